What follows belongs to an exercise in optimizing a design on an open flow for a short achievable clock period and few clock cycles; a production flow would make more cautious choices.
RTL that was checked went through simulation tests only; none was proved equivalent to the original.
Runs are listed by start time; runs that overlapped did not see each other's results, and the first one shown may already differ from the original design.
The series may have gaps, and a smaller design here may also do less where the tests do not look.
No functional check of the RTL was part of runs 2 to 5, 7 and 8.

<file path="run.sh">
#!/bin/bash
# synth_recipe.tcl (not shown) runs the flow's synth.tcl, then flattens the netlist and writes it again
# the make line also repeats each setting of config.mk as NAME=value (left out here)
make -C /OpenROAD-flow-scripts/flow DESIGN_CONFIG=/design/flow/config.mk WORK_HOME=/design/flow/orfs CLKGATE_MAP_FILE= SYNTH_SCRIPT=/design/flow/synth_recipe.tcl finish
</file>
<file path="config.mk">
export PLATFORM = sky130hd
export DESIGN_NAME = processor
export DESIGN_NICKNAME = processor
export VERILOG_FILES = /design/flow/design.v
export SDC_FILE = /design/flow/constraint.sdc
export NUM_CORES = 4
export LEC_CHECK = 0
export CAP_MARGIN = 20
export CORE_MARGIN = 2
export CORE_UTILIZATION = 40
export SLEW_MARGIN = 20
</file>
<file path="constraint.sdc">
create_clock -name core_clock -period 6.5 [get_ports {clock}]
set_input_delay 1.3000 -clock core_clock [delete_from_list [all_inputs] [get_ports {clock}]]
set_output_delay 1.3000 -clock core_clock [all_outputs]
set_load 0.01 [all_outputs]
</file>
<file path="design.v">
`default_nettype none
package cpu_pkg;
    localparam int WORD_W = 32;
    localparam int REG_W  = 5;
    localparam int OP_W   = 5;
    typedef logic [WORD_W-1:0] word_t;     
    typedef logic [WORD_W-1:0] insn_t;
    typedef logic [REG_W-1:0]  reg_idx_t;
    typedef logic [OP_W-1:0]   opcode_t;
    typedef logic [OP_W-1:0]   alu_op_t;
    typedef enum logic [1:0] {FWD_RF, FWD_MEM, FWD_WB} fwd_sel_t;
    localparam opcode_t OP_RTYPE = 5'd0;
    localparam opcode_t OP_J     = 5'd1;
    localparam opcode_t OP_BNE   = 5'd2;
    localparam opcode_t OP_JAL   = 5'd3;
    localparam opcode_t OP_JR    = 5'd4;
    localparam opcode_t OP_ADDI  = 5'd5;
    localparam opcode_t OP_BLT   = 5'd6;
    localparam opcode_t OP_SW    = 5'd7;
    localparam opcode_t OP_LW    = 5'd8;
    localparam alu_op_t ALU_ADD = 5'd0;
    localparam alu_op_t ALU_SUB = 5'd1;
    localparam alu_op_t ALU_AND = 5'd2;
    localparam alu_op_t ALU_OR  = 5'd3;
    localparam alu_op_t ALU_SLL = 5'd4;
    localparam alu_op_t ALU_SRA = 5'd5;
    localparam int OPC_HI   = 31;
    localparam int OPC_LO   = 27;
    localparam int RD_HI    = 26;
    localparam int RD_LO    = 22;
    localparam int RS_HI    = 21;
    localparam int RS_LO    = 17;
    localparam int RT_HI    = 16;
    localparam int RT_LO    = 12;
    localparam int SHAMT_HI = 11;
    localparam int SHAMT_LO = 7;
    localparam int FUNC_HI  = 6;
    localparam int FUNC_LO  = 2;
    localparam int IMM_HI   = 16;    
    localparam int IMM_LO   = 0;
    localparam int TGT_HI   = 26;    
    localparam int TGT_LO   = 0;
    localparam reg_idx_t LINK_REG = 5'd31;    
    localparam insn_t    NOP_INSN = '0;       
endpackage
`default_nettype wire
`timescale 1ns/1ns
`default_nettype none
module fetch_stage (
    input  logic           clock,
    input  logic           rst_n,
    input  logic           stall,
    input  logic           redirect,
    input  cpu_pkg::word_t redirect_pc,
    input  cpu_pkg::insn_t q_imem,
    output cpu_pkg::word_t address_imem,
    output cpu_pkg::insn_t fd_insn,
    output cpu_pkg::word_t fd_pc_next
);
    cpu_pkg::word_t pc;
    cpu_pkg::word_t pc_plus1;
    assign pc_plus1     = pc + 32'd1;    
    assign address_imem = pc;
    always_ff @(posedge clock) begin
        if (!rst_n) begin
            pc <= '0;
        end else if (redirect) begin
            pc <= redirect_pc;
        end else if (!stall) begin
            pc <= pc_plus1;
        end
    end
    always_ff @(posedge clock) begin
        if (!rst_n) begin
            fd_insn <= cpu_pkg::NOP_INSN;
        end else if (redirect) begin
            fd_insn <= cpu_pkg::NOP_INSN;           
        end else if (!stall) begin
            fd_insn <= q_imem;
        end
    end
    always_ff @(posedge clock) begin
        if (!stall) begin
            fd_pc_next <= pc_plus1;        
        end
    end
endmodule
`default_nettype wire
`timescale 1ns/1ns
`default_nettype none
module decode_stage (
    input  logic              clock,
    input  logic              rst_n,
    input  logic              stall,
    input  logic              flush,
    input  cpu_pkg::insn_t    fd_insn,
    input  cpu_pkg::word_t    fd_pc_next,
    input  cpu_pkg::word_t    data_readRegA,
    input  cpu_pkg::word_t    data_readRegB,
    input  logic              wb_fwd_a,
    input  logic              wb_fwd_b,
    input  cpu_pkg::word_t    data_writeReg,
    output cpu_pkg::reg_idx_t ctrl_readRegA,
    output cpu_pkg::reg_idx_t ctrl_readRegB,
    output cpu_pkg::insn_t    dx_insn,
    output cpu_pkg::word_t    dx_pc_next,
    output cpu_pkg::word_t    dx_a,
    output cpu_pkg::word_t    dx_b,
    output cpu_pkg::word_t    dx_imm,
    output cpu_pkg::reg_idx_t dx_src_a,
    output cpu_pkg::reg_idx_t dx_src_b
);
    cpu_pkg::opcode_t  opcode;
    logic     is_branch;
    logic     reads_rd_b;    
    cpu_pkg::reg_idx_t rd;
    cpu_pkg::reg_idx_t rs;
    cpu_pkg::reg_idx_t rt;
    cpu_pkg::word_t    a_val;
    cpu_pkg::word_t    b_val;
    cpu_pkg::word_t    imm_ext;
    assign opcode     = fd_insn[cpu_pkg::OPC_HI:cpu_pkg::OPC_LO];
    assign rd         = fd_insn[cpu_pkg::RD_HI:cpu_pkg::RD_LO];
    assign rs         = fd_insn[cpu_pkg::RS_HI:cpu_pkg::RS_LO];
    assign rt         = fd_insn[cpu_pkg::RT_HI:cpu_pkg::RT_LO];
    assign is_branch  = (opcode == cpu_pkg::OP_BNE) || (opcode == cpu_pkg::OP_BLT);
    assign reads_rd_b = (opcode == cpu_pkg::OP_SW) || (opcode == cpu_pkg::OP_JR);
    assign ctrl_readRegA = is_branch ? rd : rs;
    assign ctrl_readRegB = is_branch ? rs : (reads_rd_b ? rd : rt);
    assign a_val   = wb_fwd_a ? data_writeReg : data_readRegA;
    assign b_val   = wb_fwd_b ? data_writeReg : data_readRegB;
    assign imm_ext = {{(cpu_pkg::WORD_W-cpu_pkg::IMM_HI-1){fd_insn[cpu_pkg::IMM_HI]}}, fd_insn[cpu_pkg::IMM_HI:cpu_pkg::IMM_LO]};
    always_ff @(posedge clock) begin
        if (!rst_n || stall || flush) begin
            dx_insn  <= cpu_pkg::NOP_INSN;          
            dx_src_a <= '0;
            dx_src_b <= '0;
        end else begin
            dx_insn  <= fd_insn;
            dx_src_a <= ctrl_readRegA;     
            dx_src_b <= ctrl_readRegB;
        end
    end
    always_ff @(posedge clock) begin
        dx_pc_next <= fd_pc_next;
        dx_a       <= a_val;
        dx_b       <= b_val;
        dx_imm     <= imm_ext;
    end
endmodule
`default_nettype wire
`timescale 1ns/1ns
`default_nettype none
module hazard_unit (
    input  cpu_pkg::reg_idx_t ctrl_readRegA,
    input  cpu_pkg::reg_idx_t ctrl_readRegB,
    input  cpu_pkg::reg_idx_t dx_src_a,
    input  cpu_pkg::reg_idx_t dx_src_b,
    input  cpu_pkg::insn_t    dx_insn,
    input  cpu_pkg::reg_idx_t xm_dest,
    input  logic              xm_writes,
    input  cpu_pkg::reg_idx_t wb_dest,
    input  logic              wb_writes,
    input  logic              redirect,
    output logic              stall,
    output logic              flush,
    output logic              wb_fwd_a,
    output logic              wb_fwd_b,
    output cpu_pkg::fwd_sel_t fwd_a,
    output cpu_pkg::fwd_sel_t fwd_b
);
    cpu_pkg::reg_idx_t dx_rd;
    logic     dx_is_load;
    function automatic logic [1:0] pick_fwd(input cpu_pkg::reg_idx_t src, input cpu_pkg::reg_idx_t m_dest,
                                          input logic m_wr, input cpu_pkg::reg_idx_t w_dest,
                                          input logic w_wr);
        cpu_pkg::fwd_sel_t sel;
        sel = cpu_pkg::FWD_RF;
        if (m_wr && src == m_dest) begin
            sel = cpu_pkg::FWD_MEM;
        end else if (w_wr && src == w_dest) begin
            sel = cpu_pkg::FWD_WB;
        end
        pick_fwd = sel;
    endfunction
    assign fwd_a = cpu_pkg::fwd_sel_t'(pick_fwd(dx_src_a, xm_dest, xm_writes, wb_dest, wb_writes));
    assign fwd_b = cpu_pkg::fwd_sel_t'(pick_fwd(dx_src_b, xm_dest, xm_writes, wb_dest, wb_writes));
    assign wb_fwd_a = wb_writes && (ctrl_readRegA == wb_dest);
    assign wb_fwd_b = wb_writes && (ctrl_readRegB == wb_dest);
    assign dx_rd      = dx_insn[cpu_pkg::RD_HI:cpu_pkg::RD_LO];
    assign dx_is_load = (dx_insn[cpu_pkg::OPC_HI:cpu_pkg::OPC_LO] == cpu_pkg::OP_LW);
    assign stall      = dx_is_load && (dx_rd != '0)
                        && ((dx_rd == ctrl_readRegA) || (dx_rd == ctrl_readRegB));
    assign flush = redirect;    
endmodule
`default_nettype wire
`timescale 1ns/1ns
`default_nettype none
module execute_stage (
    input  logic              clock,
    input  logic              rst_n,
    input  cpu_pkg::insn_t    dx_insn,
    input  cpu_pkg::word_t    dx_pc_next,
    input  cpu_pkg::word_t    dx_a,
    input  cpu_pkg::word_t    dx_b,
    input  cpu_pkg::word_t    dx_imm,
    input  cpu_pkg::fwd_sel_t fwd_a,
    input  cpu_pkg::fwd_sel_t fwd_b,
    input  cpu_pkg::word_t    xm_value,
    input  cpu_pkg::word_t    wb_value,
    output logic              redirect,
    output cpu_pkg::word_t    redirect_pc,
    output cpu_pkg::insn_t    xm_insn,
    output cpu_pkg::word_t    xm_result,
    output cpu_pkg::word_t    xm_store_data
);
    cpu_pkg::opcode_t                      opcode;
    cpu_pkg::alu_op_t                      alu_op;
    logic [cpu_pkg::SHAMT_HI-cpu_pkg::SHAMT_LO:0]   shamt;
    logic                         uses_imm;    
    logic                         is_jal;
    logic                         is_jump;
    logic                         taken;
    cpu_pkg::word_t                        op_a;
    cpu_pkg::word_t                        op_b;
    cpu_pkg::word_t                        alu_b;
    cpu_pkg::word_t                        alu_out;
    cpu_pkg::word_t                        br_target;
    cpu_pkg::word_t                        jmp_target;
    function automatic logic [31:0] pick_operand(input cpu_pkg::fwd_sel_t sel, input cpu_pkg::word_t rf,
                                           input cpu_pkg::word_t mem, input cpu_pkg::word_t wb);
        cpu_pkg::word_t val;
        case (sel)
            cpu_pkg::FWD_MEM: val = mem;
            cpu_pkg::FWD_WB:  val = wb;
            default: val = rf;
        endcase
        pick_operand = val;
    endfunction
    assign op_a = pick_operand(fwd_a, dx_a, xm_value, wb_value);
    assign op_b = pick_operand(fwd_b, dx_b, xm_value, wb_value);
    assign opcode   = dx_insn[cpu_pkg::OPC_HI:cpu_pkg::OPC_LO];
    assign shamt    = dx_insn[cpu_pkg::SHAMT_HI:cpu_pkg::SHAMT_LO];
    assign uses_imm = (opcode == cpu_pkg::OP_ADDI) || (opcode == cpu_pkg::OP_LW) || (opcode == cpu_pkg::OP_SW);
    assign alu_op   = (opcode == cpu_pkg::OP_RTYPE) ? dx_insn[cpu_pkg::FUNC_HI:cpu_pkg::FUNC_LO] : cpu_pkg::ALU_ADD;
    assign alu_b    = uses_imm ? dx_imm : op_b;
    always_comb begin
        case (alu_op)
            cpu_pkg::ALU_ADD: alu_out = op_a + alu_b;
            cpu_pkg::ALU_SUB: alu_out = op_a - alu_b;
            cpu_pkg::ALU_AND: alu_out = op_a & alu_b;
            cpu_pkg::ALU_OR:  alu_out = op_a | alu_b;
            cpu_pkg::ALU_SLL: alu_out = op_a << shamt;
            cpu_pkg::ALU_SRA: alu_out = cpu_pkg::word_t'($signed(op_a) >>> shamt);
            default: alu_out = '0;           
        endcase
    end
    assign taken = ((opcode == cpu_pkg::OP_BNE) && (op_a != op_b))
                   || ((opcode == cpu_pkg::OP_BLT) && ($signed(op_a) < $signed(op_b)));
    assign is_jal     = (opcode == cpu_pkg::OP_JAL);
    assign is_jump    = (opcode == cpu_pkg::OP_J) || is_jal || (opcode == cpu_pkg::OP_JR);
    assign br_target  = dx_pc_next + dx_imm;
    assign jmp_target = (opcode == cpu_pkg::OP_JR) ? op_b       
                        : {{(cpu_pkg::WORD_W-cpu_pkg::TGT_HI-1){dx_insn[cpu_pkg::TGT_HI]}}, dx_insn[cpu_pkg::TGT_HI:cpu_pkg::TGT_LO]};
    assign redirect    = taken || is_jump;
    assign redirect_pc = taken ? br_target : jmp_target;
    always_ff @(posedge clock) begin
        if (!rst_n) begin
            xm_insn <= cpu_pkg::NOP_INSN;
        end else begin
            xm_insn <= dx_insn;
        end
    end
    always_ff @(posedge clock) begin
        xm_result     <= is_jal ? dx_pc_next : alu_out;    
        xm_store_data <= op_b;
    end
endmodule
`default_nettype wire
`timescale 1ns/1ns
`default_nettype none
module mem_wb_stage (
    input  logic              clock,
    input  logic              rst_n,
    input  cpu_pkg::insn_t    xm_insn,
    input  cpu_pkg::word_t    xm_result,
    input  cpu_pkg::word_t    xm_store_data,
    input  cpu_pkg::word_t    q_dmem,
    output cpu_pkg::word_t    address_dmem,
    output cpu_pkg::word_t    data,
    output logic              wren,
    output cpu_pkg::reg_idx_t xm_dest,
    output logic              xm_writes,
    output cpu_pkg::word_t    xm_value,
    output logic              ctrl_writeEnable,
    output cpu_pkg::reg_idx_t ctrl_writeReg,
    output cpu_pkg::word_t    data_writeReg
);
    cpu_pkg::opcode_t  opcode;
    logic     is_load;
    logic     mw_load;
    logic     mw_writes;
    cpu_pkg::reg_idx_t mw_dest;
    cpu_pkg::word_t    mw_result;
    cpu_pkg::word_t    mw_loaded;
    assign opcode  = xm_insn[cpu_pkg::OPC_HI:cpu_pkg::OPC_LO];
    assign is_load = (opcode == cpu_pkg::OP_LW);
    assign address_dmem = xm_result;
    assign data         = xm_store_data;
    assign wren         = (opcode == cpu_pkg::OP_SW);
    assign xm_dest   = (opcode == cpu_pkg::OP_JAL) ? cpu_pkg::LINK_REG : xm_insn[cpu_pkg::RD_HI:cpu_pkg::RD_LO];
    assign xm_writes = ((opcode == cpu_pkg::OP_RTYPE) || (opcode == cpu_pkg::OP_ADDI) || is_load
                        || (opcode == cpu_pkg::OP_JAL)) && (xm_dest != '0);    
    assign xm_value  = xm_result;    
    always_ff @(posedge clock) begin
        if (!rst_n) begin
            mw_writes <= 1'b0;
            mw_load   <= 1'b0;
            mw_dest   <= '0;
        end else begin
            mw_writes <= xm_writes;
            mw_load   <= is_load;
            mw_dest   <= xm_dest;
        end
    end
    always_ff @(posedge clock) begin
        mw_result <= xm_result;
        mw_loaded <= q_dmem;
    end
    assign ctrl_writeEnable = mw_writes;
    assign ctrl_writeReg    = mw_dest;
    assign data_writeReg    = mw_load ? mw_loaded : mw_result;
endmodule
`default_nettype wire
`timescale 1ns/1ns
`default_nettype none
module processor (
    input  logic              clock,
    input  logic              rst_n,
    output cpu_pkg::word_t    address_imem,
    input  cpu_pkg::insn_t    q_imem,
    output cpu_pkg::word_t    address_dmem,
    output cpu_pkg::word_t    data,
    output logic              wren,
    input  cpu_pkg::word_t    q_dmem,
    output logic              ctrl_writeEnable,
    output cpu_pkg::reg_idx_t ctrl_writeReg,
    output cpu_pkg::reg_idx_t ctrl_readRegA,
    output cpu_pkg::reg_idx_t ctrl_readRegB,
    output cpu_pkg::word_t    data_writeReg,
    input  cpu_pkg::word_t    data_readRegA,
    input  cpu_pkg::word_t    data_readRegB
);
    cpu_pkg::insn_t    fd_insn;
    cpu_pkg::word_t    fd_pc_next;
    logic     stall;
    logic     flush;
    logic     redirect;
    cpu_pkg::word_t    redirect_pc;
    logic     wb_fwd_a;
    logic     wb_fwd_b;
    cpu_pkg::insn_t    dx_insn;
    cpu_pkg::word_t    dx_pc_next;
    cpu_pkg::word_t    dx_a;
    cpu_pkg::word_t    dx_b;
    cpu_pkg::word_t    dx_imm;
    cpu_pkg::reg_idx_t dx_src_a;
    cpu_pkg::reg_idx_t dx_src_b;
    cpu_pkg::fwd_sel_t fwd_a;
    cpu_pkg::fwd_sel_t fwd_b;
    cpu_pkg::insn_t    xm_insn;
    cpu_pkg::word_t    xm_result;
    cpu_pkg::word_t    xm_store_data;
    cpu_pkg::reg_idx_t xm_dest;
    logic     xm_writes;
    cpu_pkg::word_t    xm_value;
    fetch_stage fetch_i (
        .clock(clock), .rst_n(rst_n), .stall(stall), .redirect(redirect),
        .redirect_pc(redirect_pc), .q_imem(q_imem), .address_imem(address_imem),
        .fd_insn(fd_insn), .fd_pc_next(fd_pc_next)
    );
    decode_stage decode_i (
        .clock(clock), .rst_n(rst_n), .stall(stall), .flush(flush),
        .fd_insn(fd_insn), .fd_pc_next(fd_pc_next),
        .data_readRegA(data_readRegA), .data_readRegB(data_readRegB),
        .wb_fwd_a(wb_fwd_a), .wb_fwd_b(wb_fwd_b), .data_writeReg(data_writeReg),
        .ctrl_readRegA(ctrl_readRegA), .ctrl_readRegB(ctrl_readRegB),
        .dx_insn(dx_insn), .dx_pc_next(dx_pc_next), .dx_a(dx_a), .dx_b(dx_b),
        .dx_imm(dx_imm), .dx_src_a(dx_src_a), .dx_src_b(dx_src_b)
    );
    hazard_unit hazard_i (
        .ctrl_readRegA(ctrl_readRegA), .ctrl_readRegB(ctrl_readRegB),
        .dx_src_a(dx_src_a), .dx_src_b(dx_src_b), .dx_insn(dx_insn),
        .xm_dest(xm_dest), .xm_writes(xm_writes),
        .wb_dest(ctrl_writeReg), .wb_writes(ctrl_writeEnable), .redirect(redirect),
        .stall(stall), .flush(flush), .wb_fwd_a(wb_fwd_a), .wb_fwd_b(wb_fwd_b),
        .fwd_a(fwd_a), .fwd_b(fwd_b)
    );
    execute_stage execute_i (
        .clock(clock), .rst_n(rst_n), .dx_insn(dx_insn), .dx_pc_next(dx_pc_next),
        .dx_a(dx_a), .dx_b(dx_b), .dx_imm(dx_imm), .fwd_a(fwd_a), .fwd_b(fwd_b),
        .xm_value(xm_value), .wb_value(data_writeReg),
        .redirect(redirect), .redirect_pc(redirect_pc), .xm_insn(xm_insn),
        .xm_result(xm_result), .xm_store_data(xm_store_data)
    );
    mem_wb_stage mem_wb_i (
        .clock(clock), .rst_n(rst_n), .xm_insn(xm_insn), .xm_result(xm_result),
        .xm_store_data(xm_store_data), .q_dmem(q_dmem),
        .address_dmem(address_dmem), .data(data), .wren(wren),
        .xm_dest(xm_dest), .xm_writes(xm_writes), .xm_value(xm_value),
        .ctrl_writeEnable(ctrl_writeEnable), .ctrl_writeReg(ctrl_writeReg),
        .data_writeReg(data_writeReg)
    );
endmodule
`default_nettype wire
</file>
==> metrics.md, run 1 <==
| Metric | Value |
|---|---|
| Status | no timing/DRC/antenna violations |
| Setup total negative slack | 0 ns |
| Largest net degree at the start of global routing | 47 |
| Crit-path max FO | 12 |
| Num ports | 275 |
| Worst R2R Path Depth | 24 |
| Post-synth EDFFs | 32 |
| Worst-Margin Slew | between 1 and 1.5 ns |
| # DRC | 0 |
| Setup violators final | 0 |
| Vias | between 20000 and 30000 |
| CTS buffer count | 45 |
| RSZ-0062 raised after global routing | no |
| CTS clk-pin slew, worst paths | ~0.07 ns |
| Crit path DAT | just under 7 ns |
| CTS max path bufs | 3 |
| R2R Setup Slk | ~0.27 ns |
| Iteration-0 DRC count of the detailed router | approximately 3000 |
| Critical path type | reg2reg |
| GR Overflow Total | 0 |
| Final hold violations | 0 |
| Worst Hold Depth | 0 |
| Synth cell types | approximately 100 |
| Port bufs | 274 |
| Share of layout cells above drive strength 1 | 0.165 |
| Area delta synth->final | 27.0% |
| Register area | 8260 sq um |
| Slew Limit Fails | 0 |
| Final WL | roughly 130 mm |
| Yosys reg bits | slightly below 400 |
| Cells after synthesis | 2800 |
| Initial Util | 0.403 |
| Syn Nets | slightly above 3000 |
| Max Clock Skew | approximately 0.024 ns |
| Clk sink count | roughly 400 |
| Core area | between 60000 and 70000 sq um |
| First-pass GRT wire length | 185 mm |
| Commonest non-fill, non-tap cell in the layout | dfxtp_1 |
| Destination of the worst hold path | decode_i.dx_pc_next[7] |
| DIE AREA | between 60000 and 70000 sq um |
| RR Endpoint | execute_i.xm_result[31] |
| Main combinational cell family by area after synthesis | compound AO/OA/AOI/OAI gates |
| Initial antenna violation count | 11 |
| Critical Path RT | between 7 and 8 ns |
| HPWL after detailed placement | around 110 mm |
| Hold WC Path Type | reg2reg |
| Most frequent cells in the layout | dfxtp_1 (358), clkdlybuf4s50_1 (274), nor2_1 (259), nand2_1 (211), buf_4 (198) |
| Synthesized-area fraction occupied by and/or/nand/nor cells | 0.156 |
| Crit. End Element | flip-flop |
| Htree depth | 2 |
| Worst R2R Start | mem_wb_i.mw_dest[3] |
| Complex-gate fraction of the synthesized area | 0.202 |
| Nets | 3418 |
| Sequential area share after synthesis | 0.332 |
| Area of the multi-input gates | 15700 sq um |
| CTS tree | done |
| Clk root buf | clkbuf_16 |
| Xor/xnor cell area share of the yosys netlist | 0.0566 |
| First-pass detailed-route iteration total | 6 |
| # rows | 91 |
| Max Clock Freq | ~160 MHz |
| Antenna Nets Post-Route | 0 |
| Fin crit period | approximately 6.2 ns |
| CP startpoint | mem_wb_i.mw_dest[3] |
| Synth Cell Area | about 25000 sq um |
| Synth warnings | 5 |
| All-Layer GR Usage | 0.407 |
| Hold_sp | fetch_i.fd_pc_next[7] |
| Fill cells | ~5700 |
| Clk latency of the worst-skew pair | 0.61 ns |
| Post-synthesis adder-cell area fraction | 0.0535 |
| Number of global-route vias before repair | approximately 24000 |
| Via density | 6.29 |
| Routed len/inst | between 30 and 40 um |
| Tightest slew margin relative to the limit | 0.195 |
| Synthesized area per cell | roughly 8.9 sq um |
| Synth Flop Type | dfxtp_1 |
| Period utilization | 0.958 |
| # Max-Cap Violations | 0 |
| Worst setup SP type | flip-flop |
| Routability cong. | around 1.1 |
| Die Wd | about 250 um |
| Mux share of post-synthesis cell area | 0.159 |
| Die Ht | 253 um |
| Ys async rst share | 0 |
-- synthesized netlist by cell type, types with 27 or more instances --
| master | instances | area share |
|---|---|---|
| o21ai_0 | 159 | 0.032 |
| nand3_1 | 50 | 0.010 |
| clkbuf_1 | 105 | 0.016 |
| nor3_1 | 58 | 0.012 |
| xor2_1 | 71 | 0.025 |
| mux2i_1 | 155 | 0.062 |
| ha_1 | 99 | 0.050 |
| and2_1 | 68 | 0.017 |
| nand2_1 | 212 | 0.032 |
| o21a_1 | 31 | 0.0094 |
| a211oi_1 | 48 | 0.015 |
| inv_1 | 101 | 0.015 |
| nand4_1 | 31 | 0.0078 |
| a21oi_1 | 149 | 0.030 |
| o22ai_1 | 36 | 0.0091 |
| o211ai_1 | 27 | 0.0082 |
| xnor2_1 | 87 | 0.031 |
| a21o_1 | 49 | 0.015 |
| nor2_1 | 259 | 0.039 |
| mux2_2 | 139 | 0.063 |
| mux4_2 | 29 | 0.026 |
| dfxtp_1 | 364 | 0.29 |
| edfxtp_1 | 32 | 0.039 |
-- worst max path at each step --
stage	depth (start not counted)	end
detailed placement	24	execute_i.xm_result[31]
CTS	24	execute_i.xm_result[31]
global placement	21	execute_i.xm_result[30]
floorplan	29	execute_i.xm_result[31]
finish	24	execute_i.xm_result[31]
global route	27	execute_i.xm_result[31]
-- metrics by stage --
stage	utilization	area (sq um)	worst slack (ns)	instances	hold slack, ns
5_1_grt	0.512	31500	0.0194	4060	0.343
6_report	0.512	31500	0.273	4067	0.339
2_1_floorplan	-	24800	0.623	2800	0.323
4_1_cts	0.509	31300	0.105	4049	0.341
3_3_place_gp	0.482	29700	0.229	3966	0.324
3_5_place_dp	0.482	29700	0.171	3966	0.327
-- cell type report --
type,instances,share of cell area
diodes,7,0.000555
clock buffers,61,0.0409
clock inverters,22,0.0113
inverters,112,0.0133
multi-input cells,2148,0.497
flip-flops and latches,396,0.262
well taps,837,0.0332
repair buffers,484,0.142
-- worst max-delay path, stage by stage (launching register included) --
cell and delay (ns):
dfxtp_1 0.48, xnor2_1 0.16, nand4_1 0.12, buf_4 0.19, nor2_4 0.31, buf_12 0.20, mux2_2 0.35, mux2i_1 0.49
a21o_1 0.38, o211ai_2 0.24, nor2_1 0.23, nor2_1 0.09, xor2_1 0.15, ha_1 0.35, a21o_1 0.21, a21o_1 0.18
a21o_1 0.20, a2111oi_1 0.43, nor3_1 0.15, a211oi_2 0.29, o21bai_1 0.14, nand4_1 0.10, and4b_1 0.18, xnor3_1 0.38
o221ai_1 0.15
-- flip-flops by register name, indices dropped and copies added, names as in the netlist --
signal                   flops
decode_i.dx_a               32
decode_i.dx_b               32
decode_i.dx_imm             17
decode_i.dx_insn            32
decode_i.dx_pc_next         32
decode_i.dx_src_a            5
decode_i.dx_src_b            5
execute_i.xm_insn           10
execute_i.xm_result         32
execute_i.xm_store_data     32
fetch_i.fd_insn             32
fetch_i.fd_pc_next          32
fetch_i.pc                  32
mem_wb_i.mw_dest             5
mem_wb_i.mw_load             1
mem_wb_i.mw_loaded          32
mem_wb_i.mw_result          32
mem_wb_i.mw_writes           1
-- cells by family (layout without fill, tap and decap cells) --
group / Yosys count / after routing
muxes: 335 / 335
adders and majority gates: 106 / 106
xor gates and xnor gates: 159 / 159
buffers and inverters: 256 / 679
AOI/OAI and AO/OA: 739 / 739
and+or+nand+nor: 809 / 809
other: 0 / 7
DFF: 396 / 396
-- per-layer routing --
layer	up-vias	part of all wire	track usage
li1	11100	-	-
met1	12500	0.39	0.508
met2	1547	0.43	0.628
met3	407	0.089	0.0866
met4	6	0.082	0.279
met5	-	0.00033	0
-- what timing repair did --
item | 4_1_cts | 5_1_grt
hold buffers | 0 | 0
resized for setup | 0 | 11
setup buffers | 0 | 10
endpoints found under the setup margin | 0 | 10
Testbench counts, summed over its fixed seeds: cycles 155,086.
Power of run 1 is not shown: the default activity estimate is doubtful for this run.
==> run 2: changes to the inputs <==
==> design.v (replaced) <==
`default_nettype none
package cpu_pkg;
    localparam int WORD_W = 32;
    localparam int REG_W  = 5;
    localparam int OP_W   = 5;
    typedef logic [WORD_W-1:0] word_t;     
    typedef logic [WORD_W-1:0] insn_t;
    typedef logic [REG_W-1:0]  reg_idx_t;
    typedef logic [OP_W-1:0]   opcode_t;
    typedef logic [OP_W-1:0]   alu_op_t;
    typedef enum logic [1:0] {FWD_RF, FWD_MEM, FWD_WB} fwd_sel_t;
    localparam opcode_t OP_RTYPE = 5'd0;
    localparam opcode_t OP_J     = 5'd1;
    localparam opcode_t OP_BNE   = 5'd2;
    localparam opcode_t OP_JAL   = 5'd3;
    localparam opcode_t OP_JR    = 5'd4;
    localparam opcode_t OP_ADDI  = 5'd5;
    localparam opcode_t OP_BLT   = 5'd6;
    localparam opcode_t OP_SW    = 5'd7;
    localparam opcode_t OP_LW    = 5'd8;
    localparam alu_op_t ALU_ADD = 5'd0;
    localparam alu_op_t ALU_SUB = 5'd1;
    localparam alu_op_t ALU_AND = 5'd2;
    localparam alu_op_t ALU_OR  = 5'd3;
    localparam alu_op_t ALU_SLL = 5'd4;
    localparam alu_op_t ALU_SRA = 5'd5;
    localparam int OPC_HI   = 31;
    localparam int OPC_LO   = 27;
    localparam int RD_HI    = 26;
    localparam int RD_LO    = 22;
    localparam int RS_HI    = 21;
    localparam int RS_LO    = 17;
    localparam int RT_HI    = 16;
    localparam int RT_LO    = 12;
    localparam int SHAMT_HI = 11;
    localparam int SHAMT_LO = 7;
    localparam int FUNC_HI  = 6;
    localparam int FUNC_LO  = 2;
    localparam int IMM_HI   = 16;    
    localparam int IMM_LO   = 0;
    localparam int TGT_HI   = 26;    
    localparam int TGT_LO   = 0;
    localparam reg_idx_t LINK_REG = 5'd31;    
    localparam insn_t    NOP_INSN = '0;       
endpackage
`default_nettype wire
`timescale 1ns/1ns
`default_nettype none
module processor (
    input  logic              clock,
    input  logic              rst_n,
    output cpu_pkg::word_t    address_imem,
    input  cpu_pkg::insn_t    q_imem,
    output cpu_pkg::word_t    address_dmem,
    output cpu_pkg::word_t    data,
    output logic              wren,
    input  cpu_pkg::word_t    q_dmem,
    output logic              ctrl_writeEnable,
    output cpu_pkg::reg_idx_t ctrl_writeReg,
    output cpu_pkg::reg_idx_t ctrl_readRegA,
    output cpu_pkg::reg_idx_t ctrl_readRegB,
    output cpu_pkg::word_t    data_writeReg,
    input  cpu_pkg::word_t    data_readRegA,
    input  cpu_pkg::word_t    data_readRegB
);
    logic [31:0] pc;
    logic [31:0] ras [4];
    logic [1:0]  ras_sp;             
    logic        x_valid;
    logic        x_rtype;
    logic [4:0]  x_func;
    logic [4:0]  x_shamt;
    logic        x_useimm;           
    logic        x_bne;
    logic        x_blt;
    logic        x_jal;
    logic        x_jr;
    logic        x_lw;
    logic        x_sw;
    logic        x_wr;               
    logic [4:0]  x_dest;
    logic [31:0] x_imm;
    logic [31:0] x_pc1;              
    logic        x_pred;             
    logic [31:0] x_alt;              
    logic [4:0]  ra_q;               
    logic [4:0]  rb_q;               
    logic        a_ml, a_m, a_w, a_rf;
    logic        b_ml, b_m, b_w, b_rf;
    logic        m_wr;
    logic        m_lw;
    logic        m_sw;
    logic [4:0]  m_dest;
    logic [31:0] m_res;
    logic [31:0] m_st;
    logic        w_wr;
    logic [4:0]  w_dest;
    logic [31:0] w_val;
    logic [31:0] pc1;
    logic [4:0]  f_op;
    logic [4:0]  f_rd, f_rs, f_rt;
    logic [31:0] f_imm;
    logic [31:0] f_tgt;
    logic [31:0] f_brt;
    logic        f_rtype, f_j, f_bne, f_jal, f_jr, f_addi, f_blt, f_sw, f_lw;
    logic        f_br;
    logic        f_pred;
    logic        f_wr_any;
    logic [4:0]  f_dest;
    logic        f_wr;
    logic [4:0]  f_ra, f_rb;
    logic [31:0] f_npc;
    logic [31:0] ras_top;
    assign address_imem = pc;
    assign pc1   = pc + 32'd1;
    assign f_op  = q_imem[31:27];
    assign f_rd  = q_imem[26:22];
    assign f_rs  = q_imem[21:17];
    assign f_rt  = q_imem[16:12];
    assign f_imm = {{15{q_imem[16]}}, q_imem[16:0]};
    assign f_tgt = {{5{q_imem[26]}}, q_imem[26:0]};
    assign f_brt = pc1 + f_imm;
    assign f_rtype = (f_op == 5'd0);
    assign f_j     = (f_op == 5'd1);
    assign f_bne   = (f_op == 5'd2);
    assign f_jal   = (f_op == 5'd3);
    assign f_jr    = (f_op == 5'd4);
    assign f_addi  = (f_op == 5'd5);
    assign f_blt   = (f_op == 5'd6);
    assign f_sw    = (f_op == 5'd7);
    assign f_lw    = (f_op == 5'd8);
    assign f_br    = f_bne | f_blt;
    assign f_pred  = f_br & q_imem[16];
    assign f_wr_any = f_rtype | f_addi | f_lw | f_jal;
    assign f_dest   = f_jal ? 5'd31 : f_rd;
    assign f_wr     = f_wr_any & (f_dest != 5'd0);
    assign f_ra = f_br ? f_rd : f_rs;
    assign f_rb = f_br ? f_rs : ((f_sw | f_jr) ? f_rd : f_rt);
    assign ras_top = ras[ras_sp];
    always_comb begin
        if (f_j | f_jal)      f_npc = f_tgt;
        else if (f_pred)      f_npc = f_brt;
        else if (f_jr)        f_npc = ras_top;
        else                  f_npc = pc1;
    end
    logic [31:0] opa, opb, alu_b;
    logic [31:0] sum, diff, res;
    logic        taken;
    logic        misp;
    logic [31:0] fix_pc;
    assign opa = ({32{a_rf}} & data_readRegA) | ({32{a_ml}} & q_dmem)
               | ({32{a_m}} & m_res) | ({32{a_w}} & w_val);
    assign opb = ({32{b_rf}} & data_readRegB) | ({32{b_ml}} & q_dmem)
               | ({32{b_m}} & m_res) | ({32{b_w}} & w_val);
    assign alu_b = x_useimm ? x_imm : opb;
    assign sum   = opa + alu_b;
    assign diff  = opa - opb;
    always_comb begin
        res = 32'd0;
        if (x_jal)            res = x_pc1;
        else if (x_useimm)    res = sum;
        else if (x_rtype) begin
            case (x_func)
                5'd0: res = sum;
                5'd1: res = diff;
                5'd2: res = opa & opb;
                5'd3: res = opa | opb;
                5'd4: res = opa << x_shamt;
                5'd5: res = $unsigned($signed(opa) >>> x_shamt);
                default: res = 32'd0;
            endcase
        end
    end
    assign taken = (x_bne & (opa != opb)) | (x_blt & ($signed(opa) < $signed(opb)));
    assign misp   = x_valid & (((x_bne | x_blt) & (taken != x_pred))
                               | (x_jr & (opb != x_alt)));
    assign fix_pc = x_jr ? opb : x_alt;
    assign address_dmem     = m_res;
    assign data             = m_st;
    assign wren             = m_sw;
    assign ctrl_writeEnable = w_wr;
    assign ctrl_writeReg    = w_dest;
    assign data_writeReg    = w_val;
    assign ctrl_readRegA    = ra_q;
    assign ctrl_readRegB    = rb_q;
    logic xw, mw;
    logic a_x, a_mm, b_x, b_mm;
    assign xw   = x_valid & x_wr;      
    assign mw   = m_wr;                
    assign a_x  = xw & (f_ra == x_dest);
    assign a_mm = mw & (f_ra == m_dest);
    assign b_x  = xw & (f_rb == x_dest);
    assign b_mm = mw & (f_rb == m_dest);
    always_ff @(posedge clock) begin
        if (!rst_n) begin
            pc      <= 32'd0;
            x_valid <= 1'b0;
            ras_sp  <= 2'd0;
            ras[0]  <= 32'd0;
            ras[1]  <= 32'd0;
            ras[2]  <= 32'd0;
            ras[3]  <= 32'd0;
        end else if (misp) begin
            pc      <= fix_pc;
            x_valid <= 1'b0;
        end else begin
            pc      <= f_npc;
            x_valid <= 1'b1;
            if (f_jal) begin
                ras[ras_sp + 2'd1] <= pc1;
                ras_sp             <= ras_sp + 2'd1;
            end else if (f_jr) begin
                ras_sp             <= ras_sp - 2'd1;
            end
        end
    end
    always_ff @(posedge clock) begin
        x_rtype  <= f_rtype;
        x_func   <= q_imem[6:2];
        x_shamt  <= q_imem[11:7];
        x_useimm <= f_addi | f_lw | f_sw;
        x_bne    <= f_bne;
        x_blt    <= f_blt;
        x_jal    <= f_jal;
        x_jr     <= f_jr;
        x_lw     <= f_lw;
        x_sw     <= f_sw;
        x_wr     <= f_wr;
        x_dest   <= f_dest;
        x_imm    <= f_imm;
        x_pc1    <= pc1;
        x_pred   <= f_pred;
        x_alt    <= f_jr ? ras_top : (f_pred ? pc1 : f_brt);
        ra_q     <= f_ra;
        rb_q     <= f_rb;
        a_ml     <= a_x & x_lw;
        a_m      <= a_x & ~x_lw;
        a_w      <= ~a_x & a_mm;
        a_rf     <= ~a_x & ~a_mm;
        b_ml     <= b_x & x_lw;
        b_m      <= b_x & ~x_lw;
        b_w      <= ~b_x & b_mm;
        b_rf     <= ~b_x & ~b_mm;
    end
    always_ff @(posedge clock) begin
        if (!rst_n) begin
            m_wr <= 1'b0;
            m_lw <= 1'b0;
            m_sw <= 1'b0;
            w_wr <= 1'b0;
        end else begin
            m_wr <= x_valid & x_wr;
            m_lw <= x_valid & x_lw;
            m_sw <= x_valid & x_sw;
            w_wr <= m_wr;
        end
    end
    always_ff @(posedge clock) begin
        m_dest <= x_dest;
        m_res  <= res;
        m_st   <= opb;
        w_dest <= m_dest;
        w_val  <= m_lw ? q_dmem : m_res;
    end
endmodule
`default_nettype wire
==> run 2 against run 1 <==
  * Still clean on timing, DRC and antenna
  * Flip-flop and latch count shrank 7
  * Clock skew grew 0.0096 ns
  * Sequential share of layout area grew 2.0 points
  * Wire length shrank 17%
  * Critical path depth shrank 10
  * Highest routed layer is now met4
  * First-iteration DRC count grew 1.4%
  * Die area grew 7.3%
  * Worst hold slack gained 0.051 ns
  * Via count shrank 1.9%
  * Utilization shrank 2.2 points
  * Global-route usage shrank 9.4 points
  * Cell count grew 1.8%
==> metrics.md, run 2 <==
| Metric | Value |
|---|---|
| Crit. End Element | flip-flop |
| CTS max path bufs | 3 (unchanged) |
| Clk root buf | clkbuf_16 |
| Hold buffer count at cts | 0 (unchanged) |
| Critical Path RT | 7.00 ns (-0.03 ns) |
| Fin crit period | 5.73 ns (-0.499 ns) |
| Critical path type | in2reg |
| Hold WC Path Type | reg2reg |
| Synth Flop Type | dfxtp_1 |
| Iteration-0 DRC count of the detailed router | 2997 (+1.4%) |
| DIE AREA | 68800 sq um (+7.3%) |
| Nets | 3532 (+3.3%) |
| Area delta synth->final | 20.8% |
| Setup violators final | 0 (unchanged) |
| Main combinational cell family by area after synthesis | compound AO/OA/AOI/OAI gates |
| Synth top area share | 0.196 (-0.0976) |
| First-pass detailed-route iteration total | 6 (unchanged) |
| Worst setup SP type | input port |
| Slew Limit Fails | 0 (unchanged) |
| Synth Cell Area | 26700 sq um (+7.5%) |
| RSZ-0062 raised after global routing | no |
| Tightest slew margin relative to the limit | 0.275 (+0.0801) |
| Largest net degree at the start of global routing | 81 (+72%) |
| Most frequent cells in the layout | nor2_1 (318), clkdlybuf4s50_1 (274), nand2_1 (258), dfxtp_1 (253), a21oi_1 (230) |
| Worst Hold Depth | 0 (unchanged) |
| Htree depth | 2 (unchanged) |
| Core area | 65900 sq um (+6.9%) |
| Yosys reg bits | 389 (-1.8%) |
| Final WL | 111 mm (-17%) |
| Mux share of post-synthesis cell area | 0.112 (-0.0467) |
| Sequential area share after synthesis | 0.340 (+0.00768) |
| Synth cell types | 88 (-14%) |
| Max FFs per register | approximately 130 |
| Final hold violations | 0 (unchanged) |
| Synthesized area per cell | 8.93 sq um (+0.70%) |
| Xor/xnor cell area share of the yosys netlist | 0.0541 (-0.00248) |
| Port bufs | 274 (unchanged) |
| Setup Fix Bufs, Post-CTS | 0 (unchanged) |
| Initial Util | 0.405 (+0.00204) |
| Initial antenna violation count | 2 (-9) |
| Num ports | 275 (unchanged) |
| Count leader, synth | nor2_1 |
| All-Layer GR Usage | 0.313 (-0.0937) |
| Largest reg by FF count | ras |
| Ys async rst share | 0 (unchanged) |
| Syn Nets | 3280 (+8.2%) |
| Vias | 25100 (-1.9%) |
| Max Clock Freq | 175 MHz (+8.7%) |
| Share of layout cells above drive strength 1 | 0.122 (-0.0426) |
| # Max-Cap Violations | 0 (unchanged) |
| Worst-Margin Slew | 1.07 ns (-0.135 ns) |
| Final hold slack | 0.390 ns (+0.0509 ns) |
| Top cells by count, synth | nor2_1 (319), dfxtp_1 (261), nand2_1 (259) |
| Routability cong. | 1.01 (-7.0%) |
| # rows | 94 (+3.3%) |
| Max Clock Skew | 0.0332 ns (+0.00955 ns) |
| Commonest non-fill, non-tap cell in the layout | nor2_1 |
| GR Overflow Total | 0 (unchanged) |
| Largest cells by area after synthesis | dfxtp_1 (20%), edfxtp_1 (14%), ha_1 (7.5%) |
| Post-synthesis adder-cell area fraction | 0.0768 (+0.0233) |
| Synthesized-area fraction occupied by and/or/nand/nor cells | 0.141 (-0.0147) |
| Die Ht | 262 um (+3.6%) |
| Antenna Nets Post-Route | 0 (unchanged) |
| Via density | 6.07 (-3.6%) |
| Clk latency of the worst-skew pair | 0.62 ns (about the same) |
| Clk sink count | 389 (-1.8%) |
| Worst R2R Path Depth | 14 (-42%) |
| Synth warnings | 1 (-4) |
| Post-synth EDFFs | 128 (+300%) |
| CTS tree | done |
| Crit path DAT | 6.23 ns (-0.52 ns) |
| Crit-path max FO | 35 (+23) |
| Routed len/inst | 26.8 um (-18%) |
| Complex-gate fraction of the synthesized area | 0.225 (+0.0232) |
| CTS clk-pin slew, worst paths | 0.07 ns (about the same) |
| Dominant cell type by area after synthesis | dfxtp_1 |
| Status | no timing/DRC/antenna violations |
| Post-cts resize count | 0 (unchanged) |
| Number of global-route vias before repair | 24400 (-0.27%) |
| CTS buffer count | 44 (-2.2%) |
| Cells after synthesis | 2988 (+6.7%) |
| HPWL after detailed placement | 87.9 mm (-16%) |
| First-pass GRT wire length | 163 mm (-12%) |
| Die Wd | 262 um (+3.6%) |
| Period utilization | 0.881 (-0.0768) |
| # DRC | 0 (unchanged) |
| Fill cells | 6228 (+8.5%) |
-- run 2: cell count changes after synthesis, sizes merged, moves of 56 or more --
cell and delta:
mux2i -117, ha +60, inv +56, edfxtp +96
a21oi +81, nor2 +88, a22oi +128, dfxtp -103
mux2 -81
-- run 2: layer usage --
layer	vias up	wire, um	global-route usage
li1	11500	-	-
met1	12200	49300	0.446
met2	1204	49500	0.489
met3	179	8220	0.0403
met4	0	4040	0.107
met5	-	0	0
-- run 2: area by class of cell --
type / count / area, sq um / area share
flip-flops and latches: 389 / 9080 / 0.282
multi-input cells: 2252 / 16300 / 0.506
clock inverters: 24 / 295 / 0.00915
repair buffers: 387 / 3670 / 0.114
diodes: 1 / 2.50 / 0.0000776
clock buffers: 56 / 1200 / 0.0371
well taps: 864 / 1080 / 0.0335
inverters: 166 / 623 / 0.0193
-- run 2: cells by family (layout without fill, tap and decap cells) --
group                    Yosys count  count (layout)
flip-flops                       389             389
buffers and inverters            347             633
adder cells (fa/ha/maj)          162             162
multiplexers                     190             190
XOR/XNOR                         165             165
AO/OA/AOI/OAI                    904             904
other                              0               1
AND/OR/NAND/NOR                  831             831
-- run 2: stage by stage --
| stage | setup TNS [ns] | area (sq um) | instances | worst slack [ns] | util |
|---|---|---|---|---|---|
| finish | 0 | 32300 | 4139 | 0.772 | 0.490 |
| global route | 0 | 32300 | 4138 | 0.574 | 0.490 |
| CTS | 0 | 32300 | 4138 | 0.890 | 0.490 |
| detailed placement | 0 | 30800 | 4058 | 0.295 | 0.467 |
| global placement | 0 | 30800 | 4058 | 0.387 | 0.467 |
| floorplan | -76.92 | 26700 | 2988 | -0.801 | - |
-- run 2: path summary, 6_finish.rpt --
check	start	end	slack [ns]
worst max-delay path	q_dmem[28]	pc[10]	0.77
worst min-delay path	x_dest[3]	m_dest[3]	0.39
worst max register to register	b_ml	pc[10]	0.94
worst min register to register	x_dest[3]	m_dest[3]	0.39
-- run 2: worst max-delay path, cell delays in order --
cell and delay, ns:
clkdlybuf4s50_1 0.45, a22oi_1 0.25, nand2_1 0.13, ha_1 0.46, nor4b_1 0.96, nand4_1 0.20, or4_1 0.57, mux2i_1 0.16
and2_1 0.18, o41ai_4 0.38, buf_4 0.39, buf_4 0.39, nor2_1 0.09, a311oi_1 0.29
Power of run 2 is not shown: the default activity estimate is doubtful for this run.
==> run 3: changes to the inputs <==
--- a/config.mk
+++ b/config.mk
@@ -5,7 +5,9 @@
 export SDC_FILE = /design/flow/constraint.sdc
 export NUM_CORES = 4
 export LEC_CHECK = 0
+export ABC_CLOCK_PERIOD_IN_PS = 2500
 export CAP_MARGIN = 20
 export CORE_MARGIN = 2
 export CORE_UTILIZATION = 40
+export SETUP_SLACK_MARGIN = 3.0
 export SLEW_MARGIN = 20
==> run 3 against run 2 <==
  * Still clean
  * Cell count increased by 5.7%
  * Cell area increased by 20%
  * Wire length increased by 10%
  * Setup slack improved by 0.79 ns
  * Synthesized area unchanged
  * Clock-buffer cell count decreased by 5
  * Die area unchanged
  * Worst hold slack improved by 0.0015 ns
  * Global-route usage increased by 2.2 points
  * Flip-flop and latch count unchanged
  * Critical path depth increased by 1
  * Critical endpoint is now ras[3][0]
==> metrics.md, run 3 <==
| Metric | Value |
|---|---|
| Status | no timing/DRC/antenna violations |
| R2R Setup Slk | 1.73 ns (+0.79 ns) |
| CTS tree | done |
| Clk latency of the worst-skew pair | 0.60 ns (-0.02 ns) |
| Yosys reg bits | 389 (unchanged) |
| CTS max path bufs | 3 (unchanged) |
| WL met1 | 50.7 mm (+2.8%) |
| Tightest slew margin relative to the limit | 0.168 (-0.107) |
| Largest net degree at the start of global routing | 92 (+14%) |
| CP delay by family, top | buffers and inverters |
| CP max stage cell | or4_4 |
| Area delta synth->final | 45.3% |
| Crit. End Element | flip-flop |
| Largest cells by area after synthesis | dfxtp_1 (20%), edfxtp_1 (14%), ha_1 (7.5%) |
| Die Wd | 262 um (unchanged) |
| Via density | 6.18 (+1.9%) |
| DIE AREA | 68800 sq um (unchanged) |
| Nets | 3767 (+6.7%) |
| Dominant cell type by area after synthesis | dfxtp_1 |
| Inserted Diodes | 0 (-1) |
| # Max-Cap Violations | 0 (unchanged) |
| Synth Flop Type | dfxtp_1 |
| Syn Nets | 3280 (unchanged) |
| GR Overflow Total | 0 (unchanged) |
| Vias | 27000 (+7.7%) |
| Final hold violations | 0 (unchanged) |
| Initial antenna violation count | 1 (-1) |
| Initial Util | 0.405 (unchanged) |
| Ys async rst share | 0 (unchanged) |
| HPWL after detailed placement | 85.4 mm (-2.8%) |
| Met3 routed WL | 10.0 mm (+22%) |
| Synth Cell Area | 26700 sq um (unchanged) |
| First-pass detailed-route iteration total | 6 (unchanged) |
| Mux share of post-synthesis cell area | 0.112 (unchanged) |
| Worst setup SP type | input port |
| Num ports | 275 (unchanged) |
| # rows | 94 (unchanged) |
| Crit path DAT | 5.24 ns (-0.99 ns) |
| Die Ht | 262 um (unchanged) |
| Core area | 65900 sq um (unchanged) |
| Worst-Margin Slew | 1.25 ns (+0.174 ns) |
| Antenna Nets Post-Route | 0 (unchanged) |
| Top cells by count, synth | nor2_1 (319), dfxtp_1 (261), nand2_1 (259) |
| Routability cong. | 1.01 (+0.24%) |
| Setup violators final | 0 (unchanged) |
| CTS clk-pin slew, worst paths | 0.06 ns (about the same) |
| Post-synth EDFFs | 128 (unchanged) |
| Cells after synthesis | 2988 (unchanged) |
| WP buf/inv | 5 (+2) |
| Port bufs | 274 (unchanged) |
| CTS buffer count | 45 (+2.3%) |
| Sequential area share after synthesis | 0.340 (unchanged) |
| Post-synthesis adder-cell area fraction | 0.0768 (unchanged) |
| Routed len/inst | 28.0 um (+4.2%) |
| Complex-gate fraction of the synthesized area | 0.225 (unchanged) |
| Most frequent cells in the layout | buf_4 (241), dfxtp_1 (235), clkdlybuf4s50_1 (232), nor2_1 (215), nand2_1 (206) |
| Clk sink count | 389 (unchanged) |
| Crit path cell chain | clkdlybuf4s50_1 > a221o_1 > ha_4 > nor4b_4 > buf_6 > nand4_1 > or4_4 > mux2i_1 > and2_4 > o41ai_4 > buf_4 > nand2_8 > buf_4 > o21ai_4 > buf_12 |
| CP dominant cell by count | buf_4 |
| Hold WC Path Type | reg2reg |
| Synthesized area per cell | 8.93 sq um (unchanged) |
| Commonest non-fill, non-tap cell in the layout | buf_4 |
| RSZ-0062 raised after global routing | yes |
| Synth cell types | 88 (unchanged) |
| Fin crit period | 4.94 ns (-0.786 ns) |
| Share of layout cells above drive strength 1 | 0.330 (+0.208) |
| # DRC | 0 (unchanged) |
| Period utilization | 0.760 (-0.121) |
| Max FFs per register | 128 (unchanged) |
| Critical Path RT | 6.80 ns (-0.20 ns) |
| Max incr delay on CP | 0.53 ns (-0.43 ns) |
| Main combinational cell family by area after synthesis | compound AO/OA/AOI/OAI gates |
| Max Clock Skew | 0.0188 ns (-0.0144 ns) |
| Largest reg by FF count | ras |
| Synth top area share | 0.196 (unchanged) |
| Htree depth | 2 (unchanged) |
| Max Used Layer | met4 |
| Synth warnings | 1 (unchanged) |
| Xor/xnor cell area share of the yosys netlist | 0.0541 (unchanged) |
| Crit-path max FO | 16 (-54%) |
| Final WL | 122 mm (+10%) |
| Max Clock Freq | 202 MHz (+16%) |
| Count leader, synth | nor2_1 |
| Clk root buf | clkbuf_16 |
| Iteration-0 DRC count of the detailed router | 2802 (-6.5%) |
| Synthesized-area fraction occupied by and/or/nand/nor cells | 0.141 (unchanged) |
| Slew Limit Fails | 0 (unchanged) |
| Number of global-route vias before repair | 26200 (+7.7%) |
| Setup total negative slack | 0 ns (unchanged) |
| First-pass GRT wire length | 175 mm (+7.4%) |
| All-Layer GR Usage | 0.335 (+0.0223) |
| Critical path type | in2reg |
| WL met2 | 55.1 mm (+11%) |
==> run 3: repair_timing <==
action / in CTS / in global routing
cloned: 17 / 5
setup endpoints to repair: 358 / 358
setup buffers: 174 / 58
hold buffers: 0 / 0
hold endpoints to repair: 0 / 0
pin swaps: 148 / 111
resized for setup: 654 / 277
==> run 3: worst reg2reg max path: stages (launching register included) <==
cell and delay, ns:
dfxtp_1 0.48, buf_4 0.38, a22oi_1 0.21, nand2_2 0.17, ha_4 0.17, inv_4 0.04, fa_2 0.39, nor2b_4 0.15
o311ai_4 0.37, a211oi_4 0.14, o2111ai_4 0.27, nand4_1 0.22, and3_4 0.22, o41ai_4 0.32, buf_4 0.22, nand2_8 0.06
buf_4 0.18, o21ai_4 0.25, buf_12 0.22
==> run 3: cells by family (layout without fill, tap and decap cells) <==
kind of cell    Yosys count  after routing
xor+xnor                165            165
flops                   389            389
simple gates            831            831
fa+ha+maj               162            162
buf+inv                 347            869
mux                     190            190
compound gates          904            904
==> run 3: metrics by stage <==
step / cells / instance area (sq um) / hold slack, ns / util / setup slack, ns
after floorplan: 2988 / 27200 / 0.373 / - / 1.03
final: 4374 / 38800 / 0.392 / 0.589 / 1.56
after global routing: 4374 / 38800 / 0.409 / 0.589 / 1.53
after global placement: 4038 / 31000 / 0.383 / 0.471 / 0.266
after detailed placement: 4038 / 31000 / 0.385 / 0.471 / 0.324
after CTS: 4311 / 37000 / 0.393 / 0.562 / 1.63
==> run 3: final cells by class <==
class / instances / area [sq um]
Timing Repair Buffer: 621 / 6310
Fill cell: 5528 / 27100
Clock buffer: 51 / 1170
Inverter: 166 / 643
Sequential cell: 389 / 9130
Tap cell: 864 / 1080
Multi-Input combinational cell: 2252 / 20100
Clock inverter: 31 / 402
==> run 3: routing by layer <==
metal / global-route usage / vias up
li1: - / 12000
met2: 0.526 / 1518
met5: 0 / -
met4: 0.149 / 0
met3: 0.0456 / 283
met1: 0.461 / 13300
==> run 3: final timing paths <==
check	start	end	cells past startpoint
max reg2reg	b_m	ras[3][0]	18
min reg2reg	x_dest[1]	m_dest[1]	0
min	x_dest[1]	m_dest[1]	0
max	data_readRegA[30]	ras[3][0]	15
Power of run 3 is not shown: the default activity estimate is doubtful for this run.
==> run 4: changes to the inputs <==
--- a/design.v
+++ b/design.v
@@ -66,14 +66,17 @@
     logic [31:0] pc;
     logic [31:0] ras [4];
     logic [1:0]  ras_sp;             
+    logic [15:0] bht_v;
+    logic [1:0]  bht_c [16];
+    logic        u_v;                
+    logic [3:0]  u_idx;
+    logic        u_t;
+    logic        rec;
+    logic [31:0] rec_pc;
     logic        x_valid;
-    logic        x_rtype;
-    logic [4:0]  x_func;
     logic [4:0]  x_shamt;
-    logic        x_useimm;           
     logic        x_bne;
     logic        x_blt;
-    logic        x_jal;
     logic        x_jr;
     logic        x_lw;
     logic        x_sw;
@@ -81,8 +84,10 @@
     logic [4:0]  x_dest;
     logic [31:0] x_imm;
     logic [31:0] x_pc1;              
+    logic [3:0]  x_idx;              
     logic        x_pred;             
     logic [31:0] x_alt;              
+    logic        s_addi, s_add, s_sub, s_and, s_or, s_sll, s_sra, s_jal;
     logic [4:0]  ra_q;               
     logic [4:0]  rb_q;               
     logic        a_ml, a_m, a_w, a_rf;
@@ -98,12 +103,13 @@
     logic [31:0] w_val;
     logic [31:0] pc1;
     logic [4:0]  f_op;
-    logic [4:0]  f_rd, f_rs, f_rt;
+    logic [4:0]  f_rd, f_rs, f_rt, f_func;
     logic [31:0] f_imm;
     logic [31:0] f_tgt;
     logic [31:0] f_brt;
     logic        f_rtype, f_j, f_bne, f_jal, f_jr, f_addi, f_blt, f_sw, f_lw;
     logic        f_br;
+    logic        f_static;
     logic        f_pred;
     logic        f_wr_any;
     logic [4:0]  f_dest;
@@ -111,15 +117,17 @@
     logic [4:0]  f_ra, f_rb;
     logic [31:0] f_npc;
     logic [31:0] ras_top;
+    logic [3:0]  f_idx;
     assign address_imem = pc;
     assign pc1   = pc + 32'd1;
-    assign f_op  = q_imem[31:27];
-    assign f_rd  = q_imem[26:22];
-    assign f_rs  = q_imem[21:17];
-    assign f_rt  = q_imem[16:12];
-    assign f_imm = {{15{q_imem[16]}}, q_imem[16:0]};
-    assign f_tgt = {{5{q_imem[26]}}, q_imem[26:0]};
-    assign f_brt = pc1 + f_imm;
+    assign f_op   = q_imem[31:27];
+    assign f_rd   = q_imem[26:22];
+    assign f_rs   = q_imem[21:17];
+    assign f_rt   = q_imem[16:12];
+    assign f_func = q_imem[6:2];
+    assign f_imm  = {{15{q_imem[16]}}, q_imem[16:0]};
+    assign f_tgt  = {{5{q_imem[26]}}, q_imem[26:0]};
+    assign f_brt  = pc1 + f_imm;
     assign f_rtype = (f_op == 5'd0);
     assign f_j     = (f_op == 5'd1);
     assign f_bne   = (f_op == 5'd2);
@@ -129,52 +137,47 @@
     assign f_blt   = (f_op == 5'd6);
     assign f_sw    = (f_op == 5'd7);
     assign f_lw    = (f_op == 5'd8);
-    assign f_br    = f_bne | f_blt;
-    assign f_pred  = f_br & q_imem[16];
+    assign f_br    = (f_bne | f_blt) & (q_imem[16:0] != 17'd0);
+    assign f_idx    = pc[3:0];
+    assign f_static = q_imem[16] | (f_bne & (f_rd != f_rs));
+    assign f_pred   = f_br & (bht_v[f_idx] ? bht_c[f_idx][1] : f_static);
     assign f_wr_any = f_rtype | f_addi | f_lw | f_jal;
     assign f_dest   = f_jal ? 5'd31 : f_rd;
     assign f_wr     = f_wr_any & (f_dest != 5'd0);
-    assign f_ra = f_br ? f_rd : f_rs;
-    assign f_rb = f_br ? f_rs : ((f_sw | f_jr) ? f_rd : f_rt);
+    assign f_ra = (f_bne | f_blt) ? f_rd : f_rs;
+    assign f_rb = (f_bne | f_blt) ? f_rs : ((f_sw | f_jr) ? f_rd : f_rt);
     assign ras_top = ras[ras_sp];
     always_comb begin
-        if (f_j | f_jal)      f_npc = f_tgt;
+        if (rec)              f_npc = rec_pc;
+        else if (f_j | f_jal) f_npc = f_tgt;
         else if (f_pred)      f_npc = f_brt;
         else if (f_jr)        f_npc = ras_top;
         else                  f_npc = pc1;
     end
-    logic [31:0] opa, opb, alu_b;
-    logic [31:0] sum, diff, res;
+    logic        xv;
+    logic [31:0] opa, opb;
+    logic [31:0] sum_i, sum_r, diff, res;
     logic        taken;
     logic        misp;
-    logic [31:0] fix_pc;
+    assign xv  = x_valid & ~rec;       
     assign opa = ({32{a_rf}} & data_readRegA) | ({32{a_ml}} & q_dmem)
                | ({32{a_m}} & m_res) | ({32{a_w}} & w_val);
     assign opb = ({32{b_rf}} & data_readRegB) | ({32{b_ml}} & q_dmem)
                | ({32{b_m}} & m_res) | ({32{b_w}} & w_val);
-    assign alu_b = x_useimm ? x_imm : opb;
-    assign sum   = opa + alu_b;
+    assign sum_i = opa + x_imm;
+    assign sum_r = opa + opb;
     assign diff  = opa - opb;
-    always_comb begin
-        res = 32'd0;
-        if (x_jal)            res = x_pc1;
-        else if (x_useimm)    res = sum;
-        else if (x_rtype) begin
-            case (x_func)
-                5'd0: res = sum;
-                5'd1: res = diff;
-                5'd2: res = opa & opb;
-                5'd3: res = opa | opb;
-                5'd4: res = opa << x_shamt;
-                5'd5: res = $unsigned($signed(opa) >>> x_shamt);
-                default: res = 32'd0;
-            endcase
-        end
-    end
+    assign res = ({32{s_addi}} & sum_i)
+               | ({32{s_add}}  & sum_r)
+               | ({32{s_sub}}  & diff)
+               | ({32{s_and}}  & (opa & opb))
+               | ({32{s_or}}   & (opa | opb))
+               | ({32{s_sll}}  & (opa << x_shamt))
+               | ({32{s_sra}}  & $unsigned($signed(opa) >>> x_shamt))
+               | ({32{s_jal}}  & x_pc1);
     assign taken = (x_bne & (opa != opb)) | (x_blt & ($signed(opa) < $signed(opb)));
-    assign misp   = x_valid & (((x_bne | x_blt) & (taken != x_pred))
-                               | (x_jr & (opb != x_alt)));
-    assign fix_pc = x_jr ? opb : x_alt;
+    assign misp = xv & (((x_bne | x_blt) & (taken != x_pred))
+                        | (x_jr & (opb != x_alt)));
     assign address_dmem     = m_res;
     assign data             = m_st;
     assign wren             = m_sw;
@@ -195,33 +198,52 @@
         if (!rst_n) begin
             pc      <= 32'd0;
             x_valid <= 1'b0;
+            rec     <= 1'b0;
             ras_sp  <= 2'd0;
             ras[0]  <= 32'd0;
             ras[1]  <= 32'd0;
             ras[2]  <= 32'd0;
             ras[3]  <= 32'd0;
-        end else if (misp) begin
-            pc      <= fix_pc;
-            x_valid <= 1'b0;
         end else begin
             pc      <= f_npc;
-            x_valid <= 1'b1;
-            if (f_jal) begin
-                ras[ras_sp + 2'd1] <= pc1;
-                ras_sp             <= ras_sp + 2'd1;
-            end else if (f_jr) begin
-                ras_sp             <= ras_sp - 2'd1;
+            x_valid <= ~rec;
+            rec     <= misp;
+            if (!rec) begin
+                if (f_jal) begin
+                    ras[ras_sp + 2'd1] <= pc1;
+                    ras_sp             <= ras_sp + 2'd1;
+                end else if (f_jr) begin
+                    ras_sp             <= ras_sp - 2'd1;
+                end
             end
         end
     end
     always_ff @(posedge clock) begin
-        x_rtype  <= f_rtype;
-        x_func   <= q_imem[6:2];
+        rec_pc <= x_jr ? opb : x_alt;
+    end
+    always_ff @(posedge clock) begin
+        if (!rst_n) begin
+            bht_v <= 16'd0;
+            u_v   <= 1'b0;
+            for (int i = 0; i < 16; i++) bht_c[i] <= 2'd0;
+        end else begin
+            u_v   <= xv & (x_bne | x_blt);
+            if (u_v) begin
+                bht_v[u_idx] <= 1'b1;
+                if (!bht_v[u_idx])                        bht_c[u_idx] <= u_t ? 2'd3 : 2'd0;
+                else if (u_t && bht_c[u_idx] != 2'd3)     bht_c[u_idx] <= bht_c[u_idx] + 2'd1;
+                else if (!u_t && bht_c[u_idx] != 2'd0)    bht_c[u_idx] <= bht_c[u_idx] - 2'd1;
+            end
+        end
+    end
+    always_ff @(posedge clock) begin
+        u_idx <= x_idx;
+        u_t   <= taken;
+    end
+    always_ff @(posedge clock) begin
         x_shamt  <= q_imem[11:7];
-        x_useimm <= f_addi | f_lw | f_sw;
-        x_bne    <= f_bne;
-        x_blt    <= f_blt;
-        x_jal    <= f_jal;
+        x_bne    <= f_bne & f_br;
+        x_blt    <= f_blt & f_br;
         x_jr     <= f_jr;
         x_lw     <= f_lw;
         x_sw     <= f_sw;
@@ -229,8 +251,17 @@
         x_dest   <= f_dest;
         x_imm    <= f_imm;
         x_pc1    <= pc1;
+        x_idx    <= f_idx;
         x_pred   <= f_pred;
         x_alt    <= f_jr ? ras_top : (f_pred ? pc1 : f_brt);
+        s_addi   <= f_addi | f_lw | f_sw;
+        s_add    <= f_rtype & (f_func == 5'd0);
+        s_sub    <= f_rtype & (f_func == 5'd1);
+        s_and    <= f_rtype & (f_func == 5'd2);
+        s_or     <= f_rtype & (f_func == 5'd3);
+        s_sll    <= f_rtype & (f_func == 5'd4);
+        s_sra    <= f_rtype & (f_func == 5'd5);
+        s_jal    <= f_jal;
         ra_q     <= f_ra;
         rb_q     <= f_rb;
         a_ml     <= a_x & x_lw;
@@ -249,9 +280,9 @@
             m_sw <= 1'b0;
             w_wr <= 1'b0;
         end else begin
-            m_wr <= x_valid & x_wr;
-            m_lw <= x_valid & x_lw;
-            m_sw <= x_valid & x_sw;
+            m_wr <= xv & x_wr;
+            m_lw <= xv & x_lw;
+            m_sw <= xv & x_sw;
             w_wr <= m_wr;
         end
     end
--- a/config.mk
+++ b/config.mk
@@ -5,9 +5,9 @@
 export SDC_FILE = /design/flow/constraint.sdc
 export NUM_CORES = 4
 export LEC_CHECK = 0
-export ABC_CLOCK_PERIOD_IN_PS = 2500
+export ABC_CLOCK_PERIOD_IN_PS = 2000
 export CAP_MARGIN = 20
 export CORE_MARGIN = 2
 export CORE_UTILIZATION = 40
-export SETUP_SLACK_MARGIN = 3.0
+export SETUP_SLACK_MARGIN = 3.5
 export SLEW_MARGIN = 20
==> run 4 against run 3 <==
  * Still clean
  * Synthesized cell count grew 20%
  * Cell area up 24%
  * Non-clock buffer count is 284 higher
  * Via count grew 22%
  * Worst hold slack got worse by 0.064 ns
  * Clock skew increased by 0.037 ns
  * Utilization grew 2.2 points
  * Maximum frequency up 22%
  * Flip-flop and latch count increased by 96
  * Highest routed layer is now met5
==> metrics.md, run 4 <==
| Metric | Value |
|---|---|
| CTS tree | done |
| Routed len/inst | 26.6 um (-5.0%) |
| DIE AREA | 81300 sq um (+18%) |
| CTS max path bufs | 3 (unchanged) |
| Max incr delay on CP | 0.54 ns (about the same) |
| Critical path type | in2reg |
| CP startpoint | q_dmem[3] |
| Number of global-route vias before repair | 31200 (+19%) |
| Core area | 78600 sq um (+19%) |
| Synth Flop Type | dfxtp_1 |
| Largest cells by area after synthesis | dfxtp_1 (21%), edfxtp_1 (15%), ha_1 (6.7%) |
| Worst setup path end | m_res[31] |
| Most frequent cells in the layout | buf_4 (454), nor2_1 (348), dfxtp_1 (273), a21oi_1 (268), nand2_1 (231) |
| Antenna Nets Post-Route | 0 (unchanged) |
| Util after Layout | 0.611 (+0.0223) |
| Tightest slew margin relative to the limit | 0.227 (+0.0589) |
| CP dominant cell by count | buf_6 |
| Slew Limit Fails | 0 (unchanged) |
| Met3 Resource Use GR | 0.0570 (+0.0113) |
| Synthesized area per cell | 8.86 sq um (-0.88%) |
| Worst R2R Path Depth | 13 (-5) |
| Yosys reg bits | 485 (+25%) |
| Synth top area share | 0.206 (+0.0100) |
| # Max-Cap Violations | 0 (unchanged) |
| # rows | 103 (+9.6%) |
| Routability cong. | 1.06 (+5.4%) |
| Final WL | 144 mm (+18%) |
| Synth Cell Area | 31600 sq um (+18%) |
| Htree depth | 2 (unchanged) |
| CTS clk-pin slew, worst paths | 0.06 ns (about the same) |
| Max FFs per register | 128 (unchanged) |
| Fin cells | 5420 (+24%) |
| Port bufs | 274 (unchanged) |
| Clk latency of the worst-skew pair | 0.67 ns (+0.07 ns) |
| Worst Hold Depth | 0 (unchanged) |
| Largest reg by FF count | ras |
| Clk sink count | 485 (+25%) |
| CTS buffer count | 56 (+24%) |
| Crit. End Element | flip-flop |
| Clk root buf | clkbuf_16 |
| Die Ht | 285 um (+8.7%) |
| Crit path DAT | 4.54 ns (-0.70 ns) |
| RR Endpoint | m_res[31] |
| First-pass GRT wire length | 205 mm (+17%) |
| Max Clock Freq | 247 MHz (+22%) |
| Commonest non-fill, non-tap cell in the layout | buf_4 |
| Post-synth EDFFs | 160 (+25%) |
| Worst-Margin Slew | 1.15 ns (-0.0941 ns) |
| Fin crit period | 4.05 ns (-0.891 ns) |
| Initial Util | 0.402 (-0.00306) |
| Final hold violations | 0 (unchanged) |
| First-pass detailed-route iteration total | 6 (unchanged) |
| Worst setup SP type | input port |
| Worst R2R Start | a_m |
| Status | no timing/DRC/antenna violations |
| Count leader, synth | nor2_1 |
| GR Overflow Total | 0 (unchanged) |
| Via density | 6.09 (-1.6%) |
| Placed Area | 37000 sq um (+19%) |
| Sequential area share after synthesis | 0.358 (+0.0180) |
| R2R Setup Slk | 2.55 ns (+0.82 ns) |
| # DRC | 0 (unchanged) |
| Nets | 4622 (+23%) |
| Die Wd | 285 um (+8.7%) |
| Synth warnings | 1 (unchanged) |
| Crit-path max FO | 4 (-12) |
| Hold WC Path Type | reg2reg |
| Synth cell types | 89 (+1.1%) |
| Crit path cell chain | buf_8 > a22oi_2 > nand2_2 > buf_6 > buf_6 > ha_4 > a21oi_4 > nor2b_4 > or4b_4 > o2111ai_4 > and4b_2 > o31a_1 > o31ai_1 > or4_1 |
| Critical Path RT | 6.99 ns (+0.19 ns) |
| Num ports | 275 (unchanged) |
| Top cells by count, synth | nor2_1 (379), a21oi_1 (360), dfxtp_1 (325) |
| Ys async rst share | 0 (unchanged) |
| Cells after synthesis | 3571 (+20%) |
| Hold buffer count at cts | 0 (unchanged) |
| Vias | 33000 (+22%) |
| Period utilization | 0.623 (-0.137) |
| GRT met2 Usage | 0.537 (+0.0112) |
| Dominant cell type by area after synthesis | dfxtp_1 |
| Design Area, Final | 48000 sq um (+24%) |
| Iteration-0 DRC count of the detailed router | 3601 (+29%) |
| CP max stage cell | or4b_4 |
| Syn Nets | 3872 (+18%) |
| M1 GR Usage | 0.432 (-0.0287) |
| Grt peak-use layer | met2 |
| HPWL after detailed placement | 98.2 mm (+15%) |
| Setup total negative slack | 0 ns (unchanged) |
| Share of layout cells above drive strength 1 | 0.394 (+0.0645) |
| RSZ-0062 raised after global routing | yes |
| All-Layer GR Usage | 0.332 (-0.00357) |
| Area delta synth->final | 51.9% |
| Largest net degree at the start of global routing | 85 (-7.6%) |
| Placed cells | 4749 (+18%) |
| Initial antenna violation count | 4 (+3) |
| Max Clock Skew | 0.0553 ns (+0.0366 ns) |
| Setup violators final | 0 (unchanged) |
==> run 4: cell type report <==
| class | count | area, sq um |
|---|---|---|
| Fill cell | 6486 | 30600 |
| Multi-Input combinational cell | 2689 | 24300 |
| Sequential cell | 485 | 11400 |
| Timing Repair Buffer | 905 | 8310 |
| Clock buffer | 74 | 1600 |
| Tap cell | 1050 | 1310 |
| Inverter | 184 | 764 |
| Clock inverter | 31 | 323 |
| Antenna cell | 2 | 5.00 |
==> run 4: worst min path at each step <==
stage	startpoint	to	slack, ns
final	x_idx[0]	u_idx[0]	0.33
after floorplan	x_idx[0]	u_idx[0]	0.31
after global routing	x_idx[0]	u_idx[0]	0.34
after global placement	x_idx[0]	u_idx[0]	0.31
after detailed placement	x_idx[0]	u_idx[0]	0.31
after CTS	x_idx[0]	u_idx[0]	0.33
==> run 4: per-stage QoR <==
stage	hold WS (ns)	setup slack (ns)
after floorplan	0.310	2.36
after global placement	0.310	-0.361
after detailed placement	0.314	-0.221
after CTS	0.326	2.46
after global routing	0.339	2.43
final	0.328	2.45
==> run 4: critical path: cells and delay by family <==
kind	cells	cell delay, ns
buffers and inverters	3	0.39
AND/OR/NAND/NOR	5	1.63
AO/OA/AOI/OAI	5	1.06
adder cells (fa/ha/maj)	1	0.17
==> run 4: layer usage <==
layer	wire (um)	part of all wire
met1	56900	0.40
met3	12500	0.087
met2	65900	0.46
met5	14	0.000097
met4	8800	0.061
==> run 4: cells by family (layout without fill, tap and decap cells) <==
group / Yosys count / count (layout) / share of synthesized area
xor gates and xnor gates: 155 / 155 / 0.0429
muxes: 203 / 203 / 0.103
and+or+nand+nor: 1021 / 1031 / 0.145
AOI/OAI and AO/OA: 1128 / 1129 / 0.232
buffers and inverters: 408 / 1194 / 0.0507
DFF: 485 / 485 / 0.358
other: 0 / 2 / 0
adders and majority gates: 171 / 171 / 0.0681
==> run 4: repair_timing <==
action	4_1_cts	5_1_grt
cloned	9	7
setup buffers	366	182
pin swaps	271	282
setup endpoints to repair	365	218
gates resized for setup	913	400
Power of run 4 is not shown: the default activity estimate is doubtful for this run.
==> run 5: changes to the inputs <==
--- a/config.mk
+++ b/config.mk
@@ -9,5 +9,5 @@
 export CAP_MARGIN = 20
 export CORE_MARGIN = 2
 export CORE_UTILIZATION = 40
-export SETUP_SLACK_MARGIN = 3.5
+export SETUP_SLACK_MARGIN = 4.2
 export SLEW_MARGIN = 20
==> run 5 against run 4 <==
  * Still clean
  * Cell count rose by 3.0%
  * Maximum frequency fell by 0.17%
  * Critical path type is now reg2reg
  * Setup slack lost 0.0067 ns
  * Flip-flop and latch count did not move
  * Clock skew rose by 0.013 ns
  * Clock-buffer cell count fell by 9
  * Largest cell class unchanged
==> metrics.md, run 5 <==
| Metric | Value |
|---|---|
| Initial antenna violation count | 3 (-1) |
| Via density | 6.09 (+0.13%) |
| Vias | 34000 (+3.1%) |
| Antenna Nets Post-Route | 0 (unchanged) |
| # rows | 103 (unchanged) |
| Max Clock Skew | 0.0680 ns (+0.0127 ns) |
| Register area | 11700 sq um (+2.4%) |
| CTS buffer count | 54 (-3.6%) |
| Critical path type | reg2reg |
| Worst-Margin Slew | 1.10 ns (-0.0547 ns) |
| Clk root buf | clkbuf_16 |
| Top cells by count, synth | nor2_1 (379), a21oi_1 (360), dfxtp_1 (325) |
| Iteration-0 DRC count of the detailed router | 4047 (+12%) |
| DP Worst Slack | -0.257 ns (-0.0351 ns) |
| Fill cells | 5902 (-9.0%) |
| Synth warnings | 1 (unchanged) |
| Fin crit period | 4.06 ns (+0.00673 ns) |
| Area delta synth->final | 64.4% |
| Nets | 4785 (+3.5%) |
| HPWL after detailed placement | 98.2 mm (about the same) |
| Synth Flop Type | dfxtp_1 |
| # Max-Cap Violations | 0 (unchanged) |
| Number of global-route vias before repair | 33100 (+5.9%) |
| Setup total negative slack | 0 ns (unchanged) |
| First-pass GRT wire length | 217 mm (+5.9%) |
| Crit-path max FO | 7 (+3) |
| Design Area, Final | 52000 sq um (+8.2%) |
| Critical Path RT | 7.03 ns (+0.04 ns) |
| Synth top area share | 0.206 (unchanged) |
| Ys async rst share | 0 (unchanged) |
| Routed len/inst | 27.4 um (+2.9%) |
| RSZ-0062 raised after global routing | yes |
| Synth cell types | 89 (unchanged) |
| Setup violators final | 0 (unchanged) |
| Routability cong. | 1.01 (-4.6%) |
| Area of the multi-input gates | 25500 sq um (+4.8%) |
| Largest net degree at the start of global routing | 85 (unchanged) |
| Initial Util | 0.402 (unchanged) |
| Largest reg by FF count | ras |
| GR Overflow Total | 0 (unchanged) |
| Hold buffer count at cts | 0 (unchanged) |
| First-pass detailed-route iteration total | 7 (+1) |
| Final hold slack | 0.326 ns (-0.00217 ns) |
| Placed Area | 37400 sq um (+1.0%) |
| Synthesized area per cell | 8.86 sq um (unchanged) |
| Slew Limit Fails | 0 (unchanged) |
| Num ports | 275 (unchanged) |
| CTS max path bufs | 3 (unchanged) |
| All-Layer GR Usage | 0.353 (+0.0209) |
| Count leader, synth | nor2_1 |
| Setup WS post-layout | 2.44 ns (-0.00673 ns) |
| Yosys reg bits | 485 (unchanged) |
| CTS clk-pin slew, worst paths | 0.06 ns (about the same) |
| Post-synth EDFFs | 160 (unchanged) |
| Dominant cell type by area after synthesis | dfxtp_1 |
| Crit path DAT | 4.58 ns (+0.04 ns) |
| Synth Cell Area | 31600 sq um (unchanged) |
| Final hold violations | 0 (unchanged) |
| CTS tree | done |
| # DRC | 0 (unchanged) |
| Clk latency of the worst-skew pair | 0.67 ns (about the same) |
| Syn Nets | 3872 (unchanged) |
| Core area | 78600 sq um (unchanged) |
| Worst setup SP type | flip-flop |
| DIE AREA | 81300 sq um (unchanged) |
| Cells after synthesis | 3571 (unchanged) |
| Commonest non-fill, non-tap cell in the layout | buf_4 |
| Share of layout cells above drive strength 1 | 0.509 (+0.115) |
| Clk sink count | 485 (unchanged) |
| Most frequent cells in the layout | buf_4 (450), buf_6 (398), nor2_1 (268), a21oi_1 (243), nand2_1 (226) |
| Hold WC Path Type | reg2reg |
| Sequential area share after synthesis | 0.358 (unchanged) |
| Final WL | 153 mm (+5.9%) |
| Crit. End Element | flip-flop |
| Max Clock Freq | 246 MHz (-0.17%) |
| Max FFs per register | 128 (unchanged) |
| Tightest slew margin relative to the limit | 0.268 (+0.0412) |
| Status | no timing/DRC/antenna violations |
| Port bufs | 274 (unchanged) |
| Largest cells by area after synthesis | dfxtp_1 (21%), edfxtp_1 (15%), ha_1 (6.7%) |
| Die Ht | 285 um (unchanged) |
| Die Wd | 285 um (unchanged) |
| Htree depth | 2 (unchanged) |
| Period utilization | 0.624 (+0.00104) |
## run 5: cell counts after synthesis
No cell type changed its count.
## run 5: cells by family (layout without fill, tap and decap cells)
family	Yosys count	after routing	share of synthesized area
xor+xnor	155	155	0.0429
other cells	0	3	0
mux	203	203	0.103
fa+ha+maj	171	171	0.0681
buf+inv	408	1347	0.0507
compound gates	1128	1129	0.232
simple gates	1021	1039	0.145
flops	485	485	0.358
## run 5: cell type report
class / instances / area share
inverters: 184 / 0.0157
clock inverters: 36 / 0.00888
clock buffers: 65 / 0.0290
multi-input cells: 2697 / 0.490
diodes: 3 / 0.000144
repair buffers: 1062 / 0.206
well taps: 1050 / 0.0253
flip-flops and latches: 485 / 0.225
## run 5: worst paths after layout
path,slack (ns),cells after the start,endpoint,startpoint
worst min-delay path,0.33,0,u_idx[1],x_idx[1]
worst min register to register,0.33,0,u_idx[1],x_idx[1]
worst max-delay path,2.44,18,pc[31],pc[1]
worst max register to register,2.44,18,pc[31],pc[1]
## run 5: timing repair
| item | in CTS | in global routing |
|---|---|---|
| endpoints found under the setup margin | 605 | 578 |
| cloned | 31 | 5 |
| gates resized for setup | 2021 | 501 |
| setup buffers | 538 | 164 |
| pin swaps | 375 | 294 |
## run 5: critical path, cell delays in order (launching register included)
cell and delay, ns:
dfxtp_2 0.33, buf_12 0.13, buf_12 0.12, nand2_4 0.05, nor2_4 0.05, and3_4 0.19, xnor2_4 0.35, inv_2 0.11
ha_4 0.26, o21ai_4 0.18, a21oi_2 0.10, a221oi_4 0.35, a31oi_4 0.16, o31a_1 0.30, o21ba_4 0.24, a41o_1 0.21
o41ai_2 0.35, a311oi_2 0.10, a31oi_2 0.32
## run 5: stage by stage
| step | cells | utilization |
|---|---|---|
| 6_report | 5582 | 0.661 |
| 2_1_floorplan | 3571 | - |
| 3_3_place_gp | 4740 | 0.476 |
| 3_5_place_dp | 4740 | 0.476 |
| 5_1_grt | 5579 | 0.661 |
| 4_1_cts | 5410 | 0.619 |
## run 5: routing by layer
layer	track usage	vias to the layer above	part of all wire	wire, um
met5	0	-	0.000072	11
met3	0.0587	447	0.087	13300
li1	-	15100	-	-
met2	0.565	1889	0.46	69900
met1	0.452	16600	0.39	59300
met4	0.200	2	0.067	10200
Power of run 5 is not shown: the default activity estimate is doubtful for this run.
==> run 6: changes to the inputs <==
--- a/design.v
+++ b/design.v
@@ -167,13 +167,15 @@
     assign sum_i = opa + x_imm;
     assign sum_r = opa + opb;
     assign diff  = opa - opb;
+    logic [31:0] sra;
+    assign sra = $signed(opa) >>> x_shamt;
     assign res = ({32{s_addi}} & sum_i)
                | ({32{s_add}}  & sum_r)
                | ({32{s_sub}}  & diff)
                | ({32{s_and}}  & (opa & opb))
                | ({32{s_or}}   & (opa | opb))
                | ({32{s_sll}}  & (opa << x_shamt))
-               | ({32{s_sra}}  & $unsigned($signed(opa) >>> x_shamt))
+               | ({32{s_sra}}  & sra)
                | ({32{s_jal}}  & x_pc1);
     assign taken = (x_bne & (opa != opb)) | (x_blt & ($signed(opa) < $signed(opb)));
     assign misp = xv & (((x_bne | x_blt) & (taken != x_pred))
--- a/config.mk
+++ b/config.mk
@@ -9,5 +9,5 @@
 export CAP_MARGIN = 20
 export CORE_MARGIN = 2
 export CORE_UTILIZATION = 40
-export SETUP_SLACK_MARGIN = 4.2
+export SETUP_SLACK_MARGIN = 3.5
 export SLEW_MARGIN = 20
==> run 6 against run 5 <==
  * Die area unchanged
  * Utilization down 5.0 points
  * Via count shrank 3.0%
  * Critical path type is now in2reg
  * Largest cell class unchanged
  * Highest routed layer unchanged
==> metrics.md, run 6 <==
| Metric | Value |
|---|---|
| Status | no timing/DRC/antenna violations |
| Top cells by count, synth | nor2_1 (379), a21oi_1 (360), dfxtp_1 (325) |
| Fin crit period | 4.05 ns (-0.00673 ns) |
| Tightest slew margin relative to the limit | 0.227 (-0.0412) |
| DIE AREA | 81300 sq um (unchanged) |
| Crit. End Element | flip-flop |
| Dominant cell type by area after synthesis | dfxtp_1 |
| All-Layer GR Usage | 0.332 (-0.0209) |
| Final WL | 144 mm (-5.6%) |
| # Max-Cap Violations | 0 (unchanged) |
| Most frequent cells in the layout | buf_4 (454), nor2_1 (348), dfxtp_1 (273), a21oi_1 (268), nand2_1 (231) |
| CP max stage cell | or4b_4 |
| GR Overflow Total | 0 (unchanged) |
| Met3 routed WL | 12.5 mm (-6.1%) |
| Placed Area | 37000 sq um (-1.0%) |
| Largest cells by area after synthesis | dfxtp_1 (21%), edfxtp_1 (15%), ha_1 (6.7%) |
| Worst R2R Start | a_m |
| CP dominant cell by count | buf_6 |
| Clk root buf | clkbuf_16 |
| WL met1 | 56.9 mm (-3.9%) |
| Share of layout cells above drive strength 1 | 0.394 (-0.115) |
| Synth cell types | 89 (unchanged) |
| Number of global-route vias before repair | 31200 (-5.6%) |
| CTS clk-pin slew, worst paths | 0.06 ns (about the same) |
| Commonest non-fill, non-tap cell in the layout | buf_4 |
| CTS tree | done |
| Period utilization | 0.623 (-0.00104) |
| R2R Setup Slk | 2.55 ns (+0.11 ns) |
| CP startpoint | q_dmem[3] |
| Ys async rst share | 0 (unchanged) |
| Worst-Margin Slew | 1.15 ns (+0.0547 ns) |
| Max incr delay on CP | 0.54 ns (+0.19 ns) |
| # DRC | 0 (unchanged) |
| # rows | 103 (unchanged) |
| Hold WC Path Type | reg2reg |
| Critical path type | in2reg |
| Max FFs per register | 128 (unchanged) |
| Syn Nets | 3872 (unchanged) |
| Fill cells | 6486 (+9.9%) |
| First-pass detailed-route iteration total | 6 (-1) |
| Hold buffer count at cts | 0 (unchanged) |
| Worst R2R Path Depth | 13 (-5) |
| RR Endpoint | m_res[31] |
| Setup violators final | 0 (unchanged) |
| Count leader, synth | nor2_1 |
| Crit path cell chain | buf_8 > a22oi_2 > nand2_2 > buf_6 > buf_6 > ha_4 > a21oi_4 > nor2b_4 > or4b_4 > o2111ai_4 > and4b_2 > o31a_1 > o31ai_1 > or4_1 |
| First-pass GRT wire length | 205 mm (-5.5%) |
| Slew Limit Fails | 0 (unchanged) |
| Routability cong. | 1.06 (+4.9%) |
| Max Used Layer | met5 |
| Worst setup SP type | input port |
| Htree depth | 2 (unchanged) |
| Design Area, Final | 48000 sq um (-7.6%) |
| Yosys reg bits | 485 (unchanged) |
| Die Ht | 285 um (unchanged) |
| Largest reg by FF count | ras |
| Max Clock Skew | 0.0553 ns (-0.0127 ns) |
| Max Clock Freq | 247 MHz (+0.17%) |
| Synth Cell Area | 31600 sq um (unchanged) |
| CTS buffer count | 56 (+3.7%) |
| Crit-path max FO | 4 (-3) |
| CTS max path bufs | 3 (unchanged) |
| HPWL after detailed placement | 98.2 mm (about the same) |
| Clk latency of the worst-skew pair | 0.67 ns (about the same) |
| Nets | 4622 (-3.4%) |
| Via density | 6.09 (-0.13%) |
| Synth Flop Type | dfxtp_1 |
| Synthesized area per cell | 8.86 sq um (unchanged) |
| Crit path DAT | 4.54 ns (-0.04 ns) |
| Die Wd | 285 um (unchanged) |
| Num ports | 275 (unchanged) |
| Final hold violations | 0 (unchanged) |
| Synth top area share | 0.206 (unchanged) |
| Critical Path RT | 6.99 ns (-0.04 ns) |
| RSZ-0062 raised after global routing | yes |
| Cells after synthesis | 3571 (unchanged) |
| Post-synth EDFFs | 160 (unchanged) |
| Vias | 33000 (-3.0%) |
| Synth warnings | 1 (unchanged) |
| WL met2 | 65.9 mm (-5.8%) |
| Largest net degree at the start of global routing | 85 (unchanged) |
| Iteration-0 DRC count of the detailed router | 3601 (-11%) |
| Routed len/inst | 26.6 um (-2.8%) |
| Port bufs | 274 (unchanged) |
| Area of the multi-input gates | 24300 sq um (-4.6%) |
| Register area | 11400 sq um (-2.3%) |
| Worst setup path end | m_res[31] |
| Antenna Nets Post-Route | 0 (unchanged) |
| Clk sink count | 485 (unchanged) |
| Area delta synth->final | 51.9% |
| Initial Util | 0.402 (unchanged) |
| Core area | 78600 sq um (unchanged) |
| Sequential area share after synthesis | 0.358 (unchanged) |
| Initial antenna violation count | 4 (+1) |
## run 6: cell counts after synthesis
No cell type changed its count.
## run 6: metrics by stage
step	hold WS, ns	utilization	cells	setup TNS, ns	setup slack (ns)
2_1_floorplan	0.310	-	3571	0	2.36
3_3_place_gp	0.310	0.471	4749	-0.431	-0.361
3_5_place_dp	0.314	0.471	4749	-0.221	-0.221
4_1_cts	0.326	0.572	5229	0	2.46
5_1_grt	0.339	0.611	5420	0	2.43
6_report	0.328	0.611	5420	0	2.45
## run 6: critical path: cells and delay by family
family | cells | cell delay (ns)
and+or+nand+nor | 5 | 1.63
AOI/OAI and AO/OA | 5 | 1.06
buffers and inverters | 3 | 0.39
adders and majority gates | 1 | 0.17
## run 6: layer usage
layer | vias to the layer above | global-route usage
li1 | 14700 | -
met1 | 16100 | 0.432
met2 | 1708 | 0.537
met3 | 414 | 0.0570
met4 | 2 | 0.154
met5 | - | 0
## run 6: how the worst min path moves through the flow
stage	to	slack (ns)	cells after the start	startpoint
floorplan	u_idx[0]	0.31	0	x_idx[0]
CTS	u_idx[0]	0.33	0	x_idx[0]
detailed placement	u_idx[0]	0.31	0	x_idx[0]
global route	u_idx[0]	0.34	0	x_idx[0]
finish	u_idx[0]	0.33	0	x_idx[0]
global placement	u_idx[0]	0.31	0	x_idx[0]
## run 6: final cells by class
| class | instances | share of cell area |
|---|---|---|
| Multi-Input combinational cell | 2689 | 0.506 |
| Sequential cell | 485 | 0.238 |
| Timing Repair Buffer | 905 | 0.173 |
| Clock buffer | 74 | 0.0334 |
| Tap cell | 1050 | 0.0273 |
| Inverter | 184 | 0.0159 |
| Clock inverter | 31 | 0.00672 |
| Antenna cell | 2 | 0.000104 |
## run 6: cell families (layout without fill, tap and decap cells)
kind of cell,Yosys count,in the layout,synth area share
adders and majority gates,171,171,0.0681
muxes,203,203,0.103
DFF,485,485,0.358
xor gates and xnor gates,155,155,0.0429
other,0,2,0
and+or+nand+nor,1021,1031,0.145
AOI/OAI and AO/OA,1128,1129,0.232
buffers and inverters,408,1194,0.0507
## run 6: repair_timing
item	CTS	global route
pin swaps	271	282
resized for setup	913	400
cloned	9	7
setup buffers	366	182
setup endpoints to repair	365	218
Testbench counts for the RTL of run 6, summed over its fixed seeds: cycles 112,797.
Power of run 6 is not shown: the default activity estimate is doubtful for this run.
==> run 7: changes to the inputs <==
==> design.v (replaced) <==
`default_nettype none
package cpu_pkg;
    localparam int WORD_W = 32;
    localparam int REG_W  = 5;
    localparam int OP_W   = 5;
    typedef logic [WORD_W-1:0] word_t;     
    typedef logic [WORD_W-1:0] insn_t;
    typedef logic [REG_W-1:0]  reg_idx_t;
    typedef logic [OP_W-1:0]   opcode_t;
    typedef logic [OP_W-1:0]   alu_op_t;
    typedef enum logic [1:0] {FWD_RF, FWD_MEM, FWD_WB} fwd_sel_t;
    localparam opcode_t OP_RTYPE = 5'd0;
    localparam opcode_t OP_J     = 5'd1;
    localparam opcode_t OP_BNE   = 5'd2;
    localparam opcode_t OP_JAL   = 5'd3;
    localparam opcode_t OP_JR    = 5'd4;
    localparam opcode_t OP_ADDI  = 5'd5;
    localparam opcode_t OP_BLT   = 5'd6;
    localparam opcode_t OP_SW    = 5'd7;
    localparam opcode_t OP_LW    = 5'd8;
    localparam alu_op_t ALU_ADD = 5'd0;
    localparam alu_op_t ALU_SUB = 5'd1;
    localparam alu_op_t ALU_AND = 5'd2;
    localparam alu_op_t ALU_OR  = 5'd3;
    localparam alu_op_t ALU_SLL = 5'd4;
    localparam alu_op_t ALU_SRA = 5'd5;
    localparam int OPC_HI   = 31;
    localparam int OPC_LO   = 27;
    localparam int RD_HI    = 26;
    localparam int RD_LO    = 22;
    localparam int RS_HI    = 21;
    localparam int RS_LO    = 17;
    localparam int RT_HI    = 16;
    localparam int RT_LO    = 12;
    localparam int SHAMT_HI = 11;
    localparam int SHAMT_LO = 7;
    localparam int FUNC_HI  = 6;
    localparam int FUNC_LO  = 2;
    localparam int IMM_HI   = 16;    
    localparam int IMM_LO   = 0;
    localparam int TGT_HI   = 26;    
    localparam int TGT_LO   = 0;
    localparam reg_idx_t LINK_REG = 5'd31;    
    localparam insn_t    NOP_INSN = '0;       
endpackage
`default_nettype wire
`timescale 1ns/1ns
`default_nettype none
module processor (
    input  logic              clock,
    input  logic              rst_n,
    output cpu_pkg::word_t    address_imem,
    input  cpu_pkg::insn_t    q_imem,
    output cpu_pkg::word_t    address_dmem,
    output cpu_pkg::word_t    data,
    output logic              wren,
    input  cpu_pkg::word_t    q_dmem,
    output logic              ctrl_writeEnable,
    output cpu_pkg::reg_idx_t ctrl_writeReg,
    output cpu_pkg::reg_idx_t ctrl_readRegA,
    output cpu_pkg::reg_idx_t ctrl_readRegB,
    output cpu_pkg::word_t    data_writeReg,
    input  cpu_pkg::word_t    data_readRegA,
    input  cpu_pkg::word_t    data_readRegB
);
    logic [31:0] pc;
    logic [31:0] ras [4];
    logic [1:0]  ras_sp;             
    logic [15:0] bht_v;
    logic [1:0]  bht_c [16];
    logic        u_v;                
    logic [3:0]  u_idx;
    logic        u_t;
    logic        rec;
    logic [31:0] rec_pc;
    logic        d_valid;
    logic [4:0]  d_shamt;
    logic        d_bne, d_blt, d_jr, d_lw, d_sw;
    logic        d_wr;               
    logic [4:0]  d_dest;
    logic        d_useimm;           
    logic [31:0] d_imm;
    logic [31:0] d_pc1;              
    logic [3:0]  d_idx;              
    logic        d_pred;             
    logic [31:0] d_ras;              
    logic        d_and, d_or, d_sll, d_sra, d_jal;
    logic        d_r_sum, d_r_dif, d_r_lg;
    logic [4:0]  d_ra;               
    logic [4:0]  d_rb;               
    logic        d_aw, d_bw;         
    logic        x_valid;
    logic [4:0]  x_shamt;
    logic        x_bne, x_blt, x_jr, x_lw, x_sw;
    logic        x_wr;
    logic [4:0]  x_dest;
    logic [31:0] x_imm;
    logic [31:0] x_pc1;
    logic [3:0]  x_idx;
    logic        x_pred;
    logic [31:0] x_alt;              
    logic        s_and, s_or, s_sll, s_sra, s_jal;
    logic        x_r_sum, x_r_dif, x_r_lg;
    logic [31:0] dx_a, dx_b;
    logic        xa_d, xa_ms, xa_md, xa_ml, xa_w;
    logic        xb_d, xb_ms, xb_md, xb_ml, xb_w;
    logic        xc_d, xc_ms, xc_md, xc_ml, xc_w, xc_i;
    logic        m_wr;
    logic        m_lw;
    logic        m_sw;
    logic [4:0]  m_dest;
    logic [31:0] m_sum;              
    logic [31:0] m_dif;              
    logic [31:0] m_lg;               
    logic        m_r_sum, m_r_dif, m_r_lg;
    logic [31:0] m_st;
    logic        w_wr;
    logic [4:0]  w_dest;
    logic [31:0] w_val;
    logic [31:0] pc1;
    logic [4:0]  f_op;
    logic [4:0]  f_rd, f_rs, f_rt, f_func;
    logic [31:0] f_imm;
    logic [31:0] f_tgt;
    logic [31:0] f_brt;
    logic        f_rtype, f_j, f_bne, f_jal, f_jr, f_addi, f_blt, f_sw, f_lw;
    logic        f_br, f_short;
    logic        f_static;
    logic        f_pred;
    logic        f_wr_any;
    logic [4:0]  f_dest;
    logic        f_wr;
    logic [4:0]  f_ra, f_rb;
    logic        f_usea, f_useb;
    logic [31:0] f_npc;
    logic [31:0] ras_top;
    logic [3:0]  f_idx;
    logic        stall;
    assign address_imem = pc;
    assign pc1   = pc + 32'd1;
    assign f_op   = q_imem[31:27];
    assign f_rd   = q_imem[26:22];
    assign f_rs   = q_imem[21:17];
    assign f_rt   = q_imem[16:12];
    assign f_func = q_imem[6:2];
    assign f_imm  = {{15{q_imem[16]}}, q_imem[16:0]};
    assign f_tgt  = {{5{q_imem[26]}}, q_imem[26:0]};
    logic [8:0]  brt_lo;
    logic [23:0] pc_hi_p, pc_hi_m;
    logic        hi_0, hi_p, hi_m;
    assign f_short = (q_imem[16:7] == 10'h000) | (q_imem[16:7] == 10'h3ff);
    assign brt_lo  = {1'b0, pc[7:0]} + {1'b0, q_imem[7:0]} + 9'd1;
    assign pc_hi_p = pc[31:8] + 24'd1;
    assign pc_hi_m = pc[31:8] - 24'd1;
    assign hi_0    = (q_imem[16] == brt_lo[8]);
    assign hi_p    = ~q_imem[16] & brt_lo[8];
    assign hi_m    = q_imem[16] & ~brt_lo[8];
    assign f_brt[7:0]  = brt_lo[7:0];
    assign f_brt[31:8] = ({24{hi_0}} & pc[31:8]) | ({24{hi_p}} & pc_hi_p)
                       | ({24{hi_m}} & pc_hi_m);
    assign f_rtype = (f_op == 5'd0);
    assign f_j     = (f_op == 5'd1);
    assign f_bne   = (f_op == 5'd2);
    assign f_jal   = (f_op == 5'd3);
    assign f_jr    = (f_op == 5'd4);
    assign f_addi  = (f_op == 5'd5);
    assign f_blt   = (f_op == 5'd6);
    assign f_sw    = (f_op == 5'd7);
    assign f_lw    = (f_op == 5'd8);
    assign f_br    = (f_bne | f_blt) & (q_imem[16:0] != 17'd0);
    assign f_idx    = pc[3:0];
    assign f_static = q_imem[16] | (f_bne & (f_rd != f_rs));
    assign f_pred   = f_br & f_short & (bht_v[f_idx] ? bht_c[f_idx][1] : f_static);
    assign f_wr_any = f_rtype | f_addi | f_lw | f_jal;
    assign f_dest   = f_jal ? 5'd31 : f_rd;
    assign f_wr     = f_wr_any & (f_dest != 5'd0);
    assign f_ra   = (f_bne | f_blt) ? f_rd : f_rs;
    assign f_rb   = (f_bne | f_blt) ? f_rs : ((f_sw | f_jr) ? f_rd : f_rt);
    assign f_usea = f_rtype | f_addi | f_lw | f_sw | f_bne | f_blt;
    assign f_useb = f_rtype | f_sw | f_bne | f_blt | f_jr;
    assign ras_top = ras[ras_sp];
    assign stall = ~rec & d_valid & d_lw & d_wr
                 & ((f_usea & (f_ra == d_dest)) | (f_useb & (f_rb == d_dest)));
    logic n_hold, n_tgt, n_brt, n_ras, n_seq, n_go;
    assign n_go   = ~rec & ~stall;
    assign n_hold = ~rec & stall;
    assign n_tgt  = n_go & (f_j | f_jal);
    assign n_brt  = n_go & f_pred;
    assign n_ras  = n_go & f_jr;
    assign n_seq  = n_go & ~(f_j | f_jal | f_pred | f_jr);
    assign f_npc  = ({32{rec}} & rec_pc) | ({32{n_hold}} & pc) | ({32{n_tgt}} & f_tgt)
                  | ({32{n_brt}} & f_brt) | ({32{n_ras}} & ras_top) | ({32{n_seq}} & pc1);
    logic dv;
    logic mx_a, mx_b, mm_a, mm_b;
    assign dv   = d_valid & ~rec;
    assign mx_a = x_valid & x_wr & (d_ra == x_dest);
    assign mx_b = x_valid & x_wr & (d_rb == x_dest);
    assign mm_a = m_wr & (d_ra == m_dest);
    assign mm_b = m_wr & (d_rb == m_dest);
    logic        xv;
    logic [31:0] opa, opb, addb;
    logic [31:0] sum, dif, sra, lg;
    logic        ne, lt, taken;
    logic        misp;
    assign xv  = x_valid & ~rec;       
    assign opa  = ({32{xa_d}}  & dx_a)  | ({32{xa_ms}} & m_sum) | ({32{xa_md}} & m_dif)
                | ({32{xa_ml}} & m_lg)  | ({32{xa_w}}  & w_val);
    assign opb  = ({32{xb_d}}  & dx_b)  | ({32{xb_ms}} & m_sum) | ({32{xb_md}} & m_dif)
                | ({32{xb_ml}} & m_lg)  | ({32{xb_w}}  & w_val);
    assign addb = ({32{xc_d}}  & dx_b)  | ({32{xc_ms}} & m_sum) | ({32{xc_md}} & m_dif)
                | ({32{xc_ml}} & m_lg)  | ({32{xc_w}}  & w_val) | ({32{xc_i}} & x_imm);
    assign sum = opa + addb;
    assign dif = opa - opb;
    assign sra = $signed(opa) >>> x_shamt;
    assign lg  = ({32{s_and}} & (opa & opb))
               | ({32{s_or}}  & (opa | opb))
               | ({32{s_sll}} & (opa << x_shamt))
               | ({32{s_sra}} & sra)
               | ({32{s_jal}} & x_pc1);
    assign ne    = (opa != opb);
    assign lt    = ($signed(opa) < $signed(opb));
    assign taken = (x_bne & ne) | (x_blt & lt);
    assign misp = xv & (((x_bne | x_blt) & (taken != x_pred))
                        | (x_jr & (opb != x_alt)));
    logic [31:0] m_val;
    assign m_val = ({32{m_r_sum}} & m_sum) | ({32{m_r_dif}} & m_dif) | ({32{m_r_lg}} & m_lg);
    assign address_dmem     = m_sum;
    assign data             = m_st;
    assign wren             = m_sw;
    assign ctrl_writeEnable = w_wr;
    assign ctrl_writeReg    = w_dest;
    assign data_writeReg    = w_val;
    assign ctrl_readRegA    = d_ra;
    assign ctrl_readRegB    = d_rb;
    always_ff @(posedge clock) begin
        if (!rst_n) begin
            pc      <= 32'd0;
            d_valid <= 1'b0;
            x_valid <= 1'b0;
            rec     <= 1'b0;
            ras_sp  <= 2'd0;
            ras[0]  <= 32'd0;
            ras[1]  <= 32'd0;
            ras[2]  <= 32'd0;
            ras[3]  <= 32'd0;
        end else begin
            pc      <= f_npc;
            d_valid <= n_go;
            x_valid <= dv;
            rec     <= misp;
            if (~rec & f_jal) begin
                ras[ras_sp + 2'd1] <= pc1;
            end
            if (~rec & f_jal) begin
                ras_sp <= ras_sp + 2'd1;
            end else if (n_go & f_jr) begin
                ras_sp <= ras_sp - 2'd1;
            end
        end
    end
    always_ff @(posedge clock) begin
        rec_pc <= x_jr ? opb : x_alt;
    end
    always_ff @(posedge clock) begin
        if (!rst_n) begin
            bht_v <= 16'd0;
            u_v   <= 1'b0;
            for (int i = 0; i < 16; i++) bht_c[i] <= 2'd0;
        end else begin
            u_v   <= xv & (x_bne | x_blt);
            if (u_v) begin
                bht_v[u_idx] <= 1'b1;
                if (!bht_v[u_idx])                        bht_c[u_idx] <= u_t ? 2'd3 : 2'd0;
                else if (u_t && bht_c[u_idx] != 2'd3)     bht_c[u_idx] <= bht_c[u_idx] + 2'd1;
                else if (!u_t && bht_c[u_idx] != 2'd0)    bht_c[u_idx] <= bht_c[u_idx] - 2'd1;
            end
        end
    end
    always_ff @(posedge clock) begin
        u_idx <= x_idx;
        u_t   <= taken;
    end
    always_ff @(posedge clock) begin
        d_shamt  <= q_imem[11:7];
        d_bne    <= f_bne & f_br;
        d_blt    <= f_blt & f_br;
        d_jr     <= f_jr;
        d_lw     <= f_lw;
        d_sw     <= f_sw;
        d_wr     <= f_wr;
        d_dest   <= f_dest;
        d_useimm <= f_addi | f_lw | f_sw;
        d_imm    <= f_imm;
        d_pc1    <= pc1;
        d_idx    <= f_idx;
        d_pred   <= f_pred;
        d_ras    <= ras_top;
        d_and    <= f_rtype & (f_func == 5'd2);
        d_or     <= f_rtype & (f_func == 5'd3);
        d_sll    <= f_rtype & (f_func == 5'd4);
        d_sra    <= f_rtype & (f_func == 5'd5);
        d_jal    <= f_jal;
        d_r_sum  <= f_addi | f_lw | f_sw | (f_rtype & (f_func == 5'd0));
        d_r_dif  <= f_rtype & (f_func == 5'd1);
        d_r_lg   <= f_jal | (f_rtype & ((f_func == 5'd2) | (f_func == 5'd3)
                                       | (f_func == 5'd4) | (f_func == 5'd5)));
        d_ra     <= f_ra;
        d_rb     <= f_rb;
        d_aw     <= m_wr & (f_ra == m_dest);
        d_bw     <= m_wr & (f_rb == m_dest);
    end
    always_ff @(posedge clock) begin
        x_shamt <= d_shamt;
        x_bne   <= d_bne;
        x_blt   <= d_blt;
        x_jr    <= d_jr;
        x_lw    <= d_lw;
        x_sw    <= d_sw;
        x_wr    <= d_wr;
        x_dest  <= d_dest;
        x_imm   <= d_imm;
        x_pc1   <= d_pc1;
        x_idx   <= d_idx;
        x_pred  <= d_pred;
        x_alt   <= d_jr ? d_ras : (d_pred ? d_pc1 : d_pc1 + d_imm);
        s_and   <= d_and;
        s_or    <= d_or;
        s_sll   <= d_sll;
        s_sra   <= d_sra;
        s_jal   <= d_jal;
        x_r_sum <= d_r_sum;
        x_r_dif <= d_r_dif;
        x_r_lg  <= d_r_lg;
        dx_a    <= d_aw ? w_val : data_readRegA;
        dx_b    <= d_bw ? w_val : data_readRegB;
        xa_d    <= ~mx_a & ~mm_a;
        xa_ms   <= mx_a & x_r_sum;
        xa_md   <= mx_a & x_r_dif;
        xa_ml   <= mx_a & x_r_lg;
        xa_w    <= ~mx_a & mm_a;
        xb_d    <= ~mx_b & ~mm_b;
        xb_ms   <= mx_b & x_r_sum;
        xb_md   <= mx_b & x_r_dif;
        xb_ml   <= mx_b & x_r_lg;
        xb_w    <= ~mx_b & mm_b;
        xc_d    <= ~d_useimm & ~mx_b & ~mm_b;
        xc_ms   <= ~d_useimm & mx_b & x_r_sum;
        xc_md   <= ~d_useimm & mx_b & x_r_dif;
        xc_ml   <= ~d_useimm & mx_b & x_r_lg;
        xc_w    <= ~d_useimm & ~mx_b & mm_b;
        xc_i    <= d_useimm;
    end
    always_ff @(posedge clock) begin
        if (!rst_n) begin
            m_wr <= 1'b0;
            m_lw <= 1'b0;
            m_sw <= 1'b0;
            w_wr <= 1'b0;
        end else begin
            m_wr <= xv & x_wr;
            m_lw <= xv & x_lw;
            m_sw <= xv & x_sw;
            w_wr <= m_wr;
        end
    end
    always_ff @(posedge clock) begin
        m_dest  <= x_dest;
        m_sum   <= sum;
        m_dif   <= dif;
        m_lg    <= lg;
        m_r_sum <= x_r_sum;
        m_r_dif <= x_r_dif;
        m_r_lg  <= x_r_lg;
        m_st    <= opb;
        w_dest  <= m_dest;
        w_val   <= m_lw ? q_dmem : m_val;
    end
endmodule
`default_nettype wire
--- a/config.mk
+++ b/config.mk
@@ -5,9 +5,8 @@
 export SDC_FILE = /design/flow/constraint.sdc
 export NUM_CORES = 4
 export LEC_CHECK = 0
-export ABC_CLOCK_PERIOD_IN_PS = 2000
 export CAP_MARGIN = 20
 export CORE_MARGIN = 2
 export CORE_UTILIZATION = 40
-export SETUP_SLACK_MARGIN = 3.5
+export SETUP_SLACK_MARGIN = 3.8
 export SLEW_MARGIN = 20
==> run 7 against run 6 <==
  * Via count grew 12%
  * Setup slack gained 0.15 ns
  * Maximum frequency increased by 3.7%
  * Clock skew is 0.020 ns lower
  * Utilization is 6.2 points lower
  * Critical path type is now reg2reg
  * Die area rose by 22%
  * Global-route usage grew 0.34 points
  * Cell count increased by 11%
  * Register-to-register slack improved by 0.04 ns
  * Clock-buffer cell count grew 38
  * Flip-flop and latch count increased by 248
  * Critical path depth grew 3
==> metrics.md, run 7 <==
| Metric | Value |
|---|---|
| Status | no timing/DRC/antenna violations |
| Synth top area share | 0.297 (+0.0908) |
| Fin crit period | 3.91 ns (-0.145 ns) |
| Clk root buf | clkbuf_16 |
| # DRC | 0 (unchanged) |
| Top cells by count, synth | dfxtp_1 (573), nand2_1 (444), nor2_1 (320) |
| Final hold violations | 0 (unchanged) |
| Slew Limit Fails | 0 (unchanged) |
| Largest cells by area after synthesis | dfxtp_1 (30%), edfxtp_1 (12%), ha_1 (5.8%) |
| Destination of the worst hold path | u_idx[0] |
| Hold WC Path Type | reg2reg |
| Max Clock Skew | 0.0354 ns (-0.0200 ns) |
| Area of the multi-input gates | 24100 sq um (-0.94%) |
| DIE AREA | 99200 sq um (+22%) |
| RSZ-0062 raised after global routing | yes |
| Worst setup SP type | flip-flop |
| Most frequent cells in the layout | dfxtp_1 (439), nand2_1 (404), nor2_1 (294), buf_4 (261), inv_1 (196) |
| R2R Setup Slk | 2.59 ns (+0.04 ns) |
| Max Clock Freq | 256 MHz (+3.7%) |
| Hold buffer count at cts | 0 (unchanged) |
| Synth cell types | 87 (-2.2%) |
| Synthesized area per cell | 9.37 sq um (+5.8%) |
| Number of global-route vias before repair | 35300 (+13%) |
| Die Ht | 315 um (+10%) |
| # Max-Cap Violations | 0 (unchanged) |
| Htree depth | 3 (+1) |
| GR Overflow Total | 0 (unchanged) |
| Clk latency of the worst-skew pair | 0.68 ns (about the same) |
| Critical Path RT | 7.09 ns (+0.10 ns) |
| CTS clk-pin slew, worst paths | 0.06 ns (about the same) |
| First-pass GRT wire length | 245 mm (+20%) |
| Worst Hold Depth | 0 (unchanged) |
| Synth warnings | 1 (unchanged) |
| Final hold slack | 0.321 ns (-0.00706 ns) |
| Cells after synthesis | 4128 (+16%) |
| Die Wd | 315 um (+10%) |
| Max FFs per register | 128 (unchanged) |
| Commonest non-fill, non-tap cell in the layout | dfxtp_1 |
| # rows | 114 (+11%) |
| DP Worst Slack | 1.32 ns (+1.54 ns) |
| Final WL | 172 mm (+20%) |
| Crit path DAT | 4.50 ns (-0.04 ns) |
| Period utilization | 0.601 (-0.0223) |
| Hold_sp | x_idx[0] |
| CTS max path bufs | 3 (unchanged) |
| Synth Cell Area | 38700 sq um (+22%) |
| Syn Nets | 4441 (+15%) |
| Yosys reg bits | 733 (+51%) |
| Vias | 36900 (+12%) |
| Sequential area share after synthesis | 0.421 (+0.0631) |
| Register area | 16600 sq um (+45%) |
| RR Endpoint | m_sum[28] |
| Port bufs | 274 (unchanged) |
| Largest reg by FF count | ras |
| Core area | 96300 sq um (+22%) |
| Initial antenna violation count | 5 (+1) |
| HPWL after detailed placement | 118 mm (+20%) |
| Crit. End Element | flip-flop |
| Num ports | 275 (unchanged) |
| Fill cells | 8504 (+31%) |
| Worst R2R Path Depth | 17 (+4) |
| Iteration-0 DRC count of the detailed router | 4520 (+26%) |
| First-pass detailed-route iteration total | 10 (+4) |
| Synth Flop Type | dfxtp_1 |
| Critical path type | reg2reg |
| Crit-path max FO | 3 (-1) |
| Clk sink count | 733 (+51%) |
| Worst R2R Start | xa_ms |
| All-Layer GR Usage | 0.335 (+0.00339) |
| Dominant cell type by area after synthesis | dfxtp_1 |
| Routability cong. | 1.03 (-3.0%) |
| Ys async rst share | 0 (unchanged) |
| Setup violators final | 0 (unchanged) |
| Largest net degree at the start of global routing | 73 (-14%) |
| Routed len/inst | 28.7 um (+8.0%) |
| Share of layout cells above drive strength 1 | 0.299 (-0.0955) |
| Antenna Nets Post-Route | 0 (unchanged) |
| Tightest slew margin relative to the limit | 0.113 (-0.114) |
| Setup total negative slack | 0 ns (unchanged) |
| Setup WS post-layout | 2.59 ns (+0.145 ns) |
| Initial Util | 0.402 (-0.000516) |
| Via density | 6.15 (+1.1%) |
| Count leader, synth | dfxtp_1 |
| CTS tree | done |
| CTS buffer count | 82 (+46%) |
| Nets | 4968 (+7.5%) |
| Post-synth EDFFs | 160 (unchanged) |
| Worst-Margin Slew | 1.33 ns (+0.178 ns) |
| Area delta synth->final | 36.7% |
run 7: changes by cell type after synthesis, moves of 57 or more:
cell | previous run | this run
nand2_1 | 284 | 444
xnor2_1 | 67 | 124
a22oi_1 | 78 | 188
a222oi_1 | 2 | 78
a21oi_1 | 360 | 231
dfxtp_1 | 325 | 573
nor2_1 | 379 | 320
run 7: worst max-delay path by stage:
stage,slack [ns],to,start
final,2.59,m_sum[28],xa_ms
after global routing,2.54,m_dif[30],xa_ms
after CTS,2.69,m_dif[30],xa_ms
after detailed placement,1.32,pc[18],q_imem[27]
after global placement,1.11,pc[7],q_imem[28]
after floorplan,2.76,pc[13],q_imem[0]
run 7: cells by family (layout without fill, tap and decap cells):
family	count (synthesis)	after routing	share of synthesized area
AND/OR/NAND/NOR	1216	1219	0.147
AO/OA/AOI/OAI	1080	1081	0.189
XOR/XNOR	178	178	0.0403
other	0	2	0
adder cells (fa/ha/maj)	183	183	0.0600
flip-flops	733	733	0.421
multiplexers	266	266	0.0950
buffers and inverters	472	1063	0.0479
run 7: final cells by class:
type	instances	area share
timing repair inverter	2	0.000520
inverter	216	0.0166
antenna	2	0.0000946
timing repair buffer	693	0.129
multi-input combinational	2927	0.455
sequential	733	0.313
clock buffer	112	0.0431
tap	1276	0.0302
clock inverter	40	0.0119
run 7: through the flow:
step	utilization	std cells	area (sq um)
finish	0.549	6001	52900
CTS	0.528	5905	50900
global placement	0.450	5484	43300
global route	0.549	5999	52900
detailed placement	0.450	5485	43400
floorplan	-	4128	40000
run 7: per-layer routing:
metal,up-vias,part of all wire,GRT usage
li1,16200,-,-
met1,17900,0.39,0.423
met5,-,0.00027,0
met3,632,0.091,0.0631
met2,2194,0.45,0.533
met4,6,0.074,0.201
run 7: critical path: stages (launching register included):
cell and delay, ns:
dfxtp_4 0.35, buf_12 0.14, a222oi_1 0.59, nand2_2 0.21
buf_4 0.19, buf_6 0.11, ha_4 0.17, inv_2 0.05
fa_2 0.21, nor2b_2 0.06, o21a_4 0.22, o21ai_4 0.25
a2111oi_4 0.10, buf_4 0.19, o31ai_4 0.40, o21ai_4 0.12
o31ai_4 0.24, a21boi_2 0.22
run 7: repair_timing:
| action | CTS | global route |
|---|---|---|
| endpoints found under the setup margin | 625 | 270 |
| pin swaps | 231 | 205 |
| gates resized for setup | 944 | 286 |
| setup buffers | 256 | 92 |
| cloned | 12 | 2 |
Power of run 7 is not shown: the default activity estimate is doubtful for this run.
==> run 8: changes to the inputs <==
==> design.v (replaced) <==
`default_nettype none
package cpu_pkg;
    localparam int WORD_W = 32;
    localparam int REG_W  = 5;
    localparam int OP_W   = 5;
    typedef logic [WORD_W-1:0] word_t;     
    typedef logic [WORD_W-1:0] insn_t;
    typedef logic [REG_W-1:0]  reg_idx_t;
    typedef logic [OP_W-1:0]   opcode_t;
    typedef logic [OP_W-1:0]   alu_op_t;
    typedef enum logic [1:0] {FWD_RF, FWD_MEM, FWD_WB} fwd_sel_t;
    localparam opcode_t OP_RTYPE = 5'd0;
    localparam opcode_t OP_J     = 5'd1;
    localparam opcode_t OP_BNE   = 5'd2;
    localparam opcode_t OP_JAL   = 5'd3;
    localparam opcode_t OP_JR    = 5'd4;
    localparam opcode_t OP_ADDI  = 5'd5;
    localparam opcode_t OP_BLT   = 5'd6;
    localparam opcode_t OP_SW    = 5'd7;
    localparam opcode_t OP_LW    = 5'd8;
    localparam alu_op_t ALU_ADD = 5'd0;
    localparam alu_op_t ALU_SUB = 5'd1;
    localparam alu_op_t ALU_AND = 5'd2;
    localparam alu_op_t ALU_OR  = 5'd3;
    localparam alu_op_t ALU_SLL = 5'd4;
    localparam alu_op_t ALU_SRA = 5'd5;
    localparam int OPC_HI   = 31;
    localparam int OPC_LO   = 27;
    localparam int RD_HI    = 26;
    localparam int RD_LO    = 22;
    localparam int RS_HI    = 21;
    localparam int RS_LO    = 17;
    localparam int RT_HI    = 16;
    localparam int RT_LO    = 12;
    localparam int SHAMT_HI = 11;
    localparam int SHAMT_LO = 7;
    localparam int FUNC_HI  = 6;
    localparam int FUNC_LO  = 2;
    localparam int IMM_HI   = 16;    
    localparam int IMM_LO   = 0;
    localparam int TGT_HI   = 26;    
    localparam int TGT_LO   = 0;
    localparam reg_idx_t LINK_REG = 5'd31;    
    localparam insn_t    NOP_INSN = '0;       
endpackage
`default_nettype wire
`timescale 1ns/1ns
`default_nettype none
module processor (
    input  logic              clock,
    input  logic              rst_n,
    output cpu_pkg::word_t    address_imem,
    input  cpu_pkg::insn_t    q_imem,
    output cpu_pkg::word_t    address_dmem,
    output cpu_pkg::word_t    data,
    output logic              wren,
    input  cpu_pkg::word_t    q_dmem,
    output logic              ctrl_writeEnable,
    output cpu_pkg::reg_idx_t ctrl_writeReg,
    output cpu_pkg::reg_idx_t ctrl_readRegA,
    output cpu_pkg::reg_idx_t ctrl_readRegB,
    output cpu_pkg::word_t    data_writeReg,
    input  cpu_pkg::word_t    data_readRegA,
    input  cpu_pkg::word_t    data_readRegB
);
    logic [31:0] pc;
    logic [31:0] ras [4];
    logic [1:0]  ras_sp;             
    logic [15:0] bht_v;
    logic [1:0]  bht_c [16];
    logic        u_v;                
    logic [3:0]  u_idx;
    logic        u_t;
    logic        rec;
    logic [31:0] rec_pc;
    logic        d_valid;
    logic [4:0]  d_shamt;
    logic        d_bne, d_blt, d_jr, d_lw, d_sw;
    logic        d_wr;               
    logic        d_late;             
    logic        d_hz;               
    logic        x_hz;               
    logic [4:0]  d_dest;
    logic        d_useimm;           
    logic [31:0] d_imm;
    logic [31:0] d_pc1;              
    logic [3:0]  d_idx;              
    logic        d_pred;             
    logic [31:0] d_ras;              
    logic        d_and, d_or, d_sll, d_sra, d_jal;
    logic        d_r_sum, d_r_dif, d_r_lg;
    logic [4:0]  d_ra;               
    logic [4:0]  d_rb;               
    logic        d_aw, d_bw;         
    logic        x_valid;
    logic [4:0]  x_shamt;
    logic        x_bne, x_blt, x_jr, x_lw, x_sw;
    logic        x_wr;
    logic        x_useimm;
    logic [4:0]  x_dest;
    logic [31:0] x_imm;
    logic [31:0] x_pc1;
    logic [3:0]  x_idx;
    logic        x_pred;
    logic        x_jrp;              
    logic [31:0] x_ras;
    logic [16:0] x_alt_lo;           
    logic        s_and, s_or, s_sll, s_sra, s_jal;
    logic        x_r_sum, x_r_dif, x_r_lg;
    logic [31:0] dx_a, dx_b;
    logic        xa0, xa1s, xa1d, xa1l, xa2, xa3;
    logic        xb0, xb1s, xb1d, xb1l, xb2, xb3;
    logic        xc0, xc1s, xc1d, xc1l, xc2, xc3, xci;    
    logic        xa1, xb1;
    logic        m_valid;
    logic [4:0]  m_shamt;
    logic        m_bne, m_blt, m_jr, m_lw, m_sw, m_wr;
    logic        m_useimm;
    logic [4:0]  m_dest;
    logic [15:0] m_imm_hi;
    logic [15:0] m_pc1_hi;
    logic [3:0]  m_idx;
    logic        m_pred;
    logic [31:0] m_alt;              
    logic        m_and, m_or, m_sll, m_sra, m_jal;
    logic        m_r_sum, m_r_dif, m_r_lg;
    logic [15:0] m_sum_lo, m_dif_lo, m_lg_lo;    
    logic        m_c_sum, m_c_dif;   
    logic        m_ne_lo, m_ltu_lo;  
    logic [15:0] m_a_lo, m_b_lo;     
    logic [15:0] m_a_hi, m_b_hi;     
    logic        ma0, ma1s, ma1d, ma1l, ma2;
    logic        mb0, mb1s, mb1d, mb1l, mb2;
    logic        mc0, mc1s, mc1d, mc1l, mc2, mci;    
    logic        n_wr, n_lw, n_sw;
    logic [4:0]  n_dest;
    logic [15:0] n_sum_hi, n_dif_hi, n_lg_hi;    
    logic        n_r_sum, n_r_dif, n_r_lg;
    logic [15:0] n_lo;               
    logic [31:0] n_addr;
    logic [31:0] n_st;
    logic        w_wr;
    logic [4:0]  w_dest;
    logic [31:0] w_val;
    logic [31:0] pc1;
    logic [4:0]  f_op;
    logic [4:0]  f_rd, f_rs, f_rt, f_func;
    logic [31:0] f_imm;
    logic [31:0] f_tgt;
    logic [31:0] f_brt;
    logic        f_rtype, f_j, f_bne, f_jal, f_jr, f_addi, f_blt, f_sw, f_lw;
    logic        f_br, f_short;
    logic        f_static;
    logic        f_pred;
    logic        f_wr_any;
    logic [4:0]  f_dest;
    logic        f_wr;
    logic [4:0]  f_ra, f_rb;
    logic [31:0] f_npc;
    logic [31:0] ras_top;
    logic [3:0]  f_idx;
    logic        stall;
    assign address_imem = pc;
    assign pc1   = pc + 32'd1;
    assign f_op   = q_imem[31:27];
    assign f_rd   = q_imem[26:22];
    assign f_rs   = q_imem[21:17];
    assign f_rt   = q_imem[16:12];
    assign f_func = q_imem[6:2];
    assign f_imm  = {{15{q_imem[16]}}, q_imem[16:0]};
    assign f_tgt  = {{5{q_imem[26]}}, q_imem[26:0]};
    logic [9:0]  brt_lo;             
    logic [23:0] pc_hi_p, pc_hi_m;
    logic        hi_0, hi_p, hi_m;
    assign f_short = (q_imem[16:7] == 10'h000) | (q_imem[16:7] == 10'h3ff);
    assign brt_lo  = {1'b0, pc[7:0], 1'b1} + {1'b0, q_imem[7:0], 1'b1};
    assign pc_hi_p = pc[31:8] + 24'd1;
    assign pc_hi_m = pc[31:8] - 24'd1;
    assign hi_0    = (q_imem[16] == brt_lo[9]);
    assign hi_p    = ~q_imem[16] & brt_lo[9];
    assign hi_m    = q_imem[16] & ~brt_lo[9];
    assign f_brt[7:0]  = brt_lo[8:1];
    assign f_brt[31:8] = ({24{hi_0}} & pc[31:8]) | ({24{hi_p}} & pc_hi_p)
                       | ({24{hi_m}} & pc_hi_m);
    assign f_rtype = (f_op == 5'd0);
    assign f_j     = (f_op == 5'd1);
    assign f_bne   = (f_op == 5'd2);
    assign f_jal   = (f_op == 5'd3);
    assign f_jr    = (f_op == 5'd4);
    assign f_addi  = (f_op == 5'd5);
    assign f_blt   = (f_op == 5'd6);
    assign f_sw    = (f_op == 5'd7);
    assign f_lw    = (f_op == 5'd8);
    assign f_br    = (f_bne | f_blt) & (q_imem[16:0] != 17'd0);
    assign f_idx    = pc[3:0];
    assign f_static = q_imem[16] | (f_bne & (f_rd != f_rs));
    assign f_pred   = f_br & f_short & (bht_v[f_idx] ? bht_c[f_idx][1] : f_static);
    assign f_wr_any = f_rtype | f_addi | f_lw | f_jal;
    assign f_dest   = f_jal ? 5'd31 : f_rd;
    assign f_wr     = f_wr_any & (f_dest != 5'd0);
    assign f_ra   = (f_bne | f_blt) ? f_rd : f_rs;
    assign f_rb   = (f_bne | f_blt) ? f_rs : ((f_sw | f_jr) ? f_rd : f_rt);
    assign ras_top = ras[ras_sp];
    logic u_rs, u_rt, u_rd;
    logic hold_d, hold_x;
    assign u_rs   = f_rtype | f_addi | f_lw | f_sw | f_bne | f_blt;
    assign u_rt   = f_rtype;
    assign u_rd   = f_sw | f_bne | f_blt | f_jr;
    assign hold_d = d_hz & ((u_rs & (f_rs == d_dest)) | (u_rt & (f_rt == d_dest))
                          | (u_rd & (f_rd == d_dest)));
    assign hold_x = x_hz & ((u_rs & (f_rs == x_dest)) | (u_rt & (f_rt == x_dest))
                          | (u_rd & (f_rd == x_dest)));
    assign stall  = ~rec & (hold_d | hold_x);
    logic n_tgt, n_brt, n_ras, n_seq, n_go;
    logic [31:0] f_pred_pc;
    assign n_go   = ~rec & ~stall;
    assign n_tgt  = f_j | f_jal;
    assign n_brt  = f_pred;
    assign n_ras  = f_jr;
    assign n_seq  = ~(f_j | f_jal | f_pred | f_jr);
    assign f_pred_pc = ({32{n_tgt}} & f_tgt) | ({32{n_brt}} & f_brt)
                     | ({32{n_ras}} & ras_top) | ({32{n_seq}} & pc1);
    assign f_npc  = ({32{rec}} & rec_pc) | ({32{~rec & stall}} & pc)
                  | ({32{n_go}} & f_pred_pc);
    logic dv;
    logic p1a, p1b, p2a, p2b, p3a, p3b;
    logic [16:0] alt_lo;
    assign dv  = d_valid & ~rec;
    assign p1a = x_valid & x_wr & (d_ra == x_dest);
    assign p1b = x_valid & x_wr & (d_rb == x_dest);
    assign p2a = m_valid & m_wr & (d_ra == m_dest);
    assign p2b = m_valid & m_wr & (d_rb == m_dest);
    assign p3a = n_wr & (d_ra == n_dest);
    assign p3b = n_wr & (d_rb == n_dest);
    assign alt_lo = {1'b0, d_pc1[15:0]} + {1'b0, d_imm[15:0]};
    logic        xv;
    logic [15:0] opa_l, opb_l, addb_l;
    logic [16:0] sum_l, dif_l;
    logic [15:0] lg_l;
    logic [31:0] sll_l;
    assign xv = x_valid & ~rec;
    assign opa_l  = ({16{xa0}}  & dx_a[15:0]) | ({16{xa1s}} & m_sum_lo) | ({16{xa1d}} & m_dif_lo)
                  | ({16{xa1l}} & m_lg_lo)    | ({16{xa2}}  & n_lo)     | ({16{xa3}}  & w_val[15:0]);
    assign opb_l  = ({16{xb0}}  & dx_b[15:0]) | ({16{xb1s}} & m_sum_lo) | ({16{xb1d}} & m_dif_lo)
                  | ({16{xb1l}} & m_lg_lo)    | ({16{xb2}}  & n_lo)     | ({16{xb3}}  & w_val[15:0]);
    assign addb_l = ({16{xc0}}  & dx_b[15:0]) | ({16{xc1s}} & m_sum_lo) | ({16{xc1d}} & m_dif_lo)
                  | ({16{xc1l}} & m_lg_lo)    | ({16{xc2}}  & n_lo)     | ({16{xc3}}  & w_val[15:0])
                  | ({16{xci}}  & x_imm[15:0]);
    assign sum_l = {1'b0, opa_l} + {1'b0, addb_l};
    assign dif_l = {1'b0, opa_l} - {1'b0, opb_l};    
    assign sll_l = {16'd0, opa_l} << x_shamt;
    assign lg_l  = ({16{s_and}} & (opa_l & opb_l))
                 | ({16{s_or}}  & (opa_l | opb_l))
                 | ({16{s_sll}} & sll_l[15:0])
                 | ({16{s_jal}} & x_pc1[15:0]);
    logic        mv;
    logic [15:0] opa_h, opb_h, addb_h;
    logic [15:0] sum_h, dif_h, lg_h;
    logic [31:0] opa_f, opb_f;
    logic [31:0] sll_f, sra_f;
    logic        ne, lt, taken;
    logic        misp;
    assign mv = m_valid & ~rec;
    assign opa_h  = ({16{ma1s}} & n_sum_hi) | ({16{ma1d}} & n_dif_hi) | ({16{ma1l}} & n_lg_hi)
                  | ({16{ma2}}  & w_val[31:16]) | ({16{ma0}} & m_a_hi);
    assign opb_h  = ({16{mb1s}} & n_sum_hi) | ({16{mb1d}} & n_dif_hi) | ({16{mb1l}} & n_lg_hi)
                  | ({16{mb2}}  & w_val[31:16]) | ({16{mb0}} & m_b_hi);
    assign addb_h = ({16{mc1s}} & n_sum_hi) | ({16{mc1d}} & n_dif_hi) | ({16{mc1l}} & n_lg_hi)
                  | ({16{mc2}}  & w_val[31:16]) | ({16{mc0}} & m_b_hi) | ({16{mci}} & m_imm_hi);
    logic [16:0] sum_h1, dif_h1;
    assign sum_h1 = {opa_h, 1'b1} + {addb_h, m_c_sum};
    assign dif_h1 = {opa_h, 1'b0} - {opb_h, m_c_dif};
    assign sum_h  = sum_h1[16:1];
    assign dif_h  = dif_h1[16:1];
    assign opa_f = {opa_h, m_a_lo};
    assign opb_f = {opb_h, m_b_lo};
    assign sll_f = opa_f << m_shamt;
    assign sra_f = $signed(opa_f) >>> m_shamt;
    assign lg_h  = ({16{m_and}} & (opa_h & opb_h))
                 | ({16{m_or}}  & (opa_h | opb_h))
                 | ({16{m_sll}} & sll_f[31:16])
                 | ({16{m_sra}} & sra_f[31:16])
                 | ({16{m_jal}} & m_pc1_hi);
    assign ne    = m_ne_lo | (opa_h != opb_h);
    assign lt    = ($signed(opa_h) < $signed(opb_h)) | ((opa_h == opb_h) & m_ltu_lo);
    assign taken = (m_bne & ne) | (m_blt & lt);
    assign misp = mv & (((m_bne | m_blt) & (taken != m_pred))
                        | (m_jr & (opb_f != m_alt)));
    logic [15:0] n_hi;
    assign n_hi = ({16{n_r_sum}} & n_sum_hi) | ({16{n_r_dif}} & n_dif_hi) | ({16{n_r_lg}} & n_lg_hi);
    assign address_dmem     = n_addr;
    assign data             = n_st;
    assign wren             = n_sw;
    assign ctrl_writeEnable = w_wr;
    assign ctrl_writeReg    = w_dest;
    assign data_writeReg    = w_val;
    assign ctrl_readRegA    = d_ra;
    assign ctrl_readRegB    = d_rb;
    always_ff @(posedge clock) begin
        if (!rst_n) begin
            pc      <= 32'd0;
            d_valid <= 1'b0;
            x_valid <= 1'b0;
            d_hz    <= 1'b0;
            x_hz    <= 1'b0;
            m_valid <= 1'b0;
            rec     <= 1'b0;
            ras_sp  <= 2'd0;
            ras[0]  <= 32'd0;
            ras[1]  <= 32'd0;
            ras[2]  <= 32'd0;
            ras[3]  <= 32'd0;
        end else begin
            pc      <= f_npc;
            d_valid <= n_go;
            x_valid <= dv;
            d_hz    <= n_go & f_wr & (f_lw | (f_rtype & (f_func == 5'd5)));
            x_hz    <= dv & d_wr & d_lw;
            m_valid <= xv;
            rec     <= misp;
            if (~rec & f_jal) begin
                ras[ras_sp + 2'd1] <= pc1;
            end
            if (~rec & f_jal) begin
                ras_sp <= ras_sp + 2'd1;
            end else if (n_go & f_jr) begin
                ras_sp <= ras_sp - 2'd1;
            end
        end
    end
    always_ff @(posedge clock) begin
        rec_pc <= m_jr ? opb_f : m_alt;
    end
    always_ff @(posedge clock) begin
        if (!rst_n) begin
            bht_v <= 16'd0;
            u_v   <= 1'b0;
            for (int i = 0; i < 16; i++) bht_c[i] <= 2'd0;
        end else begin
            u_v   <= mv & (m_bne | m_blt);
            if (u_v) begin
                bht_v[u_idx] <= 1'b1;
                if (!bht_v[u_idx])                        bht_c[u_idx] <= u_t ? 2'd3 : 2'd0;
                else if (u_t && bht_c[u_idx] != 2'd3)     bht_c[u_idx] <= bht_c[u_idx] + 2'd1;
                else if (!u_t && bht_c[u_idx] != 2'd0)    bht_c[u_idx] <= bht_c[u_idx] - 2'd1;
            end
        end
    end
    always_ff @(posedge clock) begin
        u_idx <= m_idx;
        u_t   <= taken;
    end
    always_ff @(posedge clock) begin
        d_shamt  <= q_imem[11:7];
        d_bne    <= f_bne & f_br;
        d_blt    <= f_blt & f_br;
        d_jr     <= f_jr;
        d_lw     <= f_lw;
        d_sw     <= f_sw;
        d_wr     <= f_wr;
        d_late   <= f_lw | (f_rtype & (f_func == 5'd5));
        d_dest   <= f_dest;
        d_useimm <= f_addi | f_lw | f_sw;
        d_imm    <= f_imm;
        d_pc1    <= pc1;
        d_idx    <= f_idx;
        d_pred   <= f_pred;
        d_ras    <= ras_top;
        d_and    <= f_rtype & (f_func == 5'd2);
        d_or     <= f_rtype & (f_func == 5'd3);
        d_sll    <= f_rtype & (f_func == 5'd4);
        d_sra    <= f_rtype & (f_func == 5'd5);
        d_jal    <= f_jal;
        d_r_sum  <= f_addi | f_lw | f_sw | (f_rtype & (f_func == 5'd0));
        d_r_dif  <= f_rtype & (f_func == 5'd1);
        d_r_lg   <= f_jal | (f_rtype & ((f_func == 5'd2) | (f_func == 5'd3)
                                       | (f_func == 5'd4) | (f_func == 5'd5)));
        d_ra     <= f_ra;
        d_rb     <= f_rb;
        d_aw     <= n_wr & (f_ra == n_dest);
        d_bw     <= n_wr & (f_rb == n_dest);
    end
    always_ff @(posedge clock) begin
        x_shamt  <= d_shamt;
        x_bne    <= d_bne;
        x_blt    <= d_blt;
        x_jr     <= d_jr;
        x_lw     <= d_lw;
        x_sw     <= d_sw;
        x_wr     <= d_wr;
        x_useimm <= d_useimm;
        x_dest   <= d_dest;
        x_imm    <= d_imm;
        x_pc1    <= d_pc1;
        x_idx    <= d_idx;
        x_pred   <= d_pred;
        x_jrp    <= d_jr;
        x_ras    <= d_ras;
        x_alt_lo <= alt_lo;
        s_and    <= d_and;
        s_or     <= d_or;
        s_sll    <= d_sll;
        s_sra    <= d_sra;
        s_jal    <= d_jal;
        x_r_sum  <= d_r_sum;
        x_r_dif  <= d_r_dif;
        x_r_lg   <= d_r_lg;
        dx_a     <= d_aw ? w_val : data_readRegA;
        dx_b     <= d_bw ? w_val : data_readRegB;
        xa1      <= p1a;
        xb1      <= p1b;
        xa0      <= ~p1a & ~p2a & ~p3a;
        xa1s     <= p1a & x_r_sum;
        xa1d     <= p1a & x_r_dif;
        xa1l     <= p1a & x_r_lg;
        xa2      <= ~p1a & p2a;
        xa3      <= ~p1a & ~p2a & p3a;
        xb0      <= ~p1b & ~p2b & ~p3b;
        xb1s     <= p1b & x_r_sum;
        xb1d     <= p1b & x_r_dif;
        xb1l     <= p1b & x_r_lg;
        xb2      <= ~p1b & p2b;
        xb3      <= ~p1b & ~p2b & p3b;
        xc0      <= ~d_useimm & ~p1b & ~p2b & ~p3b;
        xc1s     <= ~d_useimm & p1b & x_r_sum;
        xc1d     <= ~d_useimm & p1b & x_r_dif;
        xc1l     <= ~d_useimm & p1b & x_r_lg;
        xc2      <= ~d_useimm & ~p1b & p2b;
        xc3      <= ~d_useimm & ~p1b & ~p2b & p3b;
        xci      <= d_useimm;
    end
    always_ff @(posedge clock) begin
        m_shamt  <= x_shamt;
        m_bne    <= x_bne;
        m_blt    <= x_blt;
        m_jr     <= x_jr;
        m_lw     <= x_lw;
        m_sw     <= x_sw;
        m_wr     <= x_wr;
        m_useimm <= x_useimm;
        m_dest   <= x_dest;
        m_imm_hi <= x_imm[31:16];
        m_pc1_hi <= x_pc1[31:16];
        m_idx    <= x_idx;
        m_pred   <= x_pred;
        m_alt    <= x_jrp  ? x_ras
                  : x_pred ? x_pc1
                  : {x_pc1[31:16] + x_imm[31:16] + {15'd0, x_alt_lo[16]}, x_alt_lo[15:0]};
        m_and    <= s_and;
        m_or     <= s_or;
        m_sll    <= s_sll;
        m_sra    <= s_sra;
        m_jal    <= s_jal;
        m_r_sum  <= x_r_sum;
        m_r_dif  <= x_r_dif;
        m_r_lg   <= x_r_lg;
        m_sum_lo <= sum_l[15:0];
        m_dif_lo <= dif_l[15:0];
        m_lg_lo  <= lg_l;
        m_c_sum  <= sum_l[16];
        m_c_dif  <= dif_l[16];
        m_ne_lo  <= (opa_l != opb_l);
        m_ltu_lo <= dif_l[16];
        m_a_lo   <= opa_l;
        m_b_lo   <= opb_l;
        m_a_hi   <= xa3 ? w_val[31:16] : dx_a[31:16];
        m_b_hi   <= xb3 ? w_val[31:16] : dx_b[31:16];
        ma0      <= ~xa1 & ~xa2;
        ma1s     <= xa1 & m_r_sum;
        ma1d     <= xa1 & m_r_dif;
        ma1l     <= xa1 & m_r_lg;
        ma2      <= xa2;
        mb0      <= ~xb1 & ~xb2;
        mb1s     <= xb1 & m_r_sum;
        mb1d     <= xb1 & m_r_dif;
        mb1l     <= xb1 & m_r_lg;
        mb2      <= xb2;
        mc0      <= ~x_useimm & ~xb1 & ~xb2;
        mc1s     <= ~x_useimm & xb1 & m_r_sum;
        mc1d     <= ~x_useimm & xb1 & m_r_dif;
        mc1l     <= ~x_useimm & xb1 & m_r_lg;
        mc2      <= ~x_useimm & xb2;
        mci      <= x_useimm;
    end
    always_ff @(posedge clock) begin
        if (!rst_n) begin
            n_wr <= 1'b0;
            n_lw <= 1'b0;
            n_sw <= 1'b0;
            w_wr <= 1'b0;
        end else begin
            n_wr <= mv & m_wr;
            n_lw <= mv & m_lw;
            n_sw <= mv & m_sw;
            w_wr <= n_wr;
        end
    end
    always_ff @(posedge clock) begin
        n_dest   <= m_dest;
        n_sum_hi <= sum_h;
        n_dif_hi <= dif_h;
        n_lg_hi  <= lg_h;
        n_r_sum  <= m_r_sum;
        n_r_dif  <= m_r_dif;
        n_r_lg   <= m_r_lg;
        n_lo     <= ({16{m_r_sum}} & m_sum_lo) | ({16{m_r_dif}} & m_dif_lo)
                  | ({16{m_r_lg & ~m_sra}} & m_lg_lo) | ({16{m_sra}} & sra_f[15:0]);
        n_addr   <= {sum_h, m_sum_lo};
        n_st     <= opb_f;
        w_dest   <= n_dest;
        w_val    <= n_lw ? q_dmem : {n_hi, n_lo};
    end
endmodule
`default_nettype wire
--- a/config.mk
+++ b/config.mk
@@ -8,5 +8,5 @@
 export CAP_MARGIN = 20
 export CORE_MARGIN = 2
 export CORE_UTILIZATION = 40
-export SETUP_SLACK_MARGIN = 3.8
+export SETUP_SLACK_MARGIN = 4.0
 export SLEW_MARGIN = 20
==> run 8 against run 7 <==
  * First-iteration DRC count is 17% higher
  * Utilization is 0.073 points higher
  * Wire length is 1.6% higher
  * Via count is 7.0% higher
  * Still clean
  * Global-route usage is 4.3 points lower
  * Largest cell class unchanged
  * Cell count is 9.9% higher
  * Highest routed layer unchanged
  * Non-clock buffer count is 88 higher
  * Critical path type is now in2reg
  * Cell area is 15% higher
  * Worst hold slack worse by 0.028 ns
  * Sequential share of layout area is 3.3 points higher
  * Clock skew is 0.021 ns higher
==> metrics.md, run 8 <==
| Metric | Value |
|---|---|
| Status | no timing/DRC/antenna violations |
| Synth Cell Area | 44500 sq um (+15%) |
| # Max-Cap Violations | 0 (unchanged) |
| Max incr delay on CP | 0.34 ns (-0.25 ns) |
| Slew Limit Fails | 0 (unchanged) |
| Final WL | 175 mm (+1.6%) |
| Max FFs per register | 128 (unchanged) |
| Share of layout cells above drive strength 1 | 0.351 (+0.0525) |
| Die Ht | 337 um (+7.1%) |
| Setup total negative slack | 0 ns (unchanged) |
| CTS max path bufs | 3 (unchanged) |
| DIE AREA | 114000 sq um (+15%) |
| First-pass detailed-route iteration total | 12 (+2) |
| RSZ-0062 raised after global routing | yes |
| Number of global-route vias before repair | 37200 (+5.3%) |
| Crit path DAT | 4.17 ns (-0.33 ns) |
| Max Clock Skew | 0.0560 ns (+0.0207 ns) |
| WP buf/inv | 5 (unchanged) |
| # rows | 122 (+7.0%) |
| Largest cells by area after synthesis | dfxtp_1 (36%), edfxtp_1 (11%), ha_1 (5.0%) |
| Most frequent cells in the layout | dfxtp_1 (657), nor2_1 (333), buf_4 (327), nand2_1 (306), buf_6 (220) |
| Largest net degree at the start of global routing | 78 (+6.8%) |
| Crit path cell chain | buf_12 > inv_12 > ha_4 > fa_2 > nor2b_1 > o21ai_1 > nand2b_1 > a21o_1 > a21o_1 > a21o_1 > a21o_1 > inv_2 > ha_4 > buf_12 > buf_8 > a221oi_4 > a21oi_2 > a221oi_2 > a2bb2oi_1 > nor2_1 |
| Iteration-0 DRC count of the detailed router | 5304 (+17%) |
| Die Wd | 337 um (+7.1%) |
| Tightest slew margin relative to the limit | 0.252 (+0.139) |
| Synth warnings | 1 (unchanged) |
| Register area | 21100 sq um (+27%) |
| Post-synth EDFFs | 160 (unchanged) |
| Initial antenna violation count | 12 (+7) |
| Nets | 5335 (+7.4%) |
| # DRC | 0 (unchanged) |
| Num ports | 275 (unchanged) |
| Area of the multi-input gates | 25800 sq um (+7.0%) |
| Period utilization | 0.551 (-0.0498) |
| Clk sink count | 951 (+30%) |
| Max Clock Freq | 279 MHz (+9.0%) |
| Commonest non-fill, non-tap cell in the layout | dfxtp_1 |
| Cells after synthesis | 4438 (+7.5%) |
| Worst-Margin Slew | 1.12 ns (-0.208 ns) |
| CTS buffer count | 100 (+22%) |
| Clk latency of the worst-skew pair | 0.72 ns (+0.04 ns) |
| Htree depth | 3 (unchanged) |
| First-pass GRT wire length | 249 mm (+1.4%) |
| Fin crit period | 3.58 ns (-0.324 ns) |
| All-Layer GR Usage | 0.292 (-0.0434) |
| Via density | 5.98 (-2.7%) |
| HPWL after detailed placement | 116 mm (-2.1%) |
| Yosys reg bits | 951 (+30%) |
| Crit-path max FO | 7 (+4) |
| CP max stage cell | fa_2 |
| CP delay by family, top | compound AO/OA/AOI/OAI gates |
| Hold WC Path Type | reg2reg |
| Routability cong. | 0.976 (-5.2%) |
| Top cells by count, synth | dfxtp_1 (791), nor2_1 (369), nand2_1 (330) |
| Setup violators final | 0 (unchanged) |
| Worst setup SP type | input port |
| Antenna Nets Post-Route | 0 (unchanged) |
| Count leader, synth | dfxtp_1 |
| Synth cell types | 89 (+2.3%) |
| Core area | 111000 sq um (+15%) |
| Initial Util | 0.402 (+0.000579) |
| Synth Flop Type | dfxtp_1 |
| Critical Path RT | 7.09 ns (about the same) |
| Largest reg by FF count | ras |
| GR Overflow Total | 0 (unchanged) |
| Dominant cell type by area after synthesis | dfxtp_1 |
| CTS tree | done |
| CTS clk-pin slew, worst paths | 0.06 ns (about the same) |
| Syn Nets | 4753 (+7.0%) |
| Final hold violations | 0 (unchanged) |
| Fin cells | 6598 (+9.9%) |
| Routed len/inst | 26.5 um (-7.6%) |
| Ys async rst share | 0 (unchanged) |
| Hold buffer count at cts | 0 (unchanged) |
| Fill cells | 9510 (+12%) |
| Clk root buf | clkbuf_16 |
| CP dominant cell by count | a21o_1 |
| Sequential area share after synthesis | 0.464 (+0.0434) |
| Synthesized area per cell | 10.0 sq um (+6.9%) |
| Synth top area share | 0.356 (+0.0596) |
| Port bufs | 274 (unchanged) |
| Vias | 39500 (+7.0%) |
| Area delta synth->final | 36.7% (about the same) |
| Critical path type | in2reg |
| Placed cells | 5945 (+8.4%) |
| Crit. End Element | flip-flop |
## run 8: path summary, 6_finish.rpt
kind	slack (ns)	endpoint	from	cells past startpoint
worst max-delay path	2.92	pc[12]	q_imem[0]	20
worst min-delay path	0.29	x_pc1[19]	d_pc1[19]	0
worst max register to register	3.19	pc[12]	pc[0]	19
worst min register to register	0.29	x_pc1[19]	d_pc1[19]	0
## run 8: per-stage QoR
stage	util	worst slack (ns)	hold slack (ns)	instance area [sq um]
6_report	0.550	2.92	0.293	60800
5_1_grt	0.550	2.80	0.294	60800
4_1_cts	0.525	3.02	0.286	58000
3_5_place_dp	0.444	1.29	0.312	49000
3_3_place_gp	0.444	1.30	0.310	49000
2_1_floorplan	-	2.61	0.309	45700
## run 8: worst register-to-register path, stage by stage (launching register included)
cell	delay [ns]
dfxtp_2	0.33
inv_1	0.08
ha_4	0.17
fa_2	0.34
nor2b_1	0.13
o21ai_1	0.06
nand2b_1	0.09
a21o_1	0.12
a21o_1	0.13
a21o_1	0.11
a21o_1	0.20
inv_2	0.07
ha_4	0.23
buf_12	0.17
buf_8	0.14
a221oi_4	0.23
a21oi_2	0.06
a221oi_2	0.27
a2bb2oi_1	0.19
nor2_1	0.05
## run 8: cell type report
type | instances | area share
Clock buffer | 140 | 0.0496
Timing Repair Buffer | 781 | 0.124
Inverter | 202 | 0.0138
Sequential cell | 951 | 0.347
Timing Repair inverter | 1 | 0.000494
Tap cell | 1488 | 0.0306
Clock inverter | 46 | 0.0111
Antenna cell | 6 | 0.000247
Multi-Input combinational cell | 2983 | 0.424
## run 8: repair_timing
| action | 4_1_cts | 5_1_grt |
|---|---|---|
| endpoints found under the setup margin | 655 | 500 |
| cloned | 11 | 6 |
| pin swaps | 185 | 217 |
| setup buffers | 340 | 104 |
| gates resized for setup | 1485 | 432 |
## run 8: cells by family after synthesis
group                    synth area share
AND/OR/NAND/NOR                     0.131
AO/OA/AOI/OAI                       0.158
flip-flops                          0.464
buffers and inverters              0.0452
multiplexers                        0.106
XOR/XNOR                           0.0429
adder cells (fa/ha/maj)            0.0534
## run 8: metal layers
layer / vias to the layer above / GRT usage / routed length [um]
li1: 17400 / - / -
met1: 19200 / 0.401 / 71700
met2: 2374 / 0.446 / 76300
met3: 506 / 0.0714 / 19400
met4: 8 / 0.103 / 7730
met5: - / 0 / 50
Power of run 8 is not shown: the default activity estimate is doubtful for this run.
==> run 9: changes to the inputs <==
--- a/design.v
+++ b/design.v
@@ -69,8 +69,14 @@
     logic [15:0] bht_v;
     logic [1:0]  bht_c [16];
     logic        u_v;                
-    logic [3:0]  u_idx;
+    logic [9:0]  u_idx;
     logic        u_t;
+    logic        u_back;             
+    logic [15:0] lp_v;
+    logic [3:0]  lp_cnt  [16];
+    logic [3:0]  lp_trip [16];
+    logic [5:0]  lp_tag  [16];
+    logic        d_back, x_back, m_back;
     logic        rec;
     logic [31:0] rec_pc;
     logic        d_valid;
@@ -84,14 +90,17 @@
     logic        d_useimm;           
     logic [31:0] d_imm;
     logic [31:0] d_pc1;              
-    logic [3:0]  d_idx;              
+    logic [9:0]  d_idx;              
     logic        d_pred;             
     logic [31:0] d_ras;              
     logic        d_and, d_or, d_sll, d_sra, d_jal;
     logic        d_r_sum, d_r_dif, d_r_lg;
     logic [4:0]  d_ra;               
     logic [4:0]  d_rb;               
-    logic        d_aw, d_bw;         
+    logic        d_a2s, d_a2d, d_a2l, d_a3, d_a3q, d_a4, d_arf;
+    logic        d_a3h, d_a3qh, d_a4h, d_arfh;
+    logic        d_b2s, d_b2d, d_b2l, d_b3, d_b3q, d_b4, d_brf;
+    logic        d_b3h, d_b3qh, d_b4h, d_brfh;
     logic        x_valid;
     logic [4:0]  x_shamt;
     logic        x_bne, x_blt, x_jr, x_lw, x_sw;
@@ -100,26 +109,25 @@
     logic [4:0]  x_dest;
     logic [31:0] x_imm;
     logic [31:0] x_pc1;
-    logic [3:0]  x_idx;
+    logic [9:0]  x_idx;
     logic        x_pred;
     logic        x_jrp;              
     logic [31:0] x_ras;
     logic [16:0] x_alt_lo;           
     logic        s_and, s_or, s_sll, s_sra, s_jal;
     logic        x_r_sum, x_r_dif, x_r_lg;
-    logic [31:0] dx_a, dx_b;
-    logic        xa0, xa1s, xa1d, xa1l, xa2, xa3;
-    logic        xb0, xb1s, xb1d, xb1l, xb2, xb3;
-    logic        xc0, xc1s, xc1d, xc1l, xc2, xc3, xci;    
+    logic [31:0] dx_a, dx_b, dx_c;   
+    logic        xa0, xa1s, xa1d, xa1l, xa2;
+    logic        xb0, xb1s, xb1d, xb1l, xb2;
+    logic        xc0, xc1s, xc1d, xc1l, xc2;
     logic        xa1, xb1;
     logic        m_valid;
     logic [4:0]  m_shamt;
     logic        m_bne, m_blt, m_jr, m_lw, m_sw, m_wr;
     logic        m_useimm;
     logic [4:0]  m_dest;
-    logic [15:0] m_imm_hi;
     logic [15:0] m_pc1_hi;
-    logic [3:0]  m_idx;
+    logic [9:0]  m_idx;
     logic        m_pred;
     logic [31:0] m_alt;              
     logic        m_and, m_or, m_sll, m_sra, m_jal;
@@ -128,10 +136,10 @@
     logic        m_c_sum, m_c_dif;   
     logic        m_ne_lo, m_ltu_lo;  
     logic [15:0] m_a_lo, m_b_lo;     
-    logic [15:0] m_a_hi, m_b_hi;     
-    logic        ma0, ma1s, ma1d, ma1l, ma2;
-    logic        mb0, mb1s, mb1d, mb1l, mb2;
-    logic        mc0, mc1s, mc1d, mc1l, mc2, mci;    
+    logic [15:0] m_a_hi, m_b_hi, m_c_hi;    
+    logic        ma0, ma1s, ma1d, ma1l;
+    logic        mb0, mb1s, mb1d, mb1l;
+    logic        mc0, mc1s, mc1d, mc1l;    
     logic        n_wr, n_lw, n_sw;
     logic [4:0]  n_dest;
     logic [15:0] n_sum_hi, n_dif_hi, n_lg_hi;    
@@ -158,7 +166,7 @@
     logic [4:0]  f_ra, f_rb;
     logic [31:0] f_npc;
     logic [31:0] ras_top;
-    logic [3:0]  f_idx;
+    logic [9:0]  f_idx;
     logic        stall;
     assign address_imem = pc;
     assign pc1   = pc + 32'd1;
@@ -192,9 +200,13 @@
     assign f_sw    = (f_op == 5'd7);
     assign f_lw    = (f_op == 5'd8);
     assign f_br    = (f_bne | f_blt) & (q_imem[16:0] != 17'd0);
-    assign f_idx    = pc[3:0];
+    assign f_idx    = pc[9:0];
     assign f_static = q_imem[16] | (f_bne & (f_rd != f_rs));
-    assign f_pred   = f_br & f_short & (bht_v[f_idx] ? bht_c[f_idx][1] : f_static);
+    logic f_lp_hit, f_lp_exit;
+    assign f_lp_hit  = lp_v[f_idx[3:0]] & (lp_tag[f_idx[3:0]] == f_idx[9:4]);
+    assign f_lp_exit = (lp_cnt[f_idx[3:0]] == lp_trip[f_idx[3:0]]);
+    assign f_pred    = f_br & f_short & ((q_imem[16] & f_lp_hit) ? ~f_lp_exit
+                                         : (bht_v[f_idx[3:0]] ? bht_c[f_idx[3:0]][1] : f_static));
     assign f_wr_any = f_rtype | f_addi | f_lw | f_jal;
     assign f_dest   = f_jal ? 5'd31 : f_rd;
     assign f_wr     = f_wr_any & (f_dest != 5'd0);
@@ -222,17 +234,28 @@
                      | ({32{n_ras}} & ras_top) | ({32{n_seq}} & pc1);
     assign f_npc  = ({32{rec}} & rec_pc) | ({32{~rec & stall}} & pc)
                   | ({32{n_go}} & f_pred_pc);
+    logic [15:0] n_hi;
+    assign n_hi = ({16{n_r_sum}} & n_sum_hi) | ({16{n_r_dif}} & n_dif_hi) | ({16{n_r_lg}} & n_lg_hi);
     logic dv;
-    logic p1a, p1b, p2a, p2b, p3a, p3b;
+    logic p1a, p1b, p2a, p2b;
     logic [16:0] alt_lo;
     assign dv  = d_valid & ~rec;
     assign p1a = x_valid & x_wr & (d_ra == x_dest);
     assign p1b = x_valid & x_wr & (d_rb == x_dest);
     assign p2a = m_valid & m_wr & (d_ra == m_dest);
     assign p2b = m_valid & m_wr & (d_rb == m_dest);
-    assign p3a = n_wr & (d_ra == n_dest);
-    assign p3b = n_wr & (d_rb == n_dest);
     assign alt_lo = {1'b0, d_pc1[15:0]} + {1'b0, d_imm[15:0]};
+    logic [31:0] cap_a, cap_b;
+    assign cap_a[15:0]  = ({16{d_a2s}} & m_sum_lo) | ({16{d_a2d}} & m_dif_lo) | ({16{d_a2l}} & m_lg_lo)
+                        | ({16{d_a3}}  & n_lo)     | ({16{d_a3q}} & q_dmem[15:0])
+                        | ({16{d_a4}}  & w_val[15:0]) | ({16{d_arf}} & data_readRegA[15:0]);
+    assign cap_a[31:16] = ({16{d_a3h}} & n_hi) | ({16{d_a3qh}} & q_dmem[31:16])
+                        | ({16{d_a4h}} & w_val[31:16]) | ({16{d_arfh}} & data_readRegA[31:16]);
+    assign cap_b[15:0]  = ({16{d_b2s}} & m_sum_lo) | ({16{d_b2d}} & m_dif_lo) | ({16{d_b2l}} & m_lg_lo)
+                        | ({16{d_b3}}  & n_lo)     | ({16{d_b3q}} & q_dmem[15:0])
+                        | ({16{d_b4}}  & w_val[15:0]) | ({16{d_brf}} & data_readRegB[15:0]);
+    assign cap_b[31:16] = ({16{d_b3h}} & n_hi) | ({16{d_b3qh}} & q_dmem[31:16])
+                        | ({16{d_b4h}} & w_val[31:16]) | ({16{d_brfh}} & data_readRegB[31:16]);
     logic        xv;
     logic [15:0] opa_l, opb_l, addb_l;
     logic [16:0] sum_l, dif_l;
@@ -240,12 +263,11 @@
     logic [31:0] sll_l;
     assign xv = x_valid & ~rec;
     assign opa_l  = ({16{xa0}}  & dx_a[15:0]) | ({16{xa1s}} & m_sum_lo) | ({16{xa1d}} & m_dif_lo)
-                  | ({16{xa1l}} & m_lg_lo)    | ({16{xa2}}  & n_lo)     | ({16{xa3}}  & w_val[15:0]);
+                  | ({16{xa1l}} & m_lg_lo);
     assign opb_l  = ({16{xb0}}  & dx_b[15:0]) | ({16{xb1s}} & m_sum_lo) | ({16{xb1d}} & m_dif_lo)
-                  | ({16{xb1l}} & m_lg_lo)    | ({16{xb2}}  & n_lo)     | ({16{xb3}}  & w_val[15:0]);
-    assign addb_l = ({16{xc0}}  & dx_b[15:0]) | ({16{xc1s}} & m_sum_lo) | ({16{xc1d}} & m_dif_lo)
-                  | ({16{xc1l}} & m_lg_lo)    | ({16{xc2}}  & n_lo)     | ({16{xc3}}  & w_val[15:0])
-                  | ({16{xci}}  & x_imm[15:0]);
+                  | ({16{xb1l}} & m_lg_lo);
+    assign addb_l = ({16{xc0}}  & dx_c[15:0]) | ({16{xc1s}} & m_sum_lo) | ({16{xc1d}} & m_dif_lo)
+                  | ({16{xc1l}} & m_lg_lo);
     assign sum_l = {1'b0, opa_l} + {1'b0, addb_l};
     assign dif_l = {1'b0, opa_l} - {1'b0, opb_l};    
     assign sll_l = {16'd0, opa_l} << x_shamt;
@@ -262,11 +284,11 @@
     logic        misp;
     assign mv = m_valid & ~rec;
     assign opa_h  = ({16{ma1s}} & n_sum_hi) | ({16{ma1d}} & n_dif_hi) | ({16{ma1l}} & n_lg_hi)
-                  | ({16{ma2}}  & w_val[31:16]) | ({16{ma0}} & m_a_hi);
+                  | ({16{ma0}}  & m_a_hi);
     assign opb_h  = ({16{mb1s}} & n_sum_hi) | ({16{mb1d}} & n_dif_hi) | ({16{mb1l}} & n_lg_hi)
-                  | ({16{mb2}}  & w_val[31:16]) | ({16{mb0}} & m_b_hi);
+                  | ({16{mb0}}  & m_b_hi);
     assign addb_h = ({16{mc1s}} & n_sum_hi) | ({16{mc1d}} & n_dif_hi) | ({16{mc1l}} & n_lg_hi)
-                  | ({16{mc2}}  & w_val[31:16]) | ({16{mc0}} & m_b_hi) | ({16{mci}} & m_imm_hi);
+                  | ({16{mc0}}  & m_c_hi);
     logic [16:0] sum_h1, dif_h1;
     assign sum_h1 = {opa_h, 1'b1} + {addb_h, m_c_sum};
     assign dif_h1 = {opa_h, 1'b0} - {opb_h, m_c_dif};
@@ -286,8 +308,6 @@
     assign taken = (m_bne & ne) | (m_blt & lt);
     assign misp = mv & (((m_bne | m_blt) & (taken != m_pred))
                         | (m_jr & (opb_f != m_alt)));
-    logic [15:0] n_hi;
-    assign n_hi = ({16{n_r_sum}} & n_sum_hi) | ({16{n_r_dif}} & n_dif_hi) | ({16{n_r_lg}} & n_lg_hi);
     assign address_dmem     = n_addr;
     assign data             = n_st;
     assign wren             = n_sw;
@@ -315,7 +335,7 @@
             d_valid <= n_go;
             x_valid <= dv;
             d_hz    <= n_go & f_wr & (f_lw | (f_rtype & (f_func == 5'd5)));
-            x_hz    <= dv & d_wr & d_lw;
+            x_hz    <= dv & d_wr & (d_lw | d_sra);
             m_valid <= xv;
             rec     <= misp;
             if (~rec & f_jal) begin
@@ -339,17 +359,55 @@
         end else begin
             u_v   <= mv & (m_bne | m_blt);
             if (u_v) begin
-                bht_v[u_idx] <= 1'b1;
-                if (!bht_v[u_idx])                        bht_c[u_idx] <= u_t ? 2'd3 : 2'd0;
-                else if (u_t && bht_c[u_idx] != 2'd3)     bht_c[u_idx] <= bht_c[u_idx] + 2'd1;
-                else if (!u_t && bht_c[u_idx] != 2'd0)    bht_c[u_idx] <= bht_c[u_idx] - 2'd1;
+                bht_v[u_idx[3:0]] <= 1'b1;
+                if (!bht_v[u_idx[3:0]])                            bht_c[u_idx[3:0]] <= u_t ? 2'd3 : 2'd0;
+                else if (u_t && bht_c[u_idx[3:0]] != 2'd3)         bht_c[u_idx[3:0]] <= bht_c[u_idx[3:0]] + 2'd1;
+                else if (!u_t && bht_c[u_idx[3:0]] != 2'd0)        bht_c[u_idx[3:0]] <= bht_c[u_idx[3:0]] - 2'd1;
             end
         end
     end
     always_ff @(posedge clock) begin
-        u_idx <= m_idx;
-        u_t   <= taken;
+        u_idx  <= m_idx;
+        u_t    <= taken;
+        u_back <= m_back;
+    end
+    logic [3:0] lp_base;
+    logic       lp_same;
+    always_ff @(posedge clock) begin
+        lp_same <= (lp_tag[m_idx[3:0]] == m_idx[9:4]);
+        lp_base <= (lp_tag[m_idx[3:0]] == m_idx[9:4]) ? lp_cnt[m_idx[3:0]] : 4'd0;
+    end
+    always_ff @(posedge clock) begin
+        if (!rst_n) begin
+            lp_v <= 16'd0;
+            for (int i = 0; i < 16; i++) begin
+                lp_cnt[i]  <= 4'd0;
+                lp_trip[i] <= 4'd0;
+                lp_tag[i]  <= 6'd0;
+            end
+        end else if (u_v & u_back) begin
+            lp_tag[u_idx[3:0]] <= u_idx[9:4];
+            if (u_t) begin
+                if (lp_base == 4'd15) begin
+                    lp_v[u_idx[3:0]] <= 1'b0;
+                end else begin
+                    lp_v[u_idx[3:0]]   <= lp_same & lp_v[u_idx[3:0]];
+                    lp_cnt[u_idx[3:0]] <= lp_base + 4'd1;
+                end
+            end else begin
+                lp_v[u_idx[3:0]]    <= (lp_base != 4'd15);
+                lp_trip[u_idx[3:0]] <= lp_base;
+                lp_cnt[u_idx[3:0]]  <= 4'd0;
+            end
+        end
     end
+    logic fa2, fa3, fa4, fb2, fb3, fb4;
+    assign fa2 = x_valid & x_wr & (f_ra == x_dest);
+    assign fa3 = m_valid & m_wr & (f_ra == m_dest);
+    assign fa4 = n_wr & (f_ra == n_dest);
+    assign fb2 = x_valid & x_wr & (f_rb == x_dest);
+    assign fb3 = m_valid & m_wr & (f_rb == m_dest);
+    assign fb4 = n_wr & (f_rb == n_dest);
     always_ff @(posedge clock) begin
         d_shamt  <= q_imem[11:7];
         d_bne    <= f_bne & f_br;
@@ -364,6 +422,7 @@
         d_imm    <= f_imm;
         d_pc1    <= pc1;
         d_idx    <= f_idx;
+        d_back   <= q_imem[16];
         d_pred   <= f_pred;
         d_ras    <= ras_top;
         d_and    <= f_rtype & (f_func == 5'd2);
@@ -377,8 +436,28 @@
                                        | (f_func == 5'd4) | (f_func == 5'd5)));
         d_ra     <= f_ra;
         d_rb     <= f_rb;
-        d_aw     <= n_wr & (f_ra == n_dest);
-        d_bw     <= n_wr & (f_rb == n_dest);
+        d_a2s    <= fa2 & x_r_sum;
+        d_a2d    <= fa2 & x_r_dif;
+        d_a2l    <= fa2 & x_r_lg;
+        d_a3     <= ~fa2 & fa3 & ~m_lw;
+        d_a3q    <= ~fa2 & fa3 & m_lw;
+        d_a4     <= ~fa2 & ~fa3 & fa4;
+        d_arf    <= ~fa2 & ~fa3 & ~fa4;
+        d_a3h    <= fa3 & ~m_lw;
+        d_a3qh   <= fa3 & m_lw;
+        d_a4h    <= ~fa3 & fa4;
+        d_arfh   <= ~fa3 & ~fa4;
+        d_b2s    <= fb2 & x_r_sum;
+        d_b2d    <= fb2 & x_r_dif;
+        d_b2l    <= fb2 & x_r_lg;
+        d_b3     <= ~fb2 & fb3 & ~m_lw;
+        d_b3q    <= ~fb2 & fb3 & m_lw;
+        d_b4     <= ~fb2 & ~fb3 & fb4;
+        d_brf    <= ~fb2 & ~fb3 & ~fb4;
+        d_b3h    <= fb3 & ~m_lw;
+        d_b3qh   <= fb3 & m_lw;
+        d_b4h    <= ~fb3 & fb4;
+        d_brfh   <= ~fb3 & ~fb4;
     end
     always_ff @(posedge clock) begin
         x_shamt  <= d_shamt;
@@ -393,6 +472,7 @@
         x_imm    <= d_imm;
         x_pc1    <= d_pc1;
         x_idx    <= d_idx;
+        x_back   <= d_back;
         x_pred   <= d_pred;
         x_jrp    <= d_jr;
         x_ras    <= d_ras;
@@ -405,29 +485,26 @@
         x_r_sum  <= d_r_sum;
         x_r_dif  <= d_r_dif;
         x_r_lg   <= d_r_lg;
-        dx_a     <= d_aw ? w_val : data_readRegA;
-        dx_b     <= d_bw ? w_val : data_readRegB;
+        dx_a     <= cap_a;
+        dx_b     <= cap_b;
+        dx_c     <= d_useimm ? d_imm : cap_b;
         xa1      <= p1a;
         xb1      <= p1b;
-        xa0      <= ~p1a & ~p2a & ~p3a;
+        xa0      <= ~p1a;
         xa1s     <= p1a & x_r_sum;
         xa1d     <= p1a & x_r_dif;
         xa1l     <= p1a & x_r_lg;
         xa2      <= ~p1a & p2a;
-        xa3      <= ~p1a & ~p2a & p3a;
-        xb0      <= ~p1b & ~p2b & ~p3b;
+        xb0      <= ~p1b;
         xb1s     <= p1b & x_r_sum;
         xb1d     <= p1b & x_r_dif;
         xb1l     <= p1b & x_r_lg;
         xb2      <= ~p1b & p2b;
-        xb3      <= ~p1b & ~p2b & p3b;
-        xc0      <= ~d_useimm & ~p1b & ~p2b & ~p3b;
+        xc0      <= d_useimm | ~p1b;
         xc1s     <= ~d_useimm & p1b & x_r_sum;
         xc1d     <= ~d_useimm & p1b & x_r_dif;
         xc1l     <= ~d_useimm & p1b & x_r_lg;
         xc2      <= ~d_useimm & ~p1b & p2b;
-        xc3      <= ~d_useimm & ~p1b & ~p2b & p3b;
-        xci      <= d_useimm;
     end
     always_ff @(posedge clock) begin
         m_shamt  <= x_shamt;
@@ -439,9 +516,9 @@
         m_wr     <= x_wr;
         m_useimm <= x_useimm;
         m_dest   <= x_dest;
-        m_imm_hi <= x_imm[31:16];
         m_pc1_hi <= x_pc1[31:16];
         m_idx    <= x_idx;
+        m_back   <= x_back;
         m_pred   <= x_pred;
         m_alt    <= x_jrp  ? x_ras
                   : x_pred ? x_pc1
@@ -463,24 +540,21 @@
         m_ltu_lo <= dif_l[16];
         m_a_lo   <= opa_l;
         m_b_lo   <= opb_l;
-        m_a_hi   <= xa3 ? w_val[31:16] : dx_a[31:16];
-        m_b_hi   <= xb3 ? w_val[31:16] : dx_b[31:16];
-        ma0      <= ~xa1 & ~xa2;
+        m_a_hi   <= xa2 ? n_hi : dx_a[31:16];
+        m_b_hi   <= xb2 ? n_hi : dx_b[31:16];
+        m_c_hi   <= xc2 ? n_hi : dx_c[31:16];
+        ma0      <= ~xa1;
         ma1s     <= xa1 & m_r_sum;
         ma1d     <= xa1 & m_r_dif;
         ma1l     <= xa1 & m_r_lg;
-        ma2      <= xa2;
-        mb0      <= ~xb1 & ~xb2;
+        mb0      <= ~xb1;
         mb1s     <= xb1 & m_r_sum;
         mb1d     <= xb1 & m_r_dif;
         mb1l     <= xb1 & m_r_lg;
-        mb2      <= xb2;
-        mc0      <= ~x_useimm & ~xb1 & ~xb2;
+        mc0      <= x_useimm | ~xb1;
         mc1s     <= ~x_useimm & xb1 & m_r_sum;
         mc1d     <= ~x_useimm & xb1 & m_r_dif;
         mc1l     <= ~x_useimm & xb1 & m_r_lg;
-        mc2      <= ~x_useimm & xb2;
-        mci      <= x_useimm;
     end
     always_ff @(posedge clock) begin
         if (!rst_n) begin
==> run 9 against run 8 <==
  * Worst hold slack improved by 0.026 ns
  * First-iteration DRC count is 23% higher
  * Non-clock buffer count up 206
  * Synthesized cell count increased by 27%
  * Still clean
  * Register-to-register slack worse by 0.24 ns
  * Synthesized area grew 32%
  * Sequential share of layout area up 2.5 points
  * Cell count increased by 27%
  * Highest routed layer unchanged
  * Cell area is 31% higher
  * Critical path depth shrank 4
==> metrics.md, run 9 <==
| Metric | Value |
|---|---|
| All-Layer GR Usage | 0.284 (-0.00812) |
| Largest reg by FF count | ras |
| CP startpoint | pc[0] |
| Synth Flop Type | dfxtp_1 |
| Max Clock Skew | 0.0484 ns (-0.00768 ns) |
| # DRC | 0 (unchanged) |
| Worst R2R Start | pc[0] |
| Post-synth EDFFs | 384 (+140%) |
| DIE AREA | 150000 sq um (+32%) |
| Count leader, synth | dfxtp_1 |
| CTS buffer count | 137 (+37%) |
| Dominant cell type by area after synthesis | dfxtp_1 |
| Clk root buf | clkbuf_16 |
| Synthesized area per cell | 10.5 sq um (+4.4%) |
| RSZ-0062 raised after global routing | yes |
| Area delta synth->final | 35.8% |
| Num ports | 275 (unchanged) |
| Worst Hold Depth | 0 (unchanged) |
| Port bufs | 274 (unchanged) |
| Clk sink count | 1271 (+34%) |
| Tightest slew margin relative to the limit | 0.202 (-0.0501) |
| Most frequent cells in the layout | dfxtp_1 (725), buf_4 (477), nor2_1 (422), edfxtp_1 (384), nand2_1 (334) |
| Setup total negative slack | 0 ns (unchanged) |
| CTS clk-pin slew, worst paths | 0.06 ns (about the same) |
| Number of global-route vias before repair | 48200 (+30%) |
| Htree depth | 4 (+1) |
| Crit path DAT | 4.20 ns (+0.03 ns) |
| Yosys reg bits | 1271 (+34%) |
| Syn Nets | 5934 (+25%) |
| Setup violators final | 0 (unchanged) |
| Ys async rst share | 0 (unchanged) |
| Die Wd | 387 um (+15%) |
| CTS max path bufs | 3 (unchanged) |
| Worst-Margin Slew | 1.20 ns (+0.0735 ns) |
| Period utilization | 0.546 (-0.00552) |
| Status | no timing/DRC/antenna violations |
| Initial antenna violation count | 20 (+8) |
| Max FFs per register | 128 (unchanged) |
| CTS tree | done |
| Destination of the worst hold path | x_ras[2] |
| Fill cells | 12200 (+29%) |
| Cells after synthesis | 5617 (+27%) |
| Crit. End Element | flip-flop |
| # rows | 140 (+15%) |
| GR Overflow Total | 0 (unchanged) |
| Hold_sp | d_ras[2] |
| Critical Path RT | 7.15 ns (+0.06 ns) |
| HPWL after detailed placement | 147 mm (+27%) |
| RR Endpoint | pc[23] |
| Core area | 146000 sq um (+32%) |
| Largest cells by area after synthesis | dfxtp_1 (30%), edfxtp_1 (20%), mux4_2 (7.1%) |
| Synth Cell Area | 58800 sq um (+32%) |
| Routability cong. | 0.963 (-1.4%) |
| Top flop regs | ras (128), lp_tag (96) |
| Sequential area share after synthesis | 0.498 (+0.0341) |
| Vias | 50000 (+27%) |
| Final hold violations | 0 (unchanged) |
| Critical path type | reg2reg |
| Iteration-0 DRC count of the detailed router | 6524 (+23%) |
| Die Ht | 387 um (+15%) |
| Top cells by count, synth | dfxtp_1 (887), nor2_1 (499), nand2_1 (476) |
| First-pass GRT wire length | 321 mm (+29%) |
| Hold WC Path Type | reg2reg |
| Worst setup SP type | flip-flop |
| Hold buffer count at cts | 0 (unchanged) |
| Worst R2R Path Depth | 16 (-3) |
| First-pass detailed-route iteration total | 9 (-3) |
| Clk latency of the worst-skew pair | 0.80 ns (+0.08 ns) |
| Crit-path max FO | 8 (+1) |
| Slew Limit Fails | 0 (unchanged) |
| Routed len/inst | 26.8 um (+0.96%) |
| Initial Util | 0.403 (+0.000964) |
| Largest net degree at the start of global routing | 66 (-15%) |
| # Max-Cap Violations | 0 (unchanged) |
| Synth top area share | 0.302 (-0.0540) |
| Antenna Nets Post-Route | 0 (unchanged) |
| Commonest non-fill, non-tap cell in the layout | dfxtp_1 |
| Via density | 5.97 (-0.30%) |
| Fin crit period | 3.55 ns (-0.0359 ns) |
| Synth cell types | 80 (-10%) |
| Share of layout cells above drive strength 1 | 0.365 (+0.0134) |
| Final WL | 224 mm (+28%) |
| Max Clock Freq | 282 MHz (+1.0%) |
| R2R Setup Slk | 2.95 ns (-0.24 ns) |
| Nets | 6657 (+25%) |
| Synth warnings | 1 (unchanged) |
## run 9: logic make-up after synthesis
logic type,share of synthesized area
flops,0.498
simple gates,0.126
mux,0.103
fa+ha+maj,0.0410
buf+inv,0.0432
compound gates,0.151
xor+xnor,0.0374
## run 9: worst max-delay path, cell delays in order, from the launching register on
cell and delay, ns:
dfxtp_4 0.36, buf_8 0.14, buf_12 0.15, buf_12 0.11, buf_16 0.12, buf_8 0.13, mux4_2 0.49, a22o_1 0.24
a221oi_2 0.20, xnor2_1 0.16, nand4_1 0.23, mux2_4 0.39, nand2_8 0.12, buf_12 0.14, inv_8 0.05, a21o_1 0.15
a22o_1 0.19
## run 9: worst max path at each step
stage	endpoint	slack, ns
finish	pc[23]	2.95
global route	pc[23]	2.86
CTS	pc[20]	2.99
detailed placement	pc[23]	1.43
global placement	pc[23]	1.45
floorplan	pc[20]	2.73
## run 9: final cells by class
type	count	area, sq um	share of cell area
repair buffers	987	9850	0.123
flip-flops and latches	1271	29700	0.372
well taps	1917	2400	0.0300
multi-input cells	3699	32000	0.401
inverters	243	1010	0.0126
clock buffers	201	4000	0.0502
diodes	10	25.0	0.000313
clock inverters	49	846	0.0106
repair inverters	1	5.00	0.0000627
## run 9: stage by stage
step / util / hold slack (ns) / area, sq um / cells / worst slack, ns
after global routing: 0.548 / 0.324 / 79800 / 8371 / 2.86
final: 0.548 / 0.319 / 79800 / 8378 / 2.95
after CTS: 0.522 / 0.321 / 76000 / 8183 / 2.99
after global placement: 0.443 / 0.310 / 64600 / 7478 / 1.45
after detailed placement: 0.443 / 0.312 / 64600 / 7478 / 1.43
after floorplan: - / 0.310 / 61000 / 5617 / 2.73
## run 9: what timing repair did
action	in CTS	in global routing
cloned	16	10
setup buffers	439	175
gates resized for setup	1588	560
pin swaps	231	303
setup endpoints to repair	1130	639
## run 9: metal layers
layer  part of all wire  GRT usage
met1               0.38      0.361
met2               0.47      0.457
met3              0.091     0.0584
met4              0.058      0.143
met5            0.00024          0
Testbench counts for the RTL of run 9, summed over its fixed seeds: cycles 117,873.
Power of run 9 is not shown: the default activity estimate is doubtful for this run.
==> run 10: changes to the inputs <==
--- a/design.v
+++ b/design.v
@@ -177,17 +177,24 @@
     assign f_func = q_imem[6:2];
     assign f_imm  = {{15{q_imem[16]}}, q_imem[16:0]};
     assign f_tgt  = {{5{q_imem[26]}}, q_imem[26:0]};
-    logic [9:0]  brt_lo;             
+    logic [4:0]  brt_a;              
+    logic [4:0]  brt_b0, brt_b1;     
+    logic        c4, c8;
     logic [23:0] pc_hi_p, pc_hi_m;
     logic        hi_0, hi_p, hi_m;
     assign f_short = (q_imem[16:7] == 10'h000) | (q_imem[16:7] == 10'h3ff);
-    assign brt_lo  = {1'b0, pc[7:0], 1'b1} + {1'b0, q_imem[7:0], 1'b1};
+    assign brt_a   = {1'b0, pc[3:0]} + {1'b0, q_imem[3:0]} + 5'd1;
+    assign brt_b0  = {1'b0, pc[7:4]} + {1'b0, q_imem[7:4]};
+    assign brt_b1  = {1'b0, pc[7:4]} + {1'b0, q_imem[7:4]} + 5'd1;
+    assign c4      = brt_a[4];
+    assign c8      = (c4 & brt_b1[4]) | (~c4 & brt_b0[4]);
     assign pc_hi_p = pc[31:8] + 24'd1;
     assign pc_hi_m = pc[31:8] - 24'd1;
-    assign hi_0    = (q_imem[16] == brt_lo[9]);
-    assign hi_p    = ~q_imem[16] & brt_lo[9];
-    assign hi_m    = q_imem[16] & ~brt_lo[9];
-    assign f_brt[7:0]  = brt_lo[8:1];
+    assign hi_0    = (q_imem[16] == c8);
+    assign hi_p    = ~q_imem[16] & c8;
+    assign hi_m    = q_imem[16] & ~c8;
+    assign f_brt[3:0]  = brt_a[3:0];
+    assign f_brt[7:4]  = ({4{c4}} & brt_b1[3:0]) | ({4{~c4}} & brt_b0[3:0]);
     assign f_brt[31:8] = ({24{hi_0}} & pc[31:8]) | ({24{hi_p}} & pc_hi_p)
                        | ({24{hi_m}} & pc_hi_m);
     assign f_rtype = (f_op == 5'd0);
@@ -202,11 +209,22 @@
     assign f_br    = (f_bne | f_blt) & (q_imem[16:0] != 17'd0);
     assign f_idx    = pc[9:0];
     assign f_static = q_imem[16] | (f_bne & (f_rd != f_rs));
-    logic f_lp_hit, f_lp_exit;
-    assign f_lp_hit  = lp_v[f_idx[3:0]] & (lp_tag[f_idx[3:0]] == f_idx[9:4]);
-    assign f_lp_exit = (lp_cnt[f_idx[3:0]] == lp_trip[f_idx[3:0]]);
-    assign f_pred    = f_br & f_short & ((q_imem[16] & f_lp_hit) ? ~f_lp_exit
-                                         : (bht_v[f_idx[3:0]] ? bht_c[f_idx[3:0]][1] : f_static));
+    logic [15:0] pb_back, pb_hist;
+    always_comb begin
+        for (int i = 0; i < 16; i++) begin
+            pb_back[i] = lp_v[i] ? (lp_cnt[i] != lp_trip[i]) : (~bht_v[i] | bht_c[i][1]);
+            pb_hist[i] = bht_c[i][1];
+        end
+    end
+    logic [15:0] f_sel;
+    logic        f_pb_back, f_pb_hist, f_pb_v;
+    always_comb begin
+        for (int i = 0; i < 16; i++) f_sel[i] = (pc[3:0] == i[3:0]);
+    end
+    assign f_pb_back = |(f_sel & pb_back);
+    assign f_pb_hist = |(f_sel & pb_hist);
+    assign f_pb_v    = |(f_sel & bht_v);
+    assign f_pred = f_br & f_short & (q_imem[16] ? f_pb_back : (f_pb_v ? f_pb_hist : f_static));
     assign f_wr_any = f_rtype | f_addi | f_lw | f_jal;
     assign f_dest   = f_jal ? 5'd31 : f_rd;
     assign f_wr     = f_wr_any & (f_dest != 5'd0);
@@ -222,18 +240,25 @@
                           | (u_rd & (f_rd == d_dest)));
     assign hold_x = x_hz & ((u_rs & (f_rs == x_dest)) | (u_rt & (f_rt == x_dest))
                           | (u_rd & (f_rd == x_dest)));
-    assign stall  = ~rec & (hold_d | hold_x);
-    logic n_tgt, n_brt, n_ras, n_seq, n_go;
-    logic [31:0] f_pred_pc;
-    assign n_go   = ~rec & ~stall;
+    assign stall  = ~rec & ~fixing & (hold_d | hold_x);
+    logic        d_fixv;
+    logic        d_fix_up;           
+    logic [7:0]  d_fix_lo;
+    logic [23:0] d_fix_hp, d_fix_hm;
+    logic [31:0] d_fix_pc;
+    logic        fixing;
+    assign fixing = d_fixv & ~rec;
+    assign d_fix_pc = {d_fix_up ? d_fix_hp : d_fix_hm, d_fix_lo};
+    logic n_tgt, n_ras, n_seq, n_go;
+    logic [31:0] f_jmp_pc, f_pred_pc;
+    assign n_go   = ~rec & ~fixing & ~stall;
     assign n_tgt  = f_j | f_jal;
-    assign n_brt  = f_pred;
     assign n_ras  = f_jr;
-    assign n_seq  = ~(f_j | f_jal | f_pred | f_jr);
-    assign f_pred_pc = ({32{n_tgt}} & f_tgt) | ({32{n_brt}} & f_brt)
-                     | ({32{n_ras}} & ras_top) | ({32{n_seq}} & pc1);
-    assign f_npc  = ({32{rec}} & rec_pc) | ({32{~rec & stall}} & pc)
-                  | ({32{n_go}} & f_pred_pc);
+    assign n_seq  = ~(f_j | f_jal | f_jr);
+    assign f_jmp_pc  = ({32{n_tgt}} & f_tgt) | ({32{n_ras}} & ras_top) | ({32{n_seq}} & pc1);
+    assign f_pred_pc = f_pred ? {pc[31:8], f_brt[7:0]} : f_jmp_pc;
+    assign f_npc  = ({32{rec}} & rec_pc) | ({32{fixing}} & d_fix_pc)
+                  | ({32{~rec & ~fixing & stall}} & pc) | ({32{n_go}} & f_pred_pc);
     logic [15:0] n_hi;
     assign n_hi = ({16{n_r_sum}} & n_sum_hi) | ({16{n_r_dif}} & n_dif_hi) | ({16{n_r_lg}} & n_lg_hi);
     logic dv;
@@ -325,6 +350,7 @@
             x_hz    <= 1'b0;
             m_valid <= 1'b0;
             rec     <= 1'b0;
+            d_fixv  <= 1'b0;
             ras_sp  <= 2'd0;
             ras[0]  <= 32'd0;
             ras[1]  <= 32'd0;
@@ -338,10 +364,11 @@
             x_hz    <= dv & d_wr & (d_lw | d_sra);
             m_valid <= xv;
             rec     <= misp;
-            if (~rec & f_jal) begin
+            d_fixv  <= n_go & f_pred & ~hi_0;
+            if (~rec & ~fixing & f_jal) begin
                 ras[ras_sp + 2'd1] <= pc1;
             end
-            if (~rec & f_jal) begin
+            if (~rec & ~fixing & f_jal) begin
                 ras_sp <= ras_sp + 2'd1;
             end else if (n_go & f_jr) begin
                 ras_sp <= ras_sp - 2'd1;
@@ -349,7 +376,11 @@
         end
     end
     always_ff @(posedge clock) begin
-        rec_pc <= m_jr ? opb_f : m_alt;
+        rec_pc   <= m_jr ? opb_f : m_alt;
+        d_fix_up <= hi_p;
+        d_fix_lo <= f_brt[7:0];
+        d_fix_hp <= pc_hi_p;
+        d_fix_hm <= pc_hi_m;
     end
     always_ff @(posedge clock) begin
         if (!rst_n) begin
@@ -360,13 +391,17 @@
             u_v   <= mv & (m_bne | m_blt);
             if (u_v) begin
                 bht_v[u_idx[3:0]] <= 1'b1;
-                if (!bht_v[u_idx[3:0]])                            bht_c[u_idx[3:0]] <= u_t ? 2'd3 : 2'd0;
-                else if (u_t && bht_c[u_idx[3:0]] != 2'd3)         bht_c[u_idx[3:0]] <= bht_c[u_idx[3:0]] + 2'd1;
-                else if (!u_t && bht_c[u_idx[3:0]] != 2'd0)        bht_c[u_idx[3:0]] <= bht_c[u_idx[3:0]] - 2'd1;
+                if (!u_bv)                          bht_c[u_idx[3:0]] <= u_t ? 2'd3 : 2'd0;
+                else if (u_t && u_bc != 2'd3)       bht_c[u_idx[3:0]] <= u_bc + 2'd1;
+                else if (!u_t && u_bc != 2'd0)      bht_c[u_idx[3:0]] <= u_bc - 2'd1;
             end
         end
     end
+    logic       u_bv;
+    logic [1:0] u_bc;
     always_ff @(posedge clock) begin
+        u_bv   <= bht_v[m_idx[3:0]];
+        u_bc   <= bht_c[m_idx[3:0]];
         u_idx  <= m_idx;
         u_t    <= taken;
         u_back <= m_back;
--- a/config.mk
+++ b/config.mk
@@ -7,6 +7,6 @@
 export LEC_CHECK = 0
 export CAP_MARGIN = 20
 export CORE_MARGIN = 2
-export CORE_UTILIZATION = 40
-export SETUP_SLACK_MARGIN = 4.0
+export CORE_UTILIZATION = 55
+export SETUP_SLACK_MARGIN = 3.6
 export SLEW_MARGIN = 20
==> run 10 against run 9 <==
  * Setup slack improved by 0.19 ns
  * Clock-buffer cell count decreased by 8
  * Flip-flop and latch count increased by 60
  * Maximum frequency increased by 5.8%
  * Register-to-register slack improved by 0.19 ns
  * Cell count decreased by 10%
  * Worst hold slack improved by 0.0047 ns
  * First-iteration DRC count increased by 1.7%
  * Cell area decreased by 10%
  * Synthesized cell count increased by 1.2%
==> metrics.md, run 10 <==
| Metric | Value |
|---|---|
| Commonest non-fill, non-tap cell in the layout | dfxtp_1 |
| Initial antenna violation count | 22 (+10%) |
| CTS buffer count | 141 (+2.9%) |
| All-Layer GR Usage | 0.366 (+0.0823) |
| Fin cells | 7514 (-10%) |
| CTS max path bufs | 3 (unchanged) |
| Main combinational cell family by area after synthesis | compound AO/OA/AOI/OAI gates |
| Antenna Nets Post-Route | 0 (unchanged) |
| Cells after synthesis | 5683 (+1.2%) |
| Count leader, synth | dfxtp_1 |
| Post-synthesis adder-cell area fraction | 0.0412 (+0.000166) |
| Crit-path max FO | 10 (+2) |
| Hold_sp | d_ras[31] |
| Core area | 107000 sq um (-26%) |
| Synth Flop Type | dfxtp_1 |
| Port bufs | 274 (unchanged) |
| CP delay by family, top | simple AND/OR/NAND/NOR gates |
| WP buf/inv | 1 (-6) |
| Vias | 48000 (-4.0%) |
| Routability cong. | 0.987 (+2.5%) |
| Nets | 6305 (-5.3%) |
| Top cells by count, synth | dfxtp_1 (947), nand2_1 (483), nor2_1 (478) |
| Xor/xnor cell area share of the yosys netlist | 0.0506 (+0.0132) |
| Placed Area | 63800 sq um (-1.2%) |
| Complex-gate fraction of the synthesized area | 0.139 (-0.0121) |
| Top flop regs | ras (128), lp_tag (96) |
| Hold buffer count at cts | 0 (unchanged) |
| HPWL after detailed placement | 150 mm (+1.5%) |
| Worst setup SP type | flip-flop |
| Die Wd | 333 um (-14%) |
| Synthesized-area fraction occupied by and/or/nand/nor cells | 0.124 (-0.00178) |
| Share of layout cells above drive strength 1 | 0.182 (-0.182) |
| Crit path DAT | 4.00 ns (-0.20 ns) |
| Largest cells by area after synthesis | dfxtp_1 (32%), edfxtp_1 (19%), mux4_2 (5.2%) |
| Htree depth | 4 (unchanged) |
| Iteration-0 DRC count of the detailed router | 6633 (+1.7%) |
| Synth warnings | 1 (unchanged) |
| Slew Limit Fails | 0 (unchanged) |
| # rows | 120 (-14%) |
| Most frequent cells in the layout | dfxtp_1 (849), nor2_1 (466), nand2_1 (455), edfxtp_1 (384), inv_1 (245) |
| Die Ht | 333 um (-14%) |
| Design Area, Final | 71600 sq um (-10%) |
| Tightest slew margin relative to the limit | 0.209 (+0.00674) |
| RSZ-0062 raised after global routing | yes |
| CTS clk-pin slew, worst paths | 0.06 ns (about the same) |
| Number of global-route vias before repair | 45000 (-6.8%) |
| Ys async rst share | 0 (unchanged) |
| Sequential area share after synthesis | 0.511 (+0.0125) |
| Largest net degree at the start of global routing | 60 (-9.1%) |
| Syn Nets | 6004 (+1.2%) |
| Worst R2R Start | ma1s |
| Yosys reg bits | 1331 (+4.7%) |
| Placed cells | 7054 (-5.7%) |
| First-pass GRT wire length | 303 mm (-5.6%) |
| Status | no timing/DRC/antenna violations |
| Fill cells | 8383 (-32%) |
| Worst-Margin Slew | 1.18 ns (-0.0175 ns) |
| Dominant cell type by area after synthesis | dfxtp_1 |
| CP max stage cell | or4_4 |
| Max Clock Skew | 0.0214 ns (-0.0270 ns) |
| Post-synth EDFFs | 384 (unchanged) |
| Clk sink count | 1331 (+4.7%) |
| Critical path type | reg2reg |
| CTS tree | done |
| Synthesized area per cell | 10.5 sq um (+0.38%) |
| Max Clock Freq | 298 MHz (+5.8%) |
| Max FFs per register | 128 (unchanged) |
| Via density | 6.38 (+7.0%) |
| GR Overflow Total | 0 (unchanged) |
| CP startpoint | ma1s |
| Mux share of post-synthesis cell area | 0.0921 (-0.0112) |
| Routed len/inst | 27.9 um (+4.2%) |
| Clk root buf | clkbuf_16 |
| Largest reg by FF count | ras |
| Setup total negative slack | 0 ns (unchanged) |
| # DRC | 0 (unchanged) |
| Num ports | 275 (unchanged) |
| Critical Path RT | 7.14 ns (about the same) |
| First-pass detailed-route iteration total | 10 (+1) |
| Period utilization | 0.516 (-0.0300) |
| Crit. End Element | flip-flop |
| Setup violators final | 0 (unchanged) |
| Fin crit period | 3.35 ns (-0.195 ns) |
| Crit path cell chain | buf_6 > a22oi_1 > nand2_2 > ha_1 > nand2_1 > or3_1 > or4_4 > o21ai_4 > a21o_1 > o21ai_1 > a21oi_1 > a21bo_1 |
| Initial Util | 0.556 (+0.153) |
| Synth cell types | 89 (+11%) |
| Final WL | 210 mm (-6.6%) |
| Clk latency of the worst-skew pair | 0.76 ns (-0.04 ns) |
| Hold WC Path Type | reg2reg |
| Final hold slack | 0.324 ns (+0.00472 ns) |
| Synth top area share | 0.318 (+0.0155) |
| # Max-Cap Violations | 0 (unchanged) |
| Synth Cell Area | 59700 sq um (+1.6%) |
| DIE AREA | 111000 sq um (-26%) |
| Max incr delay on CP | 0.54 ns (+0.05 ns) |
| Final hold violations | 0 (unchanged) |
| Area delta synth->final | 20.0% |
[run 10: layout make-up]
cell class / count / area (sq um) / area share
multi-input cells: 3703 / 28400 / 0.397
inverters: 274 / 1050 / 0.0147
flip-flops and latches: 1331 / 30700 / 0.429
repair buffers: 533 / 4810 / 0.0672
diodes: 10 / 25.0 / 0.000349
well taps: 1403 / 1760 / 0.0245
clock inverters: 67 / 724 / 0.0101
clock buffers: 193 / 4090 / 0.0571
[run 10: cells by family (layout without fill, tap and decap cells)]
kind of cell             after synthesis  count (layout)
XOR/XNOR                             345             345
multiplexers                         361             361
buffers and inverters                653            1067
flip-flops                          1331            1331
AO/OA/AOI/OAI                       1201            1202
AND/OR/NAND/NOR                     1601            1604
other                                  0              10
adder cells (fa/ha/maj)              191             191
[run 10: timing repair]
action,in CTS,in global routing
endpoints found under the setup margin,731,239
resized for setup,509,143
pin swaps,70,41
gates cloned,4,2
setup buffers,123,60
[run 10: per-layer routing]
layer | up-vias | global-route usage | wire, um
met5 | - | 0 | 161
li1 | 21200 | - | -
met4 | 6 | 0.0985 | 5920
met1 | 23200 | 0.550 | 88700
met3 | 411 | 0.111 | 29600
met2 | 3147 | 0.508 | 85400
[run 10: worst register-to-register path, cell delays in order (launching register included)]
cell,delay [ns]
dfxtp_4,0.39
buf_6,0.15
a22oi_1,0.27
nand2_2,0.26
ha_1,0.44
nand2_1,0.13
or3_1,0.38
or4_4,0.54
o21ai_4,0.16
a21o_1,0.13
o21ai_1,0.06
a21oi_1,0.13
a21bo_1,0.21
[run 10: final timing paths]
kind                                   to  slack [ns]  cells past startpoint
worst max-delay path                  rec        3.15                     12
worst min-delay path            x_ras[31]        0.32                      0
worst min register to register  x_ras[31]        0.32                      0
worst max register to register        rec        3.15                     12
[run 10: through the flow]
| step | setup slack (ns) | utilization |
|---|---|---|
| finish | 3.15 | 0.667 |
| CTS | 3.21 | 0.657 |
| global placement | 1.79 | 0.594 |
| detailed placement | 1.79 | 0.594 |
| floorplan | 3.18 | - |
| global route | 3.05 | 0.667 |
Testbench counts for the RTL of run 10, summed over its fixed seeds: cycles 117,865.
Power of run 10 is not shown: the default activity estimate is doubtful for this run.
==> run 11: changes to the inputs <==
--- a/config.mk
+++ b/config.mk
@@ -8,5 +8,5 @@
 export CAP_MARGIN = 20
 export CORE_MARGIN = 2
 export CORE_UTILIZATION = 55
-export SETUP_SLACK_MARGIN = 3.6
+export SETUP_SLACK_MARGIN = 3.2
 export SLEW_MARGIN = 20
==> run 11 against run 10 <==
  * Still clean on timing, DRC and antenna
  * Clock-buffer cell count up 5
  * Clock skew up 0.0015 ns
  * Register-to-register slack worse by 0.02 ns
  * Highest routed layer unchanged
==> metrics.md, run 11 <==
| Metric | Value |
|---|---|
| Post-synthesis adder-cell area fraction | 0.0412 (unchanged) |
| Worst-Margin Slew | 1.19 ns (+0.0162 ns) |
| Worst setup SP type | flip-flop |
| Placed cells | 7054 (unchanged) |
| CTS clk-pin slew, worst paths | 0.06 ns (about the same) |
| Setup total negative slack | 0 ns (unchanged) |
| Port bufs | 274 (unchanged) |
| Synthesized-area fraction occupied by and/or/nand/nor cells | 0.124 (unchanged) |
| CP startpoint | mb1l |
| Yosys reg bits | 1331 (unchanged) |
| Worst R2R Start | mb1l |
| Most frequent cells in the layout | dfxtp_1 (892), nor2_1 (472), nand2_1 (467), edfxtp_1 (384), inv_1 (256) |
| Top flop regs | ras (128), lp_tag (96) |
| DP Worst Slack | 1.02 ns (-0.764 ns) |
| Period utilization | 0.519 (+0.00293) |
| Final WL | 205 mm (-2.4%) |
| Area delta synth->final | 17.1% |
| Antenna Nets Post-Route | 0 (unchanged) |
| Vias | 47300 (-1.4%) |
| Die Wd | 333 um (unchanged) |
| Worst R2R Path Depth | 12 (unchanged) |
| Number of global-route vias before repair | 43900 (-2.4%) |
| WP buf/inv | 1 (unchanged) |
| Core area | 107000 sq um (unchanged) |
| Largest cells by area after synthesis | dfxtp_1 (32%), edfxtp_1 (19%), mux4_2 (5.2%) |
| Fin cells | 7411 (-1.4%) |
| Status | no timing/DRC/antenna violations |
| Critical Path RT | 7.21 ns (+0.07 ns) |
| Syn Nets | 6004 (unchanged) |
| Max FFs per register | 128 (unchanged) |
| Max incr delay on CP | 0.54 ns (about the same) |
| RSZ-0062 raised after global routing | yes |
| Max Clock Skew | 0.0229 ns (+0.00154 ns) |
| DIE AREA | 111000 sq um (unchanged) |
| # DRC | 0 (unchanged) |
| Routability cong. | 1.00 (+1.8%) |
| Hold WC Path Type | reg2reg |
| Num ports | 275 (unchanged) |
| Mux share of post-synthesis cell area | 0.0921 (unchanged) |
| Initial antenna violation count | 16 (-27%) |
| Commonest non-fill, non-tap cell in the layout | dfxtp_1 |
| Synth warnings | 1 (unchanged) |
| Routed len/inst | 27.6 um (-1.1%) |
| Crit path DAT | 4.08 ns (+0.08 ns) |
| Clk root buf | clkbuf_16 |
| Nets | 6207 (-1.6%) |
| Setup WS post-layout | 3.13 ns (-0.0191 ns) |
| Tightest slew margin relative to the limit | 0.198 (-0.0109) |
| Cells after synthesis | 5683 (unchanged) |
| Crit. End Element | flip-flop |
| Critical path depth in cells | 12 (unchanged) |
| Main combinational cell family by area after synthesis | compound AO/OA/AOI/OAI gates |
| Ys async rst share | 0 (unchanged) |
| Max Clock Freq | 297 MHz (-0.57%) |
| Die Ht | 333 um (unchanged) |
| CP max stage cell | or4_4 |
| Setup violators final | 0 (unchanged) |
| # rows | 120 (unchanged) |
| All-Layer GR Usage | 0.359 (-0.00677) |
| CTS max path bufs | 3 (unchanged) |
| Fill cells | 8493 (+1.3%) |
| Largest net degree at the start of global routing | 114 (+90%) |
| Synth cell types | 89 (unchanged) |
| Htree depth | 4 (unchanged) |
| Synth Cell Area | 59700 sq um (unchanged) |
| Largest reg by FF count | ras |
| Synth top area share | 0.318 (unchanged) |
| Dominant cell type by area after synthesis | dfxtp_1 |
| # Max-Cap Violations | 0 (unchanged) |
| Placed Area | 63400 sq um (-0.56%) |
| RR Endpoint | rec |
| Clk latency of the worst-skew pair | 0.77 ns (about the same) |
| Count leader, synth | dfxtp_1 |
| CTS tree | done |
| First-pass GRT wire length | 297 mm (-2.0%) |
| GR Overflow Total | 0 (unchanged) |
| Crit-path max FO | 9 (-1) |
| Sequential area share after synthesis | 0.511 (unchanged) |
| CTS buffer count | 140 (-0.71%) |
| Slew Limit Fails | 0 (unchanged) |
| Worst setup path end | rec |
| Post-synth EDFFs | 384 (unchanged) |
| Iteration-0 DRC count of the detailed router | 6462 (-2.6%) |
| Critical path type | reg2reg |
| Synthesized area per cell | 10.5 sq um (unchanged) |
| Xor/xnor cell area share of the yosys netlist | 0.0506 (unchanged) |
| Crit path cell chain | a22o_1 > a221oi_4 > inv_2 > ha_4 > or4_4 > or2_4 > nor4_1 > nand3_1 > a21o_1 > o21ai_1 > a21oi_1 > a21bo_1 |
| Via density | 6.38 (about the same) |
| Synth Flop Type | dfxtp_1 |
| Final hold violations | 0 (unchanged) |
| Design Area, Final | 69900 sq um (-2.4%) |
| Complex-gate fraction of the synthesized area | 0.139 (unchanged) |
| Clk sink count | 1331 (unchanged) |
| Fin crit period | 3.37 ns (+0.0191 ns) |
| Top cells by count, synth | dfxtp_1 (947), nand2_1 (483), nor2_1 (478) |
| Initial Util | 0.556 (unchanged) |
| HPWL after detailed placement | 148 mm (-1.0%) |
| Hold buffer count at cts | 0 (unchanged) |
| Share of layout cells above drive strength 1 | 0.133 (-0.0495) |
| CP delay by family, top | simple AND/OR/NAND/NOR gates |
| First-pass detailed-route iteration total | 10 (unchanged) |
| R2R Setup Slk | 3.13 ns (-0.02 ns) |
[run 11: metrics by stage]
step	util	hold slack, ns
global route	0.651	0.323
floorplan	-	0.310
global placement	0.591	0.310
detailed placement	0.591	0.312
finish	0.651	0.311
CTS	0.645	0.307
[run 11: cell families (layout without fill, tap and decap cells)]
family,after synthesis,after routing
compound gates,1201,1205
xor+xnor,345,345
fa+ha+maj,191,191
buf+inv,653,965
flops,1331,1331
mux,361,361
other cells,0,6
simple gates,1601,1604
[run 11: routing by layer]
layer	vias up	part of all wire	global-route usage	wire (um)
li1	21000	-	-	-
met1	23000	0.44	0.548	89800
met2	3012	0.40	0.492	81900
met3	331	0.14	0.108	27900
met4	2	0.025	0.0916	5030
met5	-	0.000054	0	11
[run 11: worst register-to-register path: cells and delay by family, from the launching register on]
kind,cells,cell delay (ns)
and+or+nand+nor,4,1.52
AOI/OAI and AO/OA,6,1.07
DFF,1,0.38
adders and majority gates,1,0.24
buffers and inverters,1,0.10
[run 11: cell type report]
| cell class | count | area [sq um] | area share |
|---|---|---|---|
| diodes | 6 | 15.0 | 0.000215 |
| clock buffers | 198 | 4010 | 0.0574 |
| clock inverters | 60 | 795 | 0.0114 |
| inverters | 274 | 1030 | 0.0148 |
| multi-input cells | 3706 | 27500 | 0.394 |
| flip-flops and latches | 1331 | 30600 | 0.438 |
| well taps | 1403 | 1760 | 0.0251 |
| repair buffers | 433 | 4150 | 0.0594 |
[run 11: worst min path at each step]
stage               startpoint   endpoint  slack, ns  depth (start not counted)
CTS                   d_ras[0]   x_ras[0]       0.31                          0
global placement     d_ras[30]  x_ras[30]       0.31                          0
global route         d_ras[30]  x_ras[30]       0.32                          0
detailed placement    x_idx[0]   m_idx[0]       0.31                          0
finish                d_ras[0]   x_ras[0]       0.31                          0
floorplan                x_blt      m_blt       0.31                          0
[run 11: timing repair]
item,4_1_cts,5_1_grt
hold endpoints to repair,0,0
pin swaps,29,18
cloned,5,2
resized for setup,125,96
setup endpoints to repair,380,215
setup buffers,57,27
Power of run 11 is not shown: the default activity estimate is doubtful for this run.
==> run 12: changes to the inputs <==
--- a/config.mk
+++ b/config.mk
@@ -8,5 +8,6 @@
 export CAP_MARGIN = 20
 export CORE_MARGIN = 2
 export CORE_UTILIZATION = 55
-export SETUP_SLACK_MARGIN = 3.2
+export SETUP_SLACK_MARGIN = 3.6
 export SLEW_MARGIN = 20
+export TNS_END_PERCENT = 10
==> run 12 against run 11 <==
  * Maximum frequency shrank 1.9%
  * Register-to-register slack lost 0.07 ns
  * Utilization grew 1.3 points
  * Die area is the same
  * Clock-buffer cell count shrank 4
  * Sequential share of layout area shrank 0.80 points
  * Global-route usage grew 0.64 points
  * Cell area grew 1.9%
  * Clock skew shrank 0.0028 ns
  * Still clean on timing, DRC and antenna
  * Synthesized cell count is the same
  * Synthesized area is the same
  * Via count grew 1.4%
==> metrics.md, run 12 <==
| Metric | Value |
|---|---|
| Fin cells | 7475 (+0.86%) |
| Synth Cell Area | 59700 sq um (unchanged) |
| Top flop regs | ras (128), lp_tag (96) |
| Largest cells by area after synthesis | dfxtp_1 (32%), edfxtp_1 (19%), mux4_2 (5.2%) |
| Slew Limit Fails | 0 (unchanged) |
| RSZ-0062 raised after global routing | yes |
| Most frequent cells in the layout | dfxtp_1 (892), nor2_1 (469), nand2_1 (455), edfxtp_1 (384), xnor2_1 (246) |
| DIE AREA | 111000 sq um (unchanged) |
| Period utilization | 0.529 (+0.0102) |
| Nets | 6277 (+1.1%) |
| Number of global-route vias before repair | 44600 (+1.6%) |
| First-pass GRT wire length | 302 mm (+1.8%) |
| Worst-Margin Slew | 1.22 ns (+0.0245 ns) |
| Yosys reg bits | 1331 (unchanged) |
| Routability cong. | 0.983 (-2.2%) |
| # DRC | 0 (unchanged) |
| HPWL after detailed placement | 148 mm (-0.34%) |
| CTS clk-pin slew, worst paths | 0.06 ns (about the same) |
| Initial Util | 0.556 (unchanged) |
| Iteration-0 DRC count of the detailed router | 7248 (+12%) |
| First-pass detailed-route iteration total | 14 (+4) |
| GR Overflow Total | 0 (unchanged) |
| Dominant cell type by area after synthesis | dfxtp_1 |
| WL met2 | 84.0 mm (+2.5%) |
| Port bufs | 274 (unchanged) |
| Max FFs per register | 128 (unchanged) |
| Crit. End Element | flip-flop |
| Via density | 6.41 (+0.50%) |
| CTS max path bufs | 3 (unchanged) |
| Status | no timing/DRC/antenna violations |
| Antenna Nets Post-Route | 0 (unchanged) |
| Synth top area share | 0.318 (unchanged) |
| Area delta synth->final | 19.3% |
| Die Ht | 333 um (unchanged) |
| All-Layer GR Usage | 0.366 (+0.00645) |
| Sequential area share after synthesis | 0.511 (unchanged) |
| Synth cell types | 89 (unchanged) |
| Hold buffer count at cts | 0 (unchanged) |
| Initial antenna violation count | 13 (-3) |
| Synth warnings | 1 (unchanged) |
| R2R Setup Slk | 3.06 ns (-0.07 ns) |
| Max Clock Skew | 0.0201 ns (-0.00282 ns) |
| Vias | 47900 (+1.4%) |
| Count leader, synth | dfxtp_1 |
| Max Used Layer | met5 |
| # Max-Cap Violations | 0 (unchanged) |
| Hold WC Path Type | reg2reg |
| Largest net degree at the start of global routing | 60 (-47%) |
| CTS buffer count | 139 (-0.71%) |
| Syn Nets | 6004 (unchanged) |
| Final WL | 209 mm (+2.0%) |
| CTS tree | done |
| Ys async rst share | 0 (unchanged) |
| Cells after synthesis | 5683 (unchanged) |
| Clk sink count | 1331 (unchanged) |
| Htree depth | 4 (unchanged) |
| Met3 routed WL | 28.3 mm (+1.3%) |
| Top cells by count, synth | dfxtp_1 (947), nand2_1 (483), nor2_1 (478) |
| Critical path type | reg2reg |
| Synthesized area per cell | 10.5 sq um (unchanged) |
| Final hold violations | 0 (unchanged) |
| Clk root buf | clkbuf_16 |
| Commonest non-fill, non-tap cell in the layout | dfxtp_1 |
| Routed len/inst | 27.9 um (+1.1%) |
| Synth Flop Type | dfxtp_1 |
| WL met1 | 91.2 mm (+1.5%) |
| Post-synth EDFFs | 384 (unchanged) |
| Critical Path RT | 7.14 ns (-0.07 ns) |
| Crit-path max FO | 6 (-3) |
| Clk latency of the worst-skew pair | 0.76 ns (about the same) |
| Worst setup SP type | flip-flop |
| Placed cells | 7053 (-0.014%) |
| Final hold slack | 0.318 ns (+0.00720 ns) |
| Setup WS post-layout | 3.06 ns (-0.0661 ns) |
| Num ports | 275 (unchanged) |
| Core area | 107000 sq um (unchanged) |
| # rows | 120 (unchanged) |
| Crit path DAT | 4.08 ns (about the same) |
| Largest reg by FF count | ras |
| Max Clock Freq | 291 MHz (-1.9%) |
| Setup violators final | 0 (unchanged) |
| Die Wd | 333 um (unchanged) |
| Setup total negative slack | 0 ns (unchanged) |
| DP Worst Slack | 1.30 ns (+0.279 ns) |
| Tightest slew margin relative to the limit | 0.181 (-0.0164) |
| Fin crit period | 3.44 ns (+0.0661 ns) |
| Fill cells | 8357 (-1.6%) |
| Share of layout cells above drive strength 1 | 0.163 (+0.0296) |
## run 12: worst max-delay path: stages, from the launching register on
cell	delay, ns
dfxtp_2	0.33
buf_12	0.14
a22o_1	0.20
a221oi_4	0.30
inv_2	0.10
buf_4	0.15
buf_6	0.10
buf_4	0.12
buf_6	0.10
buf_6	0.10
buf_6	0.10
buf_6	0.10
buf_4	0.11
buf_4	0.12
buf_4	0.13
buf_6	0.11
buf_4	0.12
buf_4	0.12
buf_6	0.10
buf_6	0.10
buf_6	0.10
buf_6	0.10
buf_4	0.12
buf_4	0.11
buf_4	0.12
## run 12: area by class of cell
| class | count | area (sq um) | share of cell area |
|---|---|---|---|
| flip-flops and latches | 1331 | 30600 | 0.430 |
| multi-input cells | 3706 | 28300 | 0.397 |
| repair buffers | 504 | 4860 | 0.0682 |
| clock buffers | 194 | 3990 | 0.0560 |
| well taps | 1403 | 1760 | 0.0246 |
| inverters | 274 | 1040 | 0.0146 |
| clock inverters | 55 | 682 | 0.00957 |
| diodes | 8 | 20.0 | 0.000281 |
## run 12: final timing paths
kind | from | to | depth (start not counted)
worst max-delay path | mb1d | n_st[29] | 24
worst min-delay path | x_idx[4] | m_idx[4] | 0
worst max register to register | mb1d | n_st[29] | 24
worst min register to register | x_idx[4] | m_idx[4] | 0
## run 12: timing repair
| action | CTS | global route |
|---|---|---|
| setup buffers | 117 | 37 |
| endpoints found under the hold margin | 0 | 0 |
| gates cloned | 7 | 2 |
| gates resized for setup | 306 | 167 |
| setup endpoints to repair | 882 | 539 |
| pin swaps | 68 | 43 |
## run 12: metal layers
metal / up-vias / global-route usage
met3: 364 / 0.113
met4: 4 / 0.0997
met2: 3193 / 0.500
met1: 23200 / 0.554
met5: - / 0
li1: 21100 / -
## run 12: stage by stage
stage | area (sq um) | util
6_report | 71200 | 0.664
5_1_grt | 71200 | 0.663
4_1_cts | 70300 | 0.655
3_5_place_dp | 63500 | 0.591
3_3_place_gp | 63500 | 0.591
2_1_floorplan | 59900 | -
## run 12: cells by family (layout without fill, tap and decap cells)
| family | count (synthesis) | in the layout | synth area share |
|---|---|---|---|
| other | 0 | 8 | 0 |
| and+or+nand+nor | 1601 | 1605 | 0.124 |
| muxes | 361 | 361 | 0.0921 |
| AOI/OAI and AO/OA | 1201 | 1204 | 0.139 |
| adders and majority gates | 191 | 191 | 0.0412 |
| DFF | 1331 | 1331 | 0.511 |
| buffers and inverters | 653 | 1027 | 0.0424 |
| xor gates and xnor gates | 345 | 345 | 0.0506 |
Power of run 12 is not shown: the default activity estimate is doubtful for this run.
==> run 13: changes to the inputs <==
--- a/design.v
+++ b/design.v
@@ -307,6 +307,9 @@
     logic [31:0] sll_f, sra_f;
     logic        ne, lt, taken;
     logic        misp;
+    logic        b2_v_br, b2_v_jr, b2_bne, b2_blt, b2_pred, b2_ne, b2_lt, b2_jrne, b2_back;
+    logic [9:0]  b2_idx;
+    logic [31:0] b2_rec_pc;
     assign mv = m_valid & ~rec;
     assign opa_h  = ({16{ma1s}} & n_sum_hi) | ({16{ma1d}} & n_dif_hi) | ({16{ma1l}} & n_lg_hi)
                   | ({16{ma0}}  & m_a_hi);
@@ -330,9 +333,8 @@
                  | ({16{m_jal}} & m_pc1_hi);
     assign ne    = m_ne_lo | (opa_h != opb_h);
     assign lt    = ($signed(opa_h) < $signed(opb_h)) | ((opa_h == opb_h) & m_ltu_lo);
-    assign taken = (m_bne & ne) | (m_blt & lt);
-    assign misp = mv & (((m_bne | m_blt) & (taken != m_pred))
-                        | (m_jr & (opb_f != m_alt)));
+    assign taken = (b2_bne & b2_ne) | (b2_blt & b2_lt);
+    assign misp = (b2_v_br & (taken != b2_pred)) | (b2_v_jr & b2_jrne);
     assign address_dmem     = n_addr;
     assign data             = n_st;
     assign wren             = n_sw;
@@ -376,7 +378,7 @@
         end
     end
     always_ff @(posedge clock) begin
-        rec_pc   <= m_jr ? opb_f : m_alt;
+        rec_pc   <= b2_rec_pc;
         d_fix_up <= hi_p;
         d_fix_lo <= f_brt[7:0];
         d_fix_hp <= pc_hi_p;
@@ -388,7 +390,7 @@
             u_v   <= 1'b0;
             for (int i = 0; i < 16; i++) bht_c[i] <= 2'd0;
         end else begin
-            u_v   <= mv & (m_bne | m_blt);
+            u_v   <= b2_v_br;
             if (u_v) begin
                 bht_v[u_idx[3:0]] <= 1'b1;
                 if (!u_bv)                          bht_c[u_idx[3:0]] <= u_t ? 2'd3 : 2'd0;
@@ -400,17 +402,17 @@
     logic       u_bv;
     logic [1:0] u_bc;
     always_ff @(posedge clock) begin
-        u_bv   <= bht_v[m_idx[3:0]];
-        u_bc   <= bht_c[m_idx[3:0]];
-        u_idx  <= m_idx;
+        u_bv   <= bht_v[b2_idx[3:0]];
+        u_bc   <= bht_c[b2_idx[3:0]];
+        u_idx  <= b2_idx;
         u_t    <= taken;
-        u_back <= m_back;
+        u_back <= b2_back;
     end
     logic [3:0] lp_base;
     logic       lp_same;
     always_ff @(posedge clock) begin
-        lp_same <= (lp_tag[m_idx[3:0]] == m_idx[9:4]);
-        lp_base <= (lp_tag[m_idx[3:0]] == m_idx[9:4]) ? lp_cnt[m_idx[3:0]] : 4'd0;
+        lp_same <= (lp_tag[b2_idx[3:0]] == b2_idx[9:4]);
+        lp_base <= (lp_tag[b2_idx[3:0]] == b2_idx[9:4]) ? lp_cnt[b2_idx[3:0]] : 4'd0;
     end
     always_ff @(posedge clock) begin
         if (!rst_n) begin
@@ -596,15 +598,28 @@
             n_wr <= 1'b0;
             n_lw <= 1'b0;
             n_sw <= 1'b0;
+            b2_v_br <= 1'b0;
+            b2_v_jr <= 1'b0;
             w_wr <= 1'b0;
         end else begin
-            n_wr <= mv & m_wr;
-            n_lw <= mv & m_lw;
-            n_sw <= mv & m_sw;
+            n_wr <= mv & ~misp & m_wr;
+            n_lw <= mv & ~misp & m_lw;
+            n_sw <= mv & ~misp & m_sw;
+            b2_v_br <= mv & ~misp & (m_bne | m_blt);
+            b2_v_jr <= mv & ~misp & m_jr;
             w_wr <= n_wr;
         end
     end
     always_ff @(posedge clock) begin
+        b2_bne    <= m_bne;
+        b2_blt    <= m_blt;
+        b2_pred   <= m_pred;
+        b2_ne     <= ne;
+        b2_lt     <= lt;
+        b2_jrne   <= (opb_f != m_alt);
+        b2_back   <= m_back;
+        b2_idx    <= m_idx;
+        b2_rec_pc <= m_jr ? opb_f : m_alt;
         n_dest   <= m_dest;
         n_sum_hi <= sum_h;
         n_dif_hi <= dif_h;
--- a/config.mk
+++ b/config.mk
@@ -10,4 +10,3 @@
 export CORE_UTILIZATION = 55
 export SETUP_SLACK_MARGIN = 3.6
 export SLEW_MARGIN = 20
-export TNS_END_PERCENT = 10
==> run 13 against run 12 <==
  * Still clean on timing, DRC and antenna
  * Synthesized cell count grew 1.1%
  * Clock skew grew 0.014 ns
  * Clock-buffer cell count grew 5
  * Maximum frequency grew 7.2%
  * Critical path depth shrank 11
  * Worst hold slack gained 0.0027 ns
  * Setup slack gained 0.23 ns
  * Critical path type unchanged
==> metrics.md, run 13 <==
| Metric | Value |
|---|---|
| Status | no timing/DRC/antenna violations |
| Clk sink count | 1382 (+3.8%) |
| Most frequent cells in the layout | dfxtp_1 (899), nor2_1 (471), edfxtp_1 (384), nand2_1 (383), buf_4 (269) |
| CTS tree | done |
| Post-synth EDFFs | 384 (unchanged) |
| # DRC | 0 (unchanged) |
| Clk root buf | clkbuf_16 |
| First-pass detailed-route iteration total | 13 (-1) |
| Htree depth | 4 (unchanged) |
| Setup total negative slack | 0 ns (unchanged) |
| Fin crit period | 3.21 ns (-0.230 ns) |
| Util after Layout | 0.673 (+0.00939) |
| Critical path type | reg2reg |
| Number of global-route vias before repair | 46800 (+5.0%) |
| Worst R2R Start | pc[0] |
| Top cells by count, synth | dfxtp_1 (998), nor2_1 (487), nand2_1 (419) |
| Syn Nets | 6065 (+1.0%) |
| # rows | 122 (+1.7%) |
| Final hold violations | 0 (unchanged) |
| Fill cells | 8617 (+3.1%) |
| Hold_sp | m_idx[6] |
| Crit path cell chain | clkinvlp_4 > ha_4 > and3b_1 > a32oi_1 > o221ai_2 > o211ai_1 > o311ai_4 > a31oi_4 > buf_4 > buf_6 > buf_16 > mux2i_1 > o22ai_1 |
| Cells after synthesis | 5744 (+1.1%) |
| Die Ht | 337 um (+1.1%) |
| CP delay by family, top | compound AO/OA/AOI/OAI gates |
| Largest net degree at the start of global routing | 55 (-8.3%) |
| Count leader, synth | dfxtp_1 |
| Ys async rst share | 0 (unchanged) |
| GR Overflow Total | 0 (unchanged) |
| Nets | 6438 (+2.6%) |
| Synth Flop Type | dfxtp_1 |
| Port bufs | 274 (unchanged) |
| Commonest non-fill, non-tap cell in the layout | dfxtp_1 |
| Synth cell types | 89 (unchanged) |
| Setup WS post-layout | 3.29 ns (+0.230 ns) |
| CTS clk-pin slew, worst paths | 0.06 ns (about the same) |
| Num ports | 275 (unchanged) |
| Max FFs per register | 128 (unchanged) |
| Synth top area share | 0.327 (+0.00961) |
| Core area | 110000 sq um (+2.8%) |
| Routability cong. | 0.974 (-0.86%) |
| CTS buffer count | 143 (+2.9%) |
| Clk latency of the worst-skew pair | 0.76 ns (about the same) |
| # Max-Cap Violations | 0 (unchanged) |
| CP startpoint | pc[0] |
| WP buf/inv | 4 (-82%) |
| Final WL | 217 mm (+4.1%) |
| Max Clock Freq | 312 MHz (+7.2%) |
| HPWL after detailed placement | 150 mm (+1.8%) |
| Crit path DAT | 3.83 ns (-0.25 ns) |
| Worst setup SP type | flip-flop |
| Die Wd | 337 um (+1.1%) |
| Initial antenna violation count | 10 (-3) |
| Via density | 6.38 (-0.53%) |
| Initial Util | 0.553 (-0.00278) |
| All-Layer GR Usage | 0.376 (+0.0105) |
| Vias | 49300 (+2.8%) |
| Routed len/inst | 28.1 um (+0.76%) |
| Sequential area share after synthesis | 0.516 (+0.00528) |
| DP Worst Slack | 1.70 ns (+0.398 ns) |
| DIE AREA | 114000 sq um (+2.3%) |
| Slew Limit Fails | 0 (unchanged) |
| Crit. End Element | flip-flop |
| Max Clock Skew | 0.0343 ns (+0.0142 ns) |
| CTS max path bufs | 3 (unchanged) |
| Synth Cell Area | 61100 sq um (+2.3%) |
| Yosys reg bits | 1382 (+3.8%) |
| Dominant cell type by area after synthesis | dfxtp_1 |
| Final hold slack | 0.321 ns (+0.00269 ns) |
| Largest reg by FF count | ras |
| First-pass GRT wire length | 315 mm (+4.3%) |
| Crit-path max FO | 6 (unchanged) |
| Hold buffer count at cts | 0 (unchanged) |
| Critical Path RT | 7.12 ns (-0.02 ns) |
| Share of layout cells above drive strength 1 | 0.201 (+0.0388) |
| Hold WC Path Type | reg2reg |
| Max incr delay on CP | 0.47 ns (+0.14 ns) |
| Tightest slew margin relative to the limit | 0.242 (+0.0606) |
| Largest cells by area after synthesis | dfxtp_1 (33%), edfxtp_1 (19%), mux4_2 (5.4%) |
| Period utilization | 0.493 (-0.0353) |
| Synthesized area per cell | 10.6 sq um (+1.2%) |
| Area delta synth->final | 21.6% |
| Synth warnings | 1 (unchanged) |
| Iteration-0 DRC count of the detailed router | 6905 (-4.7%) |
| CP max stage cell | o211ai_1 |
| Worst-Margin Slew | 1.14 ns (-0.0830 ns) |
| Setup violators final | 0 (unchanged) |
| Antenna Nets Post-Route | 0 (unchanged) |
| RSZ-0062 raised after global routing | yes |
| Top flop regs | ras (128), lp_tag (96) |
[run 13: cell types whose count changed in the layout (fill, tap and decap cells not counted), moves of 13 or more]
| cell | delta |
|---|---|
| buf_4 | +87 |
| xor2_1 | +44 |
| o221ai_1 | -26 |
| o21ai_0 | +26 |
| nand2_1 | -72 |
| xnor2_1 | -44 |
| dfxtp_4 | +36 |
| mux2i_1 | -18 |
| nor3_1 | +22 |
| clkdlybuf4s50_1 | -137 |
| a211oi_1 | -13 |
| dlygate4sd2_1 | +133 |
| o21ai_1 | -38 |
| dlymetal6s2s_1 | -14 |
[run 13: final timing paths]
check	slack (ns)	to	cells after the start
hold / removal	0.32	b2_idx[6]	0
hold reg to reg	0.32	b2_idx[6]	0
setup / recovery	3.29	pc[27]	13
setup reg to reg	3.29	pc[27]	13
[run 13: cell type report]
| cell class | count | area [sq um] | share of cell area |
|---|---|---|---|
| clock buffers | 199 | 4090 | 0.0550 |
| multi-input cells | 3723 | 29100 | 0.392 |
| inverters | 254 | 977 | 0.0132 |
| flip-flops and latches | 1382 | 31800 | 0.428 |
| clock inverters | 55 | 671 | 0.00903 |
| diodes | 10 | 25.0 | 0.000337 |
| repair buffers | 613 | 5720 | 0.0770 |
| well taps | 1488 | 1860 | 0.0251 |
[run 13: worst register-to-register path, delay by kind of cell (launching register included)]
| family | cells | cell delay, ns |
|---|---|---|
| muxes | 1 | 0.20 |
| and+or+nand+nor | 1 | 0.19 |
| adders and majority gates | 1 | 0.23 |
| DFF | 1 | 0.38 |
| AOI/OAI and AO/OA | 6 | 1.52 |
| buffers and inverters | 4 | 0.56 |
[run 13: logic make-up (layout without fill, tap and decap cells)]
kind of cell | count (synthesis) | after routing | share of synthesized area
AO/OA/AOI/OAI | 1206 | 1206 | 0.136
XOR/XNOR | 349 | 349 | 0.0501
adder cells (fa/ha/maj) | 191 | 191 | 0.0402
other | 0 | 10 | 0
AND/OR/NAND/NOR | 1621 | 1627 | 0.127
multiplexers | 350 | 350 | 0.0892
buffers and inverters | 645 | 1121 | 0.0414
flip-flops | 1382 | 1382 | 0.516
[run 13: per-layer routing]
metal  vias up  GRT usage  part of all wire
met4         6      0.171             0.052
met2      3031      0.567              0.44
met3       637     0.0841              0.11
met5         -          0           0.00022
met1     24000      0.518              0.40
li1      21600          -                 -
[run 13: repair_timing]
| action | 4_1_cts | 5_1_grt |
|---|---|---|
| setup buffers | 173 | 67 |
| gates cloned | 16 | 0 |
| setup endpoints to repair | 1069 | 138 |
| pin swaps | 94 | 102 |
| gates resized for setup | 692 | 165 |
[run 13: stage by stage]
stage	std cells	cell area, sq um
2_1_floorplan	5744	61500
3_3_place_gp	7204	65200
3_5_place_dp	7204	65200
4_1_cts	7647	73100
5_1_grt	7716	74200
6_report	7724	74300
Testbench counts for the RTL of run 13, summed over its fixed seeds: cycles 119,787.
Power of run 13 is not shown: the default activity estimate is doubtful for this run.
==> run 14: changes to the inputs <==
--- a/config.mk
+++ b/config.mk
@@ -8,5 +8,5 @@
 export CAP_MARGIN = 20
 export CORE_MARGIN = 2
 export CORE_UTILIZATION = 55
-export SETUP_SLACK_MARGIN = 3.6
+export SETUP_SLACK_MARGIN = 3.3
 export SLEW_MARGIN = 20
==> run 14 against run 13 <==
  * Synthesized area stayed put
  * Still clean
  * Critical path type unchanged
  * Die area stayed put
  * Register-to-register slack worse by 0.04 ns
  * Maximum frequency is 1.3% lower
==> metrics.md, run 14 <==
| Metric | Value |
|---|---|
| # Max-Cap Violations | 0 (unchanged) |
| Setup total negative slack | 0 ns (unchanged) |
| Core area | 110000 sq um (unchanged) |
| Hold WC Path Type | reg2reg |
| Nets | 6281 (-2.4%) |
| Htree depth | 4 (unchanged) |
| Max FFs per register | 128 (unchanged) |
| Via density | 6.31 (-0.99%) |
| Tightest slew margin relative to the limit | 0.226 (-0.0158) |
| Top cells by count, synth | dfxtp_1 (998), nor2_1 (487), nand2_1 (419) |
| Dominant cell type by area after synthesis | dfxtp_1 |
| Hold buffer count at cts | 0 (unchanged) |
| CTS buffer count | 143 (unchanged) |
| CP delay by family, top | compound AO/OA/AOI/OAI gates |
| GR Overflow Total | 0 (unchanged) |
| Final hold violations | 0 (unchanged) |
| Crit path cell chain | clkinvlp_4 > ha_4 > a22o_1 > a222oi_1 > a22o_1 > o211ai_1 > o311ai_4 > buf_4 > buf_12 > a31oi_4 > buf_12 > or4_1 > nand3_1 |
| Final WL | 209 mm (-4.0%) |
| # rows | 122 (unchanged) |
| Fin crit period | 3.25 ns (+0.0406 ns) |
| Largest reg by FF count | ras |
| Max Clock Freq | 308 MHz (-1.3%) |
| Most frequent cells in the layout | dfxtp_1 (934), nor2_1 (479), nand2_1 (401), edfxtp_1 (384), o21ai_0 (250) |
| Largest net degree at the start of global routing | 60 (+9.1%) |
| Sequential area share after synthesis | 0.516 (unchanged) |
| Number of global-route vias before repair | 45100 (-3.7%) |
| Num ports | 275 (unchanged) |
| Max Clock Skew | 0.0285 ns (-0.00576 ns) |
| Clk latency of the worst-skew pair | 0.77 ns (about the same) |
| CP max stage cell | or4_1 |
| Crit-path max FO | 13 (+7) |
| Synth Flop Type | dfxtp_1 |
| Post-synth EDFFs | 384 (unchanged) |
| Routability cong. | 0.993 (+1.9%) |
| Die Wd | 337 um (unchanged) |
| Synthesized area per cell | 10.6 sq um (unchanged) |
| First-pass GRT wire length | 303 mm (-3.7%) |
| Period utilization | 0.500 (+0.00625) |
| Syn Nets | 6065 (unchanged) |
| Clk root buf | clkbuf_16 |
| Initial antenna violation count | 14 (+4) |
| Crit. End Element | flip-flop |
| DIE AREA | 114000 sq um (unchanged) |
| First-pass detailed-route iteration total | 10 (-3) |
| Slew Limit Fails | 0 (unchanged) |
| Iteration-0 DRC count of the detailed router | 6038 (-13%) |
| Status | no timing/DRC/antenna violations |
| Synth warnings | 1 (unchanged) |
| All-Layer GR Usage | 0.361 (-0.0150) |
| Share of layout cells above drive strength 1 | 0.145 (-0.0561) |
| CTS tree | done |
| Port bufs | 274 (unchanged) |
| Clk sink count | 1382 (unchanged) |
| Top flop regs | ras (128), lp_tag (96) |
| Yosys reg bits | 1382 (unchanged) |
| Crit path DAT | 3.94 ns (+0.11 ns) |
| Commonest non-fill, non-tap cell in the layout | dfxtp_1 |
| Ys async rst share | 0 (unchanged) |
| Routed len/inst | 27.6 um (-2.0%) |
| Synth top area share | 0.327 (unchanged) |
| Vias | 47800 (-3.0%) |
| Initial Util | 0.553 (unchanged) |
| Count leader, synth | dfxtp_1 |
| Worst-Margin Slew | 1.16 ns (+0.0200 ns) |
| Largest cells by area after synthesis | dfxtp_1 (33%), edfxtp_1 (19%), mux4_2 (5.4%) |
| Synth Cell Area | 61100 sq um (unchanged) |
| CTS max path bufs | 3 (unchanged) |
| Worst setup SP type | flip-flop |
| Max incr delay on CP | 0.46 ns (about the same) |
| Cells after synthesis | 5744 (unchanged) |
| WP buf/inv | 4 (unchanged) |
| Antenna Nets Post-Route | 0 (unchanged) |
| Critical Path RT | 7.19 ns (+0.07 ns) |
| Synth cell types | 89 (unchanged) |
| Setup violators final | 0 (unchanged) |
| RSZ-0062 raised after global routing | no |
| HPWL after detailed placement | 150 mm (-0.10%) |
| Critical path type | reg2reg |
| CTS clk-pin slew, worst paths | 0.07 ns (about the same) |
| Die Ht | 337 um (unchanged) |
| Area delta synth->final | 17.1% |
| # DRC | 0 (unchanged) |
==> run 14: cell counts after synthesis <==
No cell type changed its count.
==> run 14: final cells by class <==
type                            count  area, sq um
Clock inverter                     64          616
Timing Repair Buffer              460         4320
Inverter                          254          965
Antenna cell                        2         5.00
Sequential cell                  1382        31700
Clock buffer                      199         4080
Fill cell                        8916        38800
Multi-Input combinational cell   3719        28000
Tap cell                         1488         1860
==> run 14: repair_timing <==
item | 4_1_cts | 5_1_grt
hold endpoints to repair | 0 | 0
resized for setup | 221 | 109
pin swaps | 37 | 47
setup buffers | 36 | 52
cloned | 2 | 3
setup endpoints to repair | 416 | 224
==> run 14: path summary, 6_finish.rpt <==
check,start,endpoint,slack [ns],cells past startpoint
min reg2reg,d_ras[7],x_ras[7],0.31,0
max reg2reg,pc[0],pc[17],3.25,13
max,pc[0],pc[17],3.25,13
min,d_ras[7],x_ras[7],0.31,0
==> run 14: logic make-up (layout without fill, tap and decap cells) <==
kind of cell | count (synthesis) | after routing | synth area share
AO/OA/AOI/OAI | 1206 | 1207 | 0.136
XOR/XNOR | 349 | 349 | 0.0501
adder cells (fa/ha/maj) | 191 | 191 | 0.0402
buffers and inverters | 645 | 977 | 0.0414
flip-flops | 1382 | 1382 | 0.516
multiplexers | 350 | 350 | 0.0892
other | 0 | 2 | 0
AND/OR/NAND/NOR | 1621 | 1622 | 0.127
==> run 14: metrics by stage <==
step           hold WS [ns]  instances   util  cell area, sq um  worst slack (ns)
2_1_floorplan         0.310       5744      -             61300              3.10
3_3_place_gp          0.310       7210  0.590             65100              1.56
3_5_place_dp          0.312       7210  0.590             65100              1.45
4_1_cts               0.321       7511  0.641             70700              3.26
5_1_grt               0.327       7568  0.648             71500              3.22
6_report              0.313       7568  0.648             71500              3.25
==> run 14: worst reg2reg max path, cell delays in order (launching register included) <==
cell and delay (ns):
dfxtp_4 0.40, clkinvlp_4 0.17, ha_4 0.25, a22o_1 0.21, a222oi_1 0.45, a22o_1 0.24
o211ai_1 0.20, o311ai_4 0.16, buf_4 0.19, buf_12 0.11, a31oi_4 0.04, buf_12 0.19
or4_1 0.46, nand3_1 0.09
==> run 14: per-layer routing <==
metal / part of all wire / vias to the layer above / track usage
li1: - / 21300 / -
met1: 0.41 / 23400 / 0.496
met2: 0.45 / 2608 / 0.554
met3: 0.10 / 456 / 0.0810
met4: 0.044 / 14 / 0.149
met5: 0.00045 / - / 0
Power of run 14 is not shown: the default activity estimate is doubtful for this run.
==> run 15: changes to the inputs <==
--- a/design.v
+++ b/design.v
@@ -66,16 +66,16 @@
     logic [31:0] pc;
     logic [31:0] ras [4];
     logic [1:0]  ras_sp;             
-    logic [15:0] bht_v;
-    logic [1:0]  bht_c [16];
+    logic [7:0]  bht_v;
+    logic [1:0]  bht_c [8];
     logic        u_v;                
     logic [9:0]  u_idx;
     logic        u_t;
     logic        u_back;             
-    logic [15:0] lp_v;
-    logic [3:0]  lp_cnt  [16];
-    logic [3:0]  lp_trip [16];
-    logic [5:0]  lp_tag  [16];
+    logic [7:0]  lp_v;
+    logic [3:0]  lp_cnt  [8];
+    logic [3:0]  lp_trip [8];
+    logic [6:0]  lp_tag  [8];
     logic        d_back, x_back, m_back;
     logic        rec;
     logic [31:0] rec_pc;
@@ -209,17 +209,17 @@
     assign f_br    = (f_bne | f_blt) & (q_imem[16:0] != 17'd0);
     assign f_idx    = pc[9:0];
     assign f_static = q_imem[16] | (f_bne & (f_rd != f_rs));
-    logic [15:0] pb_back, pb_hist;
+    logic [7:0]  pb_back, pb_hist;
     always_comb begin
-        for (int i = 0; i < 16; i++) begin
+        for (int i = 0; i < 8; i++) begin
             pb_back[i] = lp_v[i] ? (lp_cnt[i] != lp_trip[i]) : (~bht_v[i] | bht_c[i][1]);
             pb_hist[i] = bht_c[i][1];
         end
     end
-    logic [15:0] f_sel;
+    logic [7:0]  f_sel;
     logic        f_pb_back, f_pb_hist, f_pb_v;
     always_comb begin
-        for (int i = 0; i < 16; i++) f_sel[i] = (pc[3:0] == i[3:0]);
+        for (int i = 0; i < 8; i++) f_sel[i] = (pc[2:0] == i[2:0]);
     end
     assign f_pb_back = |(f_sel & pb_back);
     assign f_pb_hist = |(f_sel & pb_hist);
@@ -386,24 +386,24 @@
     end
     always_ff @(posedge clock) begin
         if (!rst_n) begin
-            bht_v <= 16'd0;
+            bht_v <= 8'd0;
             u_v   <= 1'b0;
-            for (int i = 0; i < 16; i++) bht_c[i] <= 2'd0;
+            for (int i = 0; i < 8; i++) bht_c[i] <= 2'd0;
         end else begin
             u_v   <= b2_v_br;
             if (u_v) begin
-                bht_v[u_idx[3:0]] <= 1'b1;
-                if (!u_bv)                          bht_c[u_idx[3:0]] <= u_t ? 2'd3 : 2'd0;
-                else if (u_t && u_bc != 2'd3)       bht_c[u_idx[3:0]] <= u_bc + 2'd1;
-                else if (!u_t && u_bc != 2'd0)      bht_c[u_idx[3:0]] <= u_bc - 2'd1;
+                bht_v[u_idx[2:0]] <= 1'b1;
+                if (!u_bv)                          bht_c[u_idx[2:0]] <= u_t ? 2'd3 : 2'd0;
+                else if (u_t && u_bc != 2'd3)       bht_c[u_idx[2:0]] <= u_bc + 2'd1;
+                else if (!u_t && u_bc != 2'd0)      bht_c[u_idx[2:0]] <= u_bc - 2'd1;
             end
         end
     end
     logic       u_bv;
     logic [1:0] u_bc;
     always_ff @(posedge clock) begin
-        u_bv   <= bht_v[b2_idx[3:0]];
-        u_bc   <= bht_c[b2_idx[3:0]];
+        u_bv   <= bht_v[b2_idx[2:0]];
+        u_bc   <= bht_c[b2_idx[2:0]];
         u_idx  <= b2_idx;
         u_t    <= taken;
         u_back <= b2_back;
@@ -411,30 +411,30 @@
     logic [3:0] lp_base;
     logic       lp_same;
     always_ff @(posedge clock) begin
-        lp_same <= (lp_tag[b2_idx[3:0]] == b2_idx[9:4]);
-        lp_base <= (lp_tag[b2_idx[3:0]] == b2_idx[9:4]) ? lp_cnt[b2_idx[3:0]] : 4'd0;
+        lp_same <= (lp_tag[b2_idx[2:0]] == b2_idx[9:3]);
+        lp_base <= (lp_tag[b2_idx[2:0]] == b2_idx[9:3]) ? lp_cnt[b2_idx[2:0]] : 4'd0;
     end
     always_ff @(posedge clock) begin
         if (!rst_n) begin
-            lp_v <= 16'd0;
-            for (int i = 0; i < 16; i++) begin
+            lp_v <= 8'd0;
+            for (int i = 0; i < 8; i++) begin
                 lp_cnt[i]  <= 4'd0;
                 lp_trip[i] <= 4'd0;
-                lp_tag[i]  <= 6'd0;
+                lp_tag[i]  <= 7'd0;
             end
         end else if (u_v & u_back) begin
-            lp_tag[u_idx[3:0]] <= u_idx[9:4];
+            lp_tag[u_idx[2:0]] <= u_idx[9:3];
             if (u_t) begin
                 if (lp_base == 4'd15) begin
-                    lp_v[u_idx[3:0]] <= 1'b0;
+                    lp_v[u_idx[2:0]] <= 1'b0;
                 end else begin
-                    lp_v[u_idx[3:0]]   <= lp_same & lp_v[u_idx[3:0]];
-                    lp_cnt[u_idx[3:0]] <= lp_base + 4'd1;
+                    lp_v[u_idx[2:0]]   <= lp_same & lp_v[u_idx[2:0]];
+                    lp_cnt[u_idx[2:0]] <= lp_base + 4'd1;
                 end
             end else begin
-                lp_v[u_idx[3:0]]    <= (lp_base != 4'd15);
-                lp_trip[u_idx[3:0]] <= lp_base;
-                lp_cnt[u_idx[3:0]]  <= 4'd0;
+                lp_v[u_idx[2:0]]    <= (lp_base != 4'd15);
+                lp_trip[u_idx[2:0]] <= lp_base;
+                lp_cnt[u_idx[2:0]]  <= 4'd0;
             end
         end
     end
--- a/config.mk
+++ b/config.mk
@@ -8,5 +8,5 @@
 export CAP_MARGIN = 20
 export CORE_MARGIN = 2
 export CORE_UTILIZATION = 55
-export SETUP_SLACK_MARGIN = 3.3
+export SETUP_SLACK_MARGIN = 3.6
 export SLEW_MARGIN = 20
==> run 15 against run 14 <==
  * Still clean on timing, DRC and antenna
  * Clock-buffer cell count fell by 21
  * Register-to-register slack improved by 0.16 ns
  * Clock skew rose by 0.011 ns
  * Critical path depth fell by 1
  * Synthesized cell count fell by 9.8%
  * Cell area fell by 6.9%
  * Flip-flop and latch count fell by 136
  * Synthesized area fell by 11%
  * Maximum frequency rose by 5.2%
  * Critical endpoint is now m_dif_lo[15]
  * Largest cell class unchanged
  * Highest routed layer unchanged
==> metrics.md, run 15 <==
| Metric | Value |
|---|---|
| Status | no timing/DRC/antenna violations |
| Via density | 6.30 (-0.22%) |
| Largest reg by FF count | ras |
| Critical path type | reg2reg |
| Initial antenna violation count | 19 (+5) |
| Yosys reg bits | 1246 (-9.8%) |
| Crit. End Element | flip-flop |
| Clk sink count | 1246 (-9.8%) |
| Max FFs per register | 128 (unchanged) |
| Count leader, synth | dfxtp_1 |
| Iteration-0 DRC count of the detailed router | 6119 (+1.3%) |
| Htree depth | 4 (unchanged) |
| Nets | 5878 (-6.4%) |
| CTS clk-pin slew, worst paths | 0.06 ns (about the same) |
| Synthesized area per cell | 10.5 sq um (-1.6%) |
| Max Clock Skew | 0.0393 ns (+0.0108 ns) |
| Hold buffer count at cts | 0 (unchanged) |
| Post-synth EDFFs | 264 (-31%) |
| Complex-gate fraction of the synthesized area | 0.154 (+0.0183) |
| Worst Hold Depth | 0 (unchanged) |
| Main combinational cell family by area after synthesis | compound AO/OA/AOI/OAI gates |
| First-pass GRT wire length | 275 mm (-9.4%) |
| Largest net degree at the start of global routing | 53 (-12%) |
| Sequential area share after synthesis | 0.509 (-0.00692) |
| Period utilization | 0.475 (-0.0245) |
| Worst R2R Start | xa0 |
| Top cells by count, synth | dfxtp_1 (982), nor2_1 (434), nand2_1 (327) |
| Number of global-route vias before repair | 41300 (-8.4%) |
| Synth Flop Type | dfxtp_1 |
| Cells after synthesis | 5179 (-9.8%) |
| Largest cells by area after synthesis | dfxtp_1 (36%), edfxtp_1 (15%), ha_1 (4.2%) |
| RSZ-0062 raised after global routing | yes |
| Max Clock Freq | 324 MHz (+5.2%) |
| # DRC | 0 (unchanged) |
| Routability cong. | 0.987 (-0.60%) |
| Hold_sp | x_idx[0] |
| Syn Nets | 5500 (-9.3%) |
| CTS buffer count | 131 (-8.4%) |
| GR Overflow Total | 0 (unchanged) |
| All-Layer GR Usage | 0.364 (+0.00283) |
| Synthesized-area fraction occupied by and/or/nand/nor cells | 0.115 (-0.0117) |
| Placed Area | 58300 sq um (-10%) |
| Final WL | 191 mm (-8.3%) |
| Util after Layout | 0.680 (+0.0316) |
| Clk root buf | clkbuf_16 |
| CTS tree | done |
| Worst setup SP type | flip-flop |
| Worst R2R Path Depth | 12 (-1) |
| Vias | 43900 (-8.2%) |
| # rows | 115 (-5.7%) |
| Initial Util | 0.553 (about the same) |
| Critical Path RT | 7.12 ns (-0.07 ns) |
| DIE AREA | 101000 sq um (-11%) |
| Num ports | 275 (unchanged) |
| Crit-path max FO | 12 (-1) |
| Final hold violations | 0 (unchanged) |
| Worst-Margin Slew | 1.31 ns (+0.152 ns) |
| Share of layout cells above drive strength 1 | 0.204 (+0.0590) |
| Die Ht | 318 um (-5.7%) |
| Mux share of post-synthesis cell area | 0.0845 (-0.00469) |
| Dominant cell type by area after synthesis | dfxtp_1 |
| Crit path DAT | 3.71 ns (-0.23 ns) |
| Setup violators final | 0 (unchanged) |
| Antenna Nets Post-Route | 0 (unchanged) |
| Destination of the worst hold path | m_idx[0] |
| Synth warnings | 1 (unchanged) |
| HPWL after detailed placement | 133 mm (-12%) |
| Ys async rst share | 0 (unchanged) |
| Routed len/inst | 27.5 um (-0.26%) |
| Synth Cell Area | 54200 sq um (-11%) |
| CTS max path bufs | 3 (unchanged) |
| Slew Limit Fails | 0 (unchanged) |
| Most frequent cells in the layout | dfxtp_1 (893), nor2_1 (419), nand2_1 (285), edfxtp_1 (264), buf_4 (256) |
| Synth cell types | 85 (-4.5%) |
| First-pass detailed-route iteration total | 12 (+2) |
| Die Wd | 318 um (-5.7%) |
| RR Endpoint | m_dif_lo[15] |
| Core area | 98000 sq um (-11%) |
| Commonest non-fill, non-tap cell in the layout | dfxtp_1 |
| Setup total negative slack | 0 ns (unchanged) |
| Area delta synth->final | 22.9% |
| Post-synthesis adder-cell area fraction | 0.0454 (+0.00511) |
| # Max-Cap Violations | 0 (unchanged) |
| Clk latency of the worst-skew pair | 0.75 ns (-0.02 ns) |
| Top flop regs | ras (128), lp_tag (56) |
| CP startpoint | xa0 |
| Design Area, Final | 66600 sq um (-6.9%) |
| Synth top area share | 0.363 (+0.0356) |
| Xor/xnor cell area share of the yosys netlist | 0.0509 (+0.000858) |
| Hold WC Path Type | reg2reg |
| Fin crit period | 3.09 ns (-0.159 ns) |
| Tightest slew margin relative to the limit | 0.127 (-0.0992) |
| Port bufs | 274 (unchanged) |
| R2R Setup Slk | 3.41 ns (+0.16 ns) |
run 15: worst max-delay path, cell delays in order, from the launching register on:
cell and delay [ns]:
dfxtp_2 0.32, buf_12 0.15, a22oi_2 0.23, nand2_4 0.16
ha_4 0.25, nor2b_1 0.12, o21a_1 0.20, o211a_1 0.27
a2111oi_4 0.30, o31ai_2 0.13, a311oi_2 0.34, a21oi_1 0.14
xnor2_1 0.34
run 15: worst max path at each step:
stage	endpoint	slack [ns]
3_3_place_gp	ras[1][6]	1.57
6_report	m_dif_lo[15]	3.41
3_5_place_dp	ras[1][6]	1.53
2_1_floorplan	d_arf	3.14
4_1_cts	pc[27]	3.35
5_1_grt	m_dif_lo[15]	3.38
run 15: final cells by class:
| cell class | instances | area [sq um] |
|---|---|---|
| Timing Repair Buffer | 573 | 5180 |
| Tap cell | 1287 | 1610 |
| Sequential cell | 1246 | 27800 |
| Fill cell | 7576 | 31400 |
| Clock inverter | 63 | 752 |
| Inverter | 228 | 892 |
| Clock buffer | 178 | 3730 |
| Multi-Input combinational cell | 3377 | 26600 |
| Antenna cell | 7 | 17.5 |
run 15: metrics by stage:
stage	std cells	hold WS (ns)	setup WS, ns
after floorplan	5179	0.310	3.14
after global placement	6489	0.310	1.57
after detailed placement	6489	0.312	1.53
after CTS	6858	0.316	3.35
after global routing	6953	0.325	3.38
final	6959	0.321	3.41
run 15: routing by layer:
metal  global-route usage  routed length [um]  part of all wire  vias up
li1                     -                   -                 -    19600
met3               0.0760               19400              0.10      558
met1                0.488               76100              0.40    21100
met4                0.178               11000             0.057        8
met2                0.563               84900              0.44     2579
met5                    0                  52           0.00027        -
run 15: cells by family after synthesis:
group,count (synthesis)
fa+ha+maj,191
flops,1246
mux,323
compound gates,1216
xor+xnor,315
buf+inv,565
simple gates,1323
run 15: what timing repair did:
item | CTS | global route
cloned | 7 | 6
resized for setup | 555 | 238
setup buffers | 121 | 87
pin swaps | 68 | 101
endpoints found under the setup margin | 651 | 234
endpoints found under the hold margin | 0 | 0
Testbench counts for the RTL of run 15, summed over its fixed seeds: cycles 120,862.
Power of run 15 is not shown: the default activity estimate is doubtful for this run.
==> run 16: changes to the inputs <==
==> design.v: back to that of run 13 <==
--- a/config.mk
+++ b/config.mk
@@ -7,6 +7,6 @@
 export LEC_CHECK = 0
 export CAP_MARGIN = 20
 export CORE_MARGIN = 2
-export CORE_UTILIZATION = 55
-export SETUP_SLACK_MARGIN = 3.6
+export CORE_UTILIZATION = 60
+export SETUP_SLACK_MARGIN = 3.8
 export SLEW_MARGIN = 20
==> run 16 against run 15 <==
  * Sequential share of layout area is 0.077 points lower
  * Clock skew is 0.010 ns lower
  * Setup slack better by 0.0060 ns
  * Wire length is 14% higher
  * First-iteration DRC count is 35% higher
  * Worst hold slack worse by 0.0022 ns
  * Synthesized cell count is 11% higher
  * Critical path type unchanged
  * Largest cell class unchanged
==> metrics.md, run 16 <==
| Metric | Value |
|---|---|
| Status | no timing/DRC/antenna violations |
| Commonest non-fill, non-tap cell in the layout | dfxtp_1 |
| RSZ-0062 raised after global routing | yes |
| Tightest slew margin relative to the limit | 0.160 (+0.0336) |
| # Max-Cap Violations | 0 (unchanged) |
| Initial antenna violation count | 15 (-4) |
| HPWL after detailed placement | 145 mm (+9.6%) |
| Clk latency of the worst-skew pair | 0.77 ns (+0.02 ns) |
| WP buf/inv | 2 (+1) |
| All-Layer GR Usage | 0.402 (+0.0384) |
| Most frequent cells in the layout | dfxtp_1 (882), nor2_1 (458), edfxtp_1 (384), nand2_1 (370), buf_4 (357) |
| Fill cells | 6902 (-8.9%) |
| Synth warnings | 1 (unchanged) |
| Cells after synthesis | 5744 (+11%) |
| Top cells by count, synth | dfxtp_1 (998), nor2_1 (487), nand2_1 (419) |
| Worst setup SP type | flip-flop |
| Initial Util | 0.603 (+0.0498) |
| Die Ht | 323 um (+1.6%) |
| Max FFs per register | 128 (unchanged) |
| Largest net degree at the start of global routing | 61 (+15%) |
| Synth top area share | 0.327 (-0.0356) |
| Setup total negative slack | 0 ns (unchanged) |
| CTS max path bufs | 3 (unchanged) |
| GR Overflow Total | 0 (unchanged) |
| Ys async rst share | 0 (unchanged) |
| Clk sink count | 1382 (+11%) |
| Largest cells by area after synthesis | dfxtp_1 (33%), edfxtp_1 (19%), mux4_2 (5.4%) |
| First-pass detailed-route iteration total | 13 (+1) |
| Via density | 6.62 (+5.1%) |
| Final WL | 218 mm (+14%) |
| Htree depth | 4 (unchanged) |
| Area of the multi-input gates | 30100 sq um (+13%) |
| Iteration-0 DRC count of the detailed router | 8268 (+35%) |
| Top flop regs | ras (128), lp_tag (96) |
| CTS clk-pin slew, worst paths | 0.07 ns (about the same) |
| Synth cell types | 89 (+4.7%) |
| Final hold violations | 0 (unchanged) |
| Core area | 101000 sq um (+3.4%) |
| CP dominant cell by count | a22o_1 |
| Count leader, synth | dfxtp_1 |
| Port bufs | 274 (unchanged) |
| Routability cong. | 0.996 (+0.91%) |
| Worst-Margin Slew | 1.26 ns (-0.0504 ns) |
| DIE AREA | 104000 sq um (+3.3%) |
| Max incr delay on CP | 0.41 ns (+0.07 ns) |
| CP max stage cell | a222oi_1 |
| Max Clock Skew | 0.0290 ns (-0.0103 ns) |
| Nets | 6565 (+12%) |
| Routed len/inst | 28.2 um (+2.6%) |
| First-pass GRT wire length | 311 mm (+13%) |
| Sequential area share after synthesis | 0.516 (+0.00692) |
| Yosys reg bits | 1382 (+11%) |
| Fin crit period | 3.08 ns (-0.00604 ns) |
| Crit path DAT | 3.73 ns (+0.02 ns) |
| Post-synth EDFFs | 384 (+45%) |
| Dominant cell type by area after synthesis | dfxtp_1 |
| Die Wd | 323 um (+1.6%) |
| Crit path cell chain | clkinvlp_4 > ha_4 > a22o_1 > a222oi_1 > a22o_1 > o211ai_1 > o311ai_4 > a31oi_4 > clkbuf_16 > or3_1 > a32o_1 |
| CP delay by family, top | compound AO/OA/AOI/OAI gates |
| CTS buffer count | 141 (+7.6%) |
| Synth Cell Area | 61100 sq um (+13%) |
| Antenna Nets Post-Route | 0 (unchanged) |
| Num ports | 275 (unchanged) |
| Crit. End Element | flip-flop |
| Area delta synth->final | 25.0% |
| Hold buffer count at cts | 0 (unchanged) |
| Period utilization | 0.474 (-0.000929) |
| # DRC | 0 (unchanged) |
| Largest reg by FF count | ras |
| Synthesized area per cell | 10.6 sq um (+1.6%) |
| # rows | 117 (+1.7%) |
| Slew Limit Fails | 0 (unchanged) |
| Number of global-route vias before repair | 46900 (+14%) |
| CTS tree | done |
| Hold WC Path Type | reg2reg |
| Setup violators final | 0 (unchanged) |
| Max Clock Freq | 324 MHz (+0.20%) |
| Synth Flop Type | dfxtp_1 |
| Clk root buf | clkbuf_16 |
| Vias | 51200 (+17%) |
| Register area | 31800 sq um (+14%) |
| Crit-path max FO | 8 (-4) |
| Share of layout cells above drive strength 1 | 0.251 (+0.0471) |
| Syn Nets | 6065 (+10%) |
| Critical path type | reg2reg |
| Critical Path RT | 7.15 ns (+0.03 ns) |
run 16: area by class of cell:
class | instances | share of cell area
clock inverters | 67 | 0.00990
clock buffers | 190 | 0.0518
multi-input cells | 3726 | 0.394
well taps | 1368 | 0.0224
repair inverters | 1 | 0.0000656
diodes | 5 | 0.000164
inverters | 254 | 0.0130
repair buffers | 738 | 0.0912
flip-flops and latches | 1382 | 0.417
run 16: worst paths after layout:
path | startpoint | to | slack [ns] | cells after the start
max reg2reg | pc[0] | pc[31] | 3.42 | 11
min | d_ras[17] | x_ras[17] | 0.32 | 0
max | pc[0] | pc[31] | 3.42 | 11
min reg2reg | d_ras[17] | x_ras[17] | 0.32 | 0
run 16: cell families (layout without fill, tap and decap cells):
| group | Yosys count | after routing | share of synthesized area |
|---|---|---|---|
| other | 0 | 5 | 0 |
| buffers and inverters | 645 | 1250 | 0.0414 |
| flip-flops | 1382 | 1382 | 0.516 |
| multiplexers | 350 | 350 | 0.0892 |
| XOR/XNOR | 349 | 349 | 0.0501 |
| AO/OA/AOI/OAI | 1206 | 1207 | 0.136 |
| adder cells (fa/ha/maj) | 191 | 191 | 0.0402 |
| AND/OR/NAND/NOR | 1621 | 1629 | 0.127 |
run 16: per-stage QoR:
step | utilization | hold slack [ns] | area (sq um) | worst slack, ns | instances
final | 0.753 | 0.319 | 76300 | 3.42 | 7731
after CTS | 0.730 | 0.317 | 73900 | 3.54 | 7580
after global routing | 0.753 | 0.316 | 76300 | 3.45 | 7728
after floorplan | - | 0.310 | 61900 | 3.08 | 5744
after detailed placement | 0.643 | 0.312 | 65200 | 1.46 | 7075
after global placement | 0.643 | 0.310 | 65200 | 1.52 | 7075
run 16: metal layers:
layer,track usage,vias up,wire (um)
met5,0,-,111
met4,0.192,16,13100
met3,0.0990,814,28200
met2,0.602,3867,94300
met1,0.551,24600,82500
li1,-,21900,-
run 16: repair_timing:
item | 4_1_cts | 5_1_grt
pin swaps | 140 | 146
gates cloned | 18 | 3
resized for setup | 966 | 318
setup buffers | 230 | 142
endpoints found under the setup margin | 1021 | 434
Testbench counts for the RTL of run 16, summed over its fixed seeds: cycles 119,787.
Power of run 16 is not shown: the default activity estimate is doubtful for this run.
==> run 17: changes to the inputs <==
==> design.v: back to that of run 15 <==
==> run 17 against run 16 <==
  * Register-to-register slack gained 0.02 ns
  * Utilization grew 1.1 points
  * Critical path depth increased by 2
  * Largest cell class unchanged
  * Maximum frequency hardly changed
  * Worst hold slack worse by 0.028 ns
  * Cell area fell by 10%
  * Die area shrank 11%
  * Highest routed layer unchanged
==> metrics.md, run 17 <==
| Metric | Value |
|---|---|
| Htree depth | 3 (-1) |
| Synthesized-area fraction occupied by and/or/nand/nor cells | 0.115 (-0.0117) |
| Synthesized area per cell | 10.5 sq um (-1.6%) |
| Num ports | 275 (unchanged) |
| All-Layer GR Usage | 0.408 (+0.00599) |
| Yosys reg bits | 1246 (-9.8%) |
| Sequential area share after synthesis | 0.509 (-0.00692) |
| Critical path type | in2reg |
| Clk root buf | clkbuf_16 |
| Ys async rst share | 0 (unchanged) |
| Antenna Nets Post-Route | 0 (unchanged) |
| Critical Path RT | 7.14 ns (about the same) |
| Most frequent cells in the layout | dfxtp_1 (877), nor2_1 (412), buf_4 (332), nand2_1 (276), edfxtp_1 (264) |
| Period utilization | 0.475 (about the same) |
| Final hold violations | 0 (unchanged) |
| Routed len/inst | 28.5 um (+1.1%) |
| # DRC | 0 (unchanged) |
| Placed cells | 6357 (-10%) |
| Fin cells | 6961 (-10%) |
| Largest net degree at the start of global routing | 51 (-16%) |
| Synth cell types | 85 (-4.5%) |
| CTS clk-pin slew, worst paths | 0.07 ns (about the same) |
| Area delta synth->final | 26.7% |
| Setup total negative slack | 0 ns (unchanged) |
| Core area | 89700 sq um (-11%) |
| Hold WC Path Type | reg2reg |
| DP Worst Slack | 1.56 ns (+0.0999 ns) |
| Synth warnings | 1 (unchanged) |
| Number of global-route vias before repair | 42900 (-8.5%) |
| Worst setup SP type | input port |
| # rows | 110 (-6.0%) |
| Count leader, synth | dfxtp_1 |
| Syn Nets | 5500 (-9.3%) |
| Setup violators final | 0 (unchanged) |
| Fin crit period | 3.08 ns (+0.00215 ns) |
| Worst-Margin Slew | 1.23 ns (-0.0294 ns) |
| Clk latency of the worst-skew pair | 0.76 ns (about the same) |
| Synth Cell Area | 54200 sq um (-11%) |
| Iteration-0 DRC count of the detailed router | 7037 (-15%) |
| Top flop regs | ras (128), lp_tag (56) |
| Routability cong. | 1.03 (+3.1%) |
| Setup WS post-layout | 3.42 ns (-0.00215 ns) |
| First-pass GRT wire length | 283 mm (-8.9%) |
| Max FFs per register | 128 (unchanged) |
| Crit-path max FO | 4 (-4) |
| Xor/xnor cell area share of the yosys netlist | 0.0509 (+0.000858) |
| CTS max path bufs | 3 (unchanged) |
| Post-synthesis adder-cell area fraction | 0.0454 (+0.00511) |
| Via density | 6.60 (-0.33%) |
| Synth Flop Type | dfxtp_1 |
| Largest cells by area after synthesis | dfxtp_1 (36%), edfxtp_1 (15%), ha_1 (4.2%) |
| Commonest non-fill, non-tap cell in the layout | dfxtp_1 |
| Tightest slew margin relative to the limit | 0.180 (+0.0196) |
| Complex-gate fraction of the synthesized area | 0.154 (+0.0183) |
| Clk sink count | 1246 (-9.8%) |
| Max Clock Freq | 324 MHz (about the same) |
| Largest reg by FF count | ras |
| Port bufs | 274 (unchanged) |
| CTS buffer count | 120 (-15%) |
| Initial antenna violation count | 10 (-5) |
| Hold buffer count at cts | 0 (unchanged) |
| Cells after synthesis | 5179 (-9.8%) |
| # Max-Cap Violations | 0 (unchanged) |
| Die Ht | 305 um (-5.7%) |
| Status | no timing/DRC/antenna violations |
| Main combinational cell family by area after synthesis | compound AO/OA/AOI/OAI gates |
| RSZ-0062 raised after global routing | yes |
| Synth top area share | 0.363 (+0.0356) |
| Mux share of post-synthesis cell area | 0.0845 (-0.00469) |
| Max Clock Skew | 0.0470 ns (+0.0180 ns) |
| HPWL after detailed placement | 132 mm (-9.6%) |
| Post-synth EDFFs | 264 (-31%) |
| First-pass detailed-route iteration total | 12 (-1) |
| Nets | 5994 (-8.7%) |
| Share of layout cells above drive strength 1 | 0.251 (-0.000558) |
| Slew Limit Fails | 0 (unchanged) |
| Top cells by count, synth | dfxtp_1 (982), nor2_1 (434), nand2_1 (327) |
| GR Overflow Total | 0 (unchanged) |
| Crit path DAT | 3.72 ns (about the same) |
| Fill cells | 6022 (-13%) |
| Crit. End Element | flip-flop |
| Final WL | 199 mm (-9.0%) |
| Dominant cell type by area after synthesis | dfxtp_1 |
| Initial Util | 0.604 (+0.00106) |
| Vias | 45900 (-10%) |
| Die Wd | 305 um (-5.7%) |
| CTS tree | done |
| Area of the multi-input gates | 27400 sq um (-8.8%) |
| DIE AREA | 92700 sq um (-11%) |
| Register area | 27900 sq um (-12%) |
-- run 17: kinds of logic (layout without fill, tap and decap cells) --
kind of cell,Yosys count,in the layout
flip-flops,1246,1246
AND/OR/NAND/NOR,1323,1331
other,0,7
AO/OA/AOI/OAI,1216,1218
XOR/XNOR,315,315
adder cells (fa/ha/maj),191,191
multiplexers,323,323
buffers and inverters,565,1154
-- run 17: routing by layer --
layer,GRT usage,part of all wire
met1,0.531,0.37
met2,0.636,0.44
met3,0.101,0.12
met4,0.208,0.065
met5,0,0.00017
-- run 17: stage by stage --
| stage | instance area, sq um | hold slack (ns) | util |
|---|---|---|---|
| after global routing | 68600 | 0.311 | 0.765 |
| after global placement | 58300 | 0.310 | 0.649 |
| after detailed placement | 58300 | 0.312 | 0.650 |
| final | 68600 | 0.291 | 0.765 |
| after floorplan | 55400 | 0.310 | - |
| after CTS | 66600 | 0.300 | 0.743 |
-- run 17: worst max-delay path, cell delays in order --
cell and delay (ns):
buf_6 0.09, buf_6 0.13, or4_4 0.55, nor4_4 0.34, and3_1 0.22, a31o_2 0.13, o221ai_4 0.16, buf_6 0.17
o21bai_4 0.16, buf_6 0.12, buf_6 0.11, nand3_2 0.09, o211ai_1 0.14
-- run 17: final timing paths --
kind                 startpoint            to  slack, ns  depth (start not counted)
hold reg to reg   b2_rec_pc[28]    rec_pc[28]       0.29                          0
hold / removal    b2_rec_pc[28]    rec_pc[28]       0.29                          0
setup reg to reg            xa0  m_sum_lo[14]       3.44                         14
setup / recovery     q_imem[12]        pc[16]       3.42                         13
-- run 17: area by class of cell --
| type | count | share of cell area |
|---|---|---|
| clock buffers | 163 | 0.0519 |
| diodes | 7 | 0.000255 |
| repair buffers | 699 | 0.0942 |
| clock inverters | 64 | 0.0129 |
| multi-input cells | 3378 | 0.400 |
| inverters | 228 | 0.0130 |
| well taps | 1176 | 0.0214 |
| flip-flops and latches | 1246 | 0.406 |
-- run 17: repair_timing --
| item | in CTS | in global routing |
|---|---|---|
| pin swaps | 119 | 159 |
| gates resized for setup | 848 | 281 |
| gates cloned | 13 | 1 |
| setup buffers | 255 | 101 |
| setup endpoints to repair | 720 | 315 |
Testbench counts for the RTL of run 17, summed over its fixed seeds: cycles 120,862.
Power of run 17 is not shown: the default activity estimate is doubtful for this run.

[separate check: timing with driven ports]
No port has a modelled driver above. Below, the same layouts with a new extraction and two added sets of constraints. Step 1 (the two cells are an assumption about what drives the block):
set clk [get_ports {clock}]
set_driving_cell -lib_cell sky130_fd_sc_hd__clkbuf_16 $clk
set_driving_cell -lib_cell sky130_fd_sc_hd__buf_2 [delete_from_list [all_inputs] $clk]
Step 2, shift: input delay + t, output delay - t, t = (earliest + latest rising clock arrival at the registers) / 2. This alone moves slack from input paths to output paths. Slacks: no drivers / after step 1 / after step 2; pairs: no drivers / after step 1.
run	t, ns	setup slack, ns	worst setup path at the end	worst register clock-pin slew, ns
run 1	0.663	0.273 / 0.273 / 0.273	register to register	0.07 / 0.07
run 2	0.663	0.772 / 0.808 / 0.145	input to register	0.07 / 0.07
run 3	0.658	1.558 / 1.581 / 0.923	input to register	0.07 / 0.07
run 4	0.707	2.449 / 2.474 / 1.768	input to register	0.08 / 0.08
run 5	0.704	2.442 / 2.442 / 1.780	input to register	0.07 / 0.07
run 6	0.707	2.449 / 2.474 / 1.768	input to register	0.08 / 0.08
run 7	0.738	2.594 / 2.594 / 2.300	input to register	0.07 / 0.07
run 8	0.765	2.918 / 2.928 / 2.163	input to register	0.07 / 0.07
run 9	0.863	2.954 / 2.915 / 2.073	input to register	0.07 / 0.07
run 10	0.827	3.149 / 3.149 / 2.841	input to register	0.07 / 0.07
run 11	0.836	3.130 / 3.130 / 2.422	input to register	0.07 / 0.07
run 12	0.826	3.063 / 3.063 / 2.516	input to register	0.07 / 0.07
run 13	0.826	3.293 / 3.293 / 2.577	input to register	0.07 / 0.07
run 14	0.833	3.252 / 3.249 / 2.513	input to register	0.07 / 0.07
run 15	0.805	3.412 / 3.412 / 2.774	input to register	0.07 / 0.07
run 16	0.829	3.418 / 3.418 / 2.707	input to register	0.07 / 0.07
run 17	0.815	3.415 / 3.438 / 2.637	input to register	0.08 / 0.08
After both steps setup and hold are still met in every run listed. For run 9, which loses most, drivers alone change the setup slack by -0.039 ns; drivers and shift together by -0.881 ns.
